From an optimization exercise on the open Yosys and OpenROAD flow, aimed at small area, a short achievable clock period and few clock cycles; shortcuts taken in it are not production practice. At most, simulation tests tie the RTL to the original design; equivalence was not proved. The runs stand in the order in which they began. Some may have run side by side, so a run need not build on the results above it, and the first need not be the original design. Some runs may be left out. An edit can pass the tests and still lose a function that they never use. For runs 3 to 7, only the layout was checked, not whether the RTL still works. Power and IR drop assume default switching activity.

<file path="run.sh">
#!/bin/bash
# synth_recipe.tcl (not shown) runs the flow's synth.tcl, then flattens the netlist and writes it again
# the make line also repeats each setting of config.mk as NAME=value (left out here)
make -C /OpenROAD-flow-scripts/flow DESIGN_CONFIG=/design/flow/config.mk WORK_HOME=/design/flow/orfs CLKGATE_MAP_FILE= SYNTH_SCRIPT=/design/flow/synth_recipe.tcl finish
</file>
<file path="config.mk">
export PLATFORM = sky130hd
export DESIGN_NAME = bgp_message_parser_unit
export DESIGN_NICKNAME = bgp_message_parser_unit
export VERILOG_FILES = /design/flow/design.v
export SDC_FILE = /design/flow/constraint.sdc
export NUM_CORES = 4
export LEC_CHECK = 0
export CAP_MARGIN = 20
export CORE_MARGIN = 2
export CORE_UTILIZATION = 40
export SLEW_MARGIN = 20
</file>
<file path="constraint.sdc">
create_clock -name core_clock -period 8.5 [get_ports {clock}]
set_input_delay 1.7000 -clock core_clock [delete_from_list [all_inputs] [get_ports {clock}]]
set_output_delay 1.7000 -clock core_clock [all_outputs]
set_load 0.01 [all_outputs]
</file>
<file path="design.v">
`timescale 1ns / 1ps
package bmp_pkg;
   localparam logic [12:0] LIMIT_LEN    = 13'd4096;
   localparam logic [5:0]  LIMIT_BITS   = 6'd32;
   localparam logic [15:0] HEADER_BYTES = 16'd19;
   localparam logic [4:0]  MARKER_BYTES = 5'd16;
   localparam logic [5:0]  OPEN_FIXED   = 6'd29;
   localparam logic [4:0]  UPDATE_MIN   = 5'd23;
   localparam logic [7:0]  MARKER_BYTE  = 8'hFF;
   localparam logic [1:0] CSR_MAX_LEN   = 2'd0;
   localparam logic [1:0] CSR_MAX_BITS  = 2'd1;
   localparam logic [1:0] CSR_MIN_PLEN  = 2'd2;
   localparam logic [7:0] MT_OPEN   = 8'd1;
   localparam logic [7:0] MT_UPDATE = 8'd2;
   localparam logic [7:0] MT_LAST   = 8'd4;
   localparam logic [7:0] AT_ORIGIN  = 8'd1;
   localparam logic [7:0] AT_AS_PATH = 8'd2;
   localparam logic [7:0] AT_NHOP    = 8'd3;
   localparam logic [7:0] AT_MED     = 8'd4;
   localparam logic [7:0] AT_LPREF   = 8'd5;
   localparam logic [7:0] AT_ATOMIC  = 8'd6;
   localparam logic [7:0] AT_AGGR    = 8'd7;
   localparam logic [4:0] KIND_HEADER  = 5'd0;
   localparam logic [4:0] KIND_VERSION = 5'd1;
   localparam logic [4:0] KIND_ASN     = 5'd2;
   localparam logic [4:0] KIND_HOLD    = 5'd3;
   localparam logic [4:0] KIND_BGP_ID  = 5'd4;
   localparam logic [4:0] KIND_PARAM   = 5'd5;
   localparam logic [4:0] KIND_WDRAWN  = 5'd6;
   localparam logic [4:0] KIND_ORIGIN  = 5'd7;
   localparam logic [4:0] KIND_PATH    = 5'd8;
   localparam logic [4:0] KIND_NHOP    = 5'd9;
   localparam logic [4:0] KIND_MED     = 5'd10;
   localparam logic [4:0] KIND_LPREF   = 5'd11;
   localparam logic [4:0] KIND_ATOMIC  = 5'd12;
   localparam logic [4:0] KIND_AGGR    = 5'd13;
   localparam logic [4:0] KIND_NLRI    = 5'd14;
   localparam logic [4:0] KIND_EMPTY   = 5'd15;
   localparam logic [4:0] KIND_END     = 5'd16;
   localparam logic [3:0] ST_OK       = 4'd0;
   localparam logic [3:0] ST_MARKER   = 4'd1;
   localparam logic [3:0] ST_LENGTH   = 4'd2;
   localparam logic [3:0] ST_TYPE     = 4'd3;
   localparam logic [3:0] ST_PARAMS   = 4'd4;
   localparam logic [3:0] ST_PREFIX   = 4'd5;
   localparam logic [3:0] ST_ATOMIC   = 4'd6;
   localparam logic [3:0] ST_ATTR     = 4'd7;
   localparam logic [3:0] ST_NLRI     = 4'd8;
   localparam logic [3:0] ST_UNPARSED = 4'd9;
   typedef enum logic [22:0] {
      PH_IDLE    = 23'h000001,
      PH_MARKER  = 23'h000002,
      PH_LEN     = 23'h000004,
      PH_TYPE    = 23'h000008,
      PH_O_VER   = 23'h000010,
      PH_O_ASN   = 23'h000020,
      PH_O_HOLD  = 23'h000040,
      PH_O_ID    = 23'h000080,
      PH_O_PLEN  = 23'h000100,
      PH_O_PTYPE = 23'h000200,
      PH_O_PLENB = 23'h000400,
      PH_O_PVAL  = 23'h000800,
      PH_U_WLEN  = 23'h001000,
      PH_U_WPLEN = 23'h002000,
      PH_U_WPFX  = 23'h004000,
      PH_U_ALEN  = 23'h008000,
      PH_A_FLAGS = 23'h010000,
      PH_A_TYPE  = 23'h020000,
      PH_A_LEN   = 23'h040000,
      PH_A_VAL   = 23'h080000,
      PH_N_PLEN  = 23'h100000,
      PH_N_PFX   = 23'h200000,
      PH_SKIP    = 23'h400000
   } phase_type;
   typedef struct packed {
      phase_type   phase;
      logic [12:0] byte_pos;
      logic [12:0] msg_len;
      logic [7:0]  msg_type;
      logic [15:0] sec_len;
      logic [15:0] sec_used;
      logic [15:0] wdr_len;
      logic [15:0] attr_total;
      logic [31:0] acc;
      logic [15:0] bytes_left;
      logic [7:0]  attr_type;
      logic [7:0]  attr_flags;
      logic [7:0]  path_left;
   } parse_state_type;
   localparam parse_state_type PARSE_RESET = {PH_IDLE, 170'd0};   
   typedef struct packed {
      logic [4:0]  kind;
      logic [31:0] value;
      logic [15:0] aux;
      logic [3:0]  status;
      logic        last;
   } rec_type;
   typedef struct packed {
      rec_type    r0;
      rec_type    r1;
      logic [1:0] cnt;
   } rec_pair_type;
   function automatic rec_type mk_rec(logic [4:0] kind, logic [31:0] value,
                                      logic [15:0] aux);
      rec_type r;
      r.kind   = kind;
      r.value  = value;
      r.aux    = aux;
      r.status = ST_OK;
      r.last   = 1'b0;
      mk_rec = r;
   endfunction
   function automatic rec_type end_rec(logic [12:0] pos, logic [7:0] mtype,
                                       logic [3:0] status);
      rec_type r;
      r.kind   = KIND_END;
      r.value  = {19'd0, pos};
      r.aux    = {8'd0, mtype};
      r.status = status;
      r.last   = 1'b1;
      end_rec = r;
   endfunction
   function automatic rec_pair_type push(rec_pair_type p, rec_type r);
      rec_pair_type q;
      q = p;
      if (p.cnt == 2'd0) begin
         q.r0  = r;
         q.cnt = 2'd1;
      end else if (p.cnt == 2'd1) begin
         q.r1  = r;
         q.cnt = 2'd2;
      end
      push = q;
   endfunction
endpackage
`timescale 1ns / 1ps
module bgp_message_parser_unit (
   input  logic        clock,
   input  logic        reset,
   input  logic        req_tvalid,
   output logic        req_tready,
   input  logic [7:0]  req_tdata,    
   input  logic        req_tuser,    
   output logic        rsp_tvalid,
   input  logic        rsp_tready,
   output logic [55:0] rsp_tdata,    
   output logic [4:0]  rsp_tuser,    
   output logic        rsp_tlast,    
   input  logic        csr_valid,
   output logic        csr_ready,
   input  logic [1:0]  csr_index,
   input  logic [12:0] csr_data
);
   logic [12:0] max_len_ff;
   logic [5:0]  max_bits_ff;
   logic [7:0]  min_plen_ff;
   bmp_pkg::parse_state_type state_ff, state_in;
   bmp_pkg::rec_pair_type    recs;
   logic [57:0] queue_ff [4];   
   logic [1:0] wr_ptr_ff, wr_ptr_in;
   logic [1:0] rd_ptr_ff, rd_ptr_in;
   logic [2:0] count_ff, count_in;
   logic req_fire, rsp_fire;
   assign req_tready = (count_ff <= 3'd2);
   assign req_fire   = req_tvalid & req_tready;
   assign rsp_fire   = rsp_tvalid & rsp_tready;
   assign csr_ready  = 1'b1;
   always_ff @(posedge clock) begin
      if (reset) begin
         max_len_ff  <= bmp_pkg::LIMIT_LEN;
         max_bits_ff <= bmp_pkg::LIMIT_BITS;
         min_plen_ff <= 8'd2;
      end else if (csr_valid) begin
         unique case (csr_index)
            bmp_pkg::CSR_MAX_LEN:  max_len_ff  <= csr_data;
            bmp_pkg::CSR_MAX_BITS: max_bits_ff <= csr_data[5:0];
            bmp_pkg::CSR_MIN_PLEN: min_plen_ff <= csr_data[7:0];
            default: ;
         endcase
      end
   end
   always_comb begin : decode
      bmp_pkg::parse_state_type s;
      bmp_pkg::rec_pair_type    r;
      logic [7:0]  b;
      logic [15:0] v;
      logic [12:0] lim;
      logic [5:0]  blim;
      logic [8:0]  nb9;
      logic [3:0]  nb;
      logic [1:0]  pidx;
      logic [15:0] aidx;
      logic        ok;
      logic        bad;
      s    = state_ff;
      r    = '0;
      b    = req_tdata;
      v    = '0;
      nb9  = '0;
      nb   = '0;
      pidx = '0;
      aidx = '0;
      ok   = 1'b0;
      bad  = 1'b0;
      lim  = (max_len_ff > bmp_pkg::LIMIT_LEN) ? bmp_pkg::LIMIT_LEN : max_len_ff;
      blim = (max_bits_ff > bmp_pkg::LIMIT_BITS) ? bmp_pkg::LIMIT_BITS : max_bits_ff;
      if (req_fire) begin
         if (req_tuser) begin
            if (s.phase != bmp_pkg::PH_IDLE) begin
               r = bmp_pkg::push(r, bmp_pkg::end_rec(s.byte_pos, s.msg_type,
                                                     bmp_pkg::ST_LENGTH));
            end
            s       = bmp_pkg::PARSE_RESET;
            s.phase = bmp_pkg::PH_MARKER;
         end
         if (s.phase != bmp_pkg::PH_IDLE) begin
            s.byte_pos = s.byte_pos + 13'd1;
            unique case (s.phase)
               bmp_pkg::PH_MARKER: begin
                  if (b != bmp_pkg::MARKER_BYTE) begin
                     r = bmp_pkg::push(r, bmp_pkg::end_rec(s.byte_pos, s.msg_type,
                                                           bmp_pkg::ST_MARKER));
                     s.phase = bmp_pkg::PH_IDLE;
                  end else if (s.byte_pos >= {8'd0, bmp_pkg::MARKER_BYTES}) begin
                     s.phase      = bmp_pkg::PH_LEN;
                     s.bytes_left = 16'd2;
                     s.acc        = '0;
                  end
               end
               bmp_pkg::PH_LEN: begin
                  s.acc = {s.acc[23:0], b};
                  if (s.bytes_left != 16'd0) s.bytes_left = s.bytes_left - 16'd1;
                  if (s.bytes_left == 16'd0) begin
                     v = s.acc[15:0];
                     if (v < bmp_pkg::HEADER_BYTES || v > {3'd0, lim}) begin
                        r = bmp_pkg::push(r, bmp_pkg::end_rec(s.byte_pos, s.msg_type,
                                                              bmp_pkg::ST_LENGTH));
                        s.phase = bmp_pkg::PH_IDLE;
                     end else begin
                        s.msg_len = v[12:0];
                        s.phase   = bmp_pkg::PH_TYPE;
                     end
                  end
               end
               bmp_pkg::PH_TYPE: begin
                  s.msg_type = b;
                  if (b < bmp_pkg::MT_OPEN || b > bmp_pkg::MT_LAST) begin
                     r = bmp_pkg::push(r, bmp_pkg::end_rec(s.byte_pos, s.msg_type,
                                                           bmp_pkg::ST_TYPE));
                     s.phase = bmp_pkg::PH_IDLE;
                  end else begin
                     r = bmp_pkg::push(r, bmp_pkg::mk_rec(bmp_pkg::KIND_HEADER,
                                                          {19'd0, s.msg_len}, {8'd0, b}));
                     if (b == bmp_pkg::MT_OPEN) begin
                        s.phase = bmp_pkg::PH_O_VER;
                     end else if (b == bmp_pkg::MT_UPDATE) begin
                        s.phase      = bmp_pkg::PH_U_WLEN;
                        s.bytes_left = 16'd2;
                        s.acc        = '0;
                     end else begin
                        s.phase = bmp_pkg::PH_SKIP;
                     end
                  end
               end
               bmp_pkg::PH_O_VER: begin
                  r = bmp_pkg::push(r, bmp_pkg::mk_rec(bmp_pkg::KIND_VERSION,
                                                       {24'd0, b}, 16'd0));
                  s.phase      = bmp_pkg::PH_O_ASN;
                  s.bytes_left = 16'd2;
                  s.acc        = '0;
               end
               bmp_pkg::PH_O_ASN, bmp_pkg::PH_O_HOLD: begin
                  s.acc = {s.acc[23:0], b};
                  if (s.bytes_left != 16'd0) s.bytes_left = s.bytes_left - 16'd1;
                  if (s.bytes_left == 16'd0) begin
                     if (s.phase == bmp_pkg::PH_O_ASN) begin
                        r = bmp_pkg::push(r, bmp_pkg::mk_rec(bmp_pkg::KIND_ASN,
                                                             {16'd0, s.acc[15:0]}, 16'd0));
                        s.phase      = bmp_pkg::PH_O_HOLD;
                        s.bytes_left = 16'd2;
                     end else begin
                        r = bmp_pkg::push(r, bmp_pkg::mk_rec(bmp_pkg::KIND_HOLD,
                                                             {16'd0, s.acc[15:0]}, 16'd0));
                        s.phase      = bmp_pkg::PH_O_ID;
                        s.bytes_left = 16'd4;
                     end
                     s.acc = '0;
                  end
               end
               bmp_pkg::PH_O_ID: begin
                  s.acc = {s.acc[23:0], b};
                  if (s.bytes_left != 16'd0) s.bytes_left = s.bytes_left - 16'd1;
                  if (s.bytes_left == 16'd0) s.phase = bmp_pkg::PH_O_PLEN;
               end
               bmp_pkg::PH_O_PLEN: begin
                  if (b < min_plen_ff) begin
                     r = bmp_pkg::push(r, bmp_pkg::end_rec(s.byte_pos, s.msg_type,
                                                           bmp_pkg::ST_PARAMS));
                     s.phase = bmp_pkg::PH_IDLE;
                  end else if ({5'd0, b} + {7'd0, bmp_pkg::OPEN_FIXED} != s.msg_len) begin
                     r = bmp_pkg::push(r, bmp_pkg::end_rec(s.byte_pos, s.msg_type,
                                                           bmp_pkg::ST_LENGTH));
                     s.phase = bmp_pkg::PH_IDLE;
                  end else begin
                     r = bmp_pkg::push(r, bmp_pkg::mk_rec(bmp_pkg::KIND_BGP_ID,
                                                          s.acc, {8'd0, b}));
                     s.sec_len  = {8'd0, b};
                     s.sec_used = '0;
                     s.phase    = bmp_pkg::PH_O_PTYPE;
                  end
               end
               bmp_pkg::PH_O_PTYPE: begin
                  if ({1'b0, s.sec_used} + 17'd2 > {1'b0, s.sec_len}) begin
                     r = bmp_pkg::push(r, bmp_pkg::end_rec(s.byte_pos, s.msg_type,
                                                           bmp_pkg::ST_PARAMS));
                     s.phase = bmp_pkg::PH_IDLE;
                  end else begin
                     s.sec_used  = s.sec_used + 16'd1;
                     s.attr_type = b;
                     s.phase     = bmp_pkg::PH_O_PLENB;
                  end
               end
               bmp_pkg::PH_O_PLENB: begin
                  s.sec_used = s.sec_used + 16'd1;
                  if ({1'b0, s.sec_used} + {9'd0, b} > {1'b0, s.sec_len}) begin
                     r = bmp_pkg::push(r, bmp_pkg::end_rec(s.byte_pos, s.msg_type,
                                                           bmp_pkg::ST_PARAMS));
                     s.phase = bmp_pkg::PH_IDLE;
                  end else begin
                     r = bmp_pkg::push(r, bmp_pkg::mk_rec(bmp_pkg::KIND_PARAM,
                                                          {24'd0, b}, {8'd0, s.attr_type}));
                     if (b == 8'd0) begin
                        s.phase = bmp_pkg::PH_O_PTYPE;
                     end else begin
                        s.bytes_left = {8'd0, b};
                        s.phase      = bmp_pkg::PH_O_PVAL;
                     end
                  end
               end
               bmp_pkg::PH_O_PVAL: begin
                  s.sec_used = s.sec_used + 16'd1;
                  if (s.bytes_left != 16'd0) s.bytes_left = s.bytes_left - 16'd1;
                  if (s.bytes_left == 16'd0) s.phase = bmp_pkg::PH_O_PTYPE;
               end
               bmp_pkg::PH_U_WLEN: begin
                  s.acc = {s.acc[23:0], b};
                  if (s.bytes_left != 16'd0) s.bytes_left = s.bytes_left - 16'd1;
                  if (s.bytes_left == 16'd0) begin
                     v = s.acc[15:0];
                     if ({2'd0, v} + {13'd0, bmp_pkg::UPDATE_MIN} > {5'd0, s.msg_len}) begin
                        r = bmp_pkg::push(r, bmp_pkg::end_rec(s.byte_pos, s.msg_type,
                                                              bmp_pkg::ST_NLRI));
                        s.phase = bmp_pkg::PH_IDLE;
                     end else begin
                        s.wdr_len  = v;
                        s.sec_used = '0;
                        if (s.sec_used >= s.wdr_len) begin
                           s.phase      = bmp_pkg::PH_U_ALEN;
                           s.bytes_left = 16'd2;
                           s.acc        = '0;
                        end else begin
                           s.phase = bmp_pkg::PH_U_WPLEN;
                        end
                     end
                  end
               end
               bmp_pkg::PH_U_WPLEN, bmp_pkg::PH_N_PLEN: begin
                  nb9 = ({1'b0, b} + 9'd7) >> 3;
                  nb  = nb9[3:0];
                  if (b > {2'd0, blim}) begin
                     r = bmp_pkg::push(r, bmp_pkg::end_rec(s.byte_pos, s.msg_type,
                                                           bmp_pkg::ST_PREFIX));
                     s.phase = bmp_pkg::PH_IDLE;
                  end else begin
                     if (s.phase == bmp_pkg::PH_U_WPLEN) begin
                        s.sec_used = s.sec_used + 16'd1;
                        if ({1'b0, s.sec_used} + {13'd0, nb} > {1'b0, s.wdr_len}) begin
                           r = bmp_pkg::push(r, bmp_pkg::end_rec(s.byte_pos, s.msg_type,
                                                                 bmp_pkg::ST_PREFIX));
                           s.phase = bmp_pkg::PH_IDLE;
                           bad     = 1'b1;
                        end
                     end else if ({1'b0, s.byte_pos} + {10'd0, nb} > {1'b0, s.msg_len}) begin
                        r = bmp_pkg::push(r, bmp_pkg::end_rec(s.byte_pos, s.msg_type,
                                                              bmp_pkg::ST_NLRI));
                        s.phase = bmp_pkg::PH_IDLE;
                        bad     = 1'b1;
                     end
                     if (!bad) begin
                        s.path_left  = b;
                        s.bytes_left = {12'd0, nb};
                        s.acc        = '0;
                        if (nb == 4'd0) begin
                           if (s.phase == bmp_pkg::PH_U_WPLEN) begin
                              r = bmp_pkg::push(r, bmp_pkg::mk_rec(bmp_pkg::KIND_WDRAWN,
                                                                   32'd0, {8'd0, b}));
                              if (s.sec_used >= s.wdr_len) begin
                                 s.phase      = bmp_pkg::PH_U_ALEN;
                                 s.bytes_left = 16'd2;
                                 s.acc        = '0;
                              end
                           end else begin
                              r = bmp_pkg::push(r, bmp_pkg::mk_rec(bmp_pkg::KIND_NLRI,
                                                                   32'd0, {8'd0, b}));
                           end
                        end else begin
                           s.phase = (s.phase == bmp_pkg::PH_U_WPLEN) ?
                                     bmp_pkg::PH_U_WPFX : bmp_pkg::PH_N_PFX;
                        end
                     end
                  end
               end
               bmp_pkg::PH_U_WPFX, bmp_pkg::PH_N_PFX: begin
                  if (s.phase == bmp_pkg::PH_U_WPFX) s.sec_used = s.sec_used + 16'd1;
                  nb9  = ({1'b0, s.path_left} + 9'd7) >> 3;
                  pidx = nb9[1:0] - s.bytes_left[1:0];
                  s.acc = s.acc | ({b, 24'd0} >> {pidx, 3'd0});
                  if (s.bytes_left != 16'd0) s.bytes_left = s.bytes_left - 16'd1;
                  if (s.bytes_left == 16'd0) begin
                     if (s.phase == bmp_pkg::PH_U_WPFX) begin
                        r = bmp_pkg::push(r, bmp_pkg::mk_rec(bmp_pkg::KIND_WDRAWN,
                                                             s.acc, {8'd0, s.path_left}));
                        if (s.sec_used >= s.wdr_len) begin
                           s.phase      = bmp_pkg::PH_U_ALEN;
                           s.bytes_left = 16'd2;
                           s.acc        = '0;
                        end else begin
                           s.phase = bmp_pkg::PH_U_WPLEN;
                        end
                     end else begin
                        r = bmp_pkg::push(r, bmp_pkg::mk_rec(bmp_pkg::KIND_NLRI,
                                                             s.acc, {8'd0, s.path_left}));
                        s.phase = bmp_pkg::PH_N_PLEN;
                     end
                  end
               end
               bmp_pkg::PH_U_ALEN: begin
                  s.acc = {s.acc[23:0], b};
                  if (s.bytes_left != 16'd0) s.bytes_left = s.bytes_left - 16'd1;
                  if (s.bytes_left == 16'd0) begin
                     v = s.acc[15:0];
                     if ({2'd0, v} + {2'd0, s.wdr_len} + {13'd0, bmp_pkg::UPDATE_MIN}
                         > {5'd0, s.msg_len}) begin
                        r = bmp_pkg::push(r, bmp_pkg::end_rec(s.byte_pos, s.msg_type,
                                                              bmp_pkg::ST_NLRI));
                        s.phase = bmp_pkg::PH_IDLE;
                     end else begin
                        s.attr_total = v;
                        s.sec_used   = '0;
                        s.phase = (v == 16'd0) ? bmp_pkg::PH_N_PLEN : bmp_pkg::PH_A_FLAGS;
                     end
                  end
               end
               bmp_pkg::PH_A_FLAGS: begin
                  if ({1'b0, s.sec_used} + (b[4] ? 17'd4 : 17'd3) > {1'b0, s.attr_total})
                  begin
                     r = bmp_pkg::push(r, bmp_pkg::end_rec(s.byte_pos, s.msg_type,
                                                           bmp_pkg::ST_ATTR));
                     s.phase = bmp_pkg::PH_IDLE;
                  end else begin
                     s.sec_used   = s.sec_used + 16'd1;
                     s.attr_flags = b;
                     s.phase      = bmp_pkg::PH_A_TYPE;
                  end
               end
               bmp_pkg::PH_A_TYPE: begin
                  s.sec_used   = s.sec_used + 16'd1;
                  s.attr_type  = b;
                  s.bytes_left = s.attr_flags[4] ? 16'd2 : 16'd1;
                  s.acc        = '0;
                  s.phase      = bmp_pkg::PH_A_LEN;
               end
               bmp_pkg::PH_A_LEN: begin
                  s.sec_used = s.sec_used + 16'd1;
                  s.acc = {s.acc[23:0], b};
                  if (s.bytes_left != 16'd0) s.bytes_left = s.bytes_left - 16'd1;
                  if (s.bytes_left == 16'd0) begin
                     v = s.acc[15:0];
                     if ({1'b0, s.sec_used} + {1'b0, v} > {1'b0, s.attr_total}) begin
                        r = bmp_pkg::push(r, bmp_pkg::end_rec(s.byte_pos, s.msg_type,
                                                              bmp_pkg::ST_ATTR));
                        s.phase = bmp_pkg::PH_IDLE;
                     end else if (v == 16'd0) begin
                        if (s.attr_type == bmp_pkg::AT_ATOMIC) begin
                           r = bmp_pkg::push(r, bmp_pkg::mk_rec(bmp_pkg::KIND_ATOMIC, 32'd0,
                                                                {8'd0, s.attr_type}));
                        end else begin
                           r = bmp_pkg::push(r, bmp_pkg::mk_rec(bmp_pkg::KIND_EMPTY, 32'd0,
                                                                {8'd0, s.attr_type}));
                        end
                        s.phase = (s.sec_used >= s.attr_total) ?
                                  bmp_pkg::PH_N_PLEN : bmp_pkg::PH_A_FLAGS;
                     end else if (s.attr_type == bmp_pkg::AT_ATOMIC) begin
                        r = bmp_pkg::push(r, bmp_pkg::end_rec(s.byte_pos, s.msg_type,
                                                              bmp_pkg::ST_ATOMIC));
                        s.phase = bmp_pkg::PH_IDLE;
                     end else begin
                        priority case (s.attr_type)
                           bmp_pkg::AT_ORIGIN:  ok = (v == 16'd1);
                           bmp_pkg::AT_AS_PATH: ok = (v >= 16'd2);
                           bmp_pkg::AT_NHOP,
                           bmp_pkg::AT_MED,
                           bmp_pkg::AT_LPREF:   ok = (v == 16'd4);
                           bmp_pkg::AT_AGGR:    ok = (v == 16'd6);
                           default:             ok = 1'b0;
                        endcase
                        if (!ok) begin
                           r = bmp_pkg::push(r, bmp_pkg::end_rec(s.byte_pos, s.msg_type,
                                                                 bmp_pkg::ST_ATTR));
                           s.phase = bmp_pkg::PH_IDLE;
                        end else begin
                           s.sec_len    = v;
                           s.bytes_left = v;
                           s.acc        = '0;
                           s.phase      = bmp_pkg::PH_A_VAL;
                        end
                     end
                  end
               end
               bmp_pkg::PH_A_VAL: begin
                  s.sec_used = s.sec_used + 16'd1;
                  if (s.bytes_left != 16'd0) s.bytes_left = s.bytes_left - 16'd1;
                  priority case (s.attr_type)
                     bmp_pkg::AT_ORIGIN: begin
                        r = bmp_pkg::push(r, bmp_pkg::mk_rec(bmp_pkg::KIND_ORIGIN,
                                                             {24'd0, b}, 16'd1));
                     end
                     bmp_pkg::AT_NHOP, bmp_pkg::AT_MED, bmp_pkg::AT_LPREF: begin
                        s.acc = {s.acc[23:0], b};
                        if (s.bytes_left == 16'd0) begin
                           r = bmp_pkg::push(r, bmp_pkg::mk_rec(
                              (s.attr_type == bmp_pkg::AT_NHOP) ? bmp_pkg::KIND_NHOP :
                              (s.attr_type == bmp_pkg::AT_MED)  ? bmp_pkg::KIND_MED :
                                                                  bmp_pkg::KIND_LPREF,
                              s.acc, {8'd0, s.attr_type}));
                        end
                     end
                     bmp_pkg::AT_AGGR: begin
                        s.acc = {s.acc[23:0], b};
                        if (s.bytes_left == 16'd4) begin
                           s.sec_len = s.acc[15:0];
                           s.acc     = '0;
                        end
                        if (s.bytes_left == 16'd0) begin
                           r = bmp_pkg::push(r, bmp_pkg::mk_rec(bmp_pkg::KIND_AGGR,
                                                                s.acc, s.sec_len));
                        end
                     end
                     default: begin
                        aidx = s.sec_len - s.bytes_left - 16'd1;
                        if (aidx == 16'd0) begin
                           s.attr_flags = b;
                        end else if (aidx == 16'd1) begin
                           if ({8'd0, b, 1'b0} + 17'd2 != {1'b0, s.sec_len}) begin
                              r = bmp_pkg::push(r, bmp_pkg::end_rec(s.byte_pos, s.msg_type,
                                                                    bmp_pkg::ST_ATTR));
                              s.phase = bmp_pkg::PH_IDLE;
                              bad     = 1'b1;
                           end else begin
                              s.path_left = b;
                              s.acc       = '0;
                           end
                        end else begin
                           s.acc = {s.acc[23:0], b};
                           if (aidx[0]) begin
                              r = bmp_pkg::push(r, bmp_pkg::mk_rec(bmp_pkg::KIND_PATH,
                                                 {16'd0, s.acc[15:0]}, {8'd0, s.attr_flags}));
                              s.acc = '0;
                              if (s.path_left != 8'd0) s.path_left = s.path_left - 8'd1;
                           end
                        end
                     end
                  endcase
                  if (!bad && s.bytes_left == 16'd0) begin
                     s.phase = (s.sec_used >= s.attr_total) ?
                               bmp_pkg::PH_N_PLEN : bmp_pkg::PH_A_FLAGS;
                  end
               end
               default: ;
            endcase
            if (s.phase != bmp_pkg::PH_IDLE && s.msg_len != 13'd0 &&
                s.byte_pos == s.msg_len) begin
               if (s.phase == bmp_pkg::PH_O_PTYPE || s.phase == bmp_pkg::PH_N_PLEN) begin
                  r = bmp_pkg::push(r, bmp_pkg::end_rec(s.byte_pos, s.msg_type,
                                                        bmp_pkg::ST_OK));
               end else if (s.phase == bmp_pkg::PH_SKIP) begin
                  r = bmp_pkg::push(r, bmp_pkg::end_rec(s.byte_pos, s.msg_type,
                                                        bmp_pkg::ST_UNPARSED));
               end else begin
                  r = bmp_pkg::push(r, bmp_pkg::end_rec(s.byte_pos, s.msg_type,
                                                        bmp_pkg::ST_LENGTH));
               end
               s.phase = bmp_pkg::PH_IDLE;
            end
         end
      end
      state_in = s;
      recs     = r;
   end
   always_ff @(posedge clock) begin
      if (reset) begin
         state_ff <= bmp_pkg::PARSE_RESET;
      end else begin
         state_ff <= state_in;
      end
   end
   always_comb begin
      wr_ptr_in = wr_ptr_ff + recs.cnt;
      rd_ptr_in = rd_ptr_ff + {1'b0, rsp_fire};
      count_in  = count_ff + {1'b0, recs.cnt} - {2'd0, rsp_fire};
   end
   always_ff @(posedge clock) begin
      if (reset) begin
         wr_ptr_ff <= '0;
         rd_ptr_ff <= '0;
         count_ff  <= '0;
      end else begin
         wr_ptr_ff <= wr_ptr_in;
         rd_ptr_ff <= rd_ptr_in;
         count_ff  <= count_in;
      end
   end
   always_ff @(posedge clock) begin
      if (recs.cnt != 2'd0) queue_ff[wr_ptr_ff] <= recs.r0;
      if (recs.cnt == 2'd2) queue_ff[wr_ptr_ff + 2'd1] <= recs.r1;
   end
   bmp_pkg::rec_type head;
   assign head = queue_ff[rd_ptr_ff];
   assign rsp_tvalid = (count_ff != 3'd0);
   assign rsp_tdata  = {4'd0, head.status, head.aux, head.value};
   assign rsp_tuser  = head.kind;
   assign rsp_tlast  = head.last;
endmodule
</file>
==> results of run 1 <==
cell families (layout without fill, tap and decap cells):
kind of cell	Yosys count	in the layout	synth area share
and+or+nand+nor	1994	1994	0.2318
AOI/OAI and AO/OA	1486	1486	0.2334
buffers and inverters	534	1256	0.05198
DFF	455	455	0.2729
adders and majority gates	332	332	0.1004
muxes	233	233	0.07389
xor gates and xnor gates	168	168	0.03543
other	2	8	0.0001799
synth_stat cells (all sizes together), types with 57 or more instances:
master | n | area [sq um]
xnor2 | 121 | 1067
buf | 93 | 513.0
nor2b | 87 | 544.3
a31oi | 59 | 369.1
clkbuf | 275 | 1033
a211oi | 80 | 605.6
or3 | 58 | 362.9
nand3 | 127 | 635.6
ha | 319 | 3991
a22oi | 141 | 1059
nand2b | 58 | 362.9
inv | 162 | 608.1
nand2 | 593 | 2228
o21ai | 324 | 1625
nor2 | 534 | 2004
mux4 | 57 | 1284
dfxtp | 227 | 4544
nor4 | 66 | 523.0
edfxtp | 228 | 6847
mux2i | 155 | 1564
a21oi | 369 | 1851
nor3 | 188 | 970.9
nand4 | 63 | 394.1
state kept, by name (all words and copies together), names as in the netlist:
name,cells
state_ff,193
max_bits_ff,6
rd_ptr_ff,2
max_len_ff,13
queue_ff,228
min_plen_ff,8
count_ff,3
wr_ptr_ff,2
power breakdown:
| group | internal (mW) | leakage, nW | switching, mW |
|---|---|---|---|
| Clock | 1.43 | 0.896 | 1.10 |
| Sequential | 2.39 | 3.89 | 0.144 |
| Combinational | 1.47 | 15.8 | 2.04 |
| Total | 5.29 | 20.6 | 3.29 |
metal layers:
metal	GRT usage	up-vias	wire length (microns)
met5	0	-	62
met4	0.2947	10	19940
met3	0.08223	762	20680
met2	0.6144	2718	94980
met1	0.5020	22670	85920
li1	-	20823	-
worst max-delay path by stage:
stage / cells past startpoint / start / endpoint
final: 40 / req_tdata[1] / queue_ff[3][33]
after global placement: 36 / req_tdata[1] / queue_ff[1][12]
after CTS: 41 / req_tuser / queue_ff[2][8]
after global routing: 39 / req_tuser / count_ff[1]
after floorplan: 43 / req_tuser / queue_ff[0][0]
after detailed placement: 36 / req_tdata[1] / queue_ff[2][7]
cell type report:
type                       instances  area share
antenna                            3   0.0001424
clock buffer                      69     0.02808
clock inverter                    33    0.007689
inverter                         166     0.01187
multi-input combinational       4218      0.5479
sequential                       455      0.2162
tap                             1380     0.03275
timing repair buffer             988      0.1554
cells in the final DEF (no fill, tap or decap), types with 57 or more instances in the layout:
cell type,count
a211oi_1,73
a21oi_1,361
a22oi_1,140
buf_4,849
clkdlybuf4s50_1,78
dfxtp_1,225
edfxtp_1,228
ha_1,311
inv_1,156
mux2i_1,151
mux4_2,57
nand2_1,586
nand3_1,125
nand4_1,63
nor2_1,522
nor2b_1,85
nor3_1,172
o21ai_0,303
xnor2_1,117
tightest hold or removal path, cell delays in order (launching register included):
cell	delay [ns]
dfxtp_1	0.31
nand2_1	0.05
a21oi_1	0.05
repair_timing:
action | CTS | global route
gates resized for setup | 3 | 67
endpoints found under the setup margin | 21 | 464
gates cloned | 0 | 1
setup buffers | 0 | 15
pin swaps | 0 | 32
==> run summary, run 1 <==
* Outcome: complete, no violations
* Max Freq at ~120 MHz
* Final Cycle Share at 0.9707
* Hold endpoint: max_len_ff[5]
* CTS tree: done
* Share of cells above drive strength 1 at 0.2122
* Post-route setup TNS at 0 ns
* Core area at 0.1035 sq mm
* Via count at approximately 47000
* Post-synthesis cell type count at 110
* Pwr Density at 162.6 mW/mm^2
* Worst R2R Path Depth at 38
* CTS buffer count at 56
* CTS Sinks at 455
* Hold Buf Count CTS at 0
* FFs w/ async S/R, synth at 0
* Worst hold slack at 0.4558 ns
* HPWL after detailed placement at 171600 microns
* Setup ws final at 0.2493 ns
* Largest net degree at the start of global routing at around 120
* Clock-pin slew on the worst setup and hold paths at 0.06 ns
* Crit-path max FO at 7
* YS warnings at 1
* Yosys reg bits at 455
* H-tree depth at 2
* Critical Path Start Type: primary input
* Slowest CP cell: or3_4
* Seq. cell area at 0.01140 sq mm
* Post-route cell area at 0.05272 sq mm
* Syn Inst Count at 5204
* Global-route wire length before repair at 317000 microns
* Hold Violations, Final at 0
* Area grow syn2layout at 26.31%
* Initial core utilization at 0.4033
* Gpl congestion at between 1 and 1.5
* HP Start: max_len_ff[5]
* Fill count at 10029
* CTS Buffer Depth at 3
* Post-Syn Area at 0.04174 sq mm
* Vias/cell at ~6.4
* Finished Layout Cells at roughly 7300
* Worst Hold Class: reg -> reg
* Post-DP Area at about 0.050 sq mm
* Worst r2r src: state_ff[105]
* Grt total ovfl at 0
* Worst-Margin Slew at ~1.3 ns
* Routed Antenna Nets at 0
* R2R setup slack at between 1 and 1.5 ns
* Worst Hold Depth at 2
* Slew margin rel. at 0.1358
* EDFF count, synth at 228
* Drt pass-1 iters at 6
* Tot Pwr at approximately 8.6 mW
* Die Y at 327.0 microns
* Post-layout nets at 6240
* Critical Path RT at 8.94 ns
* Max-slew violation count at 0
* Latest clock arrival within the worst-skew pair at 0.72 ns
* Syn Area/Cell at around 8.0 sq um
* Die area at 0.1069 sq mm
* Final WL at about 220000 microns
* Worst Skew at 0.05795 ns
* Max Cap Viol at 0
* Top-level I/O count at 94
* Final Util at 0.5094
* DR DRC count at 0
* Rows at approximately 120
* Setup WS pre-CTS at -0.7285 ns
* Top Family by Delay on Critical Path: buffers and inverters
* Cell mode on critical path: buf_4
* WP buf/inv at 12
* Max stage delay on crit path at 0.42 ns
* CTS root buf: clkbuf_16
* Multi-input gate area at 0.02889 sq mm
* Initial DRC count at about 5900
* Synth Flop Type: edfxtp_1
* Maximum vdd drop at roughly 0.16 mV
* Inst Count DP at around 7200
* Routed len/inst at between 30 and 40 microns
* Die span in x at 327.0 microns
* Crit path DAT at 8.69 ns
* Setup Viol. Count Final at 0
* FF-to-FF End: queue_ff[1][23]
* Vias in the first global route at 44979
* Initial antenna violation count at 8
* GRT Util Overall at 0.4018
* Port Buffers at 88
* Fin crit period at 8.251 ns
* WS Path Type: in -> reg
* LEAKAGE at 20.61 nW
* CP endpoint kind: register
* Post-synthesis sequential area ratio at 0.2729
Testbench counts, summed over its fixed seeds: cycles 122,562.
==> run 2: changes to the inputs <==
==> design.v (replaced) <==
`timescale 1ns / 1ps
package bmp_pkg;
   localparam logic [12:0] LIMIT_LEN    = 13'd4096;
   localparam logic [5:0]  LIMIT_BITS   = 6'd32;
   localparam logic [7:0]  MARKER_BYTE  = 8'hFF;
   localparam logic [1:0] CSR_MAX_LEN   = 2'd0;
   localparam logic [1:0] CSR_MAX_BITS  = 2'd1;
   localparam logic [1:0] CSR_MIN_PLEN  = 2'd2;
   localparam logic [7:0] MT_OPEN   = 8'd1;
   localparam logic [7:0] MT_UPDATE = 8'd2;
   localparam logic [7:0] MT_LAST   = 8'd4;
   localparam logic [7:0] AT_ORIGIN  = 8'd1;
   localparam logic [7:0] AT_AS_PATH = 8'd2;
   localparam logic [7:0] AT_NHOP    = 8'd3;
   localparam logic [7:0] AT_MED     = 8'd4;
   localparam logic [7:0] AT_LPREF   = 8'd5;
   localparam logic [7:0] AT_ATOMIC  = 8'd6;
   localparam logic [7:0] AT_AGGR    = 8'd7;
   localparam logic [4:0] KIND_HEADER  = 5'd0;
   localparam logic [4:0] KIND_VERSION = 5'd1;
   localparam logic [4:0] KIND_ASN     = 5'd2;
   localparam logic [4:0] KIND_HOLD    = 5'd3;
   localparam logic [4:0] KIND_BGP_ID  = 5'd4;
   localparam logic [4:0] KIND_PARAM   = 5'd5;
   localparam logic [4:0] KIND_WDRAWN  = 5'd6;
   localparam logic [4:0] KIND_ORIGIN  = 5'd7;
   localparam logic [4:0] KIND_PATH    = 5'd8;
   localparam logic [4:0] KIND_NHOP    = 5'd9;
   localparam logic [4:0] KIND_MED     = 5'd10;
   localparam logic [4:0] KIND_LPREF   = 5'd11;
   localparam logic [4:0] KIND_ATOMIC  = 5'd12;
   localparam logic [4:0] KIND_AGGR    = 5'd13;
   localparam logic [4:0] KIND_NLRI    = 5'd14;
   localparam logic [4:0] KIND_EMPTY   = 5'd15;
   localparam logic [4:0] KIND_END     = 5'd16;
   localparam logic [3:0] ST_OK       = 4'd0;
   localparam logic [3:0] ST_MARKER   = 4'd1;
   localparam logic [3:0] ST_LENGTH   = 4'd2;
   localparam logic [3:0] ST_TYPE     = 4'd3;
   localparam logic [3:0] ST_PARAMS   = 4'd4;
   localparam logic [3:0] ST_PREFIX   = 4'd5;
   localparam logic [3:0] ST_ATOMIC   = 4'd6;
   localparam logic [3:0] ST_ATTR     = 4'd7;
   localparam logic [3:0] ST_NLRI     = 4'd8;
   localparam logic [3:0] ST_UNPARSED = 4'd9;
   localparam logic [4:0] PH_IDLE    = 5'd0;
   localparam logic [4:0] PH_MARKER  = 5'd1;
   localparam logic [4:0] PH_LEN     = 5'd2;
   localparam logic [4:0] PH_TYPE    = 5'd3;
   localparam logic [4:0] PH_O_VER   = 5'd4;
   localparam logic [4:0] PH_O_ASN   = 5'd5;
   localparam logic [4:0] PH_O_HOLD  = 5'd6;
   localparam logic [4:0] PH_O_ID    = 5'd7;
   localparam logic [4:0] PH_O_PLEN  = 5'd8;
   localparam logic [4:0] PH_O_PTYPE = 5'd9;
   localparam logic [4:0] PH_O_PLENB = 5'd10;
   localparam logic [4:0] PH_O_PVAL  = 5'd11;
   localparam logic [4:0] PH_U_WLEN  = 5'd12;
   localparam logic [4:0] PH_U_WPLEN = 5'd13;
   localparam logic [4:0] PH_U_WPFX  = 5'd14;
   localparam logic [4:0] PH_U_ALEN  = 5'd15;
   localparam logic [4:0] PH_A_FLAGS = 5'd16;
   localparam logic [4:0] PH_A_TYPE  = 5'd17;
   localparam logic [4:0] PH_A_LEN   = 5'd18;
   localparam logic [4:0] PH_V_ORIG  = 5'd19;   
   localparam logic [4:0] PH_V_NML   = 5'd20;   
   localparam logic [4:0] PH_V_AGGR  = 5'd21;   
   localparam logic [4:0] PH_AS_SEG  = 5'd22;   
   localparam logic [4:0] PH_AS_CNT  = 5'd23;   
   localparam logic [4:0] PH_AS_HI   = 5'd24;   
   localparam logic [4:0] PH_AS_LO   = 5'd25;   
   localparam logic [4:0] PH_N_PLEN  = 5'd26;
   localparam logic [4:0] PH_N_PFX   = 5'd27;
   localparam logic [4:0] PH_SKIP    = 5'd28;
   typedef struct packed {
      logic [4:0]  kind;
      logic [31:0] value;
      logic [15:0] aux;
   } rec_type;
   function automatic rec_type mk_rec(logic [4:0] kind, logic [31:0] value,
                                      logic [15:0] aux);
      rec_type r;
      r.kind  = kind;
      r.value = value;
      r.aux   = aux;
      mk_rec = r;
   endfunction
   function automatic rec_type end_rec(logic [12:0] pos, logic [7:0] mtype,
                                       logic [3:0] status);
      rec_type r;
      r.kind  = KIND_END;
      r.value = {19'd0, pos};
      r.aux   = {4'd0, status, mtype};
      end_rec = r;
   endfunction
endpackage
`timescale 1ns / 1ps
module bgp_message_parser_unit (
   input  logic        clock,
   input  logic        reset,
   input  logic        req_tvalid,
   output logic        req_tready,
   input  logic [7:0]  req_tdata,    
   input  logic        req_tuser,    
   output logic        rsp_tvalid,
   input  logic        rsp_tready,
   output logic [55:0] rsp_tdata,    
   output logic [4:0]  rsp_tuser,    
   output logic        rsp_tlast,    
   input  logic        csr_valid,
   output logic        csr_ready,
   input  logic [1:0]  csr_index,
   input  logic [12:0] csr_data
);
   logic [12:0] lim_ff;
   logic [5:0]  blim_ff;
   logic [7:0]  min_plen_ff;
   logic [4:0]  ph_ff, ph_in;
   logic [12:0] pos_ff, pos_in;      
   logic [12:0] mrem_ff, mrem_in;    
   logic [7:0]  mtype_ff, mtype_in;
   logic [31:0] acc_ff, acc_in;
   logic [11:0] bl_ff, bl_in;        
   logic [11:0] srem_ff, srem_in;    
   logic [15:0] auxr_ff, auxr_in;    
   logic [1:0]  kidx_ff, kidx_in;    
   bmp_pkg::rec_type     r0, r1;
   logic [1:0]  rcnt;
   localparam int DEPTH = 2;
   logic [52:0] q_ff [DEPTH];   
   logic [52:0] q_in [DEPTH];
   bmp_pkg::rec_type     head;
   logic [1:0]  cnt_ff;
   logic req_fire, rsp_fire;
   assign rsp_fire   = rsp_tvalid & rsp_tready;
   logic lastb, quiet, need2, need0;
   assign lastb = (ph_ff != bmp_pkg::PH_IDLE) && (ph_ff != bmp_pkg::PH_MARKER) &&
                  (ph_ff != bmp_pkg::PH_LEN) && (mrem_ff == 13'd1);
   always_comb begin
      case (ph_ff)
         bmp_pkg::PH_IDLE, bmp_pkg::PH_O_ID, bmp_pkg::PH_O_PVAL, bmp_pkg::PH_A_TYPE,
         bmp_pkg::PH_AS_SEG, bmp_pkg::PH_AS_HI:
            quiet = 1'b1;
         bmp_pkg::PH_LEN, bmp_pkg::PH_U_WLEN, bmp_pkg::PH_U_ALEN, bmp_pkg::PH_O_ASN,
         bmp_pkg::PH_O_HOLD, bmp_pkg::PH_U_WPFX, bmp_pkg::PH_N_PFX, bmp_pkg::PH_V_NML,
         bmp_pkg::PH_V_AGGR, bmp_pkg::PH_A_LEN:
            quiet = (bl_ff != 12'd1);
         default:
            quiet = 1'b0;
      endcase
   end
   assign need2 = (req_tuser && ph_ff != bmp_pkg::PH_IDLE) || lastb;
   assign need0 = !req_tuser && quiet && !lastb;
   assign req_tready = (cnt_ff == 2'd0) || (cnt_ff == 2'd1 && (rsp_tready || !need2)) ||
                       (cnt_ff == 2'd2 && (need0 || (rsp_tready && !need2)));
   assign req_fire   = req_tvalid & req_tready;
   assign csr_ready  = 1'b1;
   always_ff @(posedge clock) begin
      if (reset) begin
         lim_ff      <= bmp_pkg::LIMIT_LEN;
         blim_ff     <= bmp_pkg::LIMIT_BITS;
         min_plen_ff <= 8'd2;
      end else if (csr_valid) begin
         case (csr_index)
            bmp_pkg::CSR_MAX_LEN:  lim_ff  <= (csr_data > bmp_pkg::LIMIT_LEN) ? bmp_pkg::LIMIT_LEN : csr_data;
            bmp_pkg::CSR_MAX_BITS: blim_ff <= (csr_data[5:0] > bmp_pkg::LIMIT_BITS) ? bmp_pkg::LIMIT_BITS : csr_data[5:0];
            bmp_pkg::CSR_MIN_PLEN: min_plen_ff <= csr_data[7:0];
            default: ;
         endcase
      end
   end
   always_comb begin : decode
      logic [7:0]  b;
      logic [4:0]  ph;
      logic [12:0] pos;
      logic [7:0]  mt;
      logic [11:0] bln;
      logic [11:0] sremn;
      logic [31:0] acc_sh;
      logic [31:0] acc_pf;
      logic [15:0] v;
      logic [3:0]  nb;
      logic [8:0]  nb9;
      logic        lenknown;
      logic        ok;
      logic        el;         
      bmp_pkg::rec_type     el_r;
      logic        er;         
      logic [3:0]  er_st;
      logic        st_end;     
      logic        bnd;        
      logic [3:0]  bnd_st;
      b      = req_tdata;
      ph     = ph_ff;
      pos    = pos_ff;
      mt     = mtype_ff;
      st_end = 1'b0;
      if (req_tuser) begin
         st_end = (ph_ff != bmp_pkg::PH_IDLE);
         ph     = bmp_pkg::PH_MARKER;
         pos    = 13'd0;
         mt     = 8'd0;
      end
      lenknown = (ph != bmp_pkg::PH_IDLE) && (ph != bmp_pkg::PH_MARKER) && (ph != bmp_pkg::PH_LEN);
      ph_in    = ph;
      pos_in   = pos + 13'd1;
      mrem_in  = mrem_ff - 13'd1;
      mtype_in = mt;
      acc_in   = acc_ff;
      bl_in    = bl_ff;
      srem_in  = srem_ff;
      auxr_in  = auxr_ff;
      kidx_in  = kidx_ff;
      bln    = bl_ff - 12'd1;
      sremn  = srem_ff - 12'd1;
      acc_sh = {acc_ff[23:0], b};
      acc_pf = acc_ff;
      case (kidx_ff)
         2'd0: acc_pf[31:24] = acc_ff[31:24] | b;
         2'd1: acc_pf[23:16] = acc_ff[23:16] | b;
         2'd2: acc_pf[15:8]  = acc_ff[15:8]  | b;
         default: acc_pf[7:0] = acc_ff[7:0] | b;
      endcase
      v   = acc_sh[15:0];
      nb9 = ({1'b0, b} + 9'd7) >> 3;
      nb  = nb9[3:0];
      ok  = 1'b0;
      el    = 1'b0;
      el_r  = bmp_pkg::mk_rec(bmp_pkg::KIND_HEADER, 32'd0, 16'd0);
      er    = 1'b0;
      er_st = bmp_pkg::ST_OK;
      case (ph)
         bmp_pkg::PH_MARKER: begin
            if (b != bmp_pkg::MARKER_BYTE) begin
               er = 1'b1; er_st = bmp_pkg::ST_MARKER; ph_in = bmp_pkg::PH_IDLE;
            end else if (pos == 13'd15) begin
               ph_in  = bmp_pkg::PH_LEN;
               bl_in  = 12'd2;
               acc_in = '0;
            end
         end
         bmp_pkg::PH_LEN: begin
            acc_in = acc_sh;
            bl_in  = bln;
            if (bl_ff == 12'd1) begin
               if (v < 16'd19 || v > {3'd0, lim_ff}) begin
                  er = 1'b1; er_st = bmp_pkg::ST_LENGTH; ph_in = bmp_pkg::PH_IDLE;
               end else begin
                  mrem_in = v[12:0] - 13'd18;
                  ph_in   = bmp_pkg::PH_TYPE;
               end
            end
         end
         bmp_pkg::PH_TYPE: begin
            mtype_in = b;
            if (b < bmp_pkg::MT_OPEN || b > bmp_pkg::MT_LAST) begin
               er = 1'b1; er_st = bmp_pkg::ST_TYPE; ph_in = bmp_pkg::PH_IDLE;
            end else begin
               el   = 1'b1;
               el_r = bmp_pkg::mk_rec(bmp_pkg::KIND_HEADER, acc_ff, {8'd0, b});
               if (b == bmp_pkg::MT_OPEN) begin
                  ph_in = bmp_pkg::PH_O_VER;
               end else if (b == bmp_pkg::MT_UPDATE) begin
                  ph_in  = bmp_pkg::PH_U_WLEN;
                  bl_in  = 12'd2;
                  acc_in = '0;
               end else begin
                  ph_in = bmp_pkg::PH_SKIP;
               end
            end
         end
         bmp_pkg::PH_O_VER: begin
            el     = 1'b1;
            el_r   = bmp_pkg::mk_rec(bmp_pkg::KIND_VERSION, {24'd0, b}, 16'd0);
            ph_in  = bmp_pkg::PH_O_ASN;
            bl_in  = 12'd2;
            acc_in = '0;
         end
         bmp_pkg::PH_O_ASN, bmp_pkg::PH_O_HOLD: begin
            acc_in = acc_sh;
            bl_in  = bln;
            if (bl_ff == 12'd1) begin
               el     = 1'b1;
               el_r   = bmp_pkg::mk_rec((ph == bmp_pkg::PH_O_ASN) ? bmp_pkg::KIND_ASN : bmp_pkg::KIND_HOLD, acc_sh, 16'd0);
               ph_in  = (ph == bmp_pkg::PH_O_ASN) ? bmp_pkg::PH_O_HOLD : bmp_pkg::PH_O_ID;
               bl_in  = (ph == bmp_pkg::PH_O_ASN) ? 12'd2 : 12'd4;
               acc_in = '0;
            end
         end
         bmp_pkg::PH_O_ID: begin
            acc_in = acc_sh;
            bl_in  = bln;
            if (bl_ff == 12'd1) ph_in = bmp_pkg::PH_O_PLEN;
         end
         bmp_pkg::PH_O_PLEN: begin
            if (b < min_plen_ff) begin
               er = 1'b1; er_st = bmp_pkg::ST_PARAMS; ph_in = bmp_pkg::PH_IDLE;
            end else if ({5'd0, b} + 13'd1 != mrem_ff) begin
               er = 1'b1; er_st = bmp_pkg::ST_LENGTH; ph_in = bmp_pkg::PH_IDLE;
            end else begin
               el      = 1'b1;
               el_r    = bmp_pkg::mk_rec(bmp_pkg::KIND_BGP_ID, acc_ff, {8'd0, b});
               srem_in = {4'd0, b};
               ph_in   = bmp_pkg::PH_O_PTYPE;
            end
         end
         bmp_pkg::PH_O_PTYPE: begin
            if (srem_ff < 12'd2) begin
               er = 1'b1; er_st = bmp_pkg::ST_PARAMS; ph_in = bmp_pkg::PH_IDLE;
            end else begin
               srem_in = sremn;
               auxr_in = {8'd0, b};
               ph_in   = bmp_pkg::PH_O_PLENB;
            end
         end
         bmp_pkg::PH_O_PLENB: begin
            srem_in = sremn;
            if ({4'd0, b} > sremn) begin
               er = 1'b1; er_st = bmp_pkg::ST_PARAMS; ph_in = bmp_pkg::PH_IDLE;
            end else begin
               el   = 1'b1;
               el_r = bmp_pkg::mk_rec(bmp_pkg::KIND_PARAM, {24'd0, b}, {8'd0, auxr_ff[7:0]});
               if (b == 8'd0) begin
                  ph_in = bmp_pkg::PH_O_PTYPE;
               end else begin
                  bl_in = {4'd0, b};
                  ph_in = bmp_pkg::PH_O_PVAL;
               end
            end
         end
         bmp_pkg::PH_O_PVAL: begin
            srem_in = sremn;
            bl_in   = bln;
            if (bl_ff == 12'd1) ph_in = bmp_pkg::PH_O_PTYPE;
         end
         bmp_pkg::PH_U_WLEN: begin
            acc_in = acc_sh;
            bl_in  = bln;
            if (bl_ff == 12'd1) begin
               if ({1'b0, v} + 17'd2 >= {4'd0, mrem_ff}) begin
                  er = 1'b1; er_st = bmp_pkg::ST_NLRI; ph_in = bmp_pkg::PH_IDLE;
               end else begin
                  srem_in = v[11:0];
                  if (v == 16'd0) begin
                     ph_in  = bmp_pkg::PH_U_ALEN;
                     bl_in  = 12'd2;
                     acc_in = '0;
                  end else begin
                     ph_in = bmp_pkg::PH_U_WPLEN;
                  end
               end
            end
         end
         bmp_pkg::PH_U_WPLEN, bmp_pkg::PH_N_PLEN: begin
            if (b > {2'd0, blim_ff}) begin
               er = 1'b1; er_st = bmp_pkg::ST_PREFIX; ph_in = bmp_pkg::PH_IDLE;
            end else if (ph == bmp_pkg::PH_U_WPLEN && {8'd0, nb} > sremn) begin
               er = 1'b1; er_st = bmp_pkg::ST_PREFIX; ph_in = bmp_pkg::PH_IDLE;
            end else if (ph == bmp_pkg::PH_N_PLEN && {9'd0, nb} >= mrem_ff) begin
               er = 1'b1; er_st = bmp_pkg::ST_NLRI; ph_in = bmp_pkg::PH_IDLE;
            end else begin
               if (ph == bmp_pkg::PH_U_WPLEN) srem_in = sremn;
               auxr_in = {8'd0, b};
               bl_in   = {8'd0, nb};
               acc_in  = '0;
               kidx_in = 2'd0;
               if (nb == 4'd0) begin
                  el = 1'b1;
                  el_r = bmp_pkg::mk_rec((ph == bmp_pkg::PH_U_WPLEN) ? bmp_pkg::KIND_WDRAWN : bmp_pkg::KIND_NLRI, 32'd0,
                                {8'd0, b});
                  if (ph == bmp_pkg::PH_U_WPLEN && sremn == 12'd0) begin
                     ph_in = bmp_pkg::PH_U_ALEN;
                     bl_in = 12'd2;
                  end
               end else begin
                  ph_in = (ph == bmp_pkg::PH_U_WPLEN) ? bmp_pkg::PH_U_WPFX : bmp_pkg::PH_N_PFX;
               end
            end
         end
         bmp_pkg::PH_U_WPFX, bmp_pkg::PH_N_PFX: begin
            if (ph == bmp_pkg::PH_U_WPFX) srem_in = sremn;
            acc_in  = acc_pf;
            kidx_in = kidx_ff + 2'd1;
            bl_in   = bln;
            if (bl_ff == 12'd1) begin
               el   = 1'b1;
               el_r = bmp_pkg::mk_rec((ph == bmp_pkg::PH_U_WPFX) ? bmp_pkg::KIND_WDRAWN : bmp_pkg::KIND_NLRI, acc_pf,
                             {8'd0, auxr_ff[7:0]});
               if (ph == bmp_pkg::PH_N_PFX) begin
                  ph_in = bmp_pkg::PH_N_PLEN;
               end else if (sremn == 12'd0) begin
                  ph_in  = bmp_pkg::PH_U_ALEN;
                  bl_in  = 12'd2;
                  acc_in = '0;
               end else begin
                  ph_in = bmp_pkg::PH_U_WPLEN;
               end
            end
         end
         bmp_pkg::PH_U_ALEN: begin
            acc_in = acc_sh;
            bl_in  = bln;
            if (bl_ff == 12'd1) begin
               if ({1'b0, v} >= {4'd0, mrem_ff}) begin
                  er = 1'b1; er_st = bmp_pkg::ST_NLRI; ph_in = bmp_pkg::PH_IDLE;
               end else begin
                  srem_in = v[11:0];
                  ph_in   = (v == 16'd0) ? bmp_pkg::PH_N_PLEN : bmp_pkg::PH_A_FLAGS;
               end
            end
         end
         bmp_pkg::PH_A_FLAGS: begin
            if (srem_ff < (b[4] ? 12'd4 : 12'd3)) begin
               er = 1'b1; er_st = bmp_pkg::ST_ATTR; ph_in = bmp_pkg::PH_IDLE;
            end else begin
               srem_in = sremn;
               bl_in   = b[4] ? 12'd2 : 12'd1;
               ph_in   = bmp_pkg::PH_A_TYPE;
            end
         end
         bmp_pkg::PH_A_TYPE: begin
            srem_in = sremn;
            auxr_in = {8'd0, b};
            acc_in  = '0;
            ph_in   = bmp_pkg::PH_A_LEN;
         end
         bmp_pkg::PH_A_LEN: begin
            srem_in = sremn;
            acc_in  = acc_sh;
            bl_in   = bln;
            if (bl_ff == 12'd1) begin
               if (v > {4'd0, sremn}) begin
                  er = 1'b1; er_st = bmp_pkg::ST_ATTR; ph_in = bmp_pkg::PH_IDLE;
               end else if (v == 16'd0) begin
                  el   = 1'b1;
                  el_r = bmp_pkg::mk_rec((auxr_ff[7:0] == bmp_pkg::AT_ATOMIC) ? bmp_pkg::KIND_ATOMIC : bmp_pkg::KIND_EMPTY,
                                32'd0, {8'd0, auxr_ff[7:0]});
                  ph_in = (sremn == 12'd0) ? bmp_pkg::PH_N_PLEN : bmp_pkg::PH_A_FLAGS;
               end else if (auxr_ff[7:0] == bmp_pkg::AT_ATOMIC) begin
                  er = 1'b1; er_st = bmp_pkg::ST_ATOMIC; ph_in = bmp_pkg::PH_IDLE;
               end else begin
                  case (auxr_ff[7:0])
                     bmp_pkg::AT_ORIGIN:  ok = (v == 16'd1);
                     bmp_pkg::AT_AS_PATH: ok = (v >= 16'd2);
                     bmp_pkg::AT_NHOP,
                     bmp_pkg::AT_MED,
                     bmp_pkg::AT_LPREF:   ok = (v == 16'd4);
                     bmp_pkg::AT_AGGR:    ok = (v == 16'd6);
                     default:    ok = 1'b0;
                  endcase
                  if (!ok) begin
                     er = 1'b1; er_st = bmp_pkg::ST_ATTR; ph_in = bmp_pkg::PH_IDLE;
                  end else begin
                     bl_in  = v[11:0];
                     acc_in = '0;
                     case (auxr_ff[7:0])
                        bmp_pkg::AT_ORIGIN:  ph_in = bmp_pkg::PH_V_ORIG;
                        bmp_pkg::AT_AS_PATH: ph_in = bmp_pkg::PH_AS_SEG;
                        bmp_pkg::AT_AGGR:    ph_in = bmp_pkg::PH_V_AGGR;
                        default:    ph_in = bmp_pkg::PH_V_NML;
                     endcase
                  end
               end
            end
         end
         bmp_pkg::PH_V_ORIG, bmp_pkg::PH_V_NML, bmp_pkg::PH_V_AGGR, bmp_pkg::PH_AS_SEG, bmp_pkg::PH_AS_CNT, bmp_pkg::PH_AS_HI, bmp_pkg::PH_AS_LO: begin
            srem_in = sremn;
            bl_in   = bln;
            acc_in  = acc_sh;
            case (ph)
               bmp_pkg::PH_V_ORIG: begin
                  el   = 1'b1;
                  el_r = bmp_pkg::mk_rec(bmp_pkg::KIND_ORIGIN, {24'd0, b}, 16'd1);
               end
               bmp_pkg::PH_V_NML: begin
                  if (bl_ff == 12'd1) begin
                     el   = 1'b1;
                     el_r = bmp_pkg::mk_rec((auxr_ff[7:0] == bmp_pkg::AT_NHOP) ? bmp_pkg::KIND_NHOP :
                                   (auxr_ff[7:0] == bmp_pkg::AT_MED)  ? bmp_pkg::KIND_MED : bmp_pkg::KIND_LPREF,
                                   acc_sh, {8'd0, auxr_ff[7:0]});
                  end
               end
               bmp_pkg::PH_V_AGGR: begin
                  if (bl_ff == 12'd5) begin
                     auxr_in = acc_sh[15:0];
                     acc_in  = '0;
                  end
                  if (bl_ff == 12'd1) begin
                     el   = 1'b1;
                     el_r = bmp_pkg::mk_rec(bmp_pkg::KIND_AGGR, acc_sh, auxr_ff);
                  end
               end
               bmp_pkg::PH_AS_SEG: begin
                  auxr_in = {8'd0, b};
                  ph_in   = bmp_pkg::PH_AS_CNT;
               end
               bmp_pkg::PH_AS_CNT: begin
                  acc_in = '0;
                  ph_in  = bmp_pkg::PH_AS_HI;
                  if ({3'd0, b, 1'b0} != bln) begin
                     er = 1'b1; er_st = bmp_pkg::ST_ATTR; ph_in = bmp_pkg::PH_IDLE;
                  end
               end
               bmp_pkg::PH_AS_HI: begin
                  ph_in = bmp_pkg::PH_AS_LO;
               end
               default: begin   
                  el     = 1'b1;
                  el_r   = bmp_pkg::mk_rec(bmp_pkg::KIND_PATH, acc_sh, {8'd0, auxr_ff[7:0]});
                  acc_in = '0;
                  ph_in  = bmp_pkg::PH_AS_HI;
               end
            endcase
            if (!er && bl_ff == 12'd1) ph_in = (sremn == 12'd0) ? bmp_pkg::PH_N_PLEN : bmp_pkg::PH_A_FLAGS;
         end
         default: ;
      endcase
      bnd    = lenknown && mrem_ff == 13'd1 && ph_in != bmp_pkg::PH_IDLE;
      bnd_st = (ph_in == bmp_pkg::PH_O_PTYPE || ph_in == bmp_pkg::PH_N_PLEN) ? bmp_pkg::ST_OK :
               (ph_in == bmp_pkg::PH_SKIP) ? bmp_pkg::ST_UNPARSED : bmp_pkg::ST_LENGTH;
      if (bnd) ph_in = bmp_pkg::PH_IDLE;
      if (st_end)  r0 = bmp_pkg::end_rec(pos_ff, mtype_ff, bmp_pkg::ST_LENGTH);
      else if (er) r0 = bmp_pkg::end_rec(pos_in, mtype_in, er_st);
      else if (el) r0 = el_r;
      else         r0 = bmp_pkg::end_rec(pos_in, mtype_in, bnd_st);
      r1 = bmp_pkg::end_rec(pos_in, mtype_in, st_end ? er_st : bnd_st);
      if (ph == bmp_pkg::PH_IDLE)
         rcnt = 2'd0;
      else
         rcnt = {1'b0, st_end} + {1'b0, er} + {1'b0, el} + {1'b0, bnd};
      if (!req_fire) rcnt = 2'd0;
   end
   always_ff @(posedge clock) begin
      if (reset) begin
         ph_ff <= bmp_pkg::PH_IDLE;
      end else if (req_fire) begin
         ph_ff <= ph_in;
      end
   end
   always_ff @(posedge clock) begin
      if (req_fire) begin
         pos_ff   <= pos_in;
         mrem_ff  <= mrem_in;
         mtype_ff <= mtype_in;
         acc_ff   <= acc_in;
         bl_ff    <= bl_in;
         srem_ff  <= srem_in;
         auxr_ff  <= auxr_in;
         kidx_ff  <= kidx_in;
      end
   end
   always_ff @(posedge clock) begin
      if (reset) begin
         cnt_ff <= '0;
      end else begin
         cnt_ff <= cnt_ff + rcnt - {1'b0, rsp_fire};
      end
   end
   always_comb begin : qnext
      logic [1:0] base;
      base = cnt_ff - {1'b0, rsp_fire};
      for (int i = 0; i < DEPTH; i++) begin
         q_in[i] = q_ff[i];
         if (rsp_fire && i + 1 < DEPTH) q_in[i] = q_ff[i + 1];
         if (rcnt != 2'd0 && base == i[1:0]) q_in[i] = r0;
         if (rcnt == 2'd2 && base + 2'd1 == i[1:0]) q_in[i] = r1;
      end
   end
   always_ff @(posedge clock) begin
      for (int i = 0; i < DEPTH; i++) q_ff[i] <= q_in[i];
   end
   assign head       = q_ff[0];
   assign rsp_tvalid = (cnt_ff != 2'd0);
   assign rsp_tdata  = {4'd0, (head.kind == bmp_pkg::KIND_END) ? head.aux[11:8] : 4'd0,
                        (head.kind == bmp_pkg::KIND_END) ? {8'd0, head.aux[7:0]} : head.aux,
                        head.value};
   assign rsp_tuser  = head.kind;
   assign rsp_tlast  = (head.kind == bmp_pkg::KIND_END);
endmodule
==> run 2 against run 1 <==
  * Still clean
  * Synthesized cell count shrank 58%
  * Sequential share of layout area grew 10 points
  * Clock power shrank 49%
  * Non-clock buffer count shrank 806
  * Synthesized area shrank 56%
  * Combinational power shrank 47%
  * Sequential power shrank 31%
  * Critical path type unchanged
  * Critical endpoint is now q_ff[0][8]
==> run summary, run 2 <==
* Outcome: complete, no violations (unchanged)
* Largest family of logic cells by synthesized area: simple AND/OR/NAND/NOR gates (was compound AO/OA/AOI/OAI gates)
* Top post-synthesis cells by area: edfxtp_1 (26%), dfxtp_1 (9.9%), ha_1 (6.6%) (was edfxtp_1 (16%), dfxtp_1 (11%), ha_1 (9.6%))
* Post-layout nets at 2302 (was 6240)
* CP endpoint kind: register (unchanged)
* Setup WS pre-CTS at 0.09704 ns (was -0.7285 ns)
* Post-synthesis sequential area ratio at 0.3593 (was 0.2729)
* CTS buffer count at 30 (was 56)
* Hold endpoint: q_ff[1][37] (was max_len_ff[5])
* Largest Register: q_ff (was queue_ff)
* Worst Hold Depth at 2 (unchanged)
* Post-synthesis simple-gate area fraction at 0.2257 (was 0.2318)
* Global-route wire length before repair at 98520 microns (was 317000 microns)
* Top-area cell type share of the netlist area at 0.2604 (was 0.1640)
* Gpl congestion at 0.9991 (was 1.051)
* Crit-path max FO at 34 (was 7)
* Most frequent cells in the layout: nand2_1 (187), nor2_1 (179), a21oi_1 (171) (was buf_4 (849), nand2_1 (586), nor2_1 (522))
* Via count at 16898 (was 46983)
* YS warnings at 3 (was 1)
* Top Family by Delay on Critical Path: compound AO/OA/AOI/OAI gates (was buffers and inverters)
* Post-synthesis cell type count at 95 (was 110)
* Critical Path RT at 8.84 ns (was 8.94 ns)
* Routed Antenna Nets at 0 (unchanged)
* Antenna fix cells at 0 (was 3)
* Die area at 0.04727 sq mm (was 0.1069 sq mm)
* Pwr Density at 237.3 mW/mm^2 (was 162.6 mW/mm^2)
* Core area at 0.04519 sq mm (was 0.1035 sq mm)
* Sw Pwr at 1.790 mW (was 3.286 mW)
* LEAKAGE at 7.478 nW (was 20.61 nW)
* Final WL at 64980 microns (was 221600 microns)
* Rows at 78 (was 118)
* Vias in the first global route at 15912 (was 44979)
* Most numerous cell in the Yosys netlist: nand2_1 (unchanged)
* Top Registers: q_ff x106, acc_ff x32, auxr_ff x16 (was queue_ff x228, state_ff x193, max_len_ff x13)
* Worst hold slack at 0.4718 ns (was 0.4558 ns)
* Setup Viol. Count Final at 0 (unchanged)
* FF-to-FF End: q_ff[0][8] (was queue_ff[1][23])
* H-tree depth at 1 (was 2)
* Fin crit period at 7.873 ns (was 8.251 ns)
* Die Y at 217.4 microns (was 327.0 microns)
* Worst Skew at 0.02094 ns (was 0.05795 ns)
* Critical Path Start Type: primary input (unchanged)
* Post-CTS Setup Bufs at 0 (unchanged)
* Hold Violations, Final at 0 (unchanged)
* EDFF count, synth at 158 (was 228)
* WS Path Type: in -> reg (unchanged)
* Slew margin rel. at 0.2875 (was 0.1358)
* HPWL after detailed placement at 47700 microns (was 171600 microns)
* Share of cells above drive strength 1 at 0.08182 (was 0.2122)
* Latest clock arrival within the worst-skew pair at 0.61 ns (was 0.72 ns)
* Setup ws final at 0.6273 ns (was 0.2493 ns)
* Clock share of power at 0.265 (was 0.295)
* Inst Count DP at 2744 (was 7191)
* Post-Syn Area at 0.01822 sq mm (was 0.04174 sq mm)
* Syn Inst Count at 2166 (was 5204)
* FFs w/ async S/R, synth at 0 (unchanged)
* Crit path DAT at 8.21 ns (was 8.69 ns)
* Max stage delay on crit path at 0.48 ns (was 0.42 ns)
* Clock-pin slew on the worst setup and hold paths at 0.06 ns (about the same)
* Hold Buf Count CTS at 0 (unchanged)
* P_int at 3.128 mW (was 5.285 mW)
* R2R setup slack at 1.09 ns (was 1.02 ns)
* Initial core utilization at 0.4032 (was 0.4033)
* Largest net degree at the start of global routing at 59 (was 122)
* Fill count at 4413 (was 10029)
* Commonest non-fill, non-tap cell in the layout: nand2_1 (was buf_4)
* WP buf/inv at 4 (was 12)
* XOR/XNOR Fraction of Synth Area at 0.04258 (was 0.03543)
* HP Start: q_ff[1][37] (was max_len_ff[5])
* Comb power frac at 0.379 (was 0.409)
* Syn Area/Cell at 8.412 sq um (was 8.021 sq um)
* GRT Util Overall at 0.2701 (was 0.4018)
* Switch share at 0.3640 (was 0.3834)
* Initial antenna violation count at 0 (was 8)
* Top-level I/O count at 94 (unchanged)
* Drt pass-1 iters at 8 (was 6)
* Maximum vdd drop at 0.1647 mV (was 0.1614 mV)
* Post-route setup TNS at 0 ns (unchanged)
* Routed len/inst at 23.21 microns (was 30.30 microns)
* Yosys reg bits at 248 (was 455)
* Resized cells post-CTS at 0 (was 3)
* Port Buffers at 88 (unchanged)
* Register share of total power at 0.357 (was 0.295)
* Worst-Margin Slew at 1.065 ns (was 1.284 ns)
* Synth Flop Type: edfxtp_1 (unchanged)
* Max-slew violation count at 0 (unchanged)
* CTS tree: done (unchanged)
* Seq. cell area at 0.006546 sq mm (was 0.01140 sq mm)
* Max Freq at 127.0 MHz (was 121.2 MHz)
* RSZ-0062 raised after global routing: false
* Final Util at 0.4587 (was 0.5094)
* Die span in x at 217.4 microns (was 327.0 microns)
* Most common library cells after synthesis: nand2_1 (188), nor2_1 (180), a21oi_1 (172) (was nand2_1 (592), nor2_1 (534), a21oi_1 (368))
* Area grow syn2layout at 13.75% (was 26.31%)
* DR DRC count at 0 (unchanged)
* Mux cell area share after synthesis at 0.01442 (was 0.07389)
* Vias/cell at 6.035 (was 6.425)
* Finished Layout Cells at 2800 (was 7312)
* Worst R2R Path Depth at 24 (was 38)
* Yosys top cell by area: edfxtp_1 (unchanged)
* Multi-input gate area at 0.01046 sq mm (was 0.02889 sq mm)
* CTS Buffer Depth at 3 (unchanged)
* Initial DRC count at 1847 (was 5937)
* Worst r2r src: srem_ff[0] (was state_ff[105])
* Compound-gate portion of the synthesized area at 0.2200 (was 0.2334)
* CTS Sinks at 248 (was 455)
* Final Cycle Share at 0.9262 (was 0.9707)
* Worst Hold Class: reg -> reg (unchanged)
* Max reg flops at 106 (was 228)
* Max Cap Viol at 0 (unchanged)
* Slowest CP cell: clkdlybuf4s50_1 (was or3_4)
* Grt total ovfl at 0 (unchanged)
* Post-synthesis adder-cell area fraction at 0.06702 (was 0.1004)
* CTS root buf: clkbuf_16 (unchanged)
run 2: cells by family (layout without fill, tap and decap cells):
logic type               count (synthesis)  count (layout)
AND/OR/NAND/NOR                        793             793
AO/OA/AOI/OAI                          623             623
buffers and inverters                  290             321
flip-flops                             248             248
adder cells (fa/ha/maj)                 97              97
XOR/XNOR                                87              87
multiplexers                            26              26
other                                    2               5
run 2: routing by layer:
metal | track usage | up-vias | part of all wire
li1 | - | 7958 | -
met1 | 0.3859 | 8172 | 0.45
met2 | 0.4292 | 665 | 0.45
met3 | 0.02915 | 103 | 0.071
met4 | 0.08105 | 0 | 0.029
met5 | 0 | - | 0
run 2: worst max path at each step:
stage	startpoint	to	slack, ns	depth (start not counted)
after floorplan	req_tdata[0]	q_ff[1][0]	0.24	27
after global placement	req_tdata[1]	q_ff[0][2]	0.24	23
after detailed placement	req_tdata[1]	q_ff[0][8]	0.1	25
after CTS	req_tdata[1]	q_ff[0][8]	0.73	25
after global routing	req_tdata[1]	q_ff[0][8]	0.28	25
final	req_tdata[1]	q_ff[0][8]	0.63	25
run 2: per-stage QoR:
stage / power (mW) / cell area, sq um
floorplan: 2.951 / 18230
global placement: 3.583 / 19690
detailed placement: 3.617 / 19730
CTS: 4.934 / 20720
global route: 5.181 / 20720
finish: 4.918 / 20720
run 2: worst min-delay path, delay by kind of cell, from the launching register on:
kind,cells,cell delay [ns]
simple gates,1,0.06
compound gates,1,0.06
flops,1,0.32
run 2: layout make-up:
class	count	share of cell area
well taps	600	0.03622
multi-input cells	1631	0.5045
inverters	83	0.01503
clock buffers	44	0.04123
flip-flops and latches	248	0.3159
clock inverters	12	0.006943
repair buffers	182	0.08017
run 2: power groups by stage:
stage / sequential (mW) / clock [mW] / combinational (mW)
after floorplan: 1.68 / 0 / 1.27
after global placement: 1.77 / 0 / 1.81
after detailed placement: 1.78 / 0 / 1.84
after CTS: 1.75 / 1.33 / 1.85
after global routing: 1.78 / 1.38 / 2.02
final: 1.75 / 1.30 / 1.86
Testbench counts for the RTL of run 2, summed over its fixed seeds: cycles 122,805.
==> run 3: changes to the inputs <==
==> design.v (replaced) <==
`timescale 1ns / 1ps
package bmp_pkg;
   localparam logic [12:0] LIMIT_LEN    = 13'd4096;
   localparam logic [12:0] LIMIT_LEN_P1 = 13'd4097;
   localparam logic [5:0]  LIMIT_BITS   = 6'd32;
   localparam logic [7:0]  MARKER_BYTE  = 8'hFF;
   localparam logic [1:0] CSR_MAX_LEN   = 2'd0;
   localparam logic [1:0] CSR_MAX_BITS  = 2'd1;
   localparam logic [1:0] CSR_MIN_PLEN  = 2'd2;
   localparam logic [7:0] MT_OPEN   = 8'd1;
   localparam logic [7:0] MT_UPDATE = 8'd2;
   localparam logic [7:0] MT_LAST   = 8'd4;
   localparam logic [7:0] AT_ORIGIN  = 8'd1;
   localparam logic [7:0] AT_AS_PATH = 8'd2;
   localparam logic [7:0] AT_NHOP    = 8'd3;
   localparam logic [7:0] AT_MED     = 8'd4;
   localparam logic [7:0] AT_LPREF   = 8'd5;
   localparam logic [7:0] AT_ATOMIC  = 8'd6;
   localparam logic [7:0] AT_AGGR    = 8'd7;
   localparam logic [4:0] KIND_HEADER  = 5'd0;
   localparam logic [4:0] KIND_VERSION = 5'd1;
   localparam logic [4:0] KIND_ASN     = 5'd2;
   localparam logic [4:0] KIND_HOLD    = 5'd3;
   localparam logic [4:0] KIND_BGP_ID  = 5'd4;
   localparam logic [4:0] KIND_PARAM   = 5'd5;
   localparam logic [4:0] KIND_WDRAWN  = 5'd6;
   localparam logic [4:0] KIND_ORIGIN  = 5'd7;
   localparam logic [4:0] KIND_PATH    = 5'd8;
   localparam logic [4:0] KIND_NHOP    = 5'd9;
   localparam logic [4:0] KIND_MED     = 5'd10;
   localparam logic [4:0] KIND_LPREF   = 5'd11;
   localparam logic [4:0] KIND_ATOMIC  = 5'd12;
   localparam logic [4:0] KIND_AGGR    = 5'd13;
   localparam logic [4:0] KIND_NLRI    = 5'd14;
   localparam logic [4:0] KIND_EMPTY   = 5'd15;
   localparam logic [4:0] KIND_END     = 5'd16;
   localparam logic [3:0] ST_OK       = 4'd0;
   localparam logic [3:0] ST_MARKER   = 4'd1;
   localparam logic [3:0] ST_LENGTH   = 4'd2;
   localparam logic [3:0] ST_TYPE     = 4'd3;
   localparam logic [3:0] ST_PARAMS   = 4'd4;
   localparam logic [3:0] ST_PREFIX   = 4'd5;
   localparam logic [3:0] ST_ATOMIC   = 4'd6;
   localparam logic [3:0] ST_ATTR     = 4'd7;
   localparam logic [3:0] ST_NLRI     = 4'd8;
   localparam logic [3:0] ST_UNPARSED = 4'd9;
   localparam logic [4:0] PH_IDLE    = 5'd0;
   localparam logic [4:0] PH_MARKER  = 5'd1;
   localparam logic [4:0] PH_LEN     = 5'd2;
   localparam logic [4:0] PH_TYPE    = 5'd3;
   localparam logic [4:0] PH_O_VER   = 5'd4;
   localparam logic [4:0] PH_O_ASN   = 5'd5;
   localparam logic [4:0] PH_O_HOLD  = 5'd6;
   localparam logic [4:0] PH_O_ID    = 5'd7;
   localparam logic [4:0] PH_O_PLEN  = 5'd8;
   localparam logic [4:0] PH_O_PTYPE = 5'd9;
   localparam logic [4:0] PH_O_PLENB = 5'd10;
   localparam logic [4:0] PH_O_PVAL  = 5'd11;
   localparam logic [4:0] PH_U_WLEN  = 5'd12;
   localparam logic [4:0] PH_U_WPLEN = 5'd13;
   localparam logic [4:0] PH_U_WPFX  = 5'd14;
   localparam logic [4:0] PH_U_ALEN  = 5'd15;
   localparam logic [4:0] PH_A_FLAGS = 5'd16;
   localparam logic [4:0] PH_A_TYPE  = 5'd17;
   localparam logic [4:0] PH_A_LEN   = 5'd18;
   localparam logic [4:0] PH_V_ORIG  = 5'd19;   
   localparam logic [4:0] PH_V_NML   = 5'd20;   
   localparam logic [4:0] PH_V_AGGR  = 5'd21;   
   localparam logic [4:0] PH_AS_SEG  = 5'd22;   
   localparam logic [4:0] PH_AS_CNT  = 5'd23;   
   localparam logic [4:0] PH_AS_HI   = 5'd24;   
   localparam logic [4:0] PH_AS_LO   = 5'd25;   
   localparam logic [4:0] PH_N_PLEN  = 5'd26;
   localparam logic [4:0] PH_N_PFX   = 5'd27;
   localparam logic [4:0] PH_SKIP    = 5'd28;
   typedef struct packed {
      logic [4:0]  kind;
      logic [31:0] value;
      logic [15:0] aux;
   } rec_type;
   function automatic rec_type mk_rec(logic [4:0] kind, logic [31:0] value,
                                      logic [15:0] aux);
      rec_type r;
      r.kind  = kind;
      r.value = value;
      r.aux   = aux;
      mk_rec = r;
   endfunction
   function automatic rec_type end_rec(logic [12:0] pos, logic [7:0] mtype,
                                       logic [3:0] status);
      rec_type r;
      r.kind  = KIND_END;
      r.value = {19'd0, pos};
      r.aux   = {4'd0, status, mtype};
      end_rec = r;
   endfunction
endpackage
`timescale 1ns / 1ps
module bgp_message_parser_unit (
   input  logic        clock,
   input  logic        reset,
   input  logic        req_tvalid,
   output logic        req_tready,
   input  logic [7:0]  req_tdata,    
   input  logic        req_tuser,    
   output logic        rsp_tvalid,
   input  logic        rsp_tready,
   output logic [55:0] rsp_tdata,    
   output logic [4:0]  rsp_tuser,    
   output logic        rsp_tlast,    
   input  logic        csr_valid,
   output logic        csr_ready,
   input  logic [1:0]  csr_index,
   input  logic [12:0] csr_data
);
   logic [12:0] limp1_ff;
   logic [5:0]  blim_ff;
   logic [7:0]  min_plen_ff;
   logic        iv_ff;
   logic [7:0]  ib_ff;
   logic        iu_ff;
   logic [4:0]  ph_ff, ph_in;
   logic [12:0] pos_ff, pos_in;      
   logic [12:0] mrem_ff, mrem_in;    
   logic [7:0]  mtype_ff, mtype_in;
   logic [31:0] acc_ff, acc_in;
   logic [11:0] bl_ff, bl_in;        
   logic [11:0] srem_ff, srem_in;    
   logic [15:0] auxr_ff, auxr_in;    
   logic [1:0]  kidx_ff, kidx_in;    
   bmp_pkg::rec_type r0, r1;
   logic [1:0]  rcnt;
   logic [52:0] q0_ff, q1_ff;        
   logic [1:0]  cnt_ff;
   logic go;                         
   logic rsp_fire;
   assign rsp_fire  = rsp_tvalid & rsp_tready;
   assign csr_ready = 1'b1;
   always_ff @(posedge clock) begin
      if (reset) begin
         limp1_ff    <= bmp_pkg::LIMIT_LEN_P1;
         blim_ff     <= bmp_pkg::LIMIT_BITS;
         min_plen_ff <= 8'd2;
      end else if (csr_valid) begin
         case (csr_index)
            bmp_pkg::CSR_MAX_LEN:
               limp1_ff <= (csr_data > bmp_pkg::LIMIT_LEN) ? bmp_pkg::LIMIT_LEN_P1 :
                           csr_data + 13'd1;
            bmp_pkg::CSR_MAX_BITS:
               blim_ff <= (csr_data[5:0] > bmp_pkg::LIMIT_BITS) ? bmp_pkg::LIMIT_BITS :
                          csr_data[5:0];
            bmp_pkg::CSR_MIN_PLEN:
               min_plen_ff <= csr_data[7:0];
            default: ;
         endcase
      end
   end
   logic lastb, quiet, need2, need0;
   assign lastb = (ph_ff != bmp_pkg::PH_IDLE) && (ph_ff != bmp_pkg::PH_MARKER) &&
                  (ph_ff != bmp_pkg::PH_LEN) && (mrem_ff == 13'd1);
   always_comb begin
      case (ph_ff)
         bmp_pkg::PH_IDLE, bmp_pkg::PH_O_ID, bmp_pkg::PH_O_PVAL, bmp_pkg::PH_A_TYPE,
         bmp_pkg::PH_AS_SEG, bmp_pkg::PH_AS_HI:
            quiet = 1'b1;
         bmp_pkg::PH_LEN, bmp_pkg::PH_U_WLEN, bmp_pkg::PH_U_ALEN, bmp_pkg::PH_O_ASN,
         bmp_pkg::PH_O_HOLD, bmp_pkg::PH_U_WPFX, bmp_pkg::PH_N_PFX, bmp_pkg::PH_V_NML,
         bmp_pkg::PH_V_AGGR, bmp_pkg::PH_A_LEN:
            quiet = (bl_ff != 12'd1);
         default:
            quiet = 1'b0;
      endcase
   end
   assign need2 = (iu_ff && ph_ff != bmp_pkg::PH_IDLE) || lastb;
   assign need0 = !iu_ff && quiet && !lastb;
   assign go = iv_ff && ((cnt_ff == 2'd0) || (cnt_ff == 2'd1 && (rsp_tready || !need2)) ||
                         (cnt_ff == 2'd2 && (need0 || (rsp_tready && !need2))));
   assign req_tready = !iv_ff || go;
   always_ff @(posedge clock) begin
      if (reset) begin
         iv_ff <= 1'b0;
      end else if (req_tvalid && req_tready) begin
         iv_ff <= 1'b1;
      end else if (go) begin
         iv_ff <= 1'b0;
      end
   end
   always_ff @(posedge clock) begin
      if (req_tvalid && req_tready) begin
         ib_ff <= req_tdata;
         iu_ff <= req_tuser;
      end
   end
   always_comb begin : decode
      logic [7:0]  b;
      logic [11:0] bln;
      logic [11:0] sremn;
      logic [31:0] acc_sh;
      logic [31:0] acc_pf;
      logic [31:0] accx;       
      logic        clr;        
      logic [15:0] v;          
      logic [12:0] cmpx;       
      logic        v_ge;       
      logic [3:0]  nb;
      logic        bl1;
      logic        lenknown;
      logic        ok;
      logic [4:0]  ph_ok;      
      logic        el;         
      logic [4:0]  el_kind;
      logic        el_auxb;    
      logic        er;         
      logic [3:0]  er_st;
      logic        bnd;        
      logic [3:0]  bnd_st;
      logic        mk_bad;     
      b        = ib_ff;
      bln      = bl_ff - 12'd1;
      sremn    = srem_ff - 12'd1;
      bl1      = (bl_ff == 12'd1);
      lenknown = (ph_ff != bmp_pkg::PH_IDLE) && (ph_ff != bmp_pkg::PH_MARKER) &&
                 (ph_ff != bmp_pkg::PH_LEN);
      acc_sh   = {acc_ff[23:0], b};
      acc_pf   = acc_ff;
      case (kidx_ff)
         2'd0:    acc_pf[31:24] = b;
         2'd1:    acc_pf[23:16] = b;
         2'd2:    acc_pf[15:8]  = b;
         default: acc_pf[7:0]   = b;
      endcase
      v  = acc_sh[15:0];
      nb = ({1'b0, b[5:0]} + 7'd7) >> 3;    
      case (ph_ff)
         bmp_pkg::PH_LEN:    cmpx = limp1_ff;
         bmp_pkg::PH_U_WLEN: cmpx = (mrem_ff[12:1] == 12'd0) ? 13'd0 :
                                    {mrem_ff[12:1] - 12'd1, mrem_ff[0]};
         bmp_pkg::PH_U_ALEN: cmpx = mrem_ff;
         default:            cmpx = {1'b0, srem_ff};
      endcase
      v_ge = (v >= {3'd0, cmpx});
      ph_ok    = ph_ff;
      pos_in   = pos_ff + 13'd1;
      mrem_in  = mrem_ff - 13'd1;
      mtype_in = mtype_ff;
      accx     = acc_ff;
      clr      = 1'b0;
      bl_in    = bl_ff;
      srem_in  = srem_ff;
      auxr_in  = auxr_ff;
      kidx_in  = kidx_ff;
      ok       = 1'b0;
      el       = 1'b0;
      el_kind  = bmp_pkg::KIND_HEADER;
      el_auxb  = 1'b0;
      er       = 1'b0;
      er_st    = bmp_pkg::ST_OK;
      case (ph_ff)
         bmp_pkg::PH_MARKER: begin
            if (b != bmp_pkg::MARKER_BYTE) begin
               er = 1'b1; er_st = bmp_pkg::ST_MARKER;
            end else if (pos_ff == 13'd15) begin
               ph_ok = bmp_pkg::PH_LEN;
               bl_in = 12'd2;
               clr   = 1'b1;
            end
         end
         bmp_pkg::PH_LEN: begin
            accx  = acc_sh;
            bl_in = bln;
            if (bl1) begin
               if (v < 16'd19 || v_ge) begin
                  er = 1'b1; er_st = bmp_pkg::ST_LENGTH;
               end else begin
                  mrem_in = v[12:0] - 13'd18;
                  ph_ok   = bmp_pkg::PH_TYPE;
               end
            end
         end
         bmp_pkg::PH_TYPE: begin
            mtype_in = b;
            clr      = 1'b1;
            auxr_in  = 16'd0;
            if (b < bmp_pkg::MT_OPEN || b > bmp_pkg::MT_LAST) begin
               er = 1'b1; er_st = bmp_pkg::ST_TYPE;
            end else begin
               el      = 1'b1;
               el_kind = bmp_pkg::KIND_HEADER;
               el_auxb = 1'b1;
               bl_in   = 12'd2;
               if (b == bmp_pkg::MT_OPEN)        ph_ok = bmp_pkg::PH_O_VER;
               else if (b == bmp_pkg::MT_UPDATE) ph_ok = bmp_pkg::PH_U_WLEN;
               else                              ph_ok = bmp_pkg::PH_SKIP;
            end
         end
         bmp_pkg::PH_O_VER: begin
            accx    = acc_sh;
            clr     = 1'b1;
            el      = 1'b1;
            el_kind = bmp_pkg::KIND_VERSION;
            ph_ok   = bmp_pkg::PH_O_ASN;
            bl_in   = 12'd2;
         end
         bmp_pkg::PH_O_ASN, bmp_pkg::PH_O_HOLD: begin
            accx  = acc_sh;
            bl_in = bln;
            if (bl1) begin
               el      = 1'b1;
               el_kind = (ph_ff == bmp_pkg::PH_O_ASN) ? bmp_pkg::KIND_ASN : bmp_pkg::KIND_HOLD;
               ph_ok   = (ph_ff == bmp_pkg::PH_O_ASN) ? bmp_pkg::PH_O_HOLD : bmp_pkg::PH_O_ID;
               bl_in   = (ph_ff == bmp_pkg::PH_O_ASN) ? 12'd2 : 12'd4;
               clr     = 1'b1;
            end
         end
         bmp_pkg::PH_O_ID: begin
            accx  = acc_sh;
            bl_in = bln;
            if (bl1) ph_ok = bmp_pkg::PH_O_PLEN;
         end
         bmp_pkg::PH_O_PLEN: begin
            clr = 1'b1;
            if (b < min_plen_ff) begin
               er = 1'b1; er_st = bmp_pkg::ST_PARAMS;
            end else if ({5'd0, b} != mrem_in) begin
               er = 1'b1; er_st = bmp_pkg::ST_LENGTH;
            end else begin
               el      = 1'b1;
               el_kind = bmp_pkg::KIND_BGP_ID;
               el_auxb = 1'b1;
               srem_in = {4'd0, b};
               ph_ok   = bmp_pkg::PH_O_PTYPE;
            end
         end
         bmp_pkg::PH_O_PTYPE: begin
            if (srem_ff < 12'd2) begin
               er = 1'b1; er_st = bmp_pkg::ST_PARAMS;
            end else begin
               srem_in = sremn;
               auxr_in = {8'd0, b};
               ph_ok   = bmp_pkg::PH_O_PLENB;
            end
         end
         bmp_pkg::PH_O_PLENB: begin
            accx    = acc_sh;
            clr     = 1'b1;
            srem_in = sremn;
            if ({4'd0, b} >= srem_ff) begin
               er = 1'b1; er_st = bmp_pkg::ST_PARAMS;
            end else begin
               el      = 1'b1;
               el_kind = bmp_pkg::KIND_PARAM;
               bl_in   = {4'd0, b};
               ph_ok   = (b == 8'd0) ? bmp_pkg::PH_O_PTYPE : bmp_pkg::PH_O_PVAL;
            end
         end
         bmp_pkg::PH_O_PVAL: begin
            srem_in = sremn;
            bl_in   = bln;
            if (bl1) ph_ok = bmp_pkg::PH_O_PTYPE;
         end
         bmp_pkg::PH_U_WLEN: begin
            accx  = acc_sh;
            bl_in = bln;
            if (bl1) begin
               clr     = (v == 16'd0);
               srem_in = v[11:0];
               bl_in   = 12'd2;
               if (v_ge) begin
                  er = 1'b1; er_st = bmp_pkg::ST_NLRI;
               end else begin
                  ph_ok = (v == 16'd0) ? bmp_pkg::PH_U_ALEN : bmp_pkg::PH_U_WPLEN;
               end
            end
         end
         bmp_pkg::PH_U_WPLEN, bmp_pkg::PH_N_PLEN: begin
            accx    = 32'd0;
            auxr_in = {8'd0, b};
            bl_in   = {8'd0, nb};
            kidx_in = 2'd0;
            if (ph_ff == bmp_pkg::PH_U_WPLEN) srem_in = sremn;
            if (b > {2'd0, blim_ff}) begin
               er = 1'b1; er_st = bmp_pkg::ST_PREFIX;
            end else if (ph_ff == bmp_pkg::PH_U_WPLEN && {8'd0, nb} >= srem_ff) begin
               er = 1'b1; er_st = bmp_pkg::ST_PREFIX;
            end else if (ph_ff == bmp_pkg::PH_N_PLEN && {9'd0, nb} >= mrem_ff) begin
               er = 1'b1; er_st = bmp_pkg::ST_NLRI;
            end else if (nb == 4'd0) begin
               el      = 1'b1;
               el_kind = (ph_ff == bmp_pkg::PH_U_WPLEN) ? bmp_pkg::KIND_WDRAWN :
                                                          bmp_pkg::KIND_NLRI;
               el_auxb = 1'b1;
               if (ph_ff == bmp_pkg::PH_U_WPLEN && srem_ff == 12'd1) begin
                  ph_ok = bmp_pkg::PH_U_ALEN;
                  bl_in = 12'd2;
               end
            end else begin
               ph_ok = (ph_ff == bmp_pkg::PH_U_WPLEN) ? bmp_pkg::PH_U_WPFX :
                                                        bmp_pkg::PH_N_PFX;
            end
         end
         bmp_pkg::PH_U_WPFX, bmp_pkg::PH_N_PFX: begin
            if (ph_ff == bmp_pkg::PH_U_WPFX) srem_in = sremn;
            accx    = acc_pf;
            kidx_in = kidx_ff + 2'd1;
            bl_in   = bln;
            if (bl1) begin
               el      = 1'b1;
               el_kind = (ph_ff == bmp_pkg::PH_U_WPFX) ? bmp_pkg::KIND_WDRAWN :
                                                         bmp_pkg::KIND_NLRI;
               clr     = 1'b1;
               bl_in   = 12'd2;
               if (ph_ff == bmp_pkg::PH_N_PFX)  ph_ok = bmp_pkg::PH_N_PLEN;
               else if (srem_ff == 12'd1)       ph_ok = bmp_pkg::PH_U_ALEN;
               else                             ph_ok = bmp_pkg::PH_U_WPLEN;
            end
         end
         bmp_pkg::PH_U_ALEN: begin
            accx  = acc_sh;
            bl_in = bln;
            if (bl1) begin
               srem_in = v[11:0];
               if (v_ge) begin
                  er = 1'b1; er_st = bmp_pkg::ST_NLRI;
               end else begin
                  ph_ok = (v == 16'd0) ? bmp_pkg::PH_N_PLEN : bmp_pkg::PH_A_FLAGS;
               end
            end
         end
         bmp_pkg::PH_A_FLAGS: begin
            srem_in = sremn;
            bl_in   = b[4] ? 12'd2 : 12'd1;
            if (srem_ff < (b[4] ? 12'd4 : 12'd3)) begin
               er = 1'b1; er_st = bmp_pkg::ST_ATTR;
            end else begin
               ph_ok = bmp_pkg::PH_A_TYPE;
            end
         end
         bmp_pkg::PH_A_TYPE: begin
            srem_in = sremn;
            auxr_in = {8'd0, b};
            clr     = 1'b1;
            ph_ok   = bmp_pkg::PH_A_LEN;
         end
         bmp_pkg::PH_A_LEN: begin
            srem_in = sremn;
            accx    = acc_sh;
            bl_in   = bln;
            if (bl1) begin
               bl_in = v[11:0];
               clr   = 1'b1;
               if (v_ge) begin
                  er = 1'b1; er_st = bmp_pkg::ST_ATTR;
               end else if (v == 16'd0) begin
                  el      = 1'b1;
                  el_kind = (auxr_ff[7:0] == bmp_pkg::AT_ATOMIC) ? bmp_pkg::KIND_ATOMIC :
                                                                   bmp_pkg::KIND_EMPTY;
                  ph_ok   = (srem_ff == 12'd1) ? bmp_pkg::PH_N_PLEN : bmp_pkg::PH_A_FLAGS;
               end else if (auxr_ff[7:0] == bmp_pkg::AT_ATOMIC) begin
                  er = 1'b1; er_st = bmp_pkg::ST_ATOMIC;
               end else begin
                  case (auxr_ff[7:0])
                     bmp_pkg::AT_ORIGIN:  ok = (v == 16'd1);
                     bmp_pkg::AT_AS_PATH: ok = (v != 16'd1);
                     bmp_pkg::AT_NHOP,
                     bmp_pkg::AT_MED,
                     bmp_pkg::AT_LPREF:   ok = (v == 16'd4);
                     bmp_pkg::AT_AGGR:    ok = (v == 16'd6);
                     default:             ok = 1'b0;
                  endcase
                  if (!ok) begin
                     er = 1'b1; er_st = bmp_pkg::ST_ATTR;
                  end else begin
                     case (auxr_ff[7:0])
                        bmp_pkg::AT_ORIGIN:  ph_ok = bmp_pkg::PH_V_ORIG;
                        bmp_pkg::AT_AS_PATH: ph_ok = bmp_pkg::PH_AS_SEG;
                        bmp_pkg::AT_AGGR:    ph_ok = bmp_pkg::PH_V_AGGR;
                        default:             ph_ok = bmp_pkg::PH_V_NML;
                     endcase
                  end
               end
            end
         end
         bmp_pkg::PH_V_ORIG, bmp_pkg::PH_V_NML, bmp_pkg::PH_V_AGGR, bmp_pkg::PH_AS_SEG,
         bmp_pkg::PH_AS_CNT, bmp_pkg::PH_AS_HI, bmp_pkg::PH_AS_LO: begin
            srem_in = sremn;
            bl_in   = bln;
            accx    = acc_sh;
            case (ph_ff)
               bmp_pkg::PH_V_ORIG: begin
                  el      = 1'b1;
                  el_kind = bmp_pkg::KIND_ORIGIN;
               end
               bmp_pkg::PH_V_NML: begin
                  el      = bl1;
                  el_kind = (auxr_ff[7:0] == bmp_pkg::AT_NHOP) ? bmp_pkg::KIND_NHOP :
                            (auxr_ff[7:0] == bmp_pkg::AT_MED)  ? bmp_pkg::KIND_MED :
                                                                 bmp_pkg::KIND_LPREF;
               end
               bmp_pkg::PH_V_AGGR: begin
                  if (bl_ff == 12'd5) begin
                     auxr_in = acc_sh[15:0];
                     clr     = 1'b1;
                  end
                  el      = bl1;
                  el_kind = bmp_pkg::KIND_AGGR;
               end
               bmp_pkg::PH_AS_SEG: begin
                  auxr_in = {8'd0, b};
                  ph_ok   = bmp_pkg::PH_AS_CNT;
               end
               bmp_pkg::PH_AS_CNT: begin
                  clr   = 1'b1;
                  ph_ok = bmp_pkg::PH_AS_HI;
                  if ({3'd0, b, 1'b1} != bl_ff) begin
                     er = 1'b1; er_st = bmp_pkg::ST_ATTR;
                  end
               end
               bmp_pkg::PH_AS_HI: begin
                  ph_ok = bmp_pkg::PH_AS_LO;
               end
               default: begin   
                  el      = 1'b1;
                  el_kind = bmp_pkg::KIND_PATH;
                  clr     = 1'b1;
                  ph_ok   = bmp_pkg::PH_AS_HI;
               end
            endcase
            if (bl1) ph_ok = (srem_ff == 12'd1) ? bmp_pkg::PH_N_PLEN : bmp_pkg::PH_A_FLAGS;
         end
         default: ;
      endcase
      acc_in = clr ? 32'd0 : accx;
      bnd    = lenknown && (mrem_ff == 13'd1) && !er;
      bnd_st = (ph_ok == bmp_pkg::PH_O_PTYPE || ph_ok == bmp_pkg::PH_N_PLEN) ?
               bmp_pkg::ST_OK :
               (ph_ok == bmp_pkg::PH_SKIP) ? bmp_pkg::ST_UNPARSED : bmp_pkg::ST_LENGTH;
      ph_in  = (er || bnd) ? bmp_pkg::PH_IDLE : ph_ok;
      r0.kind  = (er || !el) ? bmp_pkg::KIND_END : el_kind;
      r0.value = (er || !el) ? {19'd0, pos_in} : accx;
      r0.aux   = (er || !el) ? {4'd0, er ? er_st : bnd_st, mtype_in} :
                 el_auxb ? {8'd0, b} : auxr_ff;
      r1       = bmp_pkg::end_rec(pos_in, mtype_in, bnd_st);
      rcnt     = (ph_ff == bmp_pkg::PH_IDLE) ? 2'd0 : {1'b0, er} + {1'b0, el} + {1'b0, bnd};
      mk_bad = (b != bmp_pkg::MARKER_BYTE);
      if (iu_ff) begin
         ph_in    = mk_bad ? bmp_pkg::PH_IDLE : bmp_pkg::PH_MARKER;
         pos_in   = 13'd1;
         mtype_in = 8'd0;
         r1       = bmp_pkg::end_rec(13'd1, 8'd0, bmp_pkg::ST_MARKER);
         if (ph_ff != bmp_pkg::PH_IDLE) begin
            r0   = bmp_pkg::end_rec(pos_ff, mtype_ff, bmp_pkg::ST_LENGTH);
            rcnt = mk_bad ? 2'd2 : 2'd1;
         end else begin
            r0   = r1;
            rcnt = mk_bad ? 2'd1 : 2'd0;
         end
      end
      if (!go) rcnt = 2'd0;
   end
   always_ff @(posedge clock) begin
      if (reset) begin
         ph_ff <= bmp_pkg::PH_IDLE;
      end else if (go) begin
         ph_ff <= ph_in;
      end
   end
   always_ff @(posedge clock) begin
      if (go) begin
         pos_ff   <= pos_in;
         mrem_ff  <= mrem_in;
         mtype_ff <= mtype_in;
         acc_ff   <= acc_in;
         bl_ff    <= bl_in;
         srem_ff  <= srem_in;
         auxr_ff  <= auxr_in;
         kidx_ff  <= kidx_in;
      end
   end
   always_ff @(posedge clock) begin
      if (reset) begin
         cnt_ff <= '0;
      end else begin
         cnt_ff <= cnt_ff + rcnt - {1'b0, rsp_fire};
      end
   end
   always_ff @(posedge clock) begin
      if (cnt_ff == 2'd0 || (cnt_ff == 2'd1 && rsp_fire)) begin
         if (rcnt != 2'd0) q0_ff <= r0;
      end else if (rsp_fire) begin
         q0_ff <= q1_ff;
      end
      if (cnt_ff == 2'd0 || (cnt_ff == 2'd1 && rsp_fire)) begin
         if (rcnt == 2'd2) q1_ff <= r1;
      end else begin
         if (rcnt != 2'd0) q1_ff <= r0;
      end
   end
   bmp_pkg::rec_type head;
   assign head       = q0_ff;
   assign rsp_tvalid = (cnt_ff != 2'd0);
   assign rsp_tuser  = head.kind;
   assign rsp_tlast  = (head.kind == bmp_pkg::KIND_END);
   assign rsp_tdata  = {4'd0, (head.kind == bmp_pkg::KIND_END) ? head.aux[11:8] : 4'd0,
                        (head.kind == bmp_pkg::KIND_END) ? {8'd0, head.aux[7:0]} : head.aux,
                        head.value};
endmodule
--- a/config.mk
+++ b/config.mk
@@ -6,6 +6,8 @@
 export NUM_CORES = 4
 export LEC_CHECK = 0
+export ABC_CLOCK_PERIOD_IN_PS = 4000
 export CAP_MARGIN = 20
 export CORE_MARGIN = 2
 export CORE_UTILIZATION = 40
+export SETUP_SLACK_MARGIN = 4.0
 export SLEW_MARGIN = 20
==> run 3 against run 2 <==
  * Clock power is essentially flat
  * Highest routed layer unchanged
  * Clock skew rose by 0.0045 ns
  * Critical path type is now reg -> reg
  * Still clean
  * Fmax up 49%
==> run summary, run 3 <==
* Outcome: complete, no violations (unchanged)
* Worst Hold Depth at 2 (unchanged)
* Vias in the first global route at 15187 (was 15912)
* WP buf/inv at 10 (was 4)
* Max-slew violation count at 0 (unchanged)
* Vias/cell at 6.078 (was 6.035)
* Slew margin rel. at 0.2210 (was 0.2875)
* Worst Hold Class: reg -> reg (unchanged)
* Sw Pwr at 1.334 mW (was 1.790 mW)
* Synth Flop Type: edfxtp_1 (unchanged)
* Critical Path Start Type: register (was primary input)
* Max Cap Viol at 0 (unchanged)
* Routed Antenna Nets at 0 (unchanged)
* RSZ-0062 raised after global routing: true (was false)
* Hold Buf Count CTS at 0 (unchanged)
* CTS tree: done (unchanged)
* Post-synthesis sequential area ratio at 0.4276 (was 0.3593)
* Drt pass-1 iters at 6 (was 8)
* Fin crit period at 5.273 ns (was 7.873 ns)
* Top post-synthesis cells by area: edfxtp_1 (39%), nor2_1 (4.8%), ha_1 (4.7%) (was edfxtp_1 (26%), dfxtp_1 (9.9%), ha_1 (6.6%))
* Core area at 0.04289 sq mm (was 0.04519 sq mm)
* Worst-Margin Slew at 1.164 ns (was 1.065 ns)
* P_int at 2.801 mW (was 3.128 mW)
* Most frequent cells in the layout: edfxtp_1 (223), nor2_1 (196), nand2_1 (186) (was nand2_1 (187), nor2_1 (179), a21oi_1 (171))
* Syn Area/Cell at 9.001 sq um (was 8.412 sq um)
* Max stage delay on crit path at 0.44 ns (was 0.48 ns)
* GRT Util Overall at 0.2835 (was 0.2701)
* HPWL after detailed placement at 41590 microns (was 47700 microns)
* Share of cells above drive strength 1 at 0.2173 (was 0.08182)
* H-tree depth at 1 (unchanged)
* Setup Viol. Count Final at 0 (unchanged)
* Register share of total power at 0.399 (was 0.357)
* Max Freq at 189.6 MHz (was 127.0 MHz)
* Maximum vdd drop at 0.1369 mV (was 0.1647 mV)
* Yosys top cell by area: edfxtp_1 (unchanged)
* FFs w/ async S/R, synth at 0 (unchanged)
* Pwr Density at 185.9 mW/mm^2 (was 237.3 mW/mm^2)
* Slowest CP cell: o21ai_0 (was clkdlybuf4s50_1)
* Fill count at 3934 (was 4413)
* Latest clock arrival within the worst-skew pair at 0.62 ns (was 0.61 ns)
* Die area at 0.04493 sq mm (was 0.04727 sq mm)
* CTS buffer count at 30 (unchanged)
* Initial core utilization at 0.4034 (was 0.4032)
* Worst Skew at 0.02541 ns (was 0.02094 ns)
* Final Cycle Share at 0.6204 (was 0.9262)
* LEAKAGE at 7.912 nW (was 7.478 nW)
* CTS Sinks at 258 (was 248)
* Antenna fix cells at 0 (unchanged)
* Post-layout nets at 2164 (was 2302)
* Die Y at 212.0 microns (was 217.4 microns)
* EDFF count, synth at 223 (was 158)
* Top Registers: q0_ff x53, q1_ff x53, acc_ff x32 (was q_ff x106, acc_ff x32, auxr_ff x16)
* Top Family by Delay on Critical Path: compound AO/OA/AOI/OAI gates (unchanged)
* Post-Syn Area at 0.01730 sq mm (was 0.01822 sq mm)
* Hold Violations, Final at 0 (unchanged)
* Routed len/inst at 24.30 microns (was 23.21 microns)
* Crit-path max FO at 6 (was 34)
* Most common library cells after synthesis: edfxtp_1 (223), nor2_1 (222), nand2_1 (192) (was nand2_1 (188), nor2_1 (180), a21oi_1 (172))
* WP depth at 27 (was 25)
* Port Buffers at 88 (unchanged)
* Worst R2R Path Depth at 27 (was 24)
* Commonest non-fill, non-tap cell in the layout: edfxtp_1 (was nand2_1)
* Die span in x at 212.0 microns (was 217.4 microns)
* Top-level I/O count at 94 (unchanged)
* CP endpoint kind: register (unchanged)
* Grt total ovfl at 0 (unchanged)
* Final WL at 65100 microns (was 64980 microns)
* Post-DP Area at 0.01853 sq mm (was 0.01973 sq mm)
* Yosys reg bits at 258 (was 248)
* Top-area cell type share of the netlist area at 0.3871 (was 0.2604)
* YS warnings at 1 (was 3)
* Area grow syn2layout at 28.58% (was 13.75%)
* Post-synthesis cell type count at 96 (was 95)
* Crit path DAT at 5.60 ns (was 8.21 ns)
* Initial DRC count at 1951 (was 1847)
* Via count at 16284 (was 16898)
* Most numerous cell in the Yosys netlist: edfxtp_1 (was nand2_1)
* Cell mode on critical path: buf_6
* Largest net degree at the start of global routing at 91 (was 59)
* Rows at 76 (was 78)
* Post-route cell area at 0.02224 sq mm (was 0.02072 sq mm)
* DR DRC count at 0 (unchanged)
* Switch share at 0.3226 (was 0.3640)
* Initial antenna violation count at 0 (unchanged)
* Clock share of power at 0.322 (was 0.265)
* Gpl congestion at 0.9703 (was 0.9991)
* CTS Buffer Depth at 3 (unchanged)
* Critical Path RT at 8.83 ns (was 8.84 ns)
* WS Path Type: reg -> reg (was in -> reg)
* Clock-pin slew on the worst setup and hold paths at 0.06 ns (about the same)
* Comb power frac at 0.279 (was 0.379)
* Syn Inst Count at 1922 (was 2166)
* Global-route wire length before repair at 95910 microns (was 98520 microns)
* Post-route setup TNS at 0 ns (unchanged)
* CTS root buf: clkbuf_16 (unchanged)
run 3: cell count changes after synthesis, moves of 31 or more:
cell | before | now
a21oi_1 | 172 | 128
edfxtp_1 | 158 | 223
dfxtp_1 | 90 | 35
a211oi_1 | 67 | 20
o21ai_0 | 145 | 112
nand3_1 | 84 | 44
nor2_1 | 180 | 222
ha_1 | 96 | 65
run 3: layout make-up:
type,count,area (sq um),area share
multi-input combinational,1432,10150,0.4563
tap,585,732.0,0.03291
clock buffer,37,777.0,0.03493
sequential,258,7413,0.3333
inverter,63,262.8,0.01181
clock inverter,19,220.2,0.009900
timing repair buffer,285,2688,0.1208
run 3: final timing paths:
path,to,startpoint,slack (ns)
max,q0_ff[7],mrem_ff[2],3.23
min,min_plen_ff[1],min_plen_ff[1],0.50
max reg2reg,q0_ff[7],mrem_ff[2],3.23
min reg2reg,min_plen_ff[1],min_plen_ff[1],0.50
run 3: logic make-up after synthesis:
logic type / Yosys count / share of synthesized area
AOI/OAI and AO/OA: 522 / 0.2004
xor gates and xnor gates: 86 / 0.04354
adders and majority gates: 65 / 0.04701
buffers and inverters: 251 / 0.06712
DFF: 258 / 0.4276
muxes: 17 / 0.01013
other: 2 / 0.0004341
and+or+nand+nor: 721 / 0.2037
run 3: worst min-delay path, cell delays in order, from the launching register on:
cell and delay (ns):
dfxtp_1 0.33, nand2_1 0.05, o211ai_1 0.08
run 3: timing repair:
action	CTS	global route
resized for setup	200	90
setup buffers	121	27
pin swaps	68	59
gates cloned	18	2
endpoints found under the setup margin	340	260
run 3: per-layer routing:
metal / wire (microns) / vias to the layer above / share of wire / track usage
li1: - / 7409 / - / -
met1: 27660 / 7891 / 0.42 / 0.3904
met2: 29400 / 822 / 0.45 / 0.4408
met3: 5153 / 162 / 0.079 / 0.04539
met4: 2888 / 0 / 0.044 / 0.1224
met5: 0 / - / 0 / 0
run 3: power by group through the flow:
stage | Sequential, mW | Combinational (mW) | Clock [mW]
final | 1.65 | 1.15 | 1.33
after global routing | 1.66 | 1.25 | 1.40
after CTS | 1.65 | 1.09 | 1.35
after detailed placement | 1.68 | 0.882 | 0
after global placement | 1.67 | 0.871 | 0
after floorplan | 1.64 | 0.636 | 0
run 3: stage by stage:
stage / cells / setup WS (ns) / util / total power [mW] / hold WS (ns)
after CTS: 2650 / 3.367 / 0.5038 / 4.088 / 0.5000
after global placement: 2455 / 1.792 / 0.4320 / 2.544 / 0.4706
after detailed placement: 2455 / 1.768 / 0.4320 / 2.560 / 0.4899
after global routing: 2679 / 3.063 / 0.5186 / 4.302 / 0.5227
after floorplan: 1925 / 3.498 / - / 2.272 / 0.4527
final: 2679 / 3.227 / 0.5186 / 4.135 / 0.4989
==> run 4: changes to the inputs <==
--- a/config.mk
+++ b/config.mk
@@ -6,8 +6,6 @@
 export NUM_CORES = 4
 export LEC_CHECK = 0
-export ABC_CLOCK_PERIOD_IN_PS = 4000
 export CAP_MARGIN = 20
 export CORE_MARGIN = 2
 export CORE_UTILIZATION = 40
-export SETUP_SLACK_MARGIN = 4.0
 export SLEW_MARGIN = 20
==> run 4 against run 3 <==
  * Final area shrank 13%
  * Global-route usage shrank 3.3 points
  * Core utilization shrank 6.7 points
  * Critical path type unchanged
  * Routed wire length shrank 13%
  * Sequential share of layout area grew 4.9 points
  * Die area is the same
==> run summary, run 4 <==
* Outcome: complete, no violations (unchanged)
* Hold endpoint: limp1_ff[12] (was min_plen_ff[1])
* Rows at 76 (unchanged)
* Final Util at 0.4517 (was 0.5186)
* Worst-Margin Slew at 1.057 ns (was 1.164 ns)
* Post-route setup TNS at 0 ns (unchanged)
* Max-slew violation count at 0 (unchanged)
* HP Start: limp1_ff[12] (was min_plen_ff[1])
* CTS Buffer Depth at 3 (unchanged)
* Resized cells post-CTS at 0 (was 200)
* Worst hold slack at 0.4894 ns (was 0.4989 ns)
* Top Registers: q0_ff x53, q1_ff x53, acc_ff x32 (unchanged)
* RSZ-0062 raised after global routing: false (was true)
* Sw Pwr at 1.183 mW (was 1.334 mW)
* Cell mode on critical path: a21oi_1 (was buf_6)
* Compound-gate portion of the synthesized area at 0.2004 (unchanged)
* Worst Skew at 0.01969 ns (was 0.02541 ns)
* Gpl congestion at 0.9638 (was 0.9703)
* Setup WS pre-CTS at 1.674 ns (was 1.768 ns)
* Comb power frac at 0.233 (was 0.279)
* XOR/XNOR Fraction of Synth Area at 0.04354 (unchanged)
* Post-synthesis sequential area ratio at 0.4276 (unchanged)
* Syn Area/Cell at 9.001 sq um (unchanged)
* Yosys reg bits at 258 (unchanged)
* Worst Hold Class: reg -> reg (unchanged)
* CTS root buf: clkbuf_16 (unchanged)
* Share of cells above drive strength 1 at 0.06920 (was 0.2173)
* Global-route wire length before repair at 86230 microns (was 95910 microns)
* Crit path DAT at 7.21 ns (was 5.60 ns)
* Hold Buf Count CTS at 0 (unchanged)
* Clock share of power at 0.338 (was 0.322)
* Worst R2R Path Depth at 20 (was 27)
* YS warnings at 1 (unchanged)
* Drt pass-1 iters at 8 (was 6)
* CTS buffer count at 30 (unchanged)
* DR DRC count at 0 (unchanged)
* Setup Viol. Count Final at 0 (unchanged)
* Post-DP Area at 0.01841 sq mm (was 0.01853 sq mm)
* Initial antenna violation count at 1 (was 0)
* Largest net degree at the start of global routing at 87 (was 91)
* Post-Syn Area at 0.01730 sq mm (unchanged)
* Die Y at 212.0 microns (unchanged)
* Critical-path cell list: and3b_1 -> nand2_1 -> a41oi_1 -> nand2_1 -> o21ai_0 -> a21oi_1 -> ha_1 -> or4_1 -> a2111oi_0 -> a21oi_1 -> buf_4 -> o311a_1 -> or4_4 -> nand2b_4 -> ha_1 -> and3_1 -> a21oi_1 -> a21oi_1 -> o21a_2 -> buf_4
* Crit-path max FO at 53 (was 6)
* Pwr Density at 197.2 mW/mm^2 (was 185.9 mW/mm^2)
* Slew margin rel. at 0.2927 (was 0.2210)
* Antenna fix cells at 0 (unchanged)
* Vias in the first global route at 14208 (was 15187)
* Final Cycle Share at 0.8225 (was 0.6204)
* Fin crit period at 6.991 ns (was 5.273 ns)
* EDFF count, synth at 223 (unchanged)
* Most common library cells after synthesis: edfxtp_1 (223), nor2_1 (222), nand2_1 (192) (unchanged)
* FFs w/ async S/R, synth at 0 (unchanged)
* CTS Sinks at 258 (unchanged)
* LEAKAGE at 6.772 nW (was 7.912 nW)
* Initial DRC count at 1444 (was 1951)
* Top post-synthesis cells by area: edfxtp_1 (39%), nor2_1 (4.8%), ha_1 (4.7%) (unchanged)
* Critical Path Start Type: register (unchanged)
* Area grow syn2layout at 11.97% (was 28.58%)
* Die span in x at 212.0 microns (unchanged)
* Most numerous cell in the Yosys netlist: edfxtp_1 (unchanged)
* Worst Hold Depth at 2 (unchanged)
* Critical Path RT at 8.72 ns (was 8.83 ns)
* FF-to-FF End: q1_ff[46] (was q0_ff[7])
* Maximum vdd drop at 0.1240 mV (was 0.1369 mV)
* CTS tree: done (unchanged)
* R2R setup slack at 1.51 ns (was 3.23 ns)
* Post-CTS Setup Bufs at 0 (was 121)
* Post-synthesis cell type count at 96 (unchanged)
* Tot Pwr at 3.820 mW (was 4.135 mW)
* Core area at 0.04289 sq mm (unchanged)
* Synth Flop Type: edfxtp_1 (unchanged)
* Max Freq at 143.0 MHz (was 189.6 MHz)
* Top-level I/O count at 94 (unchanged)
* Routed len/inst at 22.63 microns (was 24.30 microns)
* Hold Violations, Final at 0 (unchanged)
* Latest clock arrival within the worst-skew pair at 0.60 ns (was 0.62 ns)
* H-tree depth at 1 (unchanged)
* Vias/cell at 5.958 (was 6.078)
* CP endpoint kind: register (unchanged)
* Inst Count DP at 2457 (was 2455)
* Max Cap Viol at 0 (unchanged)
* Mux cell area share after synthesis at 0.01013 (unchanged)
* Via count at 14937 (was 16284)
* Post-synthesis simple-gate area fraction at 0.2037 (unchanged)
* Grt total ovfl at 0 (unchanged)
* Max stage delay on crit path at 0.67 ns (was 0.44 ns)
* Die area at 0.04493 sq mm (unchanged)
* Post-synthesis adder-cell area fraction at 0.04701 (unchanged)
* Post-route cell area at 0.01937 sq mm (was 0.02224 sq mm)
* GRT Util Overall at 0.2509 (was 0.2835)
* Worst r2r src: ph_ff[3] (was mrem_ff[2])
* Final WL at 56730 microns (was 65100 microns)
* Most frequent cells in the layout: edfxtp_1 (223), nor2_1 (221), nand2_1 (192) (was edfxtp_1 (223), nor2_1 (196), nand2_1 (186))
* Clock-pin slew on the worst setup and hold paths at 0.06 ns (about the same)
* Register share of total power at 0.429 (was 0.399)
* Port Buffers at 88 (unchanged)
* Setup ws final at 1.509 ns (was 3.227 ns)
* WS Path Type: reg -> reg (unchanged)
* P_int at 2.638 mW (was 2.801 mW)
* Yosys top cell by area: edfxtp_1 (unchanged)
* Top Family by Delay on Critical Path: compound AO/OA/AOI/OAI gates (unchanged)
* Syn Inst Count at 1922 (unchanged)
* Top-area cell type share of the netlist area at 0.3871 (unchanged)
* Slowest CP cell: dfxtp_1 (was o21ai_0)
* Post-layout nets at 1998 (was 2164)
* Largest family of logic cells by synthesized area: simple AND/OR/NAND/NOR gates (unchanged)
* HPWL after detailed placement at 40590 microns (was 41590 microns)
* WP buf/inv at 2 (was 10)
* Switch share at 0.3096 (was 0.3226)
* Initial core utilization at 0.4034 (unchanged)
* Commonest non-fill, non-tap cell in the layout: edfxtp_1 (unchanged)
* Finished Layout Cells at 2507 (was 2679)
* Routed Antenna Nets at 0 (unchanged)
run 4: cell families (layout without fill, tap and decap cells):
logic type,Yosys count,after routing
other,2,5
buffers and inverters,251,248
muxes,17,17
xor gates and xnor gates,86,86
and+or+nand+nor,721,721
DFF,258,258
AOI/OAI and AO/OA,522,522
adders and majority gates,65,65
run 4: worst max path at each step:
stage,startpoint,endpoint,cells past startpoint
6_report,ph_ff[3],q1_ff[46],20
5_1_grt,mrem_ff[5],q0_ff[42],21
4_1_cts,mrem_ff[5],q0_ff[42],21
3_5_place_dp,mrem_ff[5],q0_ff[46],21
3_3_place_gp,ph_ff[0],q1_ff[46],21
2_1_floorplan,mrem_ff[6],q0_ff[0],23
run 4: final cells by class:
| class | count | area [sq um] |
|---|---|---|
| Sequential cell | 258 | 7397 |
| Timing Repair Buffer | 135 | 1234 |
| Fill cell | 4209 | 23520 |
| Clock buffer | 33 | 762.0 |
| Clock inverter | 17 | 196.4 |
| Multi-Input combinational cell | 1416 | 8812 |
| Inverter | 63 | 236.5 |
| Tap cell | 585 | 732.0 |
run 4: power groups by stage:
stage | registers (mW) | clock network (mW) | logic, mW
after floorplan | 1.64 | 0 | 0.622
after global placement | 1.66 | 0 | 0.872
after detailed placement | 1.67 | 0 | 0.889
after CTS | 1.64 | 1.32 | 0.893
after global routing | 1.65 | 1.36 | 0.981
final | 1.64 | 1.29 | 0.889
run 4: worst reg2reg max path: stages, from the launching register on:
cell	delay, ns
dfxtp_1	0.67
and3b_1	0.42
nand2_1	0.24
a41oi_1	0.59
nand2_1	0.21
o21ai_0	0.23
a21oi_1	0.06
ha_1	0.19
or4_1	0.49
a2111oi_0	0.56
a21oi_1	0.17
buf_4	0.22
o311a_1	0.37
or4_4	0.50
nand2b_4	0.18
ha_1	0.28
and3_1	0.13
a21oi_1	0.07
a21oi_1	0.23
o21a_2	0.17
buf_4	0.55
run 4: layer usage:
metal  track usage  vias to the layer above  part of all wire
met5             0                        -                 0
met4        0.1047                        0             0.042
met3       0.03471                      119             0.072
met2        0.3891                      638              0.45
met1        0.3513                     7154              0.44
li1              -                     7026                 -
==> run 5: changes to the inputs <==
--- a/design.v
+++ b/design.v
@@ -117,7 +117,7 @@
    logic [5:0]  blim_ff;
    logic [7:0]  min_plen_ff;
-   logic        iv_ff;
-   logic [7:0]  ib_ff;
-   logic        iu_ff;
+   logic        iv_ff, iv1_ff;
+   logic [7:0]  ib_ff, ib1_ff;
+   logic        iu_ff, iu1_ff;
    logic [4:0]  ph_ff, ph_in;
    logic [12:0] pos_ff, pos_in;      
@@ -126,10 +126,10 @@
    logic [31:0] acc_ff, acc_in;
    logic [11:0] bl_ff, bl_in;        
-   logic [11:0] srem_ff, srem_in;    
+   logic [12:0] srem_ff, srem_in;    
    logic [15:0] auxr_ff, auxr_in;    
    logic [1:0]  kidx_ff, kidx_in;    
    bmp_pkg::rec_type r0, r1;
    logic [1:0]  rcnt;
-   logic [52:0] q0_ff, q1_ff;        
+   logic [52:0] q0_ff;               
    logic [1:0]  cnt_ff;
    logic go;                         
@@ -174,20 +174,40 @@
    assign need2 = (iu_ff && ph_ff != bmp_pkg::PH_IDLE) || lastb;
    assign need0 = !iu_ff && quiet && !lastb;
-   assign go = iv_ff && ((cnt_ff == 2'd0) || (cnt_ff == 2'd1 && (rsp_tready || !need2)) ||
-                         (cnt_ff == 2'd2 && (need0 || (rsp_tready && !need2))));
-   assign req_tready = !iv_ff || go;
+   logic elp;
+   always_comb begin
+      case (ph_ff)
+         bmp_pkg::PH_TYPE, bmp_pkg::PH_O_VER, bmp_pkg::PH_O_PLEN, bmp_pkg::PH_O_PLENB,
+         bmp_pkg::PH_U_WPLEN, bmp_pkg::PH_N_PLEN, bmp_pkg::PH_V_ORIG, bmp_pkg::PH_AS_LO:
+            elp = !iu_ff;
+         bmp_pkg::PH_O_ASN, bmp_pkg::PH_O_HOLD, bmp_pkg::PH_U_WPFX, bmp_pkg::PH_N_PFX,
+         bmp_pkg::PH_A_LEN, bmp_pkg::PH_V_NML, bmp_pkg::PH_V_AGGR:
+            elp = !iu_ff && (bl_ff == 12'd1);
+         default:
+            elp = 1'b0;
+      endcase
+   end
+   assign go = iv_ff && ((cnt_ff == 2'd0) || (cnt_ff == 2'd1 && (rsp_tready || (!need2 && !elp))) ||
+                         (cnt_ff == 2'd2 && (need0 || (rsp_tready && !need2 && !elp))));
+   assign req_tready = !iv1_ff;
    always_ff @(posedge clock) begin
       if (reset) begin
-         iv_ff <= 1'b0;
-      end else if (req_tvalid && req_tready) begin
-         iv_ff <= 1'b1;
-      end else if (go) begin
-         iv_ff <= 1'b0;
+         iv_ff  <= 1'b0;
+         iv1_ff <= 1'b0;
+      end else begin
+         iv_ff  <= iv1_ff || (iv_ff && !go) || req_tvalid;
+         iv1_ff <= iv1_ff ? !go : (iv_ff && !go && req_tvalid);
       end
    end
    always_ff @(posedge clock) begin
-      if (req_tvalid && req_tready) begin
+      if (!iv_ff || (go && !iv1_ff)) begin
          ib_ff <= req_tdata;
          iu_ff <= req_tuser;
+      end else if (go) begin
+         ib_ff <= ib1_ff;
+         iu_ff <= iu1_ff;
+      end
+      if (!iv1_ff) begin
+         ib1_ff <= req_tdata;
+         iu1_ff <= req_tuser;
       end
    end
@@ -195,5 +215,5 @@
       logic [7:0]  b;
       logic [11:0] bln;
-      logic [11:0] sremn;
+      logic [12:0] sremn;
       logic [31:0] acc_sh;
       logic [31:0] acc_pf;
@@ -201,5 +221,4 @@
       logic        clr;        
       logic [15:0] v;          
-      logic [12:0] cmpx;       
       logic        v_ge;       
       logic [3:0]  nb;
@@ -218,5 +237,5 @@
       b        = ib_ff;
       bln      = bl_ff - 12'd1;
-      sremn    = srem_ff - 12'd1;
+      sremn    = srem_ff - 13'd1;
       bl1      = (bl_ff == 12'd1);
       lenknown = (ph_ff != bmp_pkg::PH_IDLE) && (ph_ff != bmp_pkg::PH_MARKER) &&
@@ -232,12 +251,5 @@
       v  = acc_sh[15:0];
       nb = ({1'b0, b[5:0]} + 7'd7) >> 3;    
-      case (ph_ff)
-         bmp_pkg::PH_LEN:    cmpx = limp1_ff;
-         bmp_pkg::PH_U_WLEN: cmpx = (mrem_ff[12:1] == 12'd0) ? 13'd0 :
-                                    {mrem_ff[12:1] - 12'd1, mrem_ff[0]};
-         bmp_pkg::PH_U_ALEN: cmpx = mrem_ff;
-         default:            cmpx = {1'b0, srem_ff};
-      endcase
-      v_ge = (v >= {3'd0, cmpx});
+      v_ge = (v >= {3'd0, srem_ff});
       ph_ok    = ph_ff;
       pos_in   = pos_ff + 13'd1;
@@ -261,6 +273,7 @@
                er = 1'b1; er_st = bmp_pkg::ST_MARKER;
             end else if (pos_ff == 13'd15) begin
-               ph_ok = bmp_pkg::PH_LEN;
-               bl_in = 12'd2;
+               ph_ok   = bmp_pkg::PH_LEN;
+               bl_in   = 12'd2;
+               srem_in = limp1_ff;
                clr   = 1'b1;
             end
@@ -282,4 +295,5 @@
             clr      = 1'b1;
             auxr_in  = 16'd0;
+            srem_in  = (mrem_ff < 13'd4) ? 13'd0 : mrem_ff - 13'd4;
             if (b < bmp_pkg::MT_OPEN || b > bmp_pkg::MT_LAST) begin
                er = 1'b1; er_st = bmp_pkg::ST_TYPE;
@@ -328,10 +342,10 @@
                el_kind = bmp_pkg::KIND_BGP_ID;
                el_auxb = 1'b1;
-               srem_in = {4'd0, b};
+               srem_in = {5'd0, b};
                ph_ok   = bmp_pkg::PH_O_PTYPE;
             end
          end
          bmp_pkg::PH_O_PTYPE: begin
-            if (srem_ff < 12'd2) begin
+            if (srem_ff < 13'd2) begin
                er = 1'b1; er_st = bmp_pkg::ST_PARAMS;
             end else begin
@@ -345,5 +359,5 @@
             clr     = 1'b1;
             srem_in = sremn;
-            if ({4'd0, b} >= srem_ff) begin
+            if ({5'd0, b} >= srem_ff) begin
                er = 1'b1; er_st = bmp_pkg::ST_PARAMS;
             end else begin
@@ -364,5 +378,5 @@
             if (bl1) begin
                clr     = (v == 16'd0);
-               srem_in = v[11:0];
+               srem_in = (v == 16'd0) ? mrem_ff - 13'd2 : v[12:0];
                bl_in   = 12'd2;
                if (v_ge) begin
@@ -381,5 +395,5 @@
             if (b > {2'd0, blim_ff}) begin
                er = 1'b1; er_st = bmp_pkg::ST_PREFIX;
-            end else if (ph_ff == bmp_pkg::PH_U_WPLEN && {8'd0, nb} >= srem_ff) begin
+            end else if (ph_ff == bmp_pkg::PH_U_WPLEN && {9'd0, nb} >= srem_ff) begin
                er = 1'b1; er_st = bmp_pkg::ST_PREFIX;
             end else if (ph_ff == bmp_pkg::PH_N_PLEN && {9'd0, nb} >= mrem_ff) begin
@@ -390,7 +404,8 @@
                                                           bmp_pkg::KIND_NLRI;
                el_auxb = 1'b1;
-               if (ph_ff == bmp_pkg::PH_U_WPLEN && srem_ff == 12'd1) begin
-                  ph_ok = bmp_pkg::PH_U_ALEN;
-                  bl_in = 12'd2;
+               if (ph_ff == bmp_pkg::PH_U_WPLEN && srem_ff == 13'd1) begin
+                  ph_ok   = bmp_pkg::PH_U_ALEN;
+                  bl_in   = 12'd2;
+                  srem_in = mrem_ff - 13'd2;
                end
             end else begin
@@ -410,6 +425,7 @@
                clr     = 1'b1;
                bl_in   = 12'd2;
+               if (ph_ff == bmp_pkg::PH_U_WPFX && srem_ff == 13'd1) srem_in = mrem_ff - 13'd2;
                if (ph_ff == bmp_pkg::PH_N_PFX)  ph_ok = bmp_pkg::PH_N_PLEN;
-               else if (srem_ff == 12'd1)       ph_ok = bmp_pkg::PH_U_ALEN;
+               else if (srem_ff == 13'd1)       ph_ok = bmp_pkg::PH_U_ALEN;
                else                             ph_ok = bmp_pkg::PH_U_WPLEN;
             end
@@ -419,5 +435,5 @@
             bl_in = bln;
             if (bl1) begin
-               srem_in = v[11:0];
+               srem_in = v[12:0];
                if (v_ge) begin
                   er = 1'b1; er_st = bmp_pkg::ST_NLRI;
@@ -430,5 +446,5 @@
             srem_in = sremn;
             bl_in   = b[4] ? 12'd2 : 12'd1;
-            if (srem_ff < (b[4] ? 12'd4 : 12'd3)) begin
+            if (srem_ff < (b[4] ? 13'd4 : 13'd3)) begin
                er = 1'b1; er_st = bmp_pkg::ST_ATTR;
             end else begin
@@ -455,5 +471,5 @@
                   el_kind = (auxr_ff[7:0] == bmp_pkg::AT_ATOMIC) ? bmp_pkg::KIND_ATOMIC :
                                                                    bmp_pkg::KIND_EMPTY;
-                  ph_ok   = (srem_ff == 12'd1) ? bmp_pkg::PH_N_PLEN : bmp_pkg::PH_A_FLAGS;
+                  ph_ok   = (srem_ff == 13'd1) ? bmp_pkg::PH_N_PLEN : bmp_pkg::PH_A_FLAGS;
                end else if (auxr_ff[7:0] == bmp_pkg::AT_ATOMIC) begin
                   er = 1'b1; er_st = bmp_pkg::ST_ATOMIC;
@@ -526,5 +542,5 @@
                end
             endcase
-            if (bl1) ph_ok = (srem_ff == 12'd1) ? bmp_pkg::PH_N_PLEN : bmp_pkg::PH_A_FLAGS;
+            if (bl1) ph_ok = (srem_ff == 13'd1) ? bmp_pkg::PH_N_PLEN : bmp_pkg::PH_A_FLAGS;
          end
          default: ;
@@ -566,6 +582,8 @@
    end
    always_ff @(posedge clock) begin
+      if (go && (iu_ff || ph_ff != bmp_pkg::PH_IDLE)) pos_ff <= pos_in;
+   end
+   always_ff @(posedge clock) begin
       if (go) begin
-         pos_ff   <= pos_in;
          mrem_ff  <= mrem_in;
          mtype_ff <= mtype_in;
@@ -584,14 +602,17 @@
       end
    end
+   logic [3:0]  q1_st;
+   bmp_pkg::rec_type q1r;
+   assign q1r = bmp_pkg::end_rec(pos_ff, mtype_ff, q1_st);
    always_ff @(posedge clock) begin
       if (cnt_ff == 2'd0 || (cnt_ff == 2'd1 && rsp_fire)) begin
-         if (rcnt != 2'd0) q0_ff <= r0;
+         q0_ff <= r0;
       end else if (rsp_fire) begin
-         q0_ff <= q1_ff;
+         q0_ff <= q1r;
       end
       if (cnt_ff == 2'd0 || (cnt_ff == 2'd1 && rsp_fire)) begin
-         if (rcnt == 2'd2) q1_ff <= r1;
-      end else begin
-         if (rcnt != 2'd0) q1_ff <= r0;
+         q1_st <= r1.aux[11:8];
+      end else if (cnt_ff == 2'd1 || rsp_fire) begin
+         q1_st <= r0.aux[11:8];
       end
    end
@@ -600,7 +621,7 @@
    assign rsp_tvalid = (cnt_ff != 2'd0);
    assign rsp_tuser  = head.kind;
-   assign rsp_tlast  = (head.kind == bmp_pkg::KIND_END);
-   assign rsp_tdata  = {4'd0, (head.kind == bmp_pkg::KIND_END) ? head.aux[11:8] : 4'd0,
-                        (head.kind == bmp_pkg::KIND_END) ? {8'd0, head.aux[7:0]} : head.aux,
+   assign rsp_tlast  = head.kind[4];
+   assign rsp_tdata  = {4'd0, head.kind[4] ? head.aux[11:8] : 4'd0,
+                        head.kind[4] ? {8'd0, head.aux[7:0]} : head.aux,
                         head.value};
 endmodule
--- a/config.mk
+++ b/config.mk
@@ -9,3 +9,4 @@
 export CORE_MARGIN = 2
 export CORE_UTILIZATION = 40
+export SETUP_SLACK_MARGIN = 4.0
 export SLEW_MARGIN = 20
==> run 5 against run 4 <==
  * Critical endpoint is now cnt_ff[1]
  * Sequential cell count fell by 38
  * Non-clock buffer count rose by 48
  * Final area down 1.8%
  * Power down 11%
  * Critical path depth rose by 2
  * Clock power fell by 7%
  * Sequential power decreased by 13%
  * Largest power group unchanged
==> run summary, run 5 <==
* YS warnings at 1 (unchanged)
* Critical Path Start Type: register (unchanged)
* Largest Register: q0_ff
* Most frequent cells in the layout: nor2_1 (222), edfxtp_1 (184), nand2_1 (161) (was edfxtp_1 (223), nor2_1 (221), nand2_1 (192))
* Commonest non-fill, non-tap cell in the layout: nor2_1 (was edfxtp_1)
* Crit path DAT at 5.12 ns (was 7.21 ns)
* CTS tree: done (unchanged)
* Most numerous cell in the Yosys netlist: nor2_1 (was edfxtp_1)
* LEAKAGE at 6.922 nW (was 6.772 nW)
* Vias/cell at 6.270 (was 5.958)
* Core area at 0.03982 sq mm (was 0.04289 sq mm)
* Post-route cell area at 0.01902 sq mm (was 0.01937 sq mm)
* CP endpoint kind: register (unchanged)
* Met2 Track Usage GR at 0.4610 (was 0.3891)
* Syn Area/Cell at 8.671 sq um (was 9.001 sq um)
* Area grow syn2layout at 17.45% (was 11.97%)
* Register share of total power at 0.418 (was 0.429)
* Max reg flops at 53
* Final WL at 61460 microns (was 56730 microns)
* Max Freq at 216.9 MHz (was 143.0 MHz)
* Via count at 15361 (was 14937)
* Synth Flop Type: edfxtp_1 (unchanged)
* Slew margin rel. at 0.3256 (was 0.2927)
* Worst-Margin Slew at 1.010 ns (was 1.057 ns)
* Critical Path RT at 9.01 ns (was 8.72 ns)
* Setup Viol. Count Final at 0 (unchanged)
* P_int at 2.416 mW (was 2.638 mW)
* Die area at 0.04212 sq mm (was 0.04493 sq mm)
* Top post-synthesis cells by area: edfxtp_1 (34%), nor2_1 (5.2%), ha_1 (4.5%) (was edfxtp_1 (39%), nor2_1 (4.8%), ha_1 (4.7%))
* Vias in the first global route at 14413 (was 14208)
* Most common library cells after synthesis: nor2_1 (224), edfxtp_1 (184), nand2_1 (165) (was edfxtp_1 (223), nor2_1 (222), nand2_1 (192))
* Comb power frac at 0.231 (was 0.233)
* Rows at 73 (was 76)
* EDFF count, synth at 184 (was 223)
* Setup WS pre-CTS at 2.745 ns (was 1.674 ns)
* FFs w/ async S/R, synth at 0 (unchanged)
* Gpl congestion at 0.9828 (was 0.9638)
* Hold Buf Count CTS at 0 (unchanged)
* Setup ws final at 3.889 ns (was 1.509 ns)
* Syn Inst Count at 1868 (was 1922)
* Post-Syn Area at 0.01620 sq mm (was 0.01730 sq mm)
* Initial antenna violation count at 0 (was 1)
* Latest clock arrival within the worst-skew pair at 0.59 ns (was 0.60 ns)
* Yosys top cell by area: edfxtp_1 (unchanged)
* Fin crit period at 4.611 ns (was 6.991 ns)
* Initial core utilization at 0.4067 (was 0.4034)
* Sw Pwr at 0.9978 mW (was 1.183 mW)
* Post-synthesis sequential area ratio at 0.3856 (was 0.4276)
* Clock-pin slew on the worst setup and hold paths at 0.06 ns (about the same)
* Maximum vdd drop at 0.1296 mV (was 0.1240 mV)
* Worst Skew at 0.01320 ns (was 0.01969 ns)
* H-tree depth at 1 (unchanged)
* Max-slew violation count at 0 (unchanged)
* Post-layout nets at 1990 (was 1998)
* RSZ-0062 raised after global routing: true (was false)
* Grt total ovfl at 0 (unchanged)
* Hold Violations, Final at 0 (unchanged)
* HPWL after detailed placement at 42510 microns (was 40590 microns)
* Outcome: complete, no violations (unchanged)
* Met1 Use GR at 0.3837 (was 0.3513)
* CTS Buffer Depth at 3 (unchanged)
* Final Cycle Share at 0.5425 (was 0.8225)
* Share of cells above drive strength 1 at 0.1195 (was 0.06920)
* Antenna fix cells at 0 (unchanged)
* CTS Sinks at 220 (was 258)
* Drt pass-1 iters at 7 (was 8)
* Top Registers: q0_ff x53, acc_ff x32, auxr_ff x16 (was q0_ff x53, q1_ff x53, acc_ff x32)
* DR DRC count at 0 (unchanged)
* Post-synthesis cell type count at 86 (was 96)
* Top-area cell type share of the netlist area at 0.3411 (was 0.3871)
* Top-level I/O count at 94 (unchanged)
* Yosys reg bits at 220 (was 258)
* Final Util at 0.4777 (was 0.4517)
* Port Buffers at 88 (unchanged)
* Top Usage Layer GRT: met2 (unchanged)
* Routed len/inst at 25.09 microns (was 22.63 microns)
* Pwr Density at 179.4 mW/mm^2 (was 197.2 mW/mm^2)
* Crit-path max FO at 4 (was 53)
* Die span in x at 205.2 microns (was 212.0 microns)
* Initial DRC count at 2039 (was 1444)
* Die Y at 205.2 microns (was 212.0 microns)
* Grt met3 use at 0.03849 (was 0.03471)
* Routed Antenna Nets at 0 (unchanged)
* Largest net degree at the start of global routing at 54 (was 87)
* Switch share at 0.2923 (was 0.3096)
* CTS root buf: clkbuf_16 (unchanged)
* Fill count at 3885 (was 4209)
* Post-DP Area at 0.01727 sq mm (was 0.01841 sq mm)
* Post-route setup TNS at 0 ns (unchanged)
* Clock share of power at 0.350 (was 0.338)
* Max Cap Viol at 0 (unchanged)
* Global-route wire length before repair at 91180 microns (was 86230 microns)
* GRT Util Overall at 0.2880 (was 0.2509)
* CTS buffer count at 28 (was 30)
* Worst Hold Class: reg -> reg (unchanged)
* WS Path Type: reg -> reg (unchanged)
[run 5: cells by family (layout without fill, tap and decap cells)]
| kind of cell | count (synthesis) | count (layout) | share of synthesized area |
|---|---|---|---|
| adders and majority gates | 58 | 58 | 0.04481 |
| other | 2 | 5 | 0.0004637 |
| xor gates and xnor gates | 100 | 100 | 0.05577 |
| muxes | 35 | 35 | 0.02263 |
| and+or+nand+nor | 716 | 718 | 0.2192 |
| DFF | 220 | 220 | 0.3856 |
| buffers and inverters | 243 | 295 | 0.06844 |
| AOI/OAI and AO/OA | 494 | 494 | 0.2031 |
[run 5: final timing paths]
kind	from	endpoint	slack [ns]	depth (start not counted)
setup / recovery	ib_ff[2]	cnt_ff[1]	3.89	22
hold / removal	min_plen_ff[6]	min_plen_ff[6]	0.49	2
setup reg to reg	ib_ff[2]	cnt_ff[1]	3.89	22
hold reg to reg	min_plen_ff[6]	min_plen_ff[6]	0.49	2
[run 5: cell type report]
class                           instances  area (sq um)  area share
Multi-Input combinational cell       1410          9271      0.4874
Clock inverter                         14         150.1    0.007893
Timing Repair Buffer                  183          1690     0.08886
Clock buffer                           38         769.5     0.04045
Tap cell                              525         656.9     0.03453
Inverter                               60         237.7     0.01250
Sequential cell                       220          6247      0.3284
[run 5: per-layer routing]
layer,vias up,wire length (microns)
met3,178,4883
met4,0,3425
met5,-,0
met2,822,27730
li1,6942,-
met1,7419,25420
[run 5: power by group through the flow]
stage	logic [mW]	clock network [mW]	registers, mW
6_report	0.790	1.20	1.43
2_1_floorplan	0.503	0	1.42
3_5_place_dp	0.735	0	1.46
4_1_cts	0.781	1.22	1.43
5_1_grt	0.856	1.26	1.44
3_3_place_gp	0.727	0	1.45
[run 5: critical path, cell delays in order, from the launching register on]
cell,delay (ns)
edfxtp_1,0.51
inv_2,0.15
ha_4,0.14
a21bo_4,0.25
xnor2_4,0.14
buf_4,0.16
ha_1,0.25
nand2b_1,0.15
a211oi_2,0.23
o21bai_2,0.14
and3_2,0.28
nor4_4,0.30
nand2_1,0.12
or2_4,0.26
ha_4,0.23
and3_1,0.14
a21oi_1,0.12
nor2_1,0.07
ha_2,0.19
xnor2_2,0.13
xnor2_1,0.13
or3_1,0.30
a21oi_1,0.14
[run 5: what timing repair did]
item,4_1_cts,5_1_grt
endpoints found under the setup margin,63,19
pin swaps,23,4
gates cloned,2,1
gates resized for setup,55,19
setup buffers,48,6
[run 5: stage by stage]
stage / hold WS, ns / std cells / total power, mW
CTS: 0.4980 / 2442 / 3.431
detailed placement: 0.4829 / 2340 / 2.192
global route: 0.5250 / 2450 / 3.563
floorplan: 0.4532 / 1871 / 1.922
finish: 0.4899 / 2450 / 3.414
global placement: 0.4756 / 2340 / 2.180
==> run 6: changes to the inputs <==
--- a/config.mk
+++ b/config.mk
@@ -9,4 +9,4 @@
 export CORE_MARGIN = 2
 export CORE_UTILIZATION = 40
-export SETUP_SLACK_MARGIN = 4.0
+export SETUP_SLACK_MARGIN = 5.0
 export SLEW_MARGIN = 20
==> run 6 against run 5 <==
  * Still clean
  * Sequential share of layout area down 2.3 points
  * Non-clock buffer count up 68
  * Clock-buffer cell count down 5
  * Critical endpoint unchanged
==> run summary, run 6 <==
* Outcome: complete, no violations (unchanged)
* Post-Syn Area at 0.01620 sq mm (unchanged)
* Global-route wire length before repair at 95320 microns (was 91180 microns)
* Most numerous cell in the Yosys netlist: nor2_1 (unchanged)
* Die Y at 205.2 microns (unchanged)
* CTS root buf: clkbuf_16 (unchanged)
* Critical Path RT at 9.01 ns (about the same)
* Initial antenna violation count at 0 (unchanged)
* RSZ-0062 raised after global routing: true (unchanged)
* Largest net degree at the start of global routing at 54 (unchanged)
* Top Family by Delay on Critical Path: simple AND/OR/NAND/NOR gates (unchanged)
* GRT Util Overall at 0.3005 (was 0.2880)
* Hold Buf Count CTS at 0 (unchanged)
* Post-DP Area at 0.01737 sq mm (was 0.01727 sq mm)
* Crit path DAT at 5.07 ns (was 5.12 ns)
* Max Freq at 219.2 MHz (was 216.9 MHz)
* Crit path to: cnt_ff[1] (unchanged)
* Worst r2r src: ib_ff[2] (unchanged)
* Fin crit period at 4.563 ns (was 4.611 ns)
* Yosys reg bits at 220 (unchanged)
* CP endpoint kind: register (unchanged)
* Pwr Density at 168.2 mW/mm^2 (was 179.4 mW/mm^2)
* Top Registers: q0_ff x53, acc_ff x32, auxr_ff x16 (unchanged)
* Syn Area/Cell at 8.671 sq um (unchanged)
* Top-area cell type share of the netlist area at 0.3411 (unchanged)
* YS warnings at 1 (unchanged)
* Comb power frac at 0.255 (was 0.231)
* Final WL at 65170 microns (was 61460 microns)
* EDFF count, synth at 184 (unchanged)
* DR DRC count at 0 (unchanged)
* Top post-synthesis cells by area: edfxtp_1 (34%), nor2_1 (5.2%), ha_1 (4.5%) (unchanged)
* FF-to-FF End: cnt_ff[1] (unchanged)
* Via count at 15857 (was 15361)
* CTS tree: done (unchanged)
* Final Cycle Share at 0.5368 (was 0.5425)
* Yosys top cell by area: edfxtp_1 (unchanged)
* Vias in the first global route at 14684 (was 14413)
* CTS Sinks at 220 (unchanged)
* Share of cells above drive strength 1 at 0.1937 (was 0.1195)
* Crit-path max FO at 4 (unchanged)
* Port Buffers at 88 (unchanged)
* Hold Violations, Final at 0 (unchanged)
* Gpl congestion at 0.9970 (was 0.9828)
* Fill count at 3786 (was 3885)
* Post-route cell area at 0.02047 sq mm (was 0.01902 sq mm)
* Max reg flops at 53 (unchanged)
* Antenna fix cells at 0 (unchanged)
* Seq. cell area at 0.006250 sq mm (was 0.006247 sq mm)
* HPWL after detailed placement at 43180 microns (was 42510 microns)
* Maximum vdd drop at 0.2213 mV (was 0.1296 mV)
* Multi-input gate area at 0.009928 sq mm (was 0.009271 sq mm)
* Grt total ovfl at 0 (unchanged)
* R2R setup slack at 3.94 ns (was 3.89 ns)
* Max Cap Viol at 0 (unchanged)
* Routed len/inst at 25.88 microns (was 25.09 microns)
* Initial DRC count at 2052 (was 2039)
* Top-level I/O count at 94 (unchanged)
* Sw Pwr at 1.019 mW (was 0.9978 mW)
* Post-route setup TNS at 0 ns (unchanged)
* Most frequent cells in the layout: nor2_1 (209), edfxtp_1 (184), nand2_1 (150) (was nor2_1 (222), edfxtp_1 (184), nand2_1 (161))
* Latest clock arrival within the worst-skew pair at 0.59 ns (about the same)
* Die span in x at 205.2 microns (unchanged)
* FFs w/ async S/R, synth at 0 (unchanged)
* Drt pass-1 iters at 6 (was 7)
* Worst R2R Path Depth at 22 (unchanged)
* Worst Hold Class: reg -> reg (unchanged)
* Clock share of power at 0.335 (was 0.350)
* H-tree depth at 1 (unchanged)
* Worst Hold Depth at 2 (unchanged)
* Core area at 0.03982 sq mm (unchanged)
* Rows at 73 (unchanged)
* Initial core utilization at 0.4067 (unchanged)
* Die area at 0.04212 sq mm (unchanged)
* Commonest non-fill, non-tap cell in the layout: nor2_1 (unchanged)
* WP depth at 22 (unchanged)
* Setup Viol. Count Final at 0 (unchanged)
* WS Path Type: reg -> reg (unchanged)
* Slowest CP cell: edfxtp_1 (unchanged)
* Max stage delay on crit path at 0.43 ns (was 0.51 ns)
* Synth Flop Type: edfxtp_1 (unchanged)
* Worst-Margin Slew at 1.166 ns (was 1.010 ns)
* Max-slew violation count at 0 (unchanged)
* Critical-path cell list: buf_12 -> inv_8 -> ha_4 -> a21bo_4 -> xnor2_4 -> ha_1 -> nand2b_1 -> a211oi_2 -> o21bai_2 -> and3_2 -> nor4_4 -> nand2_2 -> or2_4 -> ha_4 -> and3_4 -> a21oi_2 -> nor2_1 -> ha_2 -> xnor2_1 -> xnor2_1 -> or3_1 -> a21oi_1 (was inv_2 -> ha_4 -> a21bo_4 -> xnor2_4 -> buf_4 -> ha_1 -> nand2b_1 -> a211oi_2 -> o21bai_2 -> and3_2 -> nor4_4 -> nand2_1 -> or2_4 -> ha_4 -> and3_1 -> a21oi_1 -> nor2_1 -> ha_2 -> xnor2_2 -> xnor2_1 -> or3_1 -> a21oi_1)
* Setup WS pre-CTS at 3.110 ns (was 2.745 ns)
* Post-synthesis sequential area ratio at 0.3856 (unchanged)
* Largest Register: q0_ff (unchanged)
* Post-layout nets at 2060 (was 1990)
* CTS buffer count at 26 (was 28)
* CTS Buffer Depth at 3 (unchanged)
* Setup ws final at 3.937 ns (was 3.889 ns)
* Routed Antenna Nets at 0 (unchanged)
* Most common library cells after synthesis: nor2_1 (224), edfxtp_1 (184), nand2_1 (165) (unchanged)
* Critical Path Start: ib_ff[2] (unchanged)
* Area grow syn2layout at 26.37% (was 17.45%)
* WP buf/inv at 2 (unchanged)
* Worst Skew at 0.03316 ns (was 0.01320 ns)
* Syn Inst Count at 1868 (unchanged)
* P_int at 2.423 mW (was 2.416 mW)
* LEAKAGE at 7.581 nW (was 6.922 nW)
* Critical Path Start Type: register (unchanged)
* Slew margin rel. at 0.2196 (was 0.3256)
* Register share of total power at 0.410 (was 0.418)
* Switch share at 0.2961 (was 0.2923)
* Vias/cell at 6.297 (was 6.270)
* Clock-pin slew on the worst setup and hold paths at 0.06 ns (about the same)
* Post-synthesis cell type count at 86 (unchanged)
## run 6: logic make-up (layout without fill, tap and decap cells)
kind of cell,after synthesis,count (layout),share of synthesized area
and+or+nand+nor,716,722,0.2192
AOI/OAI and AO/OA,494,494,0.2031
buffers and inverters,243,359,0.06844
DFF,220,220,0.3856
xor gates and xnor gates,100,100,0.05577
adders and majority gates,58,58,0.04481
muxes,35,35,0.02263
other,2,5,0.0004637
## run 6: how the worst min path moves through the flow
stage	startpoint	to	slack (ns)
floorplan	min_plen_ff[1]	min_plen_ff[1]	0.45
global placement	min_plen_ff[1]	min_plen_ff[1]	0.47
detailed placement	min_plen_ff[1]	min_plen_ff[1]	0.48
CTS	min_plen_ff[1]	min_plen_ff[1]	0.49
global route	min_plen_ff[5]	min_plen_ff[5]	0.52
finish	min_plen_ff[1]	min_plen_ff[1]	0.49
## run 6: layout make-up
cell class / count / share of cell area
well taps: 525 / 0.03209
multi-input cells: 1414 / 0.4851
clock inverters: 15 / 0.008253
inverters: 60 / 0.01217
flip-flops and latches: 220 / 0.3054
clock buffers: 33 / 0.03356
repair buffers: 251 / 0.1235
## run 6: stage by stage
step	total power, mW	hold slack [ns]	utilization	instances
3_3_place_gp	2.182	0.4720	0.4361	2338
5_1_grt	3.588	0.5205	0.5140	2518
6_report	3.442	0.4920	0.5140	2518
4_1_cts	3.437	0.4927	0.4959	2481
2_1_floorplan	1.939	0.4532	-	1871
3_5_place_dp	2.195	0.4794	0.4361	2338
## run 6: power groups by stage
stage | sequential (mW) | clock (mW) | combinational (mW)
2_1_floorplan | 1.42 | 0 | 0.520
3_3_place_gp | 1.44 | 0 | 0.738
3_5_place_dp | 1.45 | 0 | 0.745
4_1_cts | 1.41 | 1.17 | 0.853
5_1_grt | 1.43 | 1.21 | 0.950
6_report | 1.41 | 1.15 | 0.878
## run 6: per-layer routing
layer	wire length, microns	track usage	vias to the layer above	share of wire
li1	-	-	7092	-
met1	27480	0.4154	7765	0.42
met2	28840	0.4644	838	0.44
met3	5661	0.04340	162	0.087
met4	3192	0.1393	0	0.049
met5	0	0	-	0
## run 6: repair_timing
action	in CTS	in global routing
setup buffers	87	30
pin swaps	47	27
setup endpoints to repair	259	247
gates cloned	8	7
resized for setup	177	103
## run 6: worst reg2reg max path: stages (launching register included)
cell and delay (ns):
edfxtp_1 0.43, buf_12 0.18, inv_8 0.06, ha_4 0.13, a21bo_4 0.26, xnor2_4 0.18, ha_1 0.25, nand2b_1 0.16
a211oi_2 0.24, o21bai_2 0.14, and3_2 0.32, nor4_4 0.39, nand2_2 0.10, or2_4 0.26, ha_4 0.26, and3_4 0.16
a21oi_2 0.03, nor2_1 0.11, ha_2 0.18, xnor2_1 0.13, xnor2_1 0.09, or3_1 0.30, a21oi_1 0.12
==> run 7: changes to the inputs <==
--- a/design.v
+++ b/design.v
@@ -129,8 +129,13 @@
    logic [15:0] auxr_ff, auxr_in;    
    logic [1:0]  kidx_ff, kidx_in;    
-   bmp_pkg::rec_type r0, r1;
-   logic [1:0]  rcnt;
+   bmp_pkg::rec_type el_rec;           
+   logic        first_end;           
+   logic        st_end;              
+   logic [3:0]  st0, st1;            
+   logic        n1, n2;              
    logic [52:0] q0_ff;               
-   logic [1:0]  cnt_ff;
+   logic [3:0]  q0_st;               
+   logic        q0_ref;              
+   logic        c1_ff, c2_ff;        
    logic go;                         
    logic rsp_fire;
@@ -187,6 +192,8 @@
       endcase
    end
-   assign go = iv_ff && ((cnt_ff == 2'd0) || (cnt_ff == 2'd1 && (rsp_tready || (!need2 && !elp))) ||
-                         (cnt_ff == 2'd2 && (need0 || (rsp_tready && !need2 && !elp))));
+   logic pop_ok;
+   assign pop_ok = rsp_tready && !q0_ref;
+   assign go = iv_ff && (!c1_ff || (!c2_ff && (pop_ok || (!need2 && !elp))) ||
+                         (c2_ff && (need0 || (pop_ok && !need2 && !elp))));
    assign req_tready = !iv1_ff;
    always_ff @(posedge clock) begin
@@ -212,4 +219,8 @@
       end
    end
+   function automatic logic nb_ge(logic [7:0] b, logic [12:0] x);
+      nb_ge = (x == 13'd0) || (x == 13'd1 && b != 8'd0) || (x == 13'd2 && b > 8'd8) ||
+              (x == 13'd3 && b > 8'd16) || (x == 13'd4 && b > 8'd24);
+   endfunction
    always_comb begin : decode
       logic [7:0]  b;
@@ -250,5 +261,6 @@
       endcase
       v  = acc_sh[15:0];
-      nb = ({1'b0, b[5:0]} + 7'd7) >> 3;    
+      nb = (b == 8'd0) ? 4'd0 : (b <= 8'd8) ? 4'd1 : (b <= 8'd16) ? 4'd2 :
+           (b <= 8'd24) ? 4'd3 : 4'd4;
       v_ge = (v >= {3'd0, srem_ff});
       ph_ok    = ph_ff;
@@ -395,7 +407,7 @@
             if (b > {2'd0, blim_ff}) begin
                er = 1'b1; er_st = bmp_pkg::ST_PREFIX;
-            end else if (ph_ff == bmp_pkg::PH_U_WPLEN && {9'd0, nb} >= srem_ff) begin
+            end else if (ph_ff == bmp_pkg::PH_U_WPLEN && nb_ge(b, srem_ff)) begin
                er = 1'b1; er_st = bmp_pkg::ST_PREFIX;
-            end else if (ph_ff == bmp_pkg::PH_N_PLEN && {9'd0, nb} >= mrem_ff) begin
+            end else if (ph_ff == bmp_pkg::PH_N_PLEN && nb_ge(b, mrem_ff)) begin
                er = 1'b1; er_st = bmp_pkg::ST_NLRI;
             end else if (nb == 4'd0) begin
@@ -552,10 +564,13 @@
                (ph_ok == bmp_pkg::PH_SKIP) ? bmp_pkg::ST_UNPARSED : bmp_pkg::ST_LENGTH;
       ph_in  = (er || bnd) ? bmp_pkg::PH_IDLE : ph_ok;
-      r0.kind  = (er || !el) ? bmp_pkg::KIND_END : el_kind;
-      r0.value = (er || !el) ? {19'd0, pos_in} : accx;
-      r0.aux   = (er || !el) ? {4'd0, er ? er_st : bnd_st, mtype_in} :
-                 el_auxb ? {8'd0, b} : auxr_ff;
-      r1       = bmp_pkg::end_rec(pos_in, mtype_in, bnd_st);
-      rcnt     = (ph_ff == bmp_pkg::PH_IDLE) ? 2'd0 : {1'b0, er} + {1'b0, el} + {1'b0, bnd};
+      el_rec.kind  = el_kind;
+      el_rec.value = accx;
+      el_rec.aux   = el_auxb ? {8'd0, b} : auxr_ff;
+      first_end    = er || !el;
+      st0          = er ? er_st : bnd_st;
+      st1          = bnd_st;
+      st_end       = 1'b0;
+      n1           = er || el || bnd;
+      n2           = el && bnd;
       mk_bad = (b != bmp_pkg::MARKER_BYTE);
       if (iu_ff) begin
@@ -563,14 +578,15 @@
          pos_in   = 13'd1;
          mtype_in = 8'd0;
-         r1       = bmp_pkg::end_rec(13'd1, 8'd0, bmp_pkg::ST_MARKER);
-         if (ph_ff != bmp_pkg::PH_IDLE) begin
-            r0   = bmp_pkg::end_rec(pos_ff, mtype_ff, bmp_pkg::ST_LENGTH);
-            rcnt = mk_bad ? 2'd2 : 2'd1;
-         end else begin
-            r0   = r1;
-            rcnt = mk_bad ? 2'd1 : 2'd0;
-         end
+         first_end = 1'b1;
+         st_end    = (ph_ff != bmp_pkg::PH_IDLE);
+         st0       = st_end ? bmp_pkg::ST_LENGTH : bmp_pkg::ST_MARKER;
+         st1       = bmp_pkg::ST_MARKER;
+         n1        = st_end || mk_bad;
+         n2        = st_end && mk_bad;
+      end
+      if (!go) begin
+         n1 = 1'b0;
+         n2 = 1'b0;
       end
-      if (!go) rcnt = 2'd0;
    end
    always_ff @(posedge clock) begin
@@ -597,31 +613,37 @@
    always_ff @(posedge clock) begin
       if (reset) begin
-         cnt_ff <= '0;
+         c1_ff <= 1'b0;
+         c2_ff <= 1'b0;
       end else begin
-         cnt_ff <= cnt_ff + rcnt - {1'b0, rsp_fire};
+         c1_ff <= c2_ff || (c1_ff && !rsp_fire) || n1;
+         c2_ff <= (c2_ff && !rsp_fire) || ((c2_ff || (c1_ff && !rsp_fire)) && n1) || n2;
       end
    end
    logic [3:0]  q1_st;
-   bmp_pkg::rec_type q1r;
-   assign q1r = bmp_pkg::end_rec(pos_ff, mtype_ff, q1_st);
+   logic        q0_free;
+   bmp_pkg::rec_type end_ff;
+   assign end_ff  = bmp_pkg::end_rec(pos_ff, mtype_ff, 4'd0);
+   assign q0_free = !c1_ff || (!c2_ff && rsp_fire);
    always_ff @(posedge clock) begin
-      if (cnt_ff == 2'd0 || (cnt_ff == 2'd1 && rsp_fire)) begin
-         q0_ff <= r0;
-      end else if (rsp_fire) begin
-         q0_ff <= q1r;
-      end
-      if (cnt_ff == 2'd0 || (cnt_ff == 2'd1 && rsp_fire)) begin
-         q1_st <= r1.aux[11:8];
-      end else if (cnt_ff == 2'd1 || rsp_fire) begin
-         q1_st <= r0.aux[11:8];
+      if (q0_free) begin
+         q0_ff  <= iu_ff ? end_ff : el_rec;
+         q0_ref <= iu_ff ? !st_end : first_end;
+         q0_st  <= first_end ? st0 : 4'd0;
+      end else if (rsp_fire || q0_ref) begin
+         q0_ff  <= end_ff;
+         q0_ref <= 1'b0;
+         if (rsp_fire) q0_st <= q1_st;
+      end
+      if (q0_free) begin
+         q1_st <= st1;
+      end else if (!c2_ff || rsp_fire) begin
+         q1_st <= st0;
       end
    end
    bmp_pkg::rec_type head;
    assign head       = q0_ff;
-   assign rsp_tvalid = (cnt_ff != 2'd0);
+   assign rsp_tvalid = c1_ff && !q0_ref;
    assign rsp_tuser  = head.kind;
    assign rsp_tlast  = head.kind[4];
-   assign rsp_tdata  = {4'd0, head.kind[4] ? head.aux[11:8] : 4'd0,
-                        head.kind[4] ? {8'd0, head.aux[7:0]} : head.aux,
-                        head.value};
+   assign rsp_tdata  = {4'd0, q0_st, head.aux, head.value};
 endmodule
==> run 7 against run 6 <==
  * Clock power about the same
  * First-iteration DRC count fell by 18%
  * Critical path depth fell by 9
  * Synthesized cell count shrank 7.5%
  * Via count fell by 3.8%
  * Critical endpoint is now c2_ff
  * Core utilization grew 1.7 points
  * Synthesized area shrank 5.1%
  * Non-clock buffer count rose by 19
  * Sequential share of layout area grew 1.4 points
  * Fmax rose by 24%
  * Global-route usage barely moved
  * Sequential power decreased by 9%
==> run summary, run 7 <==
* DR DRC count at 0 (unchanged)
* Gpl congestion at 1.059 (was 0.9970)
* Post-synthesis sequential area ratio at 0.4159 (was 0.3856)
* Die span in x at 200.1 microns (was 205.2 microns)
* Hold Buf Count CTS at 0 (unchanged)
* CTS root buf: clkbuf_16 (unchanged)
* P_int at 2.111 mW (was 2.423 mW)
* Top-area cell type share of the netlist area at 0.3691 (was 0.3411)
* Latest clock arrival within the worst-skew pair at 0.58 ns (was 0.59 ns)
* Fill count at 3446 (was 3786)
* CTS Buffer Depth at 3 (unchanged)
* Max stage delay on crit path at 0.44 ns (was 0.43 ns)
* Inst Count DP at 2229 (was 2338)
* Area grow syn2layout at 30.45% (was 26.37%)
* Synth Flop Type: edfxtp_1 (unchanged)
* Post-Syn Area at 0.01538 sq mm (was 0.01620 sq mm)
* Most numerous cell in the Yosys netlist: nor2_1 (unchanged)
* Worst R2R Path Depth at 13 (was 22)
* Yosys reg bits at 225 (was 220)
* Final Cycle Share at 0.4314 (was 0.5368)
* Register share of total power at 0.450 (was 0.410)
* Post-layout nets at 1981 (was 2060)
* FF-to-FF End: c2_ff (was cnt_ff[1])
* Syn Area/Cell at 8.905 sq um (was 8.671 sq um)
* HP Start: min_plen_ff[1] (unchanged)
* Fin crit period at 3.667 ns (was 4.563 ns)
* Initial core utilization at 0.4073 (was 0.4067)
* Pwr Density at 142.0 mW/mm^2 (was 168.2 mW/mm^2)
* Grt total ovfl at 0 (unchanged)
* WS Path Type: reg -> reg (unchanged)
* Vias/cell at 6.266 (was 6.297)
* Via count at 15258 (was 15857)
* H-tree depth at 1 (unchanged)
* Outcome: complete, no violations (unchanged)
* LEAKAGE at 7.264 nW (was 7.581 nW)
* Crit path DAT at 4.12 ns (was 5.07 ns)
* Clock-pin slew on the worst setup and hold paths at 0.06 ns (about the same)
* Sw Pwr at 0.7368 mW (was 1.019 mW)
* Slowest CP cell: edfxtp_1 (unchanged)
* Rows at 71 (was 73)
* HPWL after detailed placement at 40100 microns (was 43180 microns)
* CTS Sinks at 225 (was 220)
* Max Cap Viol at 0 (unchanged)
* Port Buffers at 88 (unchanged)
* Top Family by Delay on Critical Path: compound AO/OA/AOI/OAI gates (was simple AND/OR/NAND/NOR gates)
* Critical-path cell list: buf_12 -> buf_4 -> or3_4 -> a31oi_4 -> a211o_1 -> o221ai_4 -> a2111o_1 -> a311oi_2 -> o311ai_4 -> or3_4 -> o221ai_4 -> a211o_1 -> o31ai_1 (was buf_12 -> inv_8 -> ha_4 -> a21bo_4 -> xnor2_4 -> ha_1 -> nand2b_1 -> a211oi_2 -> o21bai_2 -> and3_2 -> nor4_4 -> nand2_2 -> or2_4 -> ha_4 -> and3_4 -> a21oi_2 -> nor2_1 -> ha_2 -> xnor2_1 -> xnor2_1 -> or3_1 -> a21oi_1)
* Top Registers: q0_ff x53, acc_ff x32, auxr_ff x16 (unchanged)
* Hold endpoint: min_plen_ff[1] (unchanged)
* YS warnings at 1 (unchanged)
* Post-route setup TNS at 0 ns (unchanged)
* GRT Util Overall at 0.3008 (was 0.3005)
* Largest Register: q0_ff (unchanged)
* Core area at 0.03776 sq mm (was 0.03982 sq mm)
* R2R setup slack at 4.83 ns (was 3.94 ns)
* Slew margin rel. at 0.3517 (was 0.2196)
* Top-level I/O count at 94 (unchanged)
* Worst Hold Depth at 2 (unchanged)
* CTS buffer count at 27 (was 26)
* Top post-synthesis cells by area: edfxtp_1 (37%), nor2_1 (5.4%), dfxtp_1 (4.7%) (was edfxtp_1 (34%), nor2_1 (5.2%), ha_1 (4.5%))
* Initial DRC count at 1686 (was 2052)
* CP endpoint kind: register (unchanged)
* Routed Antenna Nets at 0 (unchanged)
* Die Y at 200.1 microns (was 205.2 microns)
* Routed len/inst at 25.49 microns (was 25.88 microns)
* Worst Hold Class: reg -> reg (unchanged)
* Most common library cells after synthesis: nor2_1 (222), edfxtp_1 (189), nand2_1 (155) (was nor2_1 (224), edfxtp_1 (184), nand2_1 (165))
* Share of cells above drive strength 1 at 0.2055 (was 0.1937)
* Hold Violations, Final at 0 (unchanged)
* EDFF count, synth at 189 (was 184)
* FFs w/ async S/R, synth at 0 (unchanged)
* Setup Viol. Count Final at 0 (unchanged)
* Critical Path Start Type: register (unchanged)
* Post-synthesis cell type count at 90 (was 86)
* RSZ-0062 raised after global routing: true (unchanged)
* Clock share of power at 0.408 (was 0.335)
* Max Freq at 272.7 MHz (was 219.2 MHz)
* Max-slew violation count at 0 (unchanged)
* Maximum vdd drop at 0.1411 mV (was 0.2213 mV)
* Max reg flops at 53 (unchanged)
* Global-route wire length before repair at 89700 microns (was 95320 microns)
* Worst-Margin Slew at 0.9641 ns (was 1.166 ns)
* Comb power frac at 0.142 (was 0.255)
* Finished Layout Cells at 2435 (was 2518)
* Die area at 0.04003 sq mm (was 0.04212 sq mm)
* Worst Skew at 0.02895 ns (was 0.03316 ns)
* Post-DP Area at 0.01667 sq mm (was 0.01737 sq mm)
* Drt pass-1 iters at 7 (was 6)
* Crit-path max FO at 7 (was 4)
* Worst r2r src: ib_ff[0] (was ib_ff[2])
* Yosys top cell by area: edfxtp_1 (unchanged)
* Switch share at 0.2587 (was 0.2961)
* Most frequent cells in the layout: nor2_1 (207), edfxtp_1 (189), nand2_1 (151) (was nor2_1 (209), edfxtp_1 (184), nand2_1 (150))
* Commonest non-fill, non-tap cell in the layout: nor2_1 (unchanged)
* Final WL at 62060 microns (was 65170 microns)
* Critical Path RT at 8.95 ns (was 9.01 ns)
* Vias in the first global route at 14297 (was 14684)
* Largest net degree at the start of global routing at 68 (was 54)
* WP buf/inv at 2 (unchanged)
* Initial antenna violation count at 1 (was 0)
* Syn Inst Count at 1727 (was 1868)
* Post-route cell area at 0.02006 sq mm (was 0.02047 sq mm)
* CTS tree: done (unchanged)
run 7: cell type report:
| class | count | area [sq um] | share of cell area |
|---|---|---|---|
| clock inverter | 19 | 187.7 | 0.009355 |
| clock buffer | 31 | 690.7 | 0.03443 |
| tap | 511 | 639.4 | 0.03187 |
| sequential | 225 | 6401 | 0.3191 |
| timing repair inverter | 1 | 8.758 | 0.0004366 |
| inverter | 56 | 235.2 | 0.01173 |
| antenna | 2 | 5.005 | 0.0002495 |
| multi-input combinational | 1320 | 9174 | 0.4573 |
| timing repair buffer | 270 | 2720 | 0.1356 |
run 7: worst max-delay path by stage:
stage / start / to / depth (start not counted)
floorplan: rsp_tready / auxr_ff[0] / 5
global placement: ib_ff[0] / q0_st[0] / 14
detailed placement: ib_ff[0] / q0_st[0] / 14
CTS: ib_ff[6] / q0_st[1] / 16
global route: auxr_ff[5] / q0_st[1] / 11
finish: ib_ff[0] / c2_ff / 13
run 7: power groups by stage:
stage	logic (mW)	clock network (mW)	registers [mW]
2_1_floorplan	0.162	0	1.31
3_3_place_gp	0.294	0	1.31
3_5_place_dp	0.297	0	1.31
4_1_cts	0.375	1.18	1.28
5_1_grt	0.428	1.22	1.29
6_report	0.403	1.16	1.28
run 7: what timing repair did:
action | 4_1_cts | 5_1_grt
hold endpoints to repair | 0 | 0
setup buffers | 92 | 49
endpoints found under the setup margin | 258 | 248
resized for setup | 158 | 82
gates cloned | 8 | 5
pin swaps | 44 | 43
run 7: cells by family (layout without fill, tap and decap cells):
| family | count (synthesis) | in the layout | share of synthesized area |
|---|---|---|---|
| fa+ha+maj | 52 | 52 | 0.04214 |
| other cells | 2 | 7 | 0.0004883 |
| compound gates | 448 | 449 | 0.1949 |
| xor+xnor | 93 | 93 | 0.05476 |
| buf+inv | 187 | 377 | 0.04914 |
| simple gates | 687 | 688 | 0.2202 |
| mux | 33 | 33 | 0.02237 |
| flops | 225 | 225 | 0.4159 |
run 7: per-layer routing:
layer	GRT usage	vias up	wire length, microns
met2	0.4808	934	27650
li1	-	6748	-
met1	0.3894	7348	24870
met4	0.1377	0	3224
met3	0.06704	228	6321
met5	0	-	0
run 7: per-stage QoR:
| stage | setup WS, ns | total power, mW | hold slack (ns) | utilization |
|---|---|---|---|---|
| after floorplan | 5.002 | 1.470 | 0.4535 | - |
| after global placement | 3.925 | 1.604 | 0.4705 | 0.4413 |
| after detailed placement | 3.886 | 1.608 | 0.4762 | 0.4416 |
| after CTS | 4.929 | 2.832 | 0.4893 | 0.5086 |
| after global routing | 4.712 | 2.934 | 0.5171 | 0.5312 |
| final | 4.833 | 2.848 | 0.4838 | 0.5314 |
run 7: worst min-delay path: cells and delay by family (launching register included):
kind | cells | cell delay (ns)
AO/OA/AOI/OAI | 1 | 0.07
flip-flops | 1 | 0.32
AND/OR/NAND/NOR | 1 | 0.05
==> run 8: changes to the inputs <==
--- a/design.v
+++ b/design.v
@@ -390,5 +390,5 @@
             if (bl1) begin
                clr     = (v == 16'd0);
-               srem_in = (v == 16'd0) ? mrem_ff - 13'd2 : v[12:0];
+               srem_in = (v == 16'd0) ? mrem_in : v[12:0];
                bl_in   = 12'd2;
                if (v_ge) begin
@@ -419,5 +419,5 @@
                   ph_ok   = bmp_pkg::PH_U_ALEN;
                   bl_in   = 12'd2;
-                  srem_in = mrem_ff - 13'd2;
+                  srem_in = mrem_in;
                end
             end else begin
@@ -437,5 +437,5 @@
                clr     = 1'b1;
                bl_in   = 12'd2;
-               if (ph_ff == bmp_pkg::PH_U_WPFX && srem_ff == 13'd1) srem_in = mrem_ff - 13'd2;
+               if (ph_ff == bmp_pkg::PH_U_WPFX && srem_ff == 13'd1) srem_in = mrem_in;
                if (ph_ff == bmp_pkg::PH_N_PFX)  ph_ok = bmp_pkg::PH_N_PLEN;
                else if (srem_ff == 13'd1)       ph_ok = bmp_pkg::PH_U_ALEN;
@@ -444,6 +444,7 @@
          end
          bmp_pkg::PH_U_ALEN: begin
-            accx  = acc_sh;
-            bl_in = bln;
+            accx    = acc_sh;
+            bl_in   = bln;
+            srem_in = sremn;
             if (bl1) begin
                srem_in = v[12:0];
==> run 8 against run 7 <==
  * Clock-buffer cell count shrank 3
  * Die area increased by 0.52%
  * Largest power group unchanged
  * Synthesized cell count increased by 1.9%
  * Synthesized area grew 0.53%
  * Global-route usage down 0.91 points
  * Routed wire length hardly changed
  * Clock power about the same
  * Hold slack hardly changed
  * Power is 4.0% higher
  * Sequential share of layout area up 0.55 points
  * Largest cell class unchanged
  * Register-to-register slack got worse by 0.18 ns
  * First-iteration DRC count rose by 14%
==> run summary, run 8 <==
* Pwr Density at 150.2 mW/mm^2 (was 142.0 mW/mm^2)
* Largest Register: q0_ff (unchanged)
* Final WL at 62120 microns (was 62060 microns)
* Largest net degree at the start of global routing at 63 (was 68)
* Critical Path RT at 8.94 ns (was 8.95 ns)
* Top post-synthesis cells by area: edfxtp_1 (37%), nor2_1 (5.5%), dfxtp_1 (4.7%) (was edfxtp_1 (37%), nor2_1 (5.4%), dfxtp_1 (4.7%))
* Core area at 0.03838 sq mm (was 0.03776 sq mm)
* Commonest non-fill, non-tap cell in the layout: nor2_1 (unchanged)
* Final Cycle Share at 0.4529 (was 0.4314)
* Via count at 15412 (was 15258)
* Syn Inst Count at 1759 (was 1727)
* Most common library cells after synthesis: nor2_1 (228), edfxtp_1 (189), nand2_1 (159) (was nor2_1 (222), edfxtp_1 (189), nand2_1 (155))
* Setup WS pre-CTS at 3.299 ns (was 3.886 ns)
* CTS tree: done (unchanged)
* Vias/cell at 6.280 (was 6.266)
* Worst Hold Class: reg -> reg (unchanged)
* Critical-path cell list: nor4_4 -> nand3_4 -> a211oi_4 -> o32ai_2 -> or4_4 -> or4_4 -> nor3_4 -> o21ai_2 -> or4_4 -> nand2_2 -> a221o_2 (was buf_12 -> buf_4 -> or3_4 -> a31oi_4 -> a211o_1 -> o221ai_4 -> a2111o_1 -> a311oi_2 -> o311ai_4 -> or3_4 -> o221ai_4 -> a211o_1 -> o31ai_1)
* Crit path DAT at 4.29 ns (was 4.12 ns)
* Rows at 72 (was 71)
* Most numerous cell in the Yosys netlist: nor2_1 (unchanged)
* Die area at 0.04024 sq mm (was 0.04003 sq mm)
* Fill count at 3585 (was 3446)
* Grt total ovfl at 0 (unchanged)
* GRT Util Overall at 0.2917 (was 0.3008)
* Die span in x at 200.6 microns (was 200.1 microns)
* Yosys top cell by area: edfxtp_1 (unchanged)
* CTS root buf: clkbuf_16 (unchanged)
* Syn Area/Cell at 8.789 sq um (was 8.905 sq um)
* Area grow syn2layout at 27.49% (was 30.45%)
* Post-synthesis cell type count at 88 (was 90)
* RSZ-0062 raised after global routing: true (unchanged)
* Top Registers: q0_ff x53, acc_ff x32, auxr_ff x16 (unchanged)
* Setup ws final at 4.651 ns (was 4.833 ns)
* Max reg flops at 53 (unchanged)
* Global-route wire length before repair at 90060 microns (was 89700 microns)
* Port Buffers at 88 (unchanged)
* Worst-Margin Slew at 1.076 ns (was 0.9641 ns)
* Die Y at 200.6 microns (was 200.1 microns)
* Max Freq at 259.8 MHz (was 272.7 MHz)
* H-tree depth at 1 (unchanged)
* Initial antenna violation count at 1 (unchanged)
* CTS Buffer Depth at 3 (unchanged)
* Hold Violations, Final at 0 (unchanged)
* Fin crit period at 3.849 ns (was 3.667 ns)
* Post-Syn Area at 0.01546 sq mm (was 0.01538 sq mm)
* Initial DRC count at 1921 (was 1686)
* Top-area cell type share of the netlist area at 0.3671 (was 0.3691)
* Slowest CP cell: or4_4 (was edfxtp_1)
* Post-layout nets at 1994 (was 1981)
* Synth Flop Type: edfxtp_1 (unchanged)
* Routed len/inst at 25.31 microns (was 25.49 microns)
* YS warnings at 1 (unchanged)
* Routed Antenna Nets at 0 (unchanged)
* FFs w/ async S/R, synth at 0 (unchanged)
* Gpl congestion at 1.069 (was 1.059)
* Maximum vdd drop at 0.1537 mV (was 0.1411 mV)
* Post-route setup TNS at 0 ns (unchanged)
* Cell mode on critical path: or4_4
* CP endpoint kind: register (unchanged)
* Worst Skew at 0.02945 ns (was 0.02895 ns)
* Yosys reg bits at 225 (unchanged)
* WS Path Type: reg -> reg (unchanged)
* Share of cells above drive strength 1 at 0.1829 (was 0.2055)
* Outcome: complete, no violations (unchanged)
* Clock-pin slew on the worst setup and hold paths at 0.06 ns (about the same)
* WP buf/inv at 0 (was 2)
* Most frequent cells in the layout: nor2_1 (218), edfxtp_1 (189), nand2_1 (154) (was nor2_1 (207), edfxtp_1 (189), nand2_1 (151))
* LEAKAGE at 7.231 nW (was 7.264 nW)
* Latest clock arrival within the worst-skew pair at 0.58 ns (about the same)
* Vias in the first global route at 14248 (was 14297)
* Initial core utilization at 0.4028 (was 0.4073)
* CTS buffer count at 26 (was 27)
* EDFF count, synth at 189 (unchanged)
* Top-level I/O count at 94 (unchanged)
* Crit-path max FO at 4 (was 7)
* Setup Viol. Count Final at 0 (unchanged)
* Max Cap Viol at 0 (unchanged)
* Tot Pwr at 2.961 mW (was 2.848 mW)
* Critical Path Start Type: register (unchanged)
* Top Family by Delay on Critical Path: simple AND/OR/NAND/NOR gates (was compound AO/OA/AOI/OAI gates)
* Max stage delay on crit path at 0.59 ns (was 0.44 ns)
* Post-synthesis sequential area ratio at 0.4137 (was 0.4159)
* Max-slew violation count at 0 (unchanged)
* Final Util at 0.5136 (was 0.5314)
* HPWL after detailed placement at 41100 microns (was 40100 microns)
* Drt pass-1 iters at 6 (was 7)
* Slew margin rel. at 0.2792 (was 0.3517)
* CTS Sinks at 225 (unchanged)
* DR DRC count at 0 (unchanged)
run 8: stage by stage:
step	hold slack, ns	cell area, sq um	instances
5_1_grt	0.5249	19710	2453
6_report	0.4842	19710	2454
3_3_place_gp	0.4718	16920	2284
3_5_place_dp	0.4758	16920	2284
4_1_cts	0.4896	18800	2388
2_1_floorplan	0.4533	15580	1762
run 8: power breakdown:
part	switching, mW	leakage [nW]	total (mW)	internal, mW
registers	0.0374	2.24	1.30	1.27
clock network	0.490	0.412	1.14	0.655
logic	0.294	4.58	0.513	0.219
run 8: cell type report:
cell class                 instances  area (sq um)  area share
clock buffer                      28         658.1     0.03339
multi-input combinational       1353          9061      0.4597
sequential                       225          6397      0.3246
clock inverter                    20         195.2    0.009903
antenna                            1         2.502   0.0001270
timing repair buffer             251          2487      0.1262
tap                              518         648.1     0.03288
inverter                          58         260.3     0.01320
run 8: timing repair:
item                                    4_1_cts  5_1_grt
hold endpoints to repair                      0        0
pin swaps                                    19       32
endpoints found under the setup margin      244      199
setup buffers                                50       61
hold buffers                                  0        0
resized for setup                           105       91
cloned                                        6        4
run 8: worst reg2reg max path: cells and delay by family, from the launching register on:
kind               cells  cell delay, ns
AOI/OAI and AO/OA      4            0.70
and+or+nand+nor        7            2.54
DFF                    1            0.50
run 8: layer usage:
metal,global-route usage,wire (microns),vias up
li1,-,-,6903
met1,0.3888,24450,7355
met2,0.4628,27580,958
met3,0.04091,6691,196
met4,0.1526,3402,0
met5,0,0,-
run 8: kinds of logic (layout without fill, tap and decap cells):
kind of cell             after synthesis  in the layout  share of synthesized area
AO/OA/AOI/OAI                        505            505                     0.2130
XOR/XNOR                              84             84                    0.04759
adder cells (fa/ha/maj)               52             52                    0.04176
buffers and inverters                185            357                    0.04710
flip-flops                           225            225                     0.4137
multiplexers                          33             33                    0.02234
other                                  2              6                  0.0004858
AND/OR/NAND/NOR                      673            674                     0.2140
run 8: path summary, 6_finish.rpt:
kind,slack (ns),cells after the start,end,from
max,4.65,11,q0_st[0],srem_ff[4]
min,0.48,2,min_plen_ff[1],min_plen_ff[1]
max reg2reg,4.65,11,q0_st[0],srem_ff[4]
min reg2reg,0.48,2,min_plen_ff[1],min_plen_ff[1]
Testbench counts for the RTL of run 8, summed over its fixed seeds: cycles 123,666.
==> run 9: changes to the inputs <==
--- a/design.v
+++ b/design.v
@@ -219,4 +219,65 @@
       end
    end
+   logic       pe;           
+   logic [4:0] pe_kind;
+   logic       pe_auxb;      
+   always_comb begin
+      pe      = 1'b0;
+      pe_kind = bmp_pkg::KIND_HEADER;
+      pe_auxb = 1'b0;
+      case (ph_ff)
+         bmp_pkg::PH_TYPE: begin
+            pe = 1'b1; pe_kind = bmp_pkg::KIND_HEADER; pe_auxb = 1'b1;
+         end
+         bmp_pkg::PH_O_VER: begin
+            pe = 1'b1; pe_kind = bmp_pkg::KIND_VERSION;
+         end
+         bmp_pkg::PH_O_ASN: begin
+            pe = (bl_ff == 12'd1); pe_kind = bmp_pkg::KIND_ASN;
+         end
+         bmp_pkg::PH_O_HOLD: begin
+            pe = (bl_ff == 12'd1); pe_kind = bmp_pkg::KIND_HOLD;
+         end
+         bmp_pkg::PH_O_PLEN: begin
+            pe = 1'b1; pe_kind = bmp_pkg::KIND_BGP_ID; pe_auxb = 1'b1;
+         end
+         bmp_pkg::PH_O_PLENB: begin
+            pe = 1'b1; pe_kind = bmp_pkg::KIND_PARAM;
+         end
+         bmp_pkg::PH_U_WPLEN: begin
+            pe = (ib_ff == 8'd0); pe_kind = bmp_pkg::KIND_WDRAWN; pe_auxb = 1'b1;
+         end
+         bmp_pkg::PH_N_PLEN: begin
+            pe = (ib_ff == 8'd0); pe_kind = bmp_pkg::KIND_NLRI; pe_auxb = 1'b1;
+         end
+         bmp_pkg::PH_U_WPFX: begin
+            pe = (bl_ff == 12'd1); pe_kind = bmp_pkg::KIND_WDRAWN;
+         end
+         bmp_pkg::PH_N_PFX: begin
+            pe = (bl_ff == 12'd1); pe_kind = bmp_pkg::KIND_NLRI;
+         end
+         bmp_pkg::PH_A_LEN: begin
+            pe      = (bl_ff == 12'd1) && ({acc_ff[7:0], ib_ff} == 16'd0);
+            pe_kind = (auxr_ff[7:0] == bmp_pkg::AT_ATOMIC) ? bmp_pkg::KIND_ATOMIC :
+                                                             bmp_pkg::KIND_EMPTY;
+         end
+         bmp_pkg::PH_V_ORIG: begin
+            pe = 1'b1; pe_kind = bmp_pkg::KIND_ORIGIN;
+         end
+         bmp_pkg::PH_V_NML: begin
+            pe      = (bl_ff == 12'd1);
+            pe_kind = (auxr_ff[7:0] == bmp_pkg::AT_NHOP) ? bmp_pkg::KIND_NHOP :
+                      (auxr_ff[7:0] == bmp_pkg::AT_MED)  ? bmp_pkg::KIND_MED :
+                                                           bmp_pkg::KIND_LPREF;
+         end
+         bmp_pkg::PH_V_AGGR: begin
+            pe = (bl_ff == 12'd1); pe_kind = bmp_pkg::KIND_AGGR;
+         end
+         bmp_pkg::PH_AS_LO: begin
+            pe = 1'b1; pe_kind = bmp_pkg::KIND_PATH;
+         end
+         default: ;
+      endcase
+   end
    function automatic logic nb_ge(logic [7:0] b, logic [12:0] x);
       nb_ge = (x == 13'd0) || (x == 13'd1 && b != 8'd0) || (x == 13'd2 && b > 8'd8) ||
@@ -321,4 +382,5 @@
          end
          bmp_pkg::PH_O_VER: begin
+            srem_in = sremn;
             accx    = acc_sh;
             clr     = 1'b1;
@@ -329,4 +391,5 @@
          end
          bmp_pkg::PH_O_ASN, bmp_pkg::PH_O_HOLD: begin
+            if (ph_ff == bmp_pkg::PH_O_HOLD) srem_in = sremn;
             accx  = acc_sh;
             bl_in = bln;
@@ -340,6 +403,7 @@
          end
          bmp_pkg::PH_O_ID: begin
-            accx  = acc_sh;
-            bl_in = bln;
+            srem_in = sremn;
+            accx    = acc_sh;
+            bl_in   = bln;
             if (bl1) ph_ok = bmp_pkg::PH_O_PLEN;
          end
@@ -348,5 +412,5 @@
             if (b < min_plen_ff) begin
                er = 1'b1; er_st = bmp_pkg::ST_PARAMS;
-            end else if ({5'd0, b} != mrem_in) begin
+            end else if ({5'd0, b} != srem_ff) begin
                er = 1'b1; er_st = bmp_pkg::ST_LENGTH;
             end else begin
@@ -560,18 +624,18 @@
       endcase
       acc_in = clr ? 32'd0 : accx;
-      bnd    = lenknown && (mrem_ff == 13'd1) && !er;
+      bnd    = lastb && !er;
       bnd_st = (ph_ok == bmp_pkg::PH_O_PTYPE || ph_ok == bmp_pkg::PH_N_PLEN) ?
                bmp_pkg::ST_OK :
                (ph_ok == bmp_pkg::PH_SKIP) ? bmp_pkg::ST_UNPARSED : bmp_pkg::ST_LENGTH;
       ph_in  = (er || bnd) ? bmp_pkg::PH_IDLE : ph_ok;
-      el_rec.kind  = el_kind;
+      el_rec.kind  = pe_kind;
       el_rec.value = accx;
-      el_rec.aux   = el_auxb ? {8'd0, b} : auxr_ff;
-      first_end    = er || !el;
+      el_rec.aux   = pe_auxb ? {8'd0, b} : auxr_ff;
+      first_end    = er || !pe;
       st0          = er ? er_st : bnd_st;
       st1          = bnd_st;
       st_end       = 1'b0;
-      n1           = er || el || bnd;
-      n2           = el && bnd;
+      n1           = er || pe || lastb;
+      n2           = pe && lastb && !er;
       mk_bad = (b != bmp_pkg::MARKER_BYTE);
       if (iu_ff) begin
==> run 9 against run 8 <==
  * Still clean
  * Synthesized area is 1.0% higher
  * Clock power barely moved
  * Fmax is 0.23% higher
  * Core utilization fell by 1.3 points
  * Global-route usage shrank 1.3 points
  * Sequential share of layout area up 0.73 points
  * First-iteration DRC count down 10%
  * Non-clock buffer count shrank 54
  * Register-to-register slack barely moved
  * Die area grew 1.0%
  * Critical path depth is 1 lower
  * Power rose by 1.3%
  * Critical path type unchanged
  * Largest cell class unchanged
  * Largest power group unchanged
==> run summary, run 9 <==
* Via count at 15068 (was 15412)
* Area grow syn2layout at 23.61% (was 27.49%)
* Max Cap Viol at 0 (unchanged)
* Max-slew violation count at 0 (unchanged)
* Drt pass-1 iters at 9 (was 6)
* Gpl congestion at 1.013 (was 1.069)
* Post-route setup TNS at 0 ns (unchanged)
* Most common library cells after synthesis: nor2_1 (226), edfxtp_1 (189), nand2_1 (148) (was nor2_1 (228), edfxtp_1 (189), nand2_1 (159))
* HPWL after detailed placement at 40150 microns (was 41100 microns)
* Max Freq at 260.4 MHz (was 259.8 MHz)
* Latest clock arrival within the worst-skew pair at 0.57 ns (was 0.58 ns)
* Most numerous cell in the Yosys netlist: nor2_1 (unchanged)
* Final WL at 58670 microns (was 62120 microns)
* Post-DP Area at 0.01692 sq mm (about the same)
* Worst-Margin Slew at 1.091 ns (was 1.076 ns)
* Antenna fix cells at 0 (was 1)
* Vias in the first global route at 14231 (was 14248)
* P_int at 2.151 mW (was 2.139 mW)
* Share of cells above drive strength 1 at 0.1628 (was 0.1829)
* Syn Inst Count at 1760 (was 1759)
* Synth Flop Type: edfxtp_1 (unchanged)
* Clock share of power at 0.373 (was 0.387)
* Switch share at 0.2830 (was 0.2775)
* Initial core utilization at 0.4051 (was 0.4028)
* FFs w/ async S/R, synth at 0 (unchanged)
* Post-Syn Area at 0.01562 sq mm (was 0.01546 sq mm)
* Worst r2r src: ph_ff[1] (was srem_ff[4])
* Commonest non-fill, non-tap cell in the layout: nor2_1 (unchanged)
* Die area at 0.04065 sq mm (was 0.04024 sq mm)
* GRT Util Overall at 0.2790 (was 0.2917)
* Top Registers: q0_ff x53, acc_ff x32, auxr_ff x16 (unchanged)
* Final Cycle Share at 0.4518 (was 0.4529)
* Outcome: complete, no violations (unchanged)
* CTS tree: done (unchanged)
* Routed Antenna Nets at 0 (unchanged)
* H-tree depth at 1 (unchanged)
* RSZ-0062 raised after global routing: true (unchanged)
* Top-level I/O count at 94 (unchanged)
* Largest Register: q0_ff (unchanged)
* CTS root buf: clkbuf_16 (unchanged)
* Clock-pin slew on the worst setup and hold paths at 0.06 ns (about the same)
* Yosys top cell by area: edfxtp_1 (unchanged)
* HP Start: blim_ff[1] (was min_plen_ff[1])
* Die Y at 201.6 microns (was 200.6 microns)
* CTS Sinks at 225 (unchanged)
* Max reg flops at 53 (unchanged)
* Pwr Density at 155.4 mW/mm^2 (was 150.2 mW/mm^2)
* WS Path Type: reg -> reg (unchanged)
* Setup Viol. Count Final at 0 (unchanged)
* Crit-path max FO at 55 (was 4)
* EDFF count, synth at 189 (unchanged)
* Post-synthesis cell type count at 100 (was 88)
* Comb power frac at 0.185 (was 0.173)
* Fin crit period at 3.841 ns (was 3.849 ns)
* Worst Hold Class: reg -> reg (unchanged)
* Fill count at 3699 (was 3585)
* Most frequent cells in the layout: nor2_1 (215), edfxtp_1 (189), nand2_1 (143) (was nor2_1 (218), edfxtp_1 (189), nand2_1 (154))
* Yosys reg bits at 225 (unchanged)
* CTS buffer count at 27 (was 26)
* Register share of total power at 0.442 (was 0.440)
* Die span in x at 201.6 microns (was 200.6 microns)
* Largest net degree at the start of global routing at 68 (was 63)
* Top-area cell type share of the netlist area at 0.3633 (was 0.3671)
* DR DRC count at 0 (unchanged)
* Post-route cell area at 0.01931 sq mm (was 0.01971 sq mm)
* Hold Violations, Final at 0 (unchanged)
* Slew margin rel. at 0.2669 (was 0.2792)
* Crit path DAT at 4.20 ns (was 4.29 ns)
* Top post-synthesis cells by area: edfxtp_1 (36%), nor2_1 (5.4%), dfxtp_1 (4.6%) (was edfxtp_1 (37%), nor2_1 (5.5%), dfxtp_1 (4.7%))
* Worst Skew at 0.02965 ns (was 0.02945 ns)
* Core area at 0.03856 sq mm (was 0.03838 sq mm)
* Initial DRC count at 1721 (was 1921)
* Initial antenna violation count at 0 (was 1)
* LEAKAGE at 6.948 nW (was 7.231 nW)
* Vias/cell at 6.284 (was 6.280)
* Routed len/inst at 24.47 microns (was 25.31 microns)
* YS warnings at 1 (unchanged)
* Maximum vdd drop at 0.1490 mV (was 0.1537 mV)
* Critical Path Start: ph_ff[1] (was srem_ff[4])
* Hold Buf Count CTS at 0 (unchanged)
* Post-layout nets at 1939 (was 1994)
* Sw Pwr at 0.8489 mW (was 0.8217 mW)
* Rows at 72 (unchanged)
* Post-synthesis sequential area ratio at 0.4095 (was 0.4137)
* CP endpoint kind: register (unchanged)
* Global-route wire length before repair at 87570 microns (was 90060 microns)
* Port Buffers at 88 (unchanged)
* Syn Area/Cell at 8.875 sq um (was 8.789 sq um)
* Critical Path Start Type: register (unchanged)
* Critical Path RT at 8.86 ns (was 8.94 ns)
* Grt total ovfl at 0 (unchanged)
* CTS Buffer Depth at 3 (unchanged)
==> run 9: cell count changes in the layout (fill, tap and decap cells not counted), moves of 8 or more <==
| cell | previous run | this run |
|---|---|---|
| xnor2_1 | 56 | 40 |
| mux2_4 | 0 | 9 |
| a211oi_1 | 16 | 24 |
| and3_1 | 15 | 26 |
| buf_4 | 133 | 77 |
| mux2_2 | 12 | 2 |
| inv_1 | 42 | 51 |
| o21ai_1 | 14 | 5 |
| nand2_1 | 154 | 143 |
| xor2_1 | 24 | 41 |
==> run 9: final timing paths <==
check,endpoint,cells after the start,slack (ns)
max,q0_st[1],10,4.66
min,blim_ff[1],2,0.50
max reg2reg,q0_st[1],10,4.66
min reg2reg,blim_ff[1],2,0.50
==> run 9: worst max-delay path, cell delays in order (launching register included) <==
cell and delay [ns]:
dfxtp_1 0.46, buf_8 0.34, nand2b_1 0.46, nor3_1 0.99
a221oi_2 0.19, o211a_1 0.22, buf_4 0.15, o211a_1 0.22
o221ai_1 0.21, a21oi_2 0.11, o31ai_2 0.26
==> run 9: area by class of cell <==
| cell class | instances | area (sq um) | area share |
|---|---|---|---|
| timing repair buffer | 197 | 1986 | 0.1028 |
| clock inverter | 12 | 92.59 | 0.004796 |
| inverter | 61 | 244.0 | 0.01264 |
| tap | 518 | 648.1 | 0.03357 |
| clock buffer | 37 | 744.5 | 0.03856 |
| sequential | 225 | 6407 | 0.3319 |
| multi-input combinational | 1348 | 9185 | 0.4757 |
==> run 9: logic make-up (layout without fill, tap and decap cells) <==
| logic type | count (synthesis) | count (layout) | share of synthesized area |
|---|---|---|---|
| buffers and inverters | 192 | 307 | 0.05022 |
| adders and majority gates | 52 | 52 | 0.04133 |
| and+or+nand+nor | 665 | 666 | 0.2099 |
| AOI/OAI and AO/OA | 516 | 517 | 0.2250 |
| xor gates and xnor gates | 81 | 81 | 0.04542 |
| other | 2 | 5 | 0.0004808 |
| DFF | 225 | 225 | 0.4095 |
| muxes | 27 | 27 | 0.01818 |
==> run 9: power by group through the flow <==
stage	clock network, mW	registers (mW)	logic, mW
after global routing	1.17	1.33	0.592
after CTS	1.14	1.33	0.526
after global placement	0	1.35	0.464
final	1.12	1.33	0.556
after floorplan	0	1.35	0.263
after detailed placement	0	1.35	0.469
==> run 9: routing by layer <==
layer	up-vias	share of wire	track usage
li1	6792	-	-
met1	7222	0.40	0.3686
met2	883	0.45	0.4473
met3	171	0.10	0.04487
met4	0	0.053	0.1329
met5	-	0	0
==> run 9: stage by stage <==
stage	total power [mW]	hold slack [ns]	instances	util	setup WS, ns
CTS	2.987	0.4985	2382	0.4905	4.823
global placement	1.813	0.4734	2268	0.4389	3.214
global route	3.097	0.5282	2398	0.5007	4.660
detailed placement	1.821	0.4866	2268	0.4389	3.186
finish	3.000	0.4950	2398	0.5007	4.659
floorplan	1.616	0.4535	1763	-	4.758
==> run 9: what timing repair did <==
item | 4_1_cts | 5_1_grt
setup buffers | 61 | 14
setup endpoints to repair | 224 | 154
cloned | 4 | 2
pin swaps | 35 | 15
resized for setup | 115 | 57
Testbench counts for the RTL of run 9, summed over its fixed seeds: cycles 123,666.
==> run 10: changes to the inputs <==
--- a/design.v
+++ b/design.v
@@ -161,22 +161,8 @@
       end
    end
-   logic lastb, quiet, need2, need0;
+   logic lastb, need2;
    assign lastb = (ph_ff != bmp_pkg::PH_IDLE) && (ph_ff != bmp_pkg::PH_MARKER) &&
                   (ph_ff != bmp_pkg::PH_LEN) && (mrem_ff == 13'd1);
-   always_comb begin
-      case (ph_ff)
-         bmp_pkg::PH_IDLE, bmp_pkg::PH_O_ID, bmp_pkg::PH_O_PVAL, bmp_pkg::PH_A_TYPE,
-         bmp_pkg::PH_AS_SEG, bmp_pkg::PH_AS_HI:
-            quiet = 1'b1;
-         bmp_pkg::PH_LEN, bmp_pkg::PH_U_WLEN, bmp_pkg::PH_U_ALEN, bmp_pkg::PH_O_ASN,
-         bmp_pkg::PH_O_HOLD, bmp_pkg::PH_U_WPFX, bmp_pkg::PH_N_PFX, bmp_pkg::PH_V_NML,
-         bmp_pkg::PH_V_AGGR, bmp_pkg::PH_A_LEN:
-            quiet = (bl_ff != 12'd1);
-         default:
-            quiet = 1'b0;
-      endcase
-   end
    assign need2 = (iu_ff && ph_ff != bmp_pkg::PH_IDLE) || lastb;
-   assign need0 = !iu_ff && quiet && !lastb;
    logic elp;
    always_comb begin
@@ -195,5 +181,5 @@
    assign pop_ok = rsp_tready && !q0_ref;
    assign go = iv_ff && (!c1_ff || (!c2_ff && (pop_ok || (!need2 && !elp))) ||
-                         (c2_ff && (need0 || (pop_ok && !need2 && !elp))));
+                         (c2_ff && pop_ok));
    assign req_tready = !iv1_ff;
    always_ff @(posedge clock) begin
@@ -299,7 +285,4 @@
       logic        ok;
       logic [4:0]  ph_ok;      
-      logic        el;         
-      logic [4:0]  el_kind;
-      logic        el_auxb;    
       logic        er;         
       logic [3:0]  er_st;
@@ -336,7 +319,4 @@
       kidx_in  = kidx_ff;
       ok       = 1'b0;
-      el       = 1'b0;
-      el_kind  = bmp_pkg::KIND_HEADER;
-      el_auxb  = 1'b0;
       er       = 1'b0;
       er_st    = bmp_pkg::ST_OK;
@@ -372,7 +352,4 @@
                er = 1'b1; er_st = bmp_pkg::ST_TYPE;
             end else begin
-               el      = 1'b1;
-               el_kind = bmp_pkg::KIND_HEADER;
-               el_auxb = 1'b1;
                bl_in   = 12'd2;
                if (b == bmp_pkg::MT_OPEN)        ph_ok = bmp_pkg::PH_O_VER;
@@ -385,6 +362,4 @@
             accx    = acc_sh;
             clr     = 1'b1;
-            el      = 1'b1;
-            el_kind = bmp_pkg::KIND_VERSION;
             ph_ok   = bmp_pkg::PH_O_ASN;
             bl_in   = 12'd2;
@@ -395,6 +370,4 @@
             bl_in = bln;
             if (bl1) begin
-               el      = 1'b1;
-               el_kind = (ph_ff == bmp_pkg::PH_O_ASN) ? bmp_pkg::KIND_ASN : bmp_pkg::KIND_HOLD;
                ph_ok   = (ph_ff == bmp_pkg::PH_O_ASN) ? bmp_pkg::PH_O_HOLD : bmp_pkg::PH_O_ID;
                bl_in   = (ph_ff == bmp_pkg::PH_O_ASN) ? 12'd2 : 12'd4;
@@ -415,7 +388,4 @@
                er = 1'b1; er_st = bmp_pkg::ST_LENGTH;
             end else begin
-               el      = 1'b1;
-               el_kind = bmp_pkg::KIND_BGP_ID;
-               el_auxb = 1'b1;
                srem_in = {5'd0, b};
                ph_ok   = bmp_pkg::PH_O_PTYPE;
@@ -438,6 +408,4 @@
                er = 1'b1; er_st = bmp_pkg::ST_PARAMS;
             end else begin
-               el      = 1'b1;
-               el_kind = bmp_pkg::KIND_PARAM;
                bl_in   = {4'd0, b};
                ph_ok   = (b == 8'd0) ? bmp_pkg::PH_O_PTYPE : bmp_pkg::PH_O_PVAL;
@@ -476,8 +444,4 @@
                er = 1'b1; er_st = bmp_pkg::ST_NLRI;
             end else if (nb == 4'd0) begin
-               el      = 1'b1;
-               el_kind = (ph_ff == bmp_pkg::PH_U_WPLEN) ? bmp_pkg::KIND_WDRAWN :
-                                                          bmp_pkg::KIND_NLRI;
-               el_auxb = 1'b1;
                if (ph_ff == bmp_pkg::PH_U_WPLEN && srem_ff == 13'd1) begin
                   ph_ok   = bmp_pkg::PH_U_ALEN;
@@ -496,7 +460,4 @@
             bl_in   = bln;
             if (bl1) begin
-               el      = 1'b1;
-               el_kind = (ph_ff == bmp_pkg::PH_U_WPFX) ? bmp_pkg::KIND_WDRAWN :
-                                                         bmp_pkg::KIND_NLRI;
                clr     = 1'b1;
                bl_in   = 12'd2;
@@ -545,7 +506,4 @@
                   er = 1'b1; er_st = bmp_pkg::ST_ATTR;
                end else if (v == 16'd0) begin
-                  el      = 1'b1;
-                  el_kind = (auxr_ff[7:0] == bmp_pkg::AT_ATOMIC) ? bmp_pkg::KIND_ATOMIC :
-                                                                   bmp_pkg::KIND_EMPTY;
                   ph_ok   = (srem_ff == 13'd1) ? bmp_pkg::PH_N_PLEN : bmp_pkg::PH_A_FLAGS;
                end else if (auxr_ff[7:0] == bmp_pkg::AT_ATOMIC) begin
@@ -581,12 +539,6 @@
             case (ph_ff)
                bmp_pkg::PH_V_ORIG: begin
-                  el      = 1'b1;
-                  el_kind = bmp_pkg::KIND_ORIGIN;
                end
                bmp_pkg::PH_V_NML: begin
-                  el      = bl1;
-                  el_kind = (auxr_ff[7:0] == bmp_pkg::AT_NHOP) ? bmp_pkg::KIND_NHOP :
-                            (auxr_ff[7:0] == bmp_pkg::AT_MED)  ? bmp_pkg::KIND_MED :
-                                                                 bmp_pkg::KIND_LPREF;
                end
                bmp_pkg::PH_V_AGGR: begin
@@ -595,6 +547,4 @@
                      clr     = 1'b1;
                   end
-                  el      = bl1;
-                  el_kind = bmp_pkg::KIND_AGGR;
                end
                bmp_pkg::PH_AS_SEG: begin
@@ -613,6 +563,4 @@
                end
                default: begin   
-                  el      = 1'b1;
-                  el_kind = bmp_pkg::KIND_PATH;
                   clr     = 1'b1;
                   ph_ok   = bmp_pkg::PH_AS_HI;
--- a/config.mk
+++ b/config.mk
@@ -9,4 +9,6 @@
 export CORE_MARGIN = 2
 export CORE_UTILIZATION = 40
+export PLACE_DENSITY = 0.75
 export SETUP_SLACK_MARGIN = 5.0
 export SLEW_MARGIN = 20
+export TNS_END_PERCENT = 5
==> run 10 against run 9 <==
  * Synthesized area decreased by 3.1%
  * Sequential cell count unchanged
  * Largest power group unchanged
  * Highest routed layer unchanged
  * Power is 11% lower
  * Core utilization is 1.7 points lower
  * First-iteration DRC count up 4.1%
  * Die area is 3.0% lower
  * Critical path type unchanged
  * Fmax up 3.5%
  * Routed wire length shrank 9.9%
  * Clock-buffer cell count shrank 2
  * Critical path depth grew 2
  * Clock power about the same
==> run summary, run 10 <==
* Vias/cell at 6.167 (was 6.284)
* CTS buffer count at 27 (unchanged)
* Initial DRC count at 1792 (was 1721)
* Register share of total power at 0.474 (was 0.442)
* Maximum vdd drop at 0.1619 mV (was 0.1490 mV)
* Cell mode on critical path: nand2_1 (was o211a_1)
* Fin crit period at 3.711 ns (was 3.841 ns)
* CTS Sinks at 225 (unchanged)
* Top post-synthesis cells by area: edfxtp_1 (37%), nor2_1 (6.2%), dfxtp_1 (4.8%) (was edfxtp_1 (36%), nor2_1 (5.4%), dfxtp_1 (4.6%))
* Drt pass-1 iters at 7 (was 9)
* Switch share at 0.2550 (was 0.2830)
* GRT Util Overall at 0.2654 (was 0.2790)
* Post-synthesis cell type count at 83 (was 100)
* Area grow syn2layout at 19.79% (was 23.61%)
* Rows at 71 (was 72)
* Max reg flops at 53 (unchanged)
* Max Cap Viol at 0 (unchanged)
* Fill count at 3586 (was 3699)
* Most frequent cells in the layout: nor2_1 (238), edfxtp_1 (189), nand2_1 (160) (was nor2_1 (215), edfxtp_1 (189), nand2_1 (143))
* CTS tree: done (unchanged)
* Gpl congestion at 1.055 (was 1.013)
* FFs w/ async S/R, synth at 0 (unchanged)
* Max stage delay on crit path at 0.54 ns (was 0.99 ns)
* Die span in x at 198.6 microns (was 201.6 microns)
* Initial antenna violation count at 0 (unchanged)
* Via count at 14400 (was 15068)
* Initial core utilization at 0.4039 (was 0.4051)
* Port Buffers at 88 (unchanged)
* Slew margin rel. at 0.2725 (was 0.2669)
* Crit path DAT at 4.15 ns (was 4.20 ns)
* Clock-pin slew on the worst setup and hold paths at 0.06 ns (about the same)
* Share of cells above drive strength 1 at 0.1190 (was 0.1628)
* Yosys top cell by area: edfxtp_1 (unchanged)
* Yosys reg bits at 225 (unchanged)
* Die Y at 198.6 microns (was 201.6 microns)
* Clock share of power at 0.420 (was 0.373)
* YS warnings at 1 (unchanged)
* LEAKAGE at 6.675 nW (was 6.948 nW)
* Syn Area/Cell at 8.748 sq um (was 8.875 sq um)
* Slowest CP cell: nor2_1 (was nor3_1)
* Final WL at 52880 microns (was 58670 microns)
* Latest clock arrival within the worst-skew pair at 0.58 ns (was 0.57 ns)
* Syn Inst Count at 1731 (was 1760)
* Top Registers: q0_ff x53, acc_ff x32, auxr_ff x16 (unchanged)
* Routed Antenna Nets at 0 (unchanged)
* Post-layout nets at 1883 (was 1939)
* Sw Pwr at 0.6843 mW (was 0.8489 mW)
* Synth Flop Type: edfxtp_1 (unchanged)
* Vias in the first global route at 13768 (was 14231)
* Largest Register: q0_ff (unchanged)
* Worst hold slack at 0.5016 ns (was 0.4950 ns)
* CTS Buffer Depth at 3 (unchanged)
* Core area at 0.03749 sq mm (was 0.03856 sq mm)
* CTS root buf: clkbuf_16 (unchanged)
* Post-Syn Area at 0.01514 sq mm (was 0.01562 sq mm)
* EDFF count, synth at 189 (unchanged)
* P_int at 1.999 mW (was 2.151 mW)
* Commonest non-fill, non-tap cell in the layout: nor2_1 (unchanged)
* Pwr Density at 147.9 mW/mm^2 (was 155.4 mW/mm^2)
* Comb power frac at 0.106 (was 0.185)
* WS Path Type: reg -> reg (unchanged)
* Final Util at 0.4838 (was 0.5007)
* Worst Skew at 0.01407 ns (was 0.02965 ns)
* RSZ-0062 raised after global routing: true (unchanged)
* H-tree depth at 1 (unchanged)
* CP endpoint kind: register (unchanged)
* Worst-Margin Slew at 1.085 ns (was 1.091 ns)
* Routed len/inst at 22.64 microns (was 24.47 microns)
* Max-slew violation count at 0 (unchanged)
* Most numerous cell in the Yosys netlist: nor2_1 (unchanged)
* DR DRC count at 0 (unchanged)
* Outcome: complete, no violations (unchanged)
* Most common library cells after synthesis: nor2_1 (249), edfxtp_1 (189), nand2_1 (164) (was nor2_1 (226), edfxtp_1 (189), nand2_1 (148))
* Critical Path RT at 8.94 ns (was 8.86 ns)
* Critical-path cell list: buf_4 -> nand2_1 -> nor2_1 -> nand2_2 -> nor4_1 -> nand2_1 -> o211ai_1 -> a21oi_1 -> and2_1 -> o2111a_1 -> o31ai_2 -> a22o_1 (was buf_8 -> nand2b_1 -> nor3_1 -> a221oi_2 -> o211a_1 -> buf_4 -> o211a_1 -> o221ai_1 -> a21oi_2 -> o31ai_2)
* Post-route setup TNS at 0 ns (unchanged)
* Antenna fix cells at 0 (unchanged)
* Worst Hold Class: reg -> reg (unchanged)
* Hold Violations, Final at 0 (unchanged)
* Die area at 0.03943 sq mm (was 0.04065 sq mm)
* Crit-path max FO at 52 (was 55)
* Largest net degree at the start of global routing at 65 (was 68)
* HPWL after detailed placement at 36920 microns (was 40150 microns)
* Critical Path Start Type: register (unchanged)
* Global-route wire length before repair at 80650 microns (was 87570 microns)
* Grt total ovfl at 0 (unchanged)
* Post-synthesis sequential area ratio at 0.4224 (was 0.4095)
* Max Freq at 269.5 MHz (was 260.4 MHz)
* Final Cycle Share at 0.4366 (was 0.4518)
* Top-area cell type share of the netlist area at 0.3748 (was 0.3633)
* Top-level I/O count at 94 (unchanged)
* Setup Viol. Count Final at 0 (unchanged)
[run 10: cell count changes after synthesis, moves of 11 or more]
cell,previous run,this run
a21oi_1,126,114
nor2_1,226,249
nand2_1,148,164
xnor2_1,40,58
clkbuf_1,85,96
buf_2,20,1
[run 10: stage by stage]
step           total power, mW  cells  setup slack [ns]  instance area (sq um)
2_1_floorplan            1.435   1734             4.828                  15200
4_1_cts                  2.692   2331             4.914                  18090
3_5_place_dp             1.553   2241             3.647                  16520
3_3_place_gp             1.545   2241             3.731                  16510
5_1_grt                  2.762   2335             4.667                  18140
6_report                 2.683   2335             4.789                  18140
[run 10: layout make-up]
cell class	count	area [sq um]	area share
Sequential cell	225	6399	0.3528
Multi-Input combinational cell	1321	8452	0.4660
Tap cell	511	639.4	0.03525
Inverter	66	269.0	0.01483
Timing Repair Buffer	160	1496	0.08250
Timing Repair inverter	3	22.52	0.001242
Clock buffer	35	768.2	0.04235
Clock inverter	14	92.59	0.005105
[run 10: critical path, delay by kind of cell, from the launching register on]
kind | cells | cell delay [ns]
and+or+nand+nor | 6 | 1.75
AOI/OAI and AO/OA | 5 | 1.06
buffers and inverters | 1 | 0.45
DFF | 1 | 0.31
[run 10: per-layer routing]
layer | wire length, microns | vias up | global-route usage | share of wire
met4 | 2455 | 0 | 0.1172 | 0.046
li1 | - | 6511 | - | -
met2 | 23500 | 876 | 0.4195 | 0.44
met3 | 5557 | 171 | 0.05324 | 0.11
met5 | 0 | - | 0 | 0
met1 | 21370 | 6842 | 0.3522 | 0.40
[run 10: final timing paths]
| kind | startpoint | end | slack, ns | cells past startpoint |
|---|---|---|---|---|
| worst max-delay path | ph_ff[3] | q0_st[1] | 4.79 | 12 |
| worst min-delay path | min_plen_ff[0] | min_plen_ff[0] | 0.50 | 2 |
| worst max register to register | ph_ff[3] | q0_st[1] | 4.79 | 12 |
| worst min register to register | min_plen_ff[0] | min_plen_ff[0] | 0.50 | 2 |
[run 10: timing repair]
action | CTS | global route
hold buffers | 0 | 0
setup endpoints to repair | 244 | 238
gates resized for setup | 91 | 7
setup buffers | 37 | 4
pin swaps | 24 | 3
cloned | 4 | 0
[run 10: cell families after synthesis]
group                    count (synthesis)  share of synthesized area
AND/OR/NAND/NOR                        688                     0.2132
AO/OA/AOI/OAI                          448                     0.1958
flip-flops                             225                     0.4224
buffers and inverters                  189                    0.04842
XOR/XNOR                                96                    0.05553
adder cells (fa/ha/maj)                 52                    0.04264
multiplexers                            31                    0.02157
other                                    2                  0.0004960
[run 10: power by group through the flow]
stage	sequential, mW	clock, mW	combinational, mW
CTS	1.27	1.14	0.278
floorplan	1.29	0	0.140
global placement	1.29	0	0.252
global route	1.28	1.18	0.305
detailed placement	1.30	0	0.258
finish	1.27	1.13	0.283
Testbench counts for the RTL of run 10, summed over its fixed seeds: cycles 123,666.
==> run 11: changes to the inputs <==
--- a/design.v
+++ b/design.v
@@ -280,4 +280,5 @@
       logic [15:0] v;          
       logic        v_ge;       
+      logic        hz;         
       logic [3:0]  nb;
       logic        bl1;
@@ -307,5 +308,7 @@
       nb = (b == 8'd0) ? 4'd0 : (b <= 8'd8) ? 4'd1 : (b <= 8'd16) ? 4'd2 :
            (b <= 8'd24) ? 4'd3 : 4'd4;
-      v_ge = (v >= {3'd0, srem_ff});
+      hz   = (acc_ff[7:0] == 8'd0);
+      v_ge = (acc_ff[7:0] > {3'd0, srem_ff[12:8]}) ||
+             (acc_ff[7:0] == {3'd0, srem_ff[12:8]} && b >= srem_ff[7:0]);
       ph_ok    = ph_ff;
       pos_in   = pos_ff + 13'd1;
@@ -336,5 +339,5 @@
             bl_in = bln;
             if (bl1) begin
-               if (v < 16'd19 || v_ge) begin
+               if ((hz && b < 8'd19) || v_ge) begin
                   er = 1'b1; er_st = bmp_pkg::ST_LENGTH;
                end else begin
@@ -421,11 +424,11 @@
             bl_in = bln;
             if (bl1) begin
-               clr     = (v == 16'd0);
-               srem_in = (v == 16'd0) ? mrem_in : v[12:0];
+               clr     = (hz && b == 8'd0);
+               srem_in = (hz && b == 8'd0) ? mrem_in : v[12:0];
                bl_in   = 12'd2;
                if (v_ge) begin
                   er = 1'b1; er_st = bmp_pkg::ST_NLRI;
                end else begin
-                  ph_ok = (v == 16'd0) ? bmp_pkg::PH_U_ALEN : bmp_pkg::PH_U_WPLEN;
+                  ph_ok = (hz && b == 8'd0) ? bmp_pkg::PH_U_ALEN : bmp_pkg::PH_U_WPLEN;
                end
             end
@@ -477,5 +480,5 @@
                   er = 1'b1; er_st = bmp_pkg::ST_NLRI;
                end else begin
-                  ph_ok = (v == 16'd0) ? bmp_pkg::PH_N_PLEN : bmp_pkg::PH_A_FLAGS;
+                  ph_ok = (hz && b == 8'd0) ? bmp_pkg::PH_N_PLEN : bmp_pkg::PH_A_FLAGS;
                end
             end
@@ -505,5 +508,5 @@
                if (v_ge) begin
                   er = 1'b1; er_st = bmp_pkg::ST_ATTR;
-               end else if (v == 16'd0) begin
+               end else if (hz && b == 8'd0) begin
                   ph_ok   = (srem_ff == 13'd1) ? bmp_pkg::PH_N_PLEN : bmp_pkg::PH_A_FLAGS;
                end else if (auxr_ff[7:0] == bmp_pkg::AT_ATOMIC) begin
@@ -511,10 +514,10 @@
                end else begin
                   case (auxr_ff[7:0])
-                     bmp_pkg::AT_ORIGIN:  ok = (v == 16'd1);
-                     bmp_pkg::AT_AS_PATH: ok = (v != 16'd1);
+                     bmp_pkg::AT_ORIGIN:  ok = (hz && b == 8'd1);
+                     bmp_pkg::AT_AS_PATH: ok = !(hz && b == 8'd1);
                      bmp_pkg::AT_NHOP,
                      bmp_pkg::AT_MED,
-                     bmp_pkg::AT_LPREF:   ok = (v == 16'd4);
-                     bmp_pkg::AT_AGGR:    ok = (v == 16'd6);
+                     bmp_pkg::AT_LPREF:   ok = (hz && b == 8'd4);
+                     bmp_pkg::AT_AGGR:    ok = (hz && b == 8'd6);
                      default:             ok = 1'b0;
                   endcase
==> run 11 against run 10 <==
  * First-iteration DRC count is 5.9% lower
  * Sequential share of layout area is 0.15 points lower
  * Non-clock buffer count is 4 lower
  * Setup slack worse by 0.37 ns
  * Clock power is 5% higher
  * Routed wire length is 7.3% higher
  * Critical path type unchanged
  * Critical endpoint unchanged
==> run summary, run 11 <==
* CTS tree: done (unchanged)
* Rows at 71 (unchanged)
* Hold Buf Count CTS at 0 (unchanged)
* Global-route wire length before repair at 84350 microns (was 80650 microns)
* Top-level I/O count at 94 (unchanged)
* Max reg flops at 53 (unchanged)
* Routed Antenna Nets at 0 (unchanged)
* Outcome: complete, no violations (unchanged)
* Vias in the first global route at 13914 (was 13768)
* Fill count at 3544 (was 3586)
* Initial antenna violation count at 1 (was 0)
* Largest net degree at the start of global routing at 64 (was 65)
* Yosys top cell by area: edfxtp_1 (unchanged)
* Most numerous cell in the Yosys netlist: edfxtp_1 (was nor2_1)
* Setup WS pre-CTS at 3.281 ns (was 3.647 ns)
* Area grow syn2layout at 18.53% (was 19.79%)
* Max Cap Viol at 0 (unchanged)
* DR DRC count at 0 (unchanged)
* Syn Inst Count at 1746 (was 1731)
* Post-synthesis cell type count at 82 (was 83)
* Die area at 0.03999 sq mm (was 0.03943 sq mm)
* Final WL at 56760 microns (was 52880 microns)
* Max Freq at 244.8 MHz (was 269.5 MHz)
* Fin crit period at 4.085 ns (was 3.711 ns)
* Maximum vdd drop at 0.1460 mV (was 0.1619 mV)
* CTS root buf: clkbuf_16 (unchanged)
* Worst Hold Class: reg -> reg (unchanged)
* Post-synthesis sequential area ratio at 0.4164 (was 0.4224)
* Setup ws final at 4.415 ns (was 4.789 ns)
* CTS buffer count at 25 (was 27)
* Antenna fix cells at 0 (unchanged)
* Routed len/inst at 24.34 microns (was 22.64 microns)
* RSZ-0062 raised after global routing: true (unchanged)
* HPWL after detailed placement at 39560 microns (was 36920 microns)
* Worst R2R Path Depth at 11 (was 12)
* Die span in x at 200.0 microns (was 198.6 microns)
* LEAKAGE at 6.447 nW (was 6.675 nW)
* Finished Layout Cells at 2332 (was 2335)
* Vias/cell at 6.271 (was 6.167)
* Final Util at 0.4823 (was 0.4838)
* Drt pass-1 iters at 7 (unchanged)
* Via count at 14623 (was 14400)
* Commonest non-fill, non-tap cell in the layout: edfxtp_1 (was nor2_1)
* Most common library cells after synthesis: edfxtp_1 (189), nand2_1 (180), nor2_1 (176) (was nor2_1 (249), edfxtp_1 (189), nand2_1 (164))
* Crit-path max FO at 6 (was 52)
* Initial core utilization at 0.4069 (was 0.4039)
* Worst-Margin Slew at 0.9699 ns (was 1.085 ns)
* Critical-path cell list: buf_12 -> or4_4 -> or4_4 -> or4_4 -> o211ai_2 -> o2111ai_2 -> or4_4 -> or3_1 -> mux2_2 -> o21ai_2 -> a211oi_1 (was buf_4 -> nand2_1 -> nor2_1 -> nand2_2 -> nor4_1 -> nand2_1 -> o211ai_1 -> a21oi_1 -> and2_1 -> o2111a_1 -> o31ai_2 -> a22o_1)
* Synth Flop Type: edfxtp_1 (unchanged)
* Pwr Density at 163.8 mW/mm^2 (was 147.9 mW/mm^2)
* H-tree depth at 1 (unchanged)
* FFs w/ async S/R, synth at 0 (unchanged)
* Slew margin rel. at 0.3534 (was 0.2725)
* Setup Viol. Count Final at 0 (unchanged)
* Post-Syn Area at 0.01536 sq mm (was 0.01514 sq mm)
* Yosys reg bits at 225 (unchanged)
* Gpl congestion at 1.034 (was 1.055)
* EDFF count, synth at 189 (unchanged)
* Worst Hold Depth at 2 (unchanged)
* Port Buffers at 88 (unchanged)
* Critical Path Start Type: register (unchanged)
* Critical Path RT at 8.81 ns (was 8.94 ns)
* CTS Buffer Depth at 3 (unchanged)
* CTS Sinks at 225 (unchanged)
* Largest Register: q0_ff (unchanged)
* Die Y at 200.0 microns (was 198.6 microns)
* Core area at 0.03776 sq mm (was 0.03749 sq mm)
* Crit path DAT at 4.40 ns (was 4.15 ns)
* Top-area cell type share of the netlist area at 0.3694 (was 0.3748)
* Worst Skew at 0.02821 ns (was 0.01407 ns)
* Cell mode on critical path: or4_4 (was nand2_1)
* WS Path Type: reg -> reg (unchanged)
* Hold Violations, Final at 0 (unchanged)
* CP endpoint kind: register (unchanged)
* YS warnings at 1 (unchanged)
* Share of cells above drive strength 1 at 0.1049 (was 0.1190)
* Max-slew violation count at 0 (unchanged)
* Final Cycle Share at 0.4806 (was 0.4366)
* Top post-synthesis cells by area: edfxtp_1 (37%), dfxtp_1 (4.7%), nand2_1 (4.4%) (was edfxtp_1 (37%), nor2_1 (6.2%), dfxtp_1 (4.8%))
* Max stage delay on crit path at 0.60 ns (was 0.54 ns)
* Syn Area/Cell at 8.799 sq um (was 8.748 sq um)
* Initial DRC count at 1686 (was 1792)
* GRT Util Overall at 0.2789 (was 0.2654)
* Most frequent cells in the layout: edfxtp_1 (189), nand2_1 (174), nor2_1 (167) (was nor2_1 (238), edfxtp_1 (189), nand2_1 (160))
* Grt total ovfl at 0 (unchanged)
* Post-route setup TNS at 0 ns (unchanged)
* Clock-pin slew on the worst setup and hold paths at 0.06 ns (about the same)
* Slowest CP cell: or4_4 (was nor2_1)
* Inst Count DP at 2259 (was 2241)
* Latest clock arrival within the worst-skew pair at 0.57 ns (was 0.58 ns)
* Post-layout nets at 1882 (was 1883)
* Top Registers: q0_ff x53, acc_ff x32, auxr_ff x16 (unchanged)
-- run 11: changes by cell type after synthesis, moves of 10 or more --
cell and delta:
a21oi_1 +18, a222oi_1 -22, a22oi_1 +18, clkbuf_1 +12
nand2_1 +16, nor2_1 -73, nor4_1 -10, o21ai_0 +17
xor2_1 -10
-- run 11: path summary, 6_finish.rpt --
kind	startpoint	endpoint	slack, ns
max reg2reg	ib_ff[4]	q0_st[1]	4.41
min reg2reg	min_plen_ff[1]	min_plen_ff[1]	0.51
min	min_plen_ff[1]	min_plen_ff[1]	0.51
max	ib_ff[4]	q0_st[1]	4.41
-- run 11: cell type report --
class                      instances  area (sq um)  area share
multi-input combinational       1335          8538      0.4689
sequential                       225          6396      0.3513
timing repair buffer             156          1498     0.08225
clock buffer                      28         646.9     0.03553
tap                              511         639.4     0.03511
clock inverter                    18         246.5     0.01354
inverter                          59         244.0     0.01340
-- run 11: routing by layer --
layer  vias up  share of wire  global-route usage  wire [microns]
met1      7001           0.40              0.3649           22430
met5         -              0                   0               0
li1       6563              -                   -               -
met3       164           0.10             0.05326            5682
met4         0          0.048              0.1276            2732
met2       895           0.46              0.4480           25920
-- run 11: power breakdown --
| group | switching, mW | internal (mW) |
|---|---|---|
| logic | 0.272 | 0.195 |
| clock network | 0.480 | 0.708 |
| registers | 0.0482 | 1.28 |
| total | 0.800 | 2.18 |
-- run 11: critical path, delay by kind of cell (launching register included) --
family	cells	cell delay (ns)
compound gates	4	0.51
buf+inv	1	0.17
flops	1	0.44
mux	1	0.28
simple gates	5	2.42
-- run 11: cells by family after synthesis --
kind of cell,synth area share
xor gates and xnor gates,0.05074
buffers and inverters,0.04887
muxes,0.02834
adders and majority gates,0.04219
AOI/OAI and AO/OA,0.2092
DFF,0.4164
and+or+nand+nor,0.2039
other,0.0004889
-- run 11: through the flow --
| step | power, mW | hold slack [ns] | area [sq um] |
|---|---|---|---|
| after floorplan | 1.581 | 0.4518 | 15410 |
| after global placement | 1.764 | 0.4702 | 16720 |
| after detailed placement | 1.776 | 0.4836 | 16730 |
| after CTS | 2.967 | 0.5046 | 17820 |
| after global routing | 3.076 | 0.5192 | 18210 |
| final | 2.982 | 0.5053 | 18210 |
-- run 11: repair_timing --
item | in CTS | in global routing
endpoints found under the setup margin | 237 | 185
resized for setup | 31 | 44
setup buffers | 3 | 21
gates cloned | 1 | 2
pin swaps | 2 | 11
Testbench counts for the RTL of run 11, summed over its fixed seeds: cycles 123,666.
==> run 12: changes to the inputs <==
--- a/design.v
+++ b/design.v
@@ -127,5 +127,5 @@
    logic [11:0] bl_ff, bl_in;        
    logic [12:0] srem_ff, srem_in;    
-   logic [15:0] auxr_ff, auxr_in;    
+   logic [7:0]  auxr_ff, auxr_in;    
    logic [1:0]  kidx_ff, kidx_in;    
    bmp_pkg::rec_type el_rec;           
@@ -172,6 +172,8 @@
             elp = !iu_ff;
          bmp_pkg::PH_O_ASN, bmp_pkg::PH_O_HOLD, bmp_pkg::PH_U_WPFX, bmp_pkg::PH_N_PFX,
-         bmp_pkg::PH_A_LEN, bmp_pkg::PH_V_NML, bmp_pkg::PH_V_AGGR:
+         bmp_pkg::PH_A_LEN, bmp_pkg::PH_V_NML:
             elp = !iu_ff && (bl_ff == 12'd1);
+         bmp_pkg::PH_V_AGGR:
+            elp = !iu_ff && (bl_ff[3:0] == 4'd1);
          default:
             elp = 1'b0;
@@ -245,5 +247,5 @@
          bmp_pkg::PH_A_LEN: begin
             pe      = (bl_ff == 12'd1) && ({acc_ff[7:0], ib_ff} == 16'd0);
-            pe_kind = (auxr_ff[7:0] == bmp_pkg::AT_ATOMIC) ? bmp_pkg::KIND_ATOMIC :
+            pe_kind = (auxr_ff == bmp_pkg::AT_ATOMIC) ? bmp_pkg::KIND_ATOMIC :
                                                              bmp_pkg::KIND_EMPTY;
          end
@@ -253,10 +255,10 @@
          bmp_pkg::PH_V_NML: begin
             pe      = (bl_ff == 12'd1);
-            pe_kind = (auxr_ff[7:0] == bmp_pkg::AT_NHOP) ? bmp_pkg::KIND_NHOP :
-                      (auxr_ff[7:0] == bmp_pkg::AT_MED)  ? bmp_pkg::KIND_MED :
+            pe_kind = (auxr_ff == bmp_pkg::AT_NHOP) ? bmp_pkg::KIND_NHOP :
+                      (auxr_ff == bmp_pkg::AT_MED)  ? bmp_pkg::KIND_MED :
                                                            bmp_pkg::KIND_LPREF;
          end
          bmp_pkg::PH_V_AGGR: begin
-            pe = (bl_ff == 12'd1); pe_kind = bmp_pkg::KIND_AGGR;
+            pe = (bl_ff[3:0] == 4'd1); pe_kind = bmp_pkg::KIND_AGGR;
          end
          bmp_pkg::PH_AS_LO: begin
@@ -280,5 +282,4 @@
       logic [15:0] v;          
       logic        v_ge;       
-      logic        hz;         
       logic [3:0]  nb;
       logic        bl1;
@@ -308,7 +309,5 @@
       nb = (b == 8'd0) ? 4'd0 : (b <= 8'd8) ? 4'd1 : (b <= 8'd16) ? 4'd2 :
            (b <= 8'd24) ? 4'd3 : 4'd4;
-      hz   = (acc_ff[7:0] == 8'd0);
-      v_ge = (acc_ff[7:0] > {3'd0, srem_ff[12:8]}) ||
-             (acc_ff[7:0] == {3'd0, srem_ff[12:8]} && b >= srem_ff[7:0]);
+      v_ge = (v >= {3'd0, srem_ff});
       ph_ok    = ph_ff;
       pos_in   = pos_ff + 13'd1;
@@ -339,5 +338,5 @@
             bl_in = bln;
             if (bl1) begin
-               if ((hz && b < 8'd19) || v_ge) begin
+               if (v < 16'd19 || v_ge) begin
                   er = 1'b1; er_st = bmp_pkg::ST_LENGTH;
                end else begin
@@ -350,5 +349,5 @@
             mtype_in = b;
             clr      = 1'b1;
-            auxr_in  = 16'd0;
+            auxr_in  = 8'd0;
             srem_in  = (mrem_ff < 13'd4) ? 13'd0 : mrem_ff - 13'd4;
             if (b < bmp_pkg::MT_OPEN || b > bmp_pkg::MT_LAST) begin
@@ -400,5 +399,5 @@
             end else begin
                srem_in = sremn;
-               auxr_in = {8'd0, b};
+               auxr_in = b;
                ph_ok   = bmp_pkg::PH_O_PLENB;
             end
@@ -424,11 +423,11 @@
             bl_in = bln;
             if (bl1) begin
-               clr     = (hz && b == 8'd0);
-               srem_in = (hz && b == 8'd0) ? mrem_in : v[12:0];
+               clr     = (v == 16'd0);
+               srem_in = (v == 16'd0) ? mrem_in : v[12:0];
                bl_in   = 12'd2;
                if (v_ge) begin
                   er = 1'b1; er_st = bmp_pkg::ST_NLRI;
                end else begin
-                  ph_ok = (hz && b == 8'd0) ? bmp_pkg::PH_U_ALEN : bmp_pkg::PH_U_WPLEN;
+                  ph_ok = (v == 16'd0) ? bmp_pkg::PH_U_ALEN : bmp_pkg::PH_U_WPLEN;
                end
             end
@@ -436,5 +435,5 @@
          bmp_pkg::PH_U_WPLEN, bmp_pkg::PH_N_PLEN: begin
             accx    = 32'd0;
-            auxr_in = {8'd0, b};
+            auxr_in = b;
             bl_in   = {8'd0, nb};
             kidx_in = 2'd0;
@@ -480,5 +479,5 @@
                   er = 1'b1; er_st = bmp_pkg::ST_NLRI;
                end else begin
-                  ph_ok = (hz && b == 8'd0) ? bmp_pkg::PH_N_PLEN : bmp_pkg::PH_A_FLAGS;
+                  ph_ok = (v == 16'd0) ? bmp_pkg::PH_N_PLEN : bmp_pkg::PH_A_FLAGS;
                end
             end
@@ -495,5 +494,5 @@
          bmp_pkg::PH_A_TYPE: begin
             srem_in = sremn;
-            auxr_in = {8'd0, b};
+            auxr_in = b;
             clr     = 1'b1;
             ph_ok   = bmp_pkg::PH_A_LEN;
@@ -508,16 +507,16 @@
                if (v_ge) begin
                   er = 1'b1; er_st = bmp_pkg::ST_ATTR;
-               end else if (hz && b == 8'd0) begin
+               end else if (v == 16'd0) begin
                   ph_ok   = (srem_ff == 13'd1) ? bmp_pkg::PH_N_PLEN : bmp_pkg::PH_A_FLAGS;
-               end else if (auxr_ff[7:0] == bmp_pkg::AT_ATOMIC) begin
+               end else if (auxr_ff == bmp_pkg::AT_ATOMIC) begin
                   er = 1'b1; er_st = bmp_pkg::ST_ATOMIC;
                end else begin
-                  case (auxr_ff[7:0])
-                     bmp_pkg::AT_ORIGIN:  ok = (hz && b == 8'd1);
-                     bmp_pkg::AT_AS_PATH: ok = !(hz && b == 8'd1);
+                  case (auxr_ff)
+                     bmp_pkg::AT_ORIGIN:  ok = (v == 16'd1);
+                     bmp_pkg::AT_AS_PATH: ok = (v != 16'd1);
                      bmp_pkg::AT_NHOP,
                      bmp_pkg::AT_MED,
-                     bmp_pkg::AT_LPREF:   ok = (hz && b == 8'd4);
-                     bmp_pkg::AT_AGGR:    ok = (hz && b == 8'd6);
+                     bmp_pkg::AT_LPREF:   ok = (v == 16'd4);
+                     bmp_pkg::AT_AGGR:    ok = (v == 16'd6);
                      default:             ok = 1'b0;
                   endcase
@@ -525,5 +524,5 @@
                      er = 1'b1; er_st = bmp_pkg::ST_ATTR;
                   end else begin
-                     case (auxr_ff[7:0])
+                     case (auxr_ff)
                         bmp_pkg::AT_ORIGIN:  ph_ok = bmp_pkg::PH_V_ORIG;
                         bmp_pkg::AT_AS_PATH: ph_ok = bmp_pkg::PH_AS_SEG;
@@ -547,10 +546,11 @@
                bmp_pkg::PH_V_AGGR: begin
                   if (bl_ff == 12'd5) begin
-                     auxr_in = acc_sh[15:0];
+                     bl_in   = {acc_sh[15:8], 4'd4};
+                     auxr_in = acc_sh[7:0];
                      clr     = 1'b1;
                   end
                end
                bmp_pkg::PH_AS_SEG: begin
-                  auxr_in = {8'd0, b};
+                  auxr_in = b;
                   ph_ok   = bmp_pkg::PH_AS_CNT;
                end
@@ -570,5 +570,6 @@
                end
             endcase
-            if (bl1) ph_ok = (srem_ff == 13'd1) ? bmp_pkg::PH_N_PLEN : bmp_pkg::PH_A_FLAGS;
+            if ((ph_ff == bmp_pkg::PH_V_AGGR) ? (bl_ff[3:0] == 4'd1) : bl1)
+               ph_ok = (srem_ff == 13'd1) ? bmp_pkg::PH_N_PLEN : bmp_pkg::PH_A_FLAGS;
          end
          default: ;
@@ -582,5 +583,6 @@
       el_rec.kind  = pe_kind;
       el_rec.value = accx;
-      el_rec.aux   = pe_auxb ? {8'd0, b} : auxr_ff;
+      el_rec.aux   = pe_auxb ? {8'd0, b} :
+                     {(ph_ff == bmp_pkg::PH_V_AGGR) ? bl_ff[11:4] : 8'd0, auxr_ff};
       first_end    = er || !pe;
       st0          = er ? er_st : bnd_st;
==> run 12 against run 11 <==
  * Largest cell class unchanged
  * Critical path type unchanged
  * Power decreased by 1.5%
  * Critical path depth decreased by 2
  * Clock-buffer cell count up 5
  * First-iteration DRC count increased by 29%
  * Die area is 1.9% lower
  * Routed wire length grew 1.7%
  * Synthesized cell count down 2.1%
  * Synthesized area shrank 1.9%
  * Sequential power shrank 4%
  * Clock power decreased by 5%
  * Still clean
  * Largest power group unchanged
==> run summary, run 12 <==
* Post-Syn Area at 0.01507 sq mm (was 0.01536 sq mm)
* Post-layout nets at 1900 (was 1882)
* Synth Flop Type: edfxtp_1 (unchanged)
* XOR/XNOR Fraction of Synth Area at 0.05987 (was 0.05074)
* Initial core utilization at 0.4029 (was 0.4069)
* Post-route setup TNS at 0 ns (unchanged)
* Grt total ovfl at 0 (unchanged)
* Post-route cell area at 0.01869 sq mm (was 0.01821 sq mm)
* Drt pass-1 iters at 10 (was 7)
* Seq. cell area at 0.006157 sq mm (was 0.006396 sq mm)
* Global-route wire length before repair at 85820 microns (was 84350 microns)
* Syn Inst Count at 1709 (was 1746)
* Most common library cells after synthesis: nor2_1 (215), edfxtp_1 (181), nand2_1 (159) (was edfxtp_1 (189), nand2_1 (180), nor2_1 (176))
* Max Cap Viol at 0 (unchanged)
* Top Registers: q0_ff x53, acc_ff x32 (was q0_ff x53, acc_ff x32, auxr_ff x16)
* Slew margin rel. at 0.2932 (was 0.3534)
* Gpl congestion at 0.9904 (was 1.034)
* Max reg flops at 53 (unchanged)
* Critical Path Start Type: register (unchanged)
* Die span in x at 198.1 microns (was 200.0 microns)
* H-tree depth at 1 (unchanged)
* Final Cycle Share at 0.4520 (was 0.4806)
* Post-DP Area at 0.01645 sq mm (was 0.01673 sq mm)
* CTS root buf: clkbuf_16 (unchanged)
* Hold Buf Count CTS at 0 (unchanged)
* Top-level I/O count at 94 (unchanged)
* Final WL at 57750 microns (was 56760 microns)
* Multi-input gate area at 0.008661 sq mm (was 0.008538 sq mm)
* Latest clock arrival within the worst-skew pair at 0.57 ns (about the same)
* Core area at 0.03740 sq mm (was 0.03776 sq mm)
* LEAKAGE at 6.792 nW (was 6.447 nW)
* Outcome: complete, no violations (unchanged)
* Area grow syn2layout at 24.01% (was 18.53%)
* Antenna fix cells at 0 (unchanged)
* DR DRC count at 0 (unchanged)
* Max stage delay on crit path at 0.60 ns (about the same)
* Largest net degree at the start of global routing at 67 (was 64)
* GRT Util Overall at 0.2865 (was 0.2789)
* RSZ-0062 raised after global routing: true (unchanged)
* Maximum vdd drop at 0.1481 mV (was 0.1460 mV)
* Largest family of logic cells by synthesized area: compound AO/OA/AOI/OAI gates (unchanged)
* CTS tree: done (unchanged)
* Post-synthesis cell type count at 82 (unchanged)
* HPWL after detailed placement at 37610 microns (was 39560 microns)
* Slowest CP cell: nor4_1 (was or4_4)
* Via count at 14838 (was 14623)
* Critical-path cell list: nor4_1 -> nand3b_1 -> a211oi_2 -> nor3_1 -> a21oi_1 -> nand2b_2 -> buf_4 -> a21oi_1 -> buf_4 (was buf_12 -> or4_4 -> or4_4 -> or4_4 -> o211ai_2 -> o2111ai_2 -> or4_4 -> or3_1 -> mux2_2 -> o21ai_2 -> a211oi_1)
* Most numerous cell in the Yosys netlist: nor2_1 (was edfxtp_1)
* Yosys reg bits at 217 (was 225)
* Max-slew violation count at 0 (unchanged)
* Pwr Density at 157.2 mW/mm^2 (was 163.8 mW/mm^2)
* Post-synthesis adder-cell area fraction at 0.04218 (was 0.04219)
* Fin crit period at 3.842 ns (was 4.085 ns)
* Max Freq at 260.3 MHz (was 244.8 MHz)
* Mux cell area share after synthesis at 0.02425 (was 0.02834)
* Setup Viol. Count Final at 0 (unchanged)
* CTS Buffer Depth at 3 (unchanged)
* Post-synthesis simple-gate area fraction at 0.2063 (was 0.2039)
* CTS Sinks at 217 (was 225)
* WS Path Type: reg -> reg (unchanged)
* Critical Path RT at 8.81 ns (about the same)
* YS warnings at 1 (unchanged)
* WP buf/inv at 2 (was 1)
* CP endpoint kind: register (unchanged)
* Largest Register: q0_ff (unchanged)
* Yosys top cell by area: edfxtp_1 (unchanged)
* Worst-Margin Slew at 1.053 ns (was 0.9699 ns)
* EDFF count, synth at 181 (was 189)
* Clock-pin slew on the worst setup and hold paths at 0.06 ns (about the same)
* Die area at 0.03924 sq mm (was 0.03999 sq mm)
* Vias in the first global route at 13970 (was 13914)
* Worst Skew at 0.01519 ns (was 0.02821 ns)
* Top-area cell type share of the netlist area at 0.3607 (was 0.3694)
* Routed Antenna Nets at 0 (unchanged)
* Top post-synthesis cells by area: edfxtp_1 (36%), nor2_1 (5.4%), dfxtp_1 (4.8%) (was edfxtp_1 (37%), dfxtp_1 (4.7%), nand2_1 (4.4%))
* Commonest non-fill, non-tap cell in the layout: nor2_1 (was edfxtp_1)
* Syn Area/Cell at 8.817 sq um (was 8.799 sq um)
* Worst Hold Class: reg -> reg (unchanged)
* Post-synthesis sequential area ratio at 0.4085 (was 0.4164)
* Routed len/inst at 24.56 microns (was 24.34 microns)
* Compound-gate portion of the synthesized area at 0.2090 (was 0.2092)
* Top Family by Delay on Critical Path: simple AND/OR/NAND/NOR gates (unchanged)
* Most frequent cells in the layout: nor2_1 (209), edfxtp_1 (181), nand2_1 (157) (was edfxtp_1 (189), nand2_1 (174), nor2_1 (167))
* Fill count at 3374 (was 3544)
* FFs w/ async S/R, synth at 0 (unchanged)
* Hold Violations, Final at 0 (unchanged)
* Rows at 71 (unchanged)
* Initial antenna violation count at 1 (unchanged)
* Share of cells above drive strength 1 at 0.1424 (was 0.1049)
* Die Y at 198.1 microns (was 200.0 microns)
* Initial DRC count at 2173 (was 1686)
* Vias/cell at 6.311 (was 6.271)
* Crit-path max FO at 15 (was 6)
* CTS buffer count at 25 (unchanged)
* Crit path DAT at 4.15 ns (was 4.40 ns)
* Port Buffers at 88 (unchanged)
==> run 12: worst register-to-register path, cell delays in order (launching register included) <==
cell and delay [ns]:
edfxtp_1 0.50, nor4_1 0.60, nand3b_1 0.32, a211oi_2 0.57
nor3_1 0.12, a21oi_1 0.28, nand2b_2 0.42, buf_4 0.34
a21oi_1 0.16, buf_4 0.27
==> run 12: worst paths after layout <==
| path | start | to | slack (ns) | cells after the start |
|---|---|---|---|---|
| worst max-delay path | mrem_ff[7] | pos_ff[7] | 4.66 | 9 |
| worst max register to register | mrem_ff[7] | pos_ff[7] | 4.66 | 9 |
| worst min-delay path | blim_ff[2] | blim_ff[2] | 0.50 | 2 |
| worst min register to register | blim_ff[2] | blim_ff[2] | 0.50 | 2 |
==> run 12: power by group <==
group | total, mW | switching [mW] | leakage [nW] | internal (mW)
clock | 1.13 | 0.470 | 0.415 | 0.665
combinational | 0.525 | 0.300 | 4.23 | 0.225
sequential | 1.28 | 0.0432 | 2.15 | 1.23
total | 2.94 | 0.813 | 6.79 | 2.12
==> run 12: final cells by class <==
type / count / area share
clock buffer: 33 / 0.03676
clock inverter: 13 / 0.008838
inverter: 60 / 0.01252
multi-input combinational: 1308 / 0.4635
sequential: 217 / 0.3295
tap: 511 / 0.03421
timing repair buffer: 206 / 0.1135
timing repair inverter: 3 / 0.001205
==> run 12: cells by family (layout without fill, tap and decap cells) <==
group,Yosys count,in the layout
AO/OA/AOI/OAI,464,464
multiplexers,35,35
XOR/XNOR,103,103
adder cells (fa/ha/maj),51,51
buffers and inverters,187,315
AND/OR/NAND/NOR,650,650
other,2,5
flip-flops,217,217
==> run 12: stage by stage <==
step | worst slack [ns] | cells | utilization | power [mW] | hold slack [ns]
finish | 4.658 | 2351 | 0.4996 | 2.937 | 0.4965
global route | 4.617 | 2351 | 0.4996 | 3.031 | 0.5357
CTS | 4.864 | 2337 | 0.4932 | 2.928 | 0.5035
detailed placement | 4.093 | 2224 | 0.4399 | 1.730 | 0.4891
global placement | 4.167 | 2224 | 0.4398 | 1.721 | 0.4688
floorplan | 4.753 | 1712 | - | 1.549 | 0.4534
==> run 12: metal layers <==
layer	track usage	wire length (microns)	vias up
met4	0.1359	3177	4
met3	0.07154	6844	202
met5	0.01277	81	-
li1	-	-	6538
met1	0.3774	22500	7061
met2	0.4397	25150	1033
==> run 12: repair_timing <==
action / in CTS / in global routing
pin swaps: 26 / 14
setup buffers: 57 / 10
resized for setup: 89 / 23
gates cloned: 10 / 3
setup endpoints to repair: 231 / 225
Testbench counts for the RTL of run 12, summed over its fixed seeds: cycles 123,666.
==> run 13: changes to the inputs <==
==> design.v: back to that of run 10 <==
--- a/config.mk
+++ b/config.mk
@@ -8,5 +8,5 @@
 export CAP_MARGIN = 20
 export CORE_MARGIN = 2
-export CORE_UTILIZATION = 40
+export CORE_UTILIZATION = 50
 export PLACE_DENSITY = 0.75
 export SETUP_SLACK_MARGIN = 5.0
==> run 13 against run 12 <==
  * Still clean on timing, DRC and antenna
  * Fmax grew 5.5%
  * Critical endpoint is now c2_ff
  * Combinational power is 44% lower
  * Clock skew grew 0.0013 ns
  * Largest power group unchanged
  * Hold slack got worse by 0.0016 ns
  * Final area is 2.9% lower
  * Sequential power about the same
  * Synthesized cell count is 1.3% higher
  * Largest cell class unchanged
  * Via count shrank 1.6%
==> run summary, run 13 <==
* Max Freq at 274.7 MHz (was 260.3 MHz)
* HPWL after detailed placement at 36270 microns (was 37610 microns)
* Worst R2R Path Depth at 12 (was 9)
* Syn Area/Cell at 8.748 sq um (was 8.817 sq um)
* Final Cycle Share at 0.4283 (was 0.4520)
* Drt pass-1 iters at 9 (was 10)
* WS Path Type: reg -> reg (unchanged)
* Met3 WL at 6415 microns (was 6844 microns)
* Maximum vdd drop at 0.1462 mV (was 0.1481 mV)
* CP endpoint kind: register (unchanged)
* GRT Util Overall at 0.3280 (was 0.2865)
* Post-route setup TNS at 0 ns (unchanged)
* Critical Path Start Type: register (unchanged)
* Top-level I/O count at 94 (unchanged)
* Worst-Margin Slew at 1.081 ns (was 1.053 ns)
* Share of cells above drive strength 1 at 0.1279 (was 0.1424)
* Top Registers: q0_ff x53, acc_ff x32, auxr_ff x16 (was q0_ff x53, acc_ff x32)
* DR DRC count at 0 (unchanged)
* M1 WL at 20790 microns (was 22500 microns)
* Slowest CP cell: or4_4 (was nor4_1)
* Crit path DAT at 4.05 ns (was 4.15 ns)
* Hold Violations, Final at 0 (unchanged)
* Rows at 63 (was 71)
* HP Start: min_plen_ff[7] (was blim_ff[2])
* Die Y at 178.0 microns (was 198.1 microns)
* Final WL at 53120 microns (was 57750 microns)
* YS warnings at 1 (unchanged)
* Slew margin rel. at 0.2791 (was 0.2932)
* CTS Buffer Depth at 3 (unchanged)
* CTS Sinks at 225 (was 217)
* Post-synthesis sequential area ratio at 0.4224 (was 0.4085)
* Grt total ovfl at 0 (unchanged)
* Yosys reg bits at 225 (was 217)
* FFs w/ async S/R, synth at 0 (unchanged)
* Largest Register: q0_ff (unchanged)
* H-tree depth at 1 (unchanged)
* Critical Path RT at 8.91 ns (was 8.81 ns)
* Hold endpoint: min_plen_ff[7] (was blim_ff[2])
* Initial DRC count at 2216 (was 2173)
* Vias in the first global route at 13588 (was 13970)
* Most numerous cell in the Yosys netlist: nor2_1 (unchanged)
* Routed len/inst at 23.93 microns (was 24.56 microns)
* Gpl congestion at 1.019 (was 0.9904)
* Vias/cell at 6.578 (was 6.311)
* RSZ-0062 raised after global routing: true (unchanged)
* Synth Flop Type: edfxtp_1 (unchanged)
* Most common library cells after synthesis: nor2_1 (249), edfxtp_1 (189), nand2_1 (164) (was nor2_1 (215), edfxtp_1 (181), nand2_1 (159))
* Clock-pin slew on the worst setup and hold paths at 0.06 ns (about the same)
* Met2 WL at 23400 microns (was 25150 microns)
* Uppermost layer routed: met4 (was met5)
* Post-layout nets at 1892 (was 1900)
* Max stage delay on crit path at 0.59 ns (was 0.60 ns)
* Initial antenna violation count at 0 (was 1)
* Top post-synthesis cells by area: edfxtp_1 (37%), nor2_1 (6.2%), dfxtp_1 (4.8%) (was edfxtp_1 (36%), nor2_1 (5.4%), dfxtp_1 (4.8%))
* Die span in x at 178.0 microns (was 198.1 microns)
* Routed Antenna Nets at 0 (unchanged)
* Seq. cell area at 0.006397 sq mm (was 0.006157 sq mm)
* Yosys top cell by area: edfxtp_1 (unchanged)
* Post-synthesis cell type count at 83 (was 82)
* Core area at 0.02972 sq mm (was 0.03740 sq mm)
* Antenna fix cells at 0 (unchanged)
* Largest net degree at the start of global routing at 65 (was 67)
* Post-route cell area at 0.01814 sq mm (was 0.01869 sq mm)
* Latest clock arrival within the worst-skew pair at 0.54 ns (was 0.57 ns)
* Max-slew violation count at 0 (unchanged)
* Most frequent cells in the layout: nor2_1 (236), edfxtp_1 (189), nand2_1 (159) (was nor2_1 (209), edfxtp_1 (181), nand2_1 (157))
* Post-DP Area at 0.01639 sq mm (was 0.01645 sq mm)
* Worst Hold Depth at 2 (unchanged)
* Die area at 0.03169 sq mm (was 0.03924 sq mm)
* Tot Pwr at 2.663 mW (was 2.937 mW)
* CTS buffer count at 25 (unchanged)
* Pwr Density at 146.8 mW/mm^2 (was 157.2 mW/mm^2)
* EDFF count, synth at 189 (was 181)
* Multi-input gate area at 0.008558 sq mm (was 0.008661 sq mm)
* Top-area cell type share of the netlist area at 0.3748 (was 0.3607)
* Post-Syn Area at 0.01514 sq mm (was 0.01507 sq mm)
* LEAKAGE at 6.729 nW (was 6.792 nW)
* Commonest non-fill, non-tap cell in the layout: nor2_1 (unchanged)
* Critical-path cell list: or4_4 -> or4b_4 -> mux2_4 -> o41ai_4 -> buf_4 -> nor2_4 -> o21ba_4 -> nor4_4 -> nand2_2 -> o311ai_4 -> a211o_1 -> o31ai_2 (was nor4_1 -> nand3b_1 -> a211oi_2 -> nor3_1 -> a21oi_1 -> nand2b_2 -> buf_4 -> a21oi_1 -> buf_4)
* Worst r2r src: auxr_ff[3] (was mrem_ff[7])
* Worst Hold Class: reg -> reg (unchanged)
* Max reg flops at 53 (unchanged)
* Outcome: complete, no violations (unchanged)
* Port Buffers at 88 (unchanged)
* Area grow syn2layout at 19.81% (was 24.01%)
* R2R setup slack at 4.86 ns (was 4.66 ns)
* Final Util at 0.6105 (was 0.4996)
* Fill count at 2511 (was 3374)
* CTS tree: done (unchanged)
* Setup Viol. Count Final at 0 (unchanged)
* Fin crit period at 3.640 ns (was 3.842 ns)
* FF-to-FF End: c2_ff (was pos_ff[7])
* Crit-path max FO at 4 (was 15)
* Global-route wire length before repair at 79770 microns (was 85820 microns)
* Syn Inst Count at 1731 (was 1709)
* CTS root buf: clkbuf_16 (unchanged)
* Worst Skew at 0.01652 ns (was 0.01519 ns)
* Via count at 14603 (was 14838)
* Initial core utilization at 0.5095 (was 0.4029)
* Max Cap Viol at 0 (unchanged)
run 13: cell families after synthesis:
group | after synthesis | share of synthesized area
other cells | 2 | 0.0004960
flops | 225 | 0.4224
mux | 31 | 0.02157
compound gates | 448 | 0.1958
fa+ha+maj | 52 | 0.04264
simple gates | 688 | 0.2132
xor+xnor | 96 | 0.05553
buf+inv | 189 | 0.04842
run 13: what timing repair did:
| action | 4_1_cts | 5_1_grt |
|---|---|---|
| gates resized for setup | 76 | 38 |
| setup buffers | 29 | 19 |
| endpoints found under the setup margin | 239 | 252 |
| pin swaps | 22 | 21 |
| hold buffers | 0 | 0 |
| gates cloned | 3 | 1 |
run 13: area by class of cell:
type,count,area share
timing repair inverter,3,0.001241
clock buffer,27,0.03490
multi-input combinational,1321,0.4718
clock inverter,17,0.01021
timing repair buffer,171,0.08787
inverter,66,0.01448
tap,390,0.02690
sequential,225,0.3526
run 13: worst max path at each step:
stage                            from     endpoint  depth (start not counted)
after detailed placement   rsp_tready     ph_ff[0]                          9
after global routing      csr_data[0]  limp1_ff[5]                          8
final                      auxr_ff[3]        c2_ff                         12
after CTS                  auxr_ff[3]        c2_ff                         12
after global placement     rsp_tready     ph_ff[0]                          9
after floorplan              ib_ff[0]     q0_st[1]                         15
run 13: worst max-delay path, delay by kind of cell (launching register included):
| family | cells | cell delay (ns) |
|---|---|---|
| multiplexers | 1 | 0.35 |
| flip-flops | 1 | 0.38 |
| buffers and inverters | 1 | 0.21 |
| AO/OA/AOI/OAI | 5 | 1.04 |
| AND/OR/NAND/NOR | 5 | 1.54 |
run 13: per-layer routing:
| layer | vias up | GRT usage |
|---|---|---|
| met3 | 174 | 0.05882 |
| met4 | 0 | 0.1380 |
| met1 | 6919 | 0.4571 |
| met5 | - | 0 |
| met2 | 1007 | 0.5031 |
| li1 | 6503 | - |
run 13: power by group:
group	leakage [nW]	total (mW)	internal, mW	switching [mW]
logic	4.05	0.295	0.118	0.176
clock network	0.400	1.10	0.634	0.464
registers	2.28	1.27	1.24	0.0271
total	6.73	2.66	1.99	0.668
run 13: stage by stage:
step	worst slack [ns]	instances	hold slack [ns]
detailed placement	3.680	2124	0.4809
global placement	3.770	2124	0.4703
finish	4.860	2220	0.4949
floorplan	4.828	1734	0.4537
global route	4.757	2220	0.5243
CTS	4.910	2200	0.4951
Testbench counts for the RTL of run 13, summed over its fixed seeds: cycles 123,666.
==> run 14: changes to the inputs <==
--- a/config.mk
+++ b/config.mk
@@ -9,4 +9,5 @@
 export CORE_MARGIN = 2
 export CORE_UTILIZATION = 50
+export CTS_BUF_LIST = sky130_fd_sc_hd__clkbuf_4 sky130_fd_sc_hd__clkbuf_8
 export PLACE_DENSITY = 0.75
 export SETUP_SLACK_MARGIN = 5.0
==> run 14 against run 13 <==
  * Fmax fell by 0.90%
  * Critical path depth rose by 1
  * Largest power group unchanged
  * Register-to-register slack worse by 0.03 ns
  * Final cell count increased by 1.5%
  * Sequential share of layout area fell by 0.066 points
  * Critical path type unchanged
  * Synthesized area is the same
  * Core utilization increased by 0.11 points
==> run summary, run 14 <==
* Area grow syn2layout at 20.03% (was 19.81%)
* WP depth at 13 (was 12)
* Maximum vdd drop at 0.09592 mV (was 0.1462 mV)
* Die area at 0.03169 sq mm (unchanged)
* Hold Violations, Final at 0 (unchanged)
* Yosys reg bits at 225 (unchanged)
* Crit path to: q1_st[1] (was c2_ff)
* Slew margin rel. at 0.3059 (was 0.2791)
* Vias in the first global route at 13803 (was 13588)
* Worst Hold Class: reg -> reg (unchanged)
* CTS Buffer Depth at 3 (unchanged)
* R2R setup slack at 4.83 ns (was 4.86 ns)
* FFs w/ async S/R, synth at 0 (unchanged)
* Slowest CP cell: a2111o_1 (was or4_4)
* CTS Sinks at 225 (unchanged)
* Global-route wire length before repair at 80790 microns (was 79770 microns)
* WS Path Type: reg -> reg (unchanged)
* Critical Path Start Type: register (unchanged)
* Critical Path RT at 8.93 ns (was 8.91 ns)
* Top Family by Delay on Critical Path: compound AO/OA/AOI/OAI gates (was simple AND/OR/NAND/NOR gates)
* Post-route cell area at 0.01817 sq mm (was 0.01814 sq mm)
* CTS buffer count at 39 (was 25)
* HPWL after detailed placement at 36270 microns (unchanged)
* Tot Pwr at 2.550 mW (was 2.663 mW)
* Initial DRC count at 2208 (was 2216)
* Clock-pin slew on the worst setup and hold paths at 0.06 ns (about the same)
* Fill count at 2509 (was 2511)
* H-tree depth at 2 (was 1)
* Top-level I/O count at 94 (unchanged)
* Post-Syn Area at 0.01514 sq mm (unchanged)
* Initial core utilization at 0.5095 (unchanged)
* Largest Register: q0_ff (unchanged)
* Hold Buf Count CTS at 0 (unchanged)
* Max Freq at 272.2 MHz (was 274.7 MHz)
* Post-synthesis sequential area ratio at 0.4224 (unchanged)
* Critical Path Start: ph_ff[1] (was auxr_ff[3])
* Post-route setup TNS at 0 ns (unchanged)
* Latest clock arrival within the worst-skew pair at 0.57 ns (was 0.54 ns)
* Most common library cells after synthesis: nor2_1 (249), edfxtp_1 (189), nand2_1 (164) (unchanged)
* Final Cycle Share at 0.4322 (was 0.4283)
* Setup Viol. Count Final at 0 (unchanged)
* Fin crit period at 3.673 ns (was 3.640 ns)
* Worst Skew at 0.03967 ns (was 0.01652 ns)
* Share of cells above drive strength 1 at 0.1428 (was 0.1279)
* Top-area cell type share of the netlist area at 0.3748 (unchanged)
* Commonest non-fill, non-tap cell in the layout: nor2_1 (unchanged)
* Post-layout nets at 1912 (was 1892)
* DR DRC count at 0 (unchanged)
* Outcome: complete, no violations (unchanged)
* Gpl congestion at 1.019 (unchanged)
* LEAKAGE at 6.766 nW (was 6.729 nW)
* Antenna fix cells at 0 (unchanged)
* Most numerous cell in the Yosys netlist: nor2_1 (unchanged)
* Core area at 0.02972 sq mm (unchanged)
* Crit-path max FO at 44 (was 4)
* Via count at 14770 (was 14603)
* Yosys top cell by area: edfxtp_1 (unchanged)
* CP endpoint kind: register (unchanged)
* Worst r2r src: ph_ff[1] (was auxr_ff[3])
* Vias/cell at 6.556 (was 6.578)
* Most frequent cells in the layout: nor2_1 (237), edfxtp_1 (189), nand2_1 (159) (was nor2_1 (236), edfxtp_1 (189), nand2_1 (159))
* Pwr Density at 140.3 mW/mm^2 (was 146.8 mW/mm^2)
* Top post-synthesis cells by area: edfxtp_1 (37%), nor2_1 (6.2%), dfxtp_1 (4.8%) (unchanged)
* Grt total ovfl at 0 (unchanged)
* EDFF count, synth at 189 (unchanged)
* Worst-Margin Slew at 1.041 ns (was 1.081 ns)
* Syn Inst Count at 1731 (unchanged)
* Max Cap Viol at 0 (unchanged)
* Initial antenna violation count at 0 (unchanged)
* Worst hold slack at 0.4956 ns (was 0.4949 ns)
* Drt pass-1 iters at 14 (was 9)
* FF-to-FF End: q1_st[1] (was c2_ff)
* Rows at 63 (unchanged)
* Post-synthesis cell type count at 83 (unchanged)
* Max stage delay on crit path at 0.42 ns (was 0.59 ns)
* Critical-path cell list: buf_6 -> clkinvlp_4 -> nor2_1 -> buf_4 -> o21ai_0 -> a2111o_1 -> buf_4 -> a31oi_2 -> a41oi_4 -> and2_1 -> o2111a_1 -> o31ai_2 -> a22o_1 (was or4_4 -> or4b_4 -> mux2_4 -> o41ai_4 -> buf_4 -> nor2_4 -> o21ba_4 -> nor4_4 -> nand2_2 -> o311ai_4 -> a211o_1 -> o31ai_2)
* Routed Antenna Nets at 0 (unchanged)
* CTS root buf: clkbuf_8 (was clkbuf_16)
* Cell mode on critical path: buf_4
* Max reg flops at 53 (unchanged)
* Crit path DAT at 4.10 ns (was 4.05 ns)
* CTS tree: done (unchanged)
* RSZ-0062 raised after global routing: true (unchanged)
* GRT Util Overall at 0.3336 (was 0.3280)
* YS warnings at 1 (unchanged)
* HP Start: blim_ff[4] (was min_plen_ff[7])
* Worst R2R Path Depth at 13 (was 12)
* Max-slew violation count at 0 (unchanged)
* Final WL at 54100 microns (was 53120 microns)
* WP buf/inv at 4 (was 1)
* Synth Flop Type: edfxtp_1 (unchanged)
* Syn Area/Cell at 8.748 sq um (unchanged)
* Port Buffers at 88 (unchanged)
* Largest net degree at the start of global routing at 65 (unchanged)
* Post-DP Area at 0.01639 sq mm (unchanged)
* Top Registers: q0_ff x53, acc_ff x32, auxr_ff x16 (unchanged)
* Die Y at 178.0 microns (unchanged)
* Routed len/inst at 24.01 microns (was 23.93 microns)
* Die span in x at 178.0 microns (unchanged)
[run 14: worst min path at each step]
stage | to | cells after the start
after floorplan | min_plen_ff[1] | 2
after global placement | blim_ff[4] | 2
after detailed placement | blim_ff[4] | 2
after CTS | blim_ff[4] | 2
after global routing | min_plen_ff[7] | 2
final | blim_ff[4] | 2
[run 14: logic make-up (layout without fill, tap and decap cells)]
logic type | Yosys count | after routing | synth area share
DFF | 225 | 225 | 0.4224
and+or+nand+nor | 688 | 689 | 0.2132
xor gates and xnor gates | 96 | 96 | 0.05553
AOI/OAI and AO/OA | 448 | 448 | 0.1958
adders and majority gates | 52 | 52 | 0.04264
buffers and inverters | 189 | 317 | 0.04842
other | 2 | 5 | 0.0004960
muxes | 31 | 31 | 0.02157
[run 14: area by class of cell]
| type | instances | area [sq um] | share of cell area |
|---|---|---|---|
| Inverter | 66 | 262.8 | 0.01446 |
| Multi-Input combinational cell | 1321 | 8591 | 0.4727 |
| Clock buffer | 56 | 676.9 | 0.03724 |
| Clock inverter | 15 | 75.07 | 0.004131 |
| Timing Repair Buffer | 177 | 1662 | 0.09142 |
| Tap cell | 390 | 488.0 | 0.02685 |
| Sequential cell | 225 | 6397 | 0.3520 |
| Timing Repair inverter | 3 | 22.52 | 0.001239 |
[run 14: through the flow]
stage | worst slack, ns | std cells | utilization
after floorplan | 4.828 | 1734 | -
after global placement | 3.770 | 2124 | 0.5515
after detailed placement | 3.680 | 2124 | 0.5515
after CTS | 4.939 | 2239 | 0.6018
after global routing | 4.719 | 2253 | 0.6116
final | 4.827 | 2253 | 0.6116
[run 14: worst min-delay path, cell delays in order (launching register included)]
cell and delay [ns]:
dfxtp_1 0.33, a21oi_1 0.06, nor2_1 0.07
[run 14: what timing repair did]
action / in CTS / in global routing
cloned: 4 / 1
setup buffers: 40 / 13
endpoints found under the setup margin: 238 / 241
gates resized for setup: 86 / 32
pin swaps: 29 / 16
hold endpoints to repair: 0 / 0
[run 14: report_power, final]
part | leakage [nW] | switching [mW] | internal [mW]
Clock | 0.399 | 0.462 | 0.515
Sequential | 2.28 | 0.0273 | 1.24
Combinational | 4.08 | 0.180 | 0.124
[run 14: layer usage]
metal | part of all wire | wire length (microns) | vias up | GRT usage
li1 | - | - | 6558 | -
met1 | 0.39 | 21250 | 7015 | 0.4605
met2 | 0.44 | 23870 | 1021 | 0.5084
met3 | 0.12 | 6432 | 176 | 0.06479
met4 | 0.047 | 2554 | 0 | 0.1499
met5 | 0 | 0 | - | 0
==> run 15: changes to the inputs <==
--- a/config.mk
+++ b/config.mk
@@ -9,6 +9,5 @@
 export CORE_MARGIN = 2
 export CORE_UTILIZATION = 50
-export CTS_BUF_LIST = sky130_fd_sc_hd__clkbuf_4 sky130_fd_sc_hd__clkbuf_8
-export PLACE_DENSITY = 0.75
+export PLACE_DENSITY = 0.85
 export SETUP_SLACK_MARGIN = 5.0
 export SLEW_MARGIN = 20
==> run 15 against run 14 <==
  * Clock skew decreased by 0.023 ns
  * Final area increased by 0.81%
  * Synthesized area unchanged
  * Clock-buffer cell count decreased by 29
  * Largest cell class unchanged
  * Sequential power about the same
  * Power increased by 6.7%
  * Non-clock buffer count increased by 1
==> run summary, run 15 <==
* Outcome: complete, no violations (unchanged)
* Post-Syn Area at 0.01514 sq mm (unchanged)
* Top-level I/O count at 94 (unchanged)
* GRT Util Overall at 0.3401 (was 0.3336)
* Critical Path Start Type: register (unchanged)
* DR DRC count at 0 (unchanged)
* Worst hold slack at 0.4951 ns (was 0.4956 ns)
* Vias in the first global route at 13826 (was 13803)
* Final Util at 0.6165 (was 0.6116)
* Post-layout nets at 1900 (was 1912)
* Top Registers: q0_ff x53, acc_ff x32, auxr_ff x16 (unchanged)
* RSZ-0062 raised after global routing: true (unchanged)
* YS warnings at 1 (unchanged)
* Port Buffers at 88 (unchanged)
* Slowest CP cell: nor2b_1 (was a2111o_1)
* Fin crit period at 3.715 ns (was 3.673 ns)
* Setup Viol. Count Final at 0 (unchanged)
* Largest Register: q0_ff (unchanged)
* Initial antenna violation count at 0 (unchanged)
* Worst Skew at 0.01705 ns (was 0.03967 ns)
* H-tree depth at 1 (was 2)
* Final WL at 56270 microns (was 54100 microns)
* Max Cap Viol at 0 (unchanged)
* Hold Buf Count CTS at 0 (unchanged)
* Area grow syn2layout at 21.00% (was 20.03%)
* CTS tree: done (unchanged)
* Crit path DAT at 4.13 ns (was 4.10 ns)
* FFs w/ async S/R, synth at 0 (unchanged)
* Critical-path cell list: buf_4 -> nor2b_1 -> nand4_1 -> a2111o_1 -> and4_1 -> o211ai_1 -> a21oi_2 -> and2_1 -> o2111a_1 -> o31ai_2 -> a22o_1 (was buf_6 -> clkinvlp_4 -> nor2_1 -> buf_4 -> o21ai_0 -> a2111o_1 -> buf_4 -> a31oi_2 -> a41oi_4 -> and2_1 -> o2111a_1 -> o31ai_2 -> a22o_1)
* Drt pass-1 iters at 9 (was 14)
* Rows at 63 (unchanged)
* CTS Sinks at 225 (unchanged)
* Most numerous cell in the Yosys netlist: nor2_1 (unchanged)
* Post-synthesis sequential area ratio at 0.4224 (unchanged)
* Share of cells above drive strength 1 at 0.1381 (was 0.1428)
* Initial core utilization at 0.5095 (unchanged)
* CTS root buf: clkbuf_16 (was clkbuf_8)
* LEAKAGE at 6.792 nW (was 6.766 nW)
* Die span in x at 178.0 microns (unchanged)
* Worst Hold Class: reg -> reg (unchanged)
* Grt total ovfl at 0 (unchanged)
* Max-slew violation count at 0 (unchanged)
* Max Freq at 269.2 MHz (was 272.2 MHz)
* Post-DP Area at 0.01633 sq mm (was 0.01639 sq mm)
* Syn Inst Count at 1731 (unchanged)
* Latest clock arrival within the worst-skew pair at 0.55 ns (was 0.57 ns)
* Die area at 0.03169 sq mm (unchanged)
* Syn Area/Cell at 8.748 sq um (unchanged)
* Post-synthesis cell type count at 83 (unchanged)
* CP endpoint kind: register (unchanged)
* Vias/cell at 6.773 (was 6.556)
* Yosys top cell by area: edfxtp_1 (unchanged)
* WP buf/inv at 1 (was 4)
* HPWL after detailed placement at 37110 microns (was 36270 microns)
* Routed len/inst at 25.24 microns (was 24.01 microns)
* Synth Flop Type: edfxtp_1 (unchanged)
* Top Family by Delay on Critical Path: compound AO/OA/AOI/OAI gates (unchanged)
* Max stage delay on crit path at 0.55 ns (was 0.42 ns)
* Final Cycle Share at 0.4371 (was 0.4322)
* Top-area cell type share of the netlist area at 0.3748 (unchanged)
* EDFF count, synth at 189 (unchanged)
* Post-route cell area at 0.01832 sq mm (was 0.01817 sq mm)
* Commonest non-fill, non-tap cell in the layout: nor2_1 (unchanged)
* Top post-synthesis cells by area: edfxtp_1 (37%), nor2_1 (6.2%), dfxtp_1 (4.8%) (unchanged)
* Fill count at 2439 (was 2509)
* Most frequent cells in the layout: nor2_1 (232), edfxtp_1 (189), nand2_1 (159) (was nor2_1 (237), edfxtp_1 (189), nand2_1 (159))
* Post-route setup TNS at 0 ns (unchanged)
* Largest net degree at the start of global routing at 65 (unchanged)
* Routed Antenna Nets at 0 (unchanged)
* Via count at 15097 (was 14770)
* Worst-Margin Slew at 0.9542 ns (was 1.041 ns)
* Initial DRC count at 2709 (was 2208)
* Max reg flops at 53 (unchanged)
* Clock-pin slew on the worst setup and hold paths at 0.06 ns (about the same)
* Most common library cells after synthesis: nor2_1 (249), edfxtp_1 (189), nand2_1 (164) (unchanged)
* CTS Buffer Depth at 3 (unchanged)
* WS Path Type: reg -> reg (unchanged)
* CTS buffer count at 25 (was 39)
* Core area at 0.02972 sq mm (unchanged)
* Die Y at 178.0 microns (unchanged)
* Hold Violations, Final at 0 (unchanged)
* Gpl congestion at 1.036 (was 1.019)
* Slew margin rel. at 0.3639 (was 0.3059)
* Pwr Density at 148.6 mW/mm^2 (was 140.3 mW/mm^2)
* Yosys reg bits at 225 (unchanged)
* Maximum vdd drop at 0.1714 mV (was 0.09592 mV)
* Critical Path RT at 8.92 ns (was 8.93 ns)
* Antenna fix cells at 0 (unchanged)
* Global-route wire length before repair at 82050 microns (was 80790 microns)
* Crit-path max FO at 53 (was 44)
run 15: changes by cell type in the layout (fill, tap and decap cells not counted), moves of 4 or more:
cell | before | now
nor2_1 | 237 | 232
bufinv_16 | 0 | 4
nor2_2 | 4 | 11
clkbuf_8 | 41 | 0
clkbuf_4 | 15 | 0
clkbuf_16 | 0 | 26
run 15: power breakdown:
group / internal [mW] / total [mW] / switching (mW)
Sequential: 1.24 / 1.27 / 0.0288
Clock: 0.661 / 1.14 / 0.478
Combinational: 0.124 / 0.311 / 0.187
Total: 2.03 / 2.72 / 0.694
run 15: path summary, 6_finish.rpt:
| path | startpoint | end | slack [ns] | cells past startpoint |
|---|---|---|---|---|
| hold reg to reg | min_plen_ff[6] | min_plen_ff[6] | 0.50 | 2 |
| setup reg to reg | ph_ff[3] | q0_st[1] | 4.78 | 11 |
| setup / recovery | ph_ff[3] | q0_st[1] | 4.78 | 11 |
| hold / removal | min_plen_ff[6] | min_plen_ff[6] | 0.50 | 2 |
run 15: cell families (layout without fill, tap and decap cells):
logic type      after synthesis  after routing  synth area share
other cells                   2              5         0.0004960
mux                          31             31           0.02157
xor+xnor                     96             96           0.05553
flops                       225            225            0.4224
simple gates                688            689            0.2132
compound gates              448            449            0.1958
fa+ha+maj                    52             52           0.04264
buf+inv                     189            292           0.04842
run 15: per-layer routing:
metal  share of wire  track usage  vias up
li1                -            -     6544
met1            0.37       0.4597     7076
met2            0.44       0.5205     1230
met3            0.13      0.07460      247
met4           0.058       0.1595        0
met5               0            0        -
run 15: tightest hold or removal path: stages, from the launching register on:
cell	delay (ns)
dfxtp_1	0.33
mux2i_1	0.07
nor2_1	0.07
run 15: metrics by stage:
| stage | worst slack, ns | power [mW] | std cells |
|---|---|---|---|
| global placement | 3.830 | 1.548 | 2117 |
| finish | 4.785 | 2.722 | 2229 |
| detailed placement | 3.716 | 1.557 | 2117 |
| CTS | 4.931 | 2.700 | 2201 |
| floorplan | 4.828 | 1.435 | 1734 |
| global route | 4.718 | 2.780 | 2229 |
run 15: cell type report:
cell class | count | area [sq um] | area share
tap | 390 | 488.0 | 0.02663
timing repair buffer | 178 | 1688 | 0.09213
multi-input combinational | 1322 | 8630 | 0.4710
clock inverter | 18 | 198.9 | 0.01086
clock buffer | 27 | 633.1 | 0.03456
timing repair inverter | 3 | 22.52 | 0.001229
sequential | 225 | 6396 | 0.3491
inverter | 66 | 265.3 | 0.01448
run 15: timing repair:
| action | CTS | global route |
|---|---|---|
| setup buffers | 36 | 25 |
| pin swaps | 24 | 16 |
| cloned | 3 | 3 |
| endpoints found under the setup margin | 236 | 242 |
| gates resized for setup | 80 | 53 |

==> port drivers added, routing unchanged <==
The results above use ideal ports. As a check the final layouts listed here were re-extracted and re-timed, cells and wires unchanged. Step 1 sets driving cells, clkbuf_16 on the clock port and buf_2 on the other inputs (assumed; they add their load-dependent delay and slew). Step 2 adds t to the input delays and takes it off the output delays; t is the mean of the earliest and latest rising clock arrival at the registers after step 1. Input paths then give back, and output paths get back, about the clock's delay inside the block. a / b / c = ideal ports / drivers / drivers and shift; a / b = the first two.
run | t (ns) | setup slack, ns | hold WS [ns]
run 1 | 0.765 | 0.249 / 0.303 / -0.462 | 0.456 / 0.456 / 0.456
run 2 | 0.655 | 0.627 / 0.651 / -0.004 | 0.472 / 0.472 / 0.472
run 3 | 0.661 | 3.227 / 3.227 / 3.227 | 0.499 / 0.499 / 0.499
run 4 | 0.649 | 1.509 / 1.509 / 1.509 | 0.489 / 0.489 / 0.489
run 5 | 0.641 | 3.889 / 3.889 / 3.803 | 0.490 / 0.490 / 0.490
run 6 | 0.625 | 3.937 / 3.937 / 3.937 | 0.492 / 0.492 / 0.492
run 7 | 0.623 | 4.833 / 4.833 / 4.343 | 0.484 / 0.484 / 0.484
run 8 | 0.619 | 4.651 / 4.651 / 4.257 | 0.484 / 0.484 / 0.484
run 9 | 0.615 | 4.659 / 4.659 / 4.610 | 0.495 / 0.495 / 0.495
run 10 | 0.624 | 4.789 / 4.789 / 4.326 | 0.502 / 0.502 / 0.502
run 11 | 0.611 | 4.415 / 4.415 / 4.311 | 0.505 / 0.505 / 0.505
run 12 | 0.611 | 4.658 / 4.658 / 4.183 | 0.497 / 0.497 / 0.497
run 13 | 0.585 | 4.860 / 4.860 / 4.352 | 0.495 / 0.495 / 0.495
run 14 | 0.590 | 4.827 / 4.827 / 4.337 | 0.496 / 0.496 / 0.496
run 15 | 0.595 | 4.785 / 4.785 / 4.452 | 0.495 / 0.495 / 0.495
With both steps, setup timing fails in run 1 and run 2, where it was met with ideal ports. For run 1, which loses most, drivers alone change the setup slack by +0.054 ns; drivers and shift together by -0.711 ns.
